Source: an optimization exercise on an open RTL-to-GDS flow (aim: small area). Production flows keep margins and buffers that such runs may drop.
At most, simulation tests tie the RTL to the original design; equivalence was not proved.
The runs stand in the order in which they began. Some may have run side by side, so a run need not build on the results above it, and the first need not be the original design.
Some runs may be left out. An edit can pass the tests and still lose a function that they never use.
Function not checked in runs 6, 7, 15 and 16: the RTL went through the layout flow alone. The flow treats the clock pin as an ideal source, which a real chip does not have.

===== flow/config.mk =====
export PLATFORM = sky130hd
export DESIGN_NAME = te_pkt
export DESIGN_NICKNAME = te_pkt
export VERILOG_FILES = /design/flow/design.v
export SDC_FILE = /design/flow/constraint.sdc
export NUM_CORES = 4
export LEC_CHECK = 0
export CAP_MARGIN = 20
export CORE_MARGIN = 2
export CORE_UTILIZATION = 40
export SLEW_MARGIN = 20

===== flow/constraint.sdc =====
create_clock -name core_clock -period 4.0 [get_ports {clk_bus}]
set_input_delay 0.8000 -clock core_clock [delete_from_list [all_inputs] [get_ports {clk_bus}]]
set_output_delay 0.8000 -clock core_clock [all_outputs]
set_load 0.01 [all_outputs]

===== flow/design.v =====
`default_nettype none
package te_pkt_pkg;
    typedef enum logic [3-1:0] {
        AK = 3'd0,
        WQ = 3'd1,
        WR = 3'd2,
        RQ = 3'd3,
        RR = 3'd4
    } pkt_type_e;
    typedef struct packed {
        logic [10-3-1:0]       waddr;
        logic [8-1:0]                   wstrb;
        logic [8*8-1:0]    wdata;
    } bm_word_t;
    typedef struct packed {
        logic [4-1:0] sid;
        logic [3-1:0]  xid;
        logic [10-1:0] addr;
        logic [4-1:0]  len;
    } rdreq_t;
endpackage
`default_nettype wire
`timescale 1ns/1ps
`default_nettype none
module te_pkt_fifo #(
    parameter int WIDTH = 1,
    parameter int DEPTH = 4
) (
    input  wire logic     clk_bus,
    input  wire logic     rst_n,
    input  wire logic     push,
    input  wire logic     pop,
    input  wire logic [WIDTH-1:0] wr_data,
    output logic [WIDTH-1:0]      rd_data,
    output logic          empty,
    output logic          full
);
    localparam int PTR_W = (DEPTH > 1) ? $clog2(DEPTH) : 1;
    localparam int CNT_W = $clog2(DEPTH + 1);
    logic [WIDTH-1:0] mem [DEPTH];
    logic [PTR_W-1:0] wr_ptr;
    logic [PTR_W-1:0] rd_ptr;
    logic [CNT_W-1:0] count;
    logic             do_push;
    logic             do_pop;
    function automatic logic [PTR_W-1:0] ptr_inc(input logic [PTR_W-1:0] ptr);
        ptr_inc = (ptr == PTR_W'(DEPTH - 1)) ? '0 : ptr + 1'b1;
    endfunction
    assign do_push = push && !full;
    assign do_pop  = pop && !empty;
    assign empty   = (count == '0);
    assign full    = (count == CNT_W'(DEPTH));
    assign rd_data = mem[rd_ptr];
    always_ff @(posedge clk_bus) begin
        if (do_push) begin
            mem[wr_ptr] <= wr_data;
        end
    end
    always_ff @(posedge clk_bus) begin
        if (!rst_n) begin
            wr_ptr <= '0;
            rd_ptr <= '0;
            count  <= '0;
        end else begin
            if (do_push) begin
                wr_ptr <= ptr_inc(wr_ptr);
            end
            if (do_pop) begin
                rd_ptr <= ptr_inc(rd_ptr);
            end
            case ({do_push, do_pop})
                2'b10:   count <= count + 1'b1;
                2'b01:   count <= count - 1'b1;
                default: count <= count;
            endcase
        end
    end
endmodule
`default_nettype wire
`timescale 1ns/1ps
`default_nettype none
module te_pkt_rx_parser (
    input  wire logic                      clk_bus,
    input  wire logic                      rst_n,
    input  wire logic                      pkt_sop,
    input  wire logic [8-1:0] pkt_data,
    output logic                           word_push,
    output te_pkt_pkg::bm_word_t word,
    output logic                           rdreq_push,
    output te_pkt_pkg::rdreq_t rdreq_rec
);
    localparam int BYTE_W    = 8;
    localparam int LANES     = 8;
    localparam int LANE_W    = 3;
    localparam int ADDR_W    = 10;
    localparam int LEN_W     = 4;
    localparam int ADDR_HI_W = 4;
    localparam int ADDR_LO_W = ADDR_W - ADDR_HI_W;
    typedef enum logic [2:0] {
        ST_IDLE,
        ST_HDR1,
        ST_HDR2,
        ST_HDR3,
        ST_DATA
    } rx_state_e;
    rx_state_e                   state;
    te_pkt_pkg::pkt_type_e                   pkt_type;
    logic [3-1:0]    xid;
    logic [4-1:0]   sid;
    logic [LEN_W-1:0]            len;
    logic [ADDR_HI_W-1:0]        addr_hi;
    logic [ADDR_W-1:0]           byte_addr;
    logic [LEN_W-1:0]            byte_cnt;
    logic [ADDR_W-LANE_W-1:0]    acc_waddr;
    logic [LANES-1:0]            acc_strb;
    logic [LANES*BYTE_W-1:0]     acc_data;
    logic [LANE_W-1:0]           lane;
    logic [LANES-1:0]            merged_strb;
    logic [LANES*BYTE_W-1:0]     merged_data;
    logic                        last_byte;
    logic                        lane_full;
    logic                        data_byte;
    logic                        emit;
    always_comb begin
        lane        = byte_addr[LANE_W-1:0];
        merged_strb = acc_strb;
        merged_data = acc_data;
        merged_strb[lane] = 1'b1;
        merged_data[lane*BYTE_W +: BYTE_W] = pkt_data;
    end
    assign last_byte = (byte_cnt == len);
    assign lane_full = (lane == {LANE_W{1'b1}});
    assign data_byte = (state == ST_DATA) && !pkt_sop;
    assign emit      = data_byte && (lane_full || last_byte);
    always_ff @(posedge clk_bus) begin
        if (!rst_n) begin
            state      <= ST_IDLE;
            word_push  <= 1'b0;
            rdreq_push <= 1'b0;
            acc_strb   <= '0;
        end else begin
            word_push  <= 1'b0;
            rdreq_push <= 1'b0;
            if (pkt_sop) begin
                if (pkt_data[7:5] == te_pkt_pkg::WQ || pkt_data[7:5] == te_pkt_pkg::RQ) begin
                    state <= ST_HDR1;
                end else begin
                    state <= ST_IDLE;
                end
                if (|acc_strb) begin
                    word_push <= 1'b1;
                    acc_strb  <= '0;
                end
            end else begin
                case (state)
                    ST_HDR1: state <= ST_HDR2;
                    ST_HDR2: state <= ST_HDR3;
                    ST_HDR3: begin
                        if (pkt_type == te_pkt_pkg::RQ) begin
                            rdreq_push <= 1'b1;
                            state      <= ST_IDLE;
                        end else begin
                            state <= ST_DATA;
                        end
                    end
                    ST_DATA: begin
                        if (emit) begin
                            word_push <= 1'b1;
                            acc_strb  <= '0;
                        end else begin
                            acc_strb <= merged_strb;
                        end
                        if (last_byte) begin
                            state <= ST_IDLE;
                        end
                    end
                    default: state <= ST_IDLE;
                endcase
            end
        end
    end
    always_ff @(posedge clk_bus) begin
        if (pkt_sop) begin
            pkt_type   <= te_pkt_pkg::pkt_type_e'(pkt_data[7:5]);
            xid        <= pkt_data[3-1:0];
            word.waddr <= acc_waddr;
            word.wstrb <= acc_strb;
            word.wdata <= acc_data;
            acc_data   <= '0;
        end else begin
            case (state)
                ST_HDR1: sid <= pkt_data[7:4];
                ST_HDR2: begin
                    len     <= pkt_data[7:4];
                    addr_hi <= pkt_data[ADDR_HI_W-1:0];
                end
                ST_HDR3: begin
                    byte_addr      <= {addr_hi, pkt_data[ADDR_LO_W-1:0]};
                    byte_cnt       <= '0;
                    rdreq_rec.sid  <= sid;
                    rdreq_rec.xid  <= xid;
                    rdreq_rec.addr <= {addr_hi, pkt_data[ADDR_LO_W-1:0]};
                    rdreq_rec.len  <= len;
                end
                ST_DATA: begin
                    byte_addr <= byte_addr + 1'b1;
                    byte_cnt  <= byte_cnt + 1'b1;
                    acc_waddr <= byte_addr[ADDR_W-1:LANE_W];
                    if (emit) begin
                        word.waddr <= byte_addr[ADDR_W-1:LANE_W];
                        word.wstrb <= merged_strb;
                        word.wdata <= merged_data;
                        acc_data   <= '0;
                    end else begin
                        acc_data <= merged_data;
                    end
                end
                default: ;
            endcase
        end
    end
endmodule
`default_nettype wire
`timescale 1ns/1ps
`default_nettype none
module te_pkt_bm_writer (
    input  wire logic                                        clk_bus,
    input  wire logic                                        rst_n,
    input  wire logic                                        word_empty,
    input  wire te_pkt_pkg::bm_word_t word,
    input  wire logic [10-1:0]                   ib_base,
    input  wire logic                                        bm_gnt,
    output logic                                             word_pop,
    output logic                                             bm_req,
    output logic [10-1:0]                        bm_addr,
    output logic [8-1:0]                    bm_wstrb,
    output logic [8*8-1:0]     bm_wdata
);
    localparam int ADDR_W = 10;
    typedef enum logic {
        WR_IDLE,
        WR_REQ
    } wr_state_e;
    wr_state_e state;
    assign word_pop = (state == WR_IDLE) && !word_empty;
    assign bm_req   = (state == WR_REQ);
    always_ff @(posedge clk_bus) begin
        if (!rst_n) begin
            state <= WR_IDLE;
        end else begin
            case (state)
                WR_IDLE: if (word_pop) state <= WR_REQ;
                WR_REQ:  if (bm_gnt) state <= WR_IDLE;
                default: state <= WR_IDLE;
            endcase
        end
    end
    always_ff @(posedge clk_bus) begin
        if (word_pop) begin
            bm_addr  <= ib_base + ADDR_W'(word.waddr);
            bm_wstrb <= word.wstrb;
            bm_wdata <= word.wdata;
        end
    end
endmodule
`default_nettype wire
`timescale 1ns/1ps
`default_nettype none
module te_pkt (
    input  wire logic                                        clk_bus,
    input  wire logic                                        rst_n,
    input  wire logic                                        pkt_sop,
    input  wire logic [8-1:0]                   pkt_data,
    input  wire logic [10-1:0]                   ib_base,
    input  wire logic                                        bm_gnt,
    output logic                                             bm_req,
    output logic [10-1:0]                        bm_addr,
    output logic [8-1:0]                    bm_wstrb,
    output logic [8*8-1:0]     bm_wdata,
    input  wire logic                                        rdreq_pop,
    output logic                                             rdreq_valid,
    output te_pkt_pkg::rdreq_t rdreq
);
    logic     word_push;
    te_pkt_pkg::bm_word_t parsed_word;
    logic     word_pop;
    te_pkt_pkg::bm_word_t head_word;
    logic     word_empty;
    logic     rdreq_push;
    te_pkt_pkg::rdreq_t   parsed_rdreq;
    logic     rdreq_empty;
    logic     rdreq_fifo_pop;
    assign rdreq_valid    = !rdreq_empty;
    assign rdreq_fifo_pop = rdreq_pop && rdreq_valid;
    te_pkt_rx_parser rx_parser_i (
        .clk_bus    (clk_bus),
        .rst_n      (rst_n),
        .pkt_sop    (pkt_sop),
        .pkt_data   (pkt_data),
        .word_push  (word_push),
        .word       (parsed_word),
        .rdreq_push (rdreq_push),
        .rdreq_rec  (parsed_rdreq)
    );
    te_pkt_fifo #(
        .WIDTH     (10 - 3 + 8
                    + 8 * 8),
        .DEPTH     (8)
    ) word_fifo_i (
        .clk_bus (clk_bus),
        .rst_n   (rst_n),
        .push    (word_push),
        .pop     (word_pop),
        .wr_data (parsed_word),
        .rd_data (head_word),
        .empty   (word_empty),
        .full    ()
    );
    te_pkt_fifo #(
        .WIDTH     (4 + 3 + 10 + 4),
        .DEPTH     (2)
    ) rdreq_fifo_i (
        .clk_bus (clk_bus),
        .rst_n   (rst_n),
        .push    (rdreq_push),
        .pop     (rdreq_fifo_pop),
        .wr_data (parsed_rdreq),
        .rd_data (rdreq),
        .empty   (rdreq_empty),
        .full    ()
    );
    te_pkt_bm_writer bm_writer_i (
        .clk_bus    (clk_bus),
        .rst_n      (rst_n),
        .word_empty (word_empty),
        .word       (head_word),
        .ib_base    (ib_base),
        .bm_gnt     (bm_gnt),
        .word_pop   (word_pop),
        .bm_req     (bm_req),
        .bm_addr    (bm_addr),
        .bm_wstrb   (bm_wstrb),
        .bm_wdata   (bm_wdata)
    );
endmodule
`default_nettype wire

===== flow/run.sh =====
#!/bin/bash
# synth_recipe.tcl (not shown) runs the flow's synth.tcl, then flattens the netlist and writes it again
# the make line also repeats each setting of config.mk as NAME=value (left out here)
make -C /OpenROAD-flow-scripts/flow DESIGN_CONFIG=/design/flow/config.mk WORK_HOME=/design/flow/orfs CLKGATE_MAP_FILE= SYNTH_SCRIPT=/design/flow/synth_recipe.tcl finish

==> notes.md, run 1 <==
status=timing/DRC/antenna clean; flip-flop and latch count after synthesis=991; Clk Tree Root Cell=sky130_fd_sc_hd__clkbuf_16; cell area after placement=40400 sq um; number of enable-type register cells in the synthesized netlist=895; Slew Limit Headroom=32.3%; arrival time of the worst setup path=3.70 ns; finished layout cell area=43800 sq um; number of primary I/O pins=128; final critical-path required period=3.18 ns; antenna violations before repair=0; worst setup slack after placement=0.780 ns; Post-Syn Area per Cell=20.4 sq um; class of the tightest hold or removal check=flip-flop to flip-flop; clock buffer count from CTS=101; TritonCTS clock tree=done; most used flip-flop cell after synthesis=sky130_fd_sc_hd__edfxtp_1; diodes inserted=0; Global Route Usage Sum=16.5%; Buffers & Inverters on Critical Path=1; worst setup skew after layout=0.0252 ns; Total Nets Final=2080; cts repair resizes=0; maximum clock frequency=315 MHz; average detailed-routed wire length per instance=23.2 microns; sum of overflow across all layers after global routing=0; standard cell core area=91900 sq um; number of maximum-capacitance violations=0; number of global-route vias before repair=18900; die extent in x=309 microns; worst-path cell chain=mux4_2, mux2_2, ha_1, inv_1, fa_1, nor2b_1, o21ai_0, a21oi_1, or4b_2, nand4_1; post-synthesis cell count=1818; H-Tree Level Count=3; number of distinct library cells after synthesis=54; number of nets in the synthesized netlist=1868; clock-pin transition on the worst setup and hold timing paths=0.06 ns; CTS Hold Bufs=0; insertion delay of the later-clocked pin in the worst-skew pair=0.67 ns; most common cell after layout, fill and taps aside=sky130_fd_sc_hd__edfxtp_1; Crit Path Category=flip-flop to flip-flop; Final Wtd Congestion=0.851; proportion of register bits with asynchronous set or reset after synthesis=0%; Critical Path Fanout Max=16; first-pass GRT wire length=118000 microns; critical path startpoint category=flip-flop; Area growth syn-to-layout=17.7%; die area=95400 sq um; fraction of final layout cells sized beyond drive strength 1=23.1%; post-synth design cell area=37200 sq um; worst hold slack=0.423 ns; number of vias in the routed layout=18000; largest net degree at the start of global routing=117; initial standard-cell utilization of the core=40.4%; sequential area share after synthesis=77.5%; final cycle utilization of the critical path=79.4%; remaining design rule violation count=0; total number of placement rows=111; slowest stage cell on the critical path=sky130_fd_sc_hd__or4b_2; worst-case clock buffer depth=3; final antenna-violating net count=0; Data required, critical path=4.52 ns; via-per-instance ratio=5.37; half-perimeter wire length of the detailed placement result=43900 microns; count of input and output buffers=127; worst path setup slack after routing=0.822 ns; cell class contributing the biggest share of worst-path delay=multiplexers; Critical Path Max Stage Delay=0.63 ns; Total Routed Length=77700 microns; post-CTS setup-driven buffer insertion count=0; total count of hold-check failures in the final report=0; most frequent cells in the layout=sky130_fd_sc_hd__edfxtp_1, sky130_fd_sc_hd__mux4_2, sky130_fd_sc_hd__clkdlybuf4s50_1; unrepaired setup endpoints after global routing=false; setup total negative slack=0 ns; 1st-pass router iterations=5; total number of clock tree sinks=991; # setup viols final=0; die height=309 microns; number of pins exceeding their max-slew limit in the final report=0; crit end category=flip-flop; number of warnings printed during yosys synthesis=4; Hold Crit Start=rx_parser_i.sid[1]; Iter 0 DRT Violations=1528; actual transition at the worst max-transition pin=1.01 ns
[logic make-up after synthesis]
logic type	Yosys count	share of synthesized area, %
compound gates	198	4.13
xor+xnor	26	0.613
fa+ha+maj	27	0.949
buf+inv	88	0.966
flops	991	77.5
mux	266	12.8
simple gates	222	3.04
[sequential cells by signal, summed over array words and instances (netlist names), 10 cells and up, named ones only]
| register | cells |
|---|---|
| bm_writer_i.bm_addr | 10 |
| rx_parser_i.word | 79 |
| word_fifo_i.mem | 632 |
| rx_parser_i.byte_addr | 10 |
| rdreq_fifo_i.mem | 42 |
| rx_parser_i.rdreq_rec | 21 |
| rx_parser_i.acc_data | 64 |
| bm_writer_i.bm_wdata | 64 |
[metal layers]
layer	up-vias	track usage (%)	routed length (microns)
met5	-	0	0
met4	0	4.11	1420
met3	112	2.75	4130
met2	503	27.0	38100
met1	9561	23.1	34100
li1	7864	-	-
[Yosys cell counts, types with 19 or more instances]
| cell | instances | share of area (%) |
|---|---|---|
| sky130_fd_sc_hd__nor2_1 | 40 | 0.40 |
| sky130_fd_sc_hd__nand2_1 | 72 | 0.73 |
| sky130_fd_sc_hd__dfxtp_1 | 96 | 5.2 |
| sky130_fd_sc_hd__ha_1 | 25 | 0.84 |
| sky130_fd_sc_hd__mux2_2 | 105 | 3.2 |
| sky130_fd_sc_hd__clkbuf_1 | 42 | 0.42 |
| sky130_fd_sc_hd__mux4_2 | 158 | 9.6 |
| sky130_fd_sc_hd__edfxtp_1 | 895 | 72 |
| sky130_fd_sc_hd__nor2b_1 | 20 | 0.34 |
| sky130_fd_sc_hd__a22o_1 | 61 | 1.4 |
| sky130_fd_sc_hd__o21ai_0 | 39 | 0.53 |
| sky130_fd_sc_hd__inv_1 | 19 | 0.19 |
| sky130_fd_sc_hd__o2bb2ai_1 | 46 | 1.1 |
[path summary, 6_finish.rpt]
kind         depth (start not counted)                        end  slack, ns
max                                 10     bm_writer_i.bm_addr[8]       0.82
min reg2reg                          0  rx_parser_i.rdreq_rec[18]       0.42
min                                  0  rx_parser_i.rdreq_rec[18]       0.42
max reg2reg                         10     bm_writer_i.bm_addr[8]       0.82
[area by class of cell]
cell class / instances / area (sq um)
clock inverters: 50 / 613
inverters: 20 / 75.1
flip-flops and latches: 991 / 28800
repair buffers: 177 / 1820
well taps: 1243 / 1560
clock buffers: 138 / 2760
multi-input cells: 739 / 8130
fillers: 7599 / 48200
[through the flow]
step           std cells  util, %
3_3_place_gp        3170     43.9
5_1_grt             3358     47.6
2_1_floorplan       1818        -
4_1_cts             3358     47.6
3_5_place_dp        3170     43.9
6_report            3358     47.6
Power of run 1 is not shown: the default activity estimate is doubtful for this run.
==> inputs of run 2 (changes only) <==
==> flow/design.v (replaced) <==
`default_nettype none
package te_pkt_pkg;
    typedef enum logic [3-1:0] {
        AK = 3'd0,
        WQ = 3'd1,
        WR = 3'd2,
        RQ = 3'd3,
        RR = 3'd4
    } pkt_type_e;
    typedef struct packed {
        logic [10-3-1:0]       waddr;
        logic [8-1:0]                   wstrb;
        logic [8*8-1:0]    wdata;
    } bm_word_t;
    typedef struct packed {
        logic [4-1:0] sid;
        logic [3-1:0]  xid;
        logic [10-1:0] addr;
        logic [4-1:0]  len;
    } rdreq_t;
endpackage
`default_nettype wire
`timescale 1ns/1ps
`default_nettype none
module te_pkt (
    input  wire logic                                        clk_bus,
    input  wire logic                                        rst_n,
    input  wire logic                                        pkt_sop,
    input  wire logic [8-1:0]                   pkt_data,
    input  wire logic [10-1:0]                   ib_base,
    input  wire logic                                        bm_gnt,
    output logic                                             bm_req,
    output logic [10-1:0]                        bm_addr,
    output logic [8-1:0]                    bm_wstrb,
    output logic [8*8-1:0]     bm_wdata,
    input  wire logic                                        rdreq_pop,
    output logic                                             rdreq_valid,
    output te_pkt_pkg::rdreq_t rdreq
);
    localparam int NW = 9;
    localparam logic [2:0] ST_IDLE = 3'd0;
    localparam logic [2:0] ST_HDR1 = 3'd1;
    localparam logic [2:0] ST_HDR2 = 3'd2;
    localparam logic [2:0] ST_HDR3 = 3'd3;
    localparam logic [2:0] ST_DATA = 3'd4;
    logic [2:0]  state;
    logic        is_rq;
    logic [2:0]  xid;
    logic [3:0]  sid;
    logic [3:0]  len;
    logic [9:0]  baddr;
    logic        started;
    logic [NW-1:0][63:0] slot_data;
    logic [NW-1:0][6:0]  slot_waddr;
    logic [NW-1:0][2:0]  slot_first;
    logic [NW-1:0][2:0]  slot_last;
    logic [3:0]          wr_ptr;
    logic [3:0]          rd_ptr;
    logic [1:0][20:0]    rq_data;
    logic                rq_rd;
    logic [1:0]          rq_cnt;
    logic [2:0]  lane;
    logic        data_byte;
    logic        last_byte;
    logic        close_word;
    logic        rq_push;
    logic        rq_pop;
    logic [NW-1:0] wsel;
    logic [NW-1:0] rsel;
    assign lane       = baddr[2:0];
    assign data_byte  = (state == ST_DATA) && !pkt_sop;
    assign last_byte  = (len == 4'd0);
    assign close_word = (data_byte && (lane == 3'd7 || last_byte)) || (pkt_sop && started);
    assign rq_push    = (state == ST_HDR3) && !pkt_sop && is_rq;
    assign rq_pop     = rdreq_pop && rdreq_valid;
    always_comb begin
        for (int k = 0; k < NW; k++) begin
            wsel[k] = data_byte && (wr_ptr == 4'(k));
            rsel[k] = (rd_ptr == 4'(k));
        end
    end
    always_ff @(posedge clk_bus) begin
        if (!rst_n) begin
            state   <= ST_IDLE;
            started <= 1'b0;
            wr_ptr  <= '0;
            rd_ptr  <= '0;
            rq_rd   <= 1'b0;
            rq_cnt  <= '0;
        end else begin
            if (pkt_sop) begin
                started <= 1'b0;
                if (pkt_data[7:5] == 3'd1 || pkt_data[7:5] == 3'd3) state <= ST_HDR1;
                else state <= ST_IDLE;
            end else begin
                case (state)
                    ST_HDR1: state <= ST_HDR2;
                    ST_HDR2: state <= ST_HDR3;
                    ST_HDR3: state <= is_rq ? ST_IDLE : ST_DATA;
                    ST_DATA: begin
                        started <= !close_word;
                        if (last_byte) state <= ST_IDLE;
                    end
                    default: state <= ST_IDLE;
                endcase
            end
            if (close_word) wr_ptr <= (wr_ptr == 4'(NW - 1)) ? 4'd0 : wr_ptr + 4'd1;
            if (bm_req && bm_gnt) rd_ptr <= (rd_ptr == 4'(NW - 1)) ? 4'd0 : rd_ptr + 4'd1;
            if (rq_pop) rq_rd <= !rq_rd;
            case ({rq_push, rq_pop})
                2'b10:   rq_cnt <= rq_cnt + 2'd1;
                2'b01:   rq_cnt <= rq_cnt - 2'd1;
                default: ;
            endcase
        end
    end
    always_ff @(posedge clk_bus) begin
        if (pkt_sop) begin
            is_rq <= pkt_data[6];
            xid   <= pkt_data[2:0];
        end else begin
            case (state)
                ST_HDR1: sid <= pkt_data[7:4];
                ST_HDR2: begin
                    len        <= pkt_data[7:4];
                    baddr[9:6] <= pkt_data[3:0];
                end
                ST_HDR3: baddr[5:0] <= pkt_data[5:0];
                ST_DATA: begin
                    baddr <= baddr + 10'd1;
                    len   <= len - 4'd1;
                end
                default: ;
            endcase
        end
    end
    always_ff @(posedge clk_bus) begin
        for (int k = 0; k < NW; k++) begin
            if (wsel[k]) begin
                for (int j = 0; j < 8; j++) begin
                    if (lane == 3'(j)) slot_data[k][j*8 +: 8] <= pkt_data;
                end
                slot_waddr[k] <= baddr[9:3];
                slot_last[k]  <= lane;
                if (!started) slot_first[k] <= lane;
            end
        end
        if (rq_push) rq_data[rq_rd ^ rq_cnt[0]] <= {sid, xid, baddr[9:6], pkt_data[5:0], len};
    end
    logic [6:0] head_waddr;
    logic [2:0] head_first;
    logic [2:0] head_last;
    always_comb begin
        bm_wdata   = '0;
        head_waddr = '0;
        head_first = '0;
        head_last  = '0;
        for (int k = 0; k < NW; k++) begin
            bm_wdata   = bm_wdata   | ({64{rsel[k]}} & slot_data[k]);
            head_waddr = head_waddr | ({7{rsel[k]}}  & slot_waddr[k]);
            head_first = head_first | ({3{rsel[k]}}  & slot_first[k]);
            head_last  = head_last  | ({3{rsel[k]}}  & slot_last[k]);
        end
        for (int j = 0; j < 8; j++) begin
            bm_wstrb[j] = (3'(j) >= head_first) && (3'(j) <= head_last);
        end
    end
    assign bm_req      = (wr_ptr != rd_ptr);
    assign bm_addr     = ib_base + {3'd0, head_waddr};
    assign rdreq_valid = (rq_cnt != 2'd0);
    assign rdreq       = rq_data[rq_rd];
endmodule
`default_nettype wire
==> run 2 against run 1 <==
Now fails the layout checks on setup timing. Via count shrank 4.2%. Wire length grew 4.2%. Setup slack lost 1.1 ns. Cell count shrank 11%. Hold slack gained 0.026 ns. Final area shrank 19%.
==> notes.md, run 2 <==
final core utilization=48.6% (+0.98 points); total count of hold-check failures in the final report=0 (unchanged); proportion of register bits with asynchronous set or reset after synthesis=0% (unchanged); finished layout cell area=35600 sq um (-19%); final std cells w/o fill=2997 (-11%); 1st-pass router iterations=8 (+3); insertion delay of the later-clocked pin in the worst-skew pair=0.64 ns (-0.03 ns); number of enable-type register cells in the synthesized netlist=757 (-15%); number of vias in the routed layout=17300 (-4.2%); Slew Limit Headroom=30.8% (-1.5 points); number of primary I/O pins=128 (unchanged); CTS Hold Bufs=0 (unchanged); top-count cell post-synth=sky130_fd_sc_hd__edfxtp_1; largest reg by FF count=slot_data; H-Tree Level Count=3 (unchanged); worst-path cell chain=inv_4, ha_4, and2_4, buf_6, a22o_1, a221oi_2, nand3_1, buf_4, fa_2, a21o_1, a21oi_2, o21ai_2, nor4b_2, a211o_1, buf_2; Critical Path Max Stage Delay=0.39 ns (-0.24 ns); number of pins exceeding their max-slew limit in the final report=0 (unchanged); standard cell core area=73200 sq um (-20%); post-synthesis cell count=1735 (-4.6%); sequential area share after synthesis=77.6% (+0.12 points); Post-Syn Area per Cell=17.1 sq um (-16%); via-per-instance ratio=5.77 (+7.3%); final critical-path required period=4.31 ns (+1.13 ns); area fraction of the dominant cell type after synthesis=76.6% (+4.3 points); final cycle utilization of the critical path=108% (+28 points); clock buffer count from CTS=79 (-22%); arrival time of the worst setup path=3.51 ns (-0.19 ns); Buffers & Inverters on Critical Path=4 (+3); crit end category=output pin; number of placed instances, taps included=2847 (-10%); class of the tightest hold or removal check=flip-flop to flip-flop; Data required, critical path=3.20 ns (-1.32 ns); count of fill cells added during filler insertion=6039 (-21%); sum of overflow across all layers after global routing=0 (unchanged); number of distinct library cells after synthesis=64 (+19%); Final Wtd Congestion=0.844 (-0.83%); actual transition at the worst max-transition pin=1.04 ns (+0.0282 ns); cell type with the highest aggregate area in the netlist=sky130_fd_sc_hd__edfxtp_1; Critical Path Fanout Max=4 (-12); worst setup skew after layout=0.0254 ns (+0.000193 ns); slowest stage cell on the critical path=sky130_fd_sc_hd__dfxtp_4; TritonCTS clock tree=done; Global Route Usage Sum=20.6% (+4.1 points); diodes inserted=0 (unchanged); worst path setup slack after routing=-0.310 ns (-1.13 ns); die area=76400 sq um (-20%); failing layout criteria=setup timing; Iter 0 DRT Violations=2152 (+41%); Total Nets Final=2027 (-2.5%); worst hold slack=0.449 ns (+0.0258 ns); most common cell after layout, fill and taps aside=sky130_fd_sc_hd__edfxtp_1; number of maximum-capacitance violations=0 (unchanged); flip-flop and latch count after synthesis=772 (-22%); die extent in x=276 microns (-11%); Crit Path Category=flip-flop to output pin; total number of placement rows=99 (-11%); number of nets in the synthesized netlist=1782 (-4.6%); cell class contributing the biggest share of worst-path delay=compound AO/OA/AOI/OAI gates; worst-case clock buffer depth=3 (unchanged); number of warnings printed during yosys synthesis=1 (-3); count of input and output buffers=127 (unchanged); Total Routed Length=81000 microns (+4.2%); Area growth syn-to-layout=19.8%; number of global-route vias before repair=17400 (-8.3%); most used standard cells in the synthesized netlist=sky130_fd_sc_hd__edfxtp_1, sky130_fd_sc_hd__nor2_1, sky130_fd_sc_hd__a22oi_1; average detailed-routed wire length per instance=27.0 microns (+17%); clock-pin transition on the worst setup and hold timing paths=0.06 ns (about the same); total number of clock tree sinks=772 (-22%); antenna violations before repair=4 (+4); first-pass GRT wire length=116000 microns (-1.5%); most used flip-flop cell after synthesis=sky130_fd_sc_hd__edfxtp_1; die height=276 microns (-11%); Clk Tree Root Cell=sky130_fd_sc_hd__clkbuf_16; critical path startpoint category=flip-flop; post-synth design cell area=29700 sq um (-20%); max reg flops=576 (-8.9%); unrepaired setup endpoints after global routing=true; status=failed layout checks; # setup viols final=6 (+6); initial standard-cell utilization of the core=40.5% (+0.12 points); remaining design rule violation count=0 (unchanged); most frequent cells in the layout=sky130_fd_sc_hd__edfxtp_1, sky130_fd_sc_hd__buf_4, sky130_fd_sc_hd__nor2_1; cell area after placement=32600 sq um (-19%); top post-synthesis cells by area=sky130_fd_sc_hd__edfxtp_1, sky130_fd_sc_hd__a22oi_1, sky130_fd_sc_hd__a222oi_1; largest net degree at the start of global routing=65 (-44%); final antenna-violating net count=0 (unchanged); maximum clock frequency=232 MHz (-26%); half-perimeter wire length of the detailed placement result=48100 microns (+9.5%); fraction of final layout cells sized beyond drive strength 1=18.5% (-4.6 points)
[run 2: logic make-up (layout without fill, tap and decap cells)]
logic type,Yosys count,count (layout),synth area share [%]
XOR/XNOR,25,25,0.738
buffers and inverters,130,433,2.11
adder cells (fa/ha/maj),24,24,1.04
multiplexers,75,75,2.62
AND/OR/NAND/NOR,317,317,5.03
AO/OA/AOI/OAI,392,392,10.9
flip-flops,772,772,77.6
[run 2: timing repair]
item,in CTS,in global routing
gates cloned,0,1
setup endpoints to repair,81,29
setup buffers,7,3
resized for setup,95,26
pin swaps,21,12
[run 2: metal layers]
layer / up-vias / track usage (%) / part of all wire (%)
li1: 7520 / - / -
met1: 8912 / 27.4 / 40
met2: 743 / 35.3 / 50
met3: 103 / 2.71 / 7.0
met4: 0 / 6.18 / 2.2
met5: - / 0 / 0
[run 2: final timing paths]
check	from	end	slack (ns)	cells after the start
max reg2reg	state[1]	slot_data[537]	0.92	5
max	rd_ptr[0]	bm_addr[8]	-0.31	15
min	sid[2]	flip-flop	0.45	0
min reg2reg	sid[2]	flip-flop	0.45	0
[run 2: through the flow]
stage                     setup TNS [ns]  setup slack, ns
after floorplan                        0           0.0105
after global placement            -0.980           -0.278
after detailed placement           -1.49           -0.408
after CTS                          -1.33           -0.323
after global routing               -2.12           -0.467
final                              -1.10           -0.310
[run 2: area by class of cell]
type | instances | area [sq um] | area share (%)
well taps | 959 | 1200 | 3.37
multi-input cells | 833 | 6270 | 17.6
clock inverters | 46 | 417 | 1.17
inverters | 30 | 118 | 0.331
repair buffers | 264 | 2460 | 6.92
flip-flops and latches | 772 | 23000 | 64.8
clock buffers | 93 | 2050 | 5.77
[run 2: worst reg2reg max path: stages, from the launching register on]
cell and delay, ns:
sky130_fd_sc_hd__dfxtp_1 0.38, sky130_fd_sc_hd__nor2_2 0.12, sky130_fd_sc_hd__nand2_1 0.36, sky130_fd_sc_hd__or4_1 0.94
sky130_fd_sc_hd__inv_1 0.45, sky130_fd_sc_hd__and2_1 0.49
Power of run 2 is not shown: the default activity estimate is doubtful for this run.
==> inputs of run 3 (changes only) <==
==> flow/config.mk (replaced) <==
export PLATFORM = sky130hd
export DESIGN_NAME = te_pkt
export DESIGN_NICKNAME = te_pkt
export VERILOG_FILES = /design/flow/design.v
export SDC_FILE = /design/flow/constraint.sdc
export NUM_CORES = 4
export LEC_CHECK = 0
export ABC_AREA = 1
export CAP_MARGIN = 0
export CORE_MARGIN = 2
export CORE_UTILIZATION = 70
export CTS_BUF_LIST = sky130_fd_sc_hd__clkbuf_8
export CTS_CLUSTER_SIZE = 30
export SLEW_MARGIN = 0
==> run 3 against run 2 <==
Sequential cell count unchanged. Wire length down 5.8%. Synthesized area up 2.9%. Critical path type unchanged. Global-route usage up 13 points. Fmax up 8.8%. Highest routed layer unchanged. First-iteration DRC count up 12%. Now clean on timing, DRC and antenna. Setup slack better by 0.35 ns. Utilization up 34 points. Die area down 41%. Final area down 0.57%.
==> notes.md, run 3 <==
status=timing/DRC/antenna clean; most used standard cells in the synthesized netlist=sky130_fd_sc_hd__edfxtp_1, sky130_fd_sc_hd__nand2_1, sky130_fd_sc_hd__nand3_1; number of enable-type register cells in the synthesized netlist=757 (unchanged); remaining design rule violation count=0 (unchanged); actual transition at the worst max-transition pin=1.23 ns (+0.193 ns); Final Wtd Congestion=0.918 (+8.8%); 1st-pass router iterations=6 (-2); most used flip-flop cell after synthesis=sky130_fd_sc_hd__edfxtp_1; Global Route Usage Sum=33.6% (+13 points); initial standard-cell utilization of the core=70.9% (+30 points); final antenna-violating net count=0 (unchanged); final std cells w/o fill=3271 (+9.1%); # setup viols final=0 (-6); clock buffer count from CTS=115 (+46%); die extent in x=213 microns (-23%); Critical Path Max Stage Delay=0.36 ns (-0.03 ns); standard cell core area=43100 sq um (-41%); Critical Path Fanout Max=6 (+2); crit end category=output pin; total number of placement rows=76 (-23%); CTS Hold Bufs=0 (unchanged); clock-pin transition on the worst setup and hold timing paths=0.07 ns (about the same); total count of hold-check failures in the final report=0 (unchanged); diodes inserted=0 (unchanged); die height=213 microns (-23%); average detailed-routed wire length per instance=23.3 microns (-14%); number of warnings printed during yosys synthesis=1 (unchanged); die area=45300 sq um (-41%); multi-input logic area=6830 sq um (+9.0%); Total Nets Final=2642 (+30%); Clk Tree Root Cell=sky130_fd_sc_hd__clkbuf_8; H-Tree Level Count=3 (unchanged); post-synthesis cell count=2351 (+36%); class of the tightest hold or removal check=flip-flop to flip-flop; worst setup skew after layout=0.0248 ns (-0.000632 ns); top-count cell post-synth=sky130_fd_sc_hd__edfxtp_1; cell type with the highest aggregate area in the netlist=sky130_fd_sc_hd__edfxtp_1; cell area after placement=32600 sq um (about the same); TritonCTS clock tree=done; Post-Syn Area per Cell=13.0 sq um (-24%); maximum clock frequency=252 MHz (+8.8%); number of pins exceeding their max-slew limit in the final report=0 (unchanged); number of maximum-capacitance violations=0 (unchanged); critical path startpoint category=flip-flop; Crit Path Category=flip-flop to output pin; flip-flop and latch count after synthesis=772 (unchanged); worst-case clock buffer depth=3 (unchanged); Iter 0 DRT Violations=2419 (+12%); final critical-path required period=3.96 ns (-0.349 ns); worst-path cell chain=inv_2, ha_4, inv_4, nor2_4, buf_6, nand2_2, nand3_2, a21oi_2, nand4_1, ha_4, a21oi_1, nand2_2, nor2_4, nor2_2, nor2_1, nand2_1, nand2_1, buf_2; sequential area share after synthesis=75.4% (-2.2 points); max reg flops=576 (unchanged); Total Routed Length=76300 microns (-5.8%); number of distinct library cells after synthesis=43 (-33%); largest reg by FF count=slot_data; Data required, critical path=3.20 ns (about the same); Area growth syn-to-layout=15.8%; largest net degree at the start of global routing=73 (+12%); count of input and output buffers=127 (unchanged); antenna violations before repair=0 (-4); area fraction of the dominant cell type after synthesis=74.4% (-2.2 points); finished layout cell area=35400 sq um (-0.57%); unrepaired setup endpoints after global routing=true; top post-synthesis cells by area=sky130_fd_sc_hd__edfxtp_1, sky130_fd_sc_hd__nand2_1, sky130_fd_sc_hd__nand3_1; slowest stage cell on the critical path=sky130_fd_sc_hd__dfxtp_2; count of fill cells added during filler insertion=2370 (-61%); half-perimeter wire length of the detailed placement result=44000 microns (-8.7%); post-synth design cell area=30500 sq um (+2.9%); number of primary I/O pins=128 (unchanged); arrival time of the worst setup path=3.16 ns (-0.35 ns); insertion delay of the later-clocked pin in the worst-skew pair=0.71 ns (+0.07 ns); first-pass GRT wire length=111000 microns (-4.0%); number of placed instances, taps included=3037 (+6.7%); Slew Limit Headroom=18.1% (-13 points); final cycle utilization of the critical path=99.0% (-8.7 points); fraction of final layout cells sized beyond drive strength 1=13.0% (-5.5 points); total number of clock tree sinks=772 (unchanged); number of vias in the routed layout=20000 (+16%); most common cell after layout, fill and taps aside=sky130_fd_sc_hd__edfxtp_1; most frequent cells in the layout=sky130_fd_sc_hd__edfxtp_1, sky130_fd_sc_hd__nand2_1, sky130_fd_sc_hd__nand3_1; number of global-route vias before repair=19400 (+12%); sum of overflow across all layers after global routing=0 (unchanged); number of nets in the synthesized netlist=2398 (+35%); FF/Latch Area=23000 sq um (about the same); via-per-instance ratio=6.11 (+6.1%); proportion of register bits with asynchronous set or reset after synthesis=0% (unchanged)
-- run 3: final timing paths --
path | from | end | slack [ns] | depth (start not counted)
worst min-delay path | sid[0] | flip-flop | 0.44 | 0
worst max-delay path | rd_ptr[1] | bm_addr[7] | 0.04 | 18
worst min register to register | sid[0] | flip-flop | 0.44 | 0
worst max register to register | state[0] | slot_data[261] | 1.26 | 8
-- run 3: cell type report --
class	instances	share of cell area [%]
sequential	772	65.2
multi-input combinational	1376	19.3
timing repair buffer	235	6.54
clock buffer	117	4.55
tap	585	2.07
clock inverter	91	1.31
inverter	95	1.04
-- run 3: cell families (layout without fill, tap and decap cells) --
| logic type | count (synthesis) | after routing | share of synthesized area, % |
|---|---|---|---|
| xor+xnor | 19 | 19 | 0.545 |
| simple gates | 1098 | 1098 | 15.7 |
| fa+ha+maj | 24 | 24 | 1.01 |
| flops | 772 | 772 | 75.4 |
| compound gates | 235 | 235 | 4.26 |
| buf+inv | 203 | 538 | 3.04 |
-- run 3: metal layers --
| metal | routed length, microns | part of all wire, % | track usage, % | vias to the layer above |
|---|---|---|---|---|
| li1 | - | - | - | 8924 |
| met1 | 28400 | 37 | 46.0 | 9673 |
| met2 | 37200 | 49 | 53.9 | 1215 |
| met3 | 8150 | 11 | 6.35 | 189 |
| met4 | 2620 | 3.4 | 13.7 | 0 |
| met5 | 0 | 0 | 0 | - |
-- run 3: critical path, delay by kind of cell, from the launching register on --
| kind | cells | cell delay, ns |
|---|---|---|
| compound gates | 2 | 0.31 |
| simple gates | 10 | 0.90 |
| flops | 1 | 0.36 |
| fa+ha+maj | 2 | 0.49 |
| buf+inv | 4 | 0.40 |
-- run 3: metrics by stage --
step / TNS, ns / worst slack [ns] / hold WS, ns / util (%)
2_1_floorplan: 0 / 0.504 / 0.421 / -
3_3_place_gp: 0 / 0.175 / 0.422 / 75.7
3_5_place_dp: 0 / 0.121 / 0.433 / 75.7
4_1_cts: -0.0325 / -0.0320 / 0.441 / 81.4
5_1_grt: -0.382 / -0.117 / 0.444 / 82.1
6_report: 0 / 0.0390 / 0.436 / 82.1
-- run 3: timing repair --
| action | CTS | global route |
|---|---|---|
| pin swaps | 11 | 24 |
| cloned | 2 | 4 |
| endpoints found under the setup margin | 81 | 49 |
| setup buffers | 12 | 9 |
| resized for setup | 80 | 40 |
Power of run 3 is not shown: the default activity estimate is doubtful for this run.
==> inputs of run 4 (changes only) <==
--- a/flow/design.v
+++ b/flow/design.v
@@ -51,7 +51,8 @@
     logic [9:0]  baddr;
     logic        started;
     logic [NW-1:0][63:0] slot_data;
-    logic [NW-1:0][6:0]  slot_waddr;
+    logic [NW-1:0][6:0]  slot_alo;
+    logic [NW-1:0]       slot_acy;
     logic [NW-1:0][2:0]  slot_first;
     logic [NW-1:0][2:0]  slot_last;
     logic [3:0]          wr_ptr;
@@ -140,24 +141,27 @@
                 for (int j = 0; j < 8; j++) begin
                     if (lane == 3'(j)) slot_data[k][j*8 +: 8] <= pkt_data;
                 end
-                slot_waddr[k] <= baddr[9:3];
+                {slot_acy[k], slot_alo[k]} <= {1'b0, ib_base[6:0]} + {1'b0, baddr[9:3]};
                 slot_last[k]  <= lane;
                 if (!started) slot_first[k] <= lane;
             end
         end
         if (rq_push) rq_data[rq_rd ^ rq_cnt[0]] <= {sid, xid, baddr[9:6], pkt_data[5:0], len};
     end
-    logic [6:0] head_waddr;
+    logic [6:0] head_alo;
+    logic       head_acy;
     logic [2:0] head_first;
     logic [2:0] head_last;
     always_comb begin
         bm_wdata   = '0;
-        head_waddr = '0;
+        head_alo   = '0;
+        head_acy   = 1'b0;
         head_first = '0;
         head_last  = '0;
         for (int k = 0; k < NW; k++) begin
             bm_wdata   = bm_wdata   | ({64{rsel[k]}} & slot_data[k]);
-            head_waddr = head_waddr | ({7{rsel[k]}}  & slot_waddr[k]);
+            head_alo   = head_alo   | ({7{rsel[k]}}  & slot_alo[k]);
+            head_acy   = head_acy   | (rsel[k]       & slot_acy[k]);
             head_first = head_first | ({3{rsel[k]}}  & slot_first[k]);
             head_last  = head_last  | ({3{rsel[k]}}  & slot_last[k]);
         end
@@ -166,7 +170,7 @@
         end
     end
     assign bm_req      = (wr_ptr != rd_ptr);
-    assign bm_addr     = ib_base + {3'd0, head_waddr};
+    assign bm_addr     = {ib_base[9:7] + {2'd0, head_acy}, head_alo};
     assign rdreq_valid = (rq_cnt != 2'd0);
     assign rdreq       = rq_data[rq_rd];
 endmodule
==> flow/config.mk (replaced) <==
export PLATFORM = sky130hd
export DESIGN_NAME = te_pkt
export DESIGN_NICKNAME = te_pkt
export VERILOG_FILES = /design/flow/design.v
export SDC_FILE = /design/flow/constraint.sdc
export NUM_CORES = 4
export LEC_CHECK = 0
export CAP_MARGIN = 20
export CORE_MARGIN = 2
export CORE_UTILIZATION = 40
export SLEW_MARGIN = 20
==> run 4 against run 3 <==
First-iteration DRC count shrank 22%. Still clean. Clock skew shrank 0.0081 ns. Via count shrank 17%. Wire length shrank 2.6%. Final area shrank 0.97%. Critical path type unchanged.
==> notes.md, run 4 <==
status=timing/DRC/antenna clean; average detailed-routed wire length per instance=25.4 microns (+9.0%); clock-pin transition on the worst setup and hold timing paths=0.06 ns (about the same); worst-case clock buffer depth=3 (unchanged); source of the worst register-to-register timing path=state[0]; top post-synthesis cells by area=sky130_fd_sc_hd__edfxtp_1, sky130_fd_sc_hd__a22oi_1, sky130_fd_sc_hd__a222oi_1; number of global-route vias before repair=16800 (-14%); die area=75400 sq um (+66%); actual transition at the worst max-transition pin=0.988 ns (-0.241 ns); post-synthesis cell count=1669 (-29%); most used standard cells in the synthesized netlist=sky130_fd_sc_hd__edfxtp_1, sky130_fd_sc_hd__a22oi_1, sky130_fd_sc_hd__nor2_1; Post-Syn Area per Cell=17.6 sq um (+35%); 1st-pass router iterations=8 (+2); final antenna-violating net count=0 (unchanged); unrepaired setup endpoints after global routing=false; Clk Tree Root Cell=sky130_fd_sc_hd__clkbuf_16; number of maximum-capacitance violations=0 (unchanged); total number of placement rows=99 (+30%); Hold Crit Start=xid[1]; flip-flop and latch count after synthesis=781 (+1.2%); arrival time of the worst setup path=3.15 ns (about the same); proportion of register bits with asynchronous set or reset after synthesis=0% (unchanged); fraction of final layout cells sized beyond drive strength 1=15.1% (+2.1 points); via-per-instance ratio=5.66 (-7.5%); Crit Path Category=flip-flop to output pin; number of warnings printed during yosys synthesis=1 (unchanged); die height=275 microns (+29%); antenna violations before repair=0 (unchanged); first-pass GRT wire length=108000 microns (-3.2%); final core utilization=48.2% (-34 points); Global Route Usage Sum=19.4% (-14 points); number of enable-type register cells in the synthesized netlist=766 (+1.2%); final cycle utilization of the critical path=98.8% (-0.26 points); crit end category=output pin; top-count cell post-synth=sky130_fd_sc_hd__edfxtp_1; remaining design rule violation count=0 (unchanged); total number of clock tree sinks=781 (+1.2%); number of pins exceeding their max-slew limit in the final report=0 (unchanged); diodes inserted=0 (unchanged); largest reg by FF count=slot_data; number of distinct library cells after synthesis=61 (+42%); half-perimeter wire length of the detailed placement result=42500 microns (-3.3%); number of vias in the routed layout=16500 (-17%); Buffers & Inverters on Critical Path=3 (-1); Slew Limit Headroom=34.1% (+16 points); standard cell core area=72700 sq um (+69%); CTS Hold Bufs=0 (unchanged); insertion delay of the later-clocked pin in the worst-skew pair=0.62 ns (-0.09 ns); worst-path cell chain=inv_1, ha_1, and2_4, buf_16, a222oi_1, and3_1, nand2_1, clkdlybuf4s50_1; # setup viols final=0 (unchanged); H-Tree Level Count=3 (unchanged); cells on worst reg2reg path=6 (-2); slowest stage cell on the critical path=sky130_fd_sc_hd__a222oi_1; total count of hold-check failures in the final report=0 (unchanged); number of primary I/O pins=128 (unchanged); class of the tightest hold or removal check=flip-flop to flip-flop; TritonCTS clock tree=done; Total Nets Final=1949 (-26%); Total Routed Length=74300 microns (-2.6%); sum of overflow across all layers after global routing=0 (unchanged); hold depth=0 (unchanged); initial standard-cell utilization of the core=40.3% (-31 points); post-synth design cell area=29300 sq um (-4.1%); largest net degree at the start of global routing=73 (unchanged); maximum clock frequency=253 MHz (+0.26%); worst setup skew after layout=0.0167 ns (-0.00808 ns); max reg flops=576 (unchanged); Data required, critical path=3.20 ns (about the same); final critical-path required period=3.95 ns (-0.0103 ns); most used flip-flop cell after synthesis=sky130_fd_sc_hd__edfxtp_1; Critical Path Fanout Max=36 (+30); count of input and output buffers=127 (unchanged); cell type with the highest aggregate area in the netlist=sky130_fd_sc_hd__edfxtp_1; terminus of the critical flop-to-flop path=slot_last[12]; most frequent cells in the layout=sky130_fd_sc_hd__edfxtp_1, sky130_fd_sc_hd__a22oi_1, sky130_fd_sc_hd__clkdlybuf4s50_1, sky130_fd_sc_hd__buf_4, sky130_fd_sc_hd__nor2_1; die extent in x=275 microns (+29%); register-to-register path setup slack=1.13 ns (-0.13 ns); Critical Path Max Stage Delay=0.61 ns (+0.25 ns); Iter 0 DRT Violations=1885 (-22%); setup total negative slack=0 ns (unchanged); number of nets in the synthesized netlist=1718 (-28%); clock buffer count from CTS=80 (-30%); sequential area share after synthesis=79.5% (+4.1 points); critical path startpoint category=flip-flop; most common cell after layout, fill and taps aside=sky130_fd_sc_hd__edfxtp_1; Area growth syn-to-layout=19.5%; area fraction of the dominant cell type after synthesis=78.5% (+4.1 points); cell class contributing the biggest share of worst-path delay=buffers and inverters; Final Wtd Congestion=0.816 (-11%)
[run 4: cell count changes after synthesis, moves of 29 or more]
cell                       previous run  this run
sky130_fd_sc_hd__nand2_1            561        69
sky130_fd_sc_hd__nand3_1            314        47
sky130_fd_sc_hd__a22oi_1              0       158
sky130_fd_sc_hd__a21oi_1            171        26
sky130_fd_sc_hd__a222oi_1             0        72
sky130_fd_sc_hd__nor2_1             161        94
sky130_fd_sc_hd__inv_1               85        28
sky130_fd_sc_hd__and3_1               0        54
sky130_fd_sc_hd__buf_2               75        35
sky130_fd_sc_hd__a22o_1               0        36
sky130_fd_sc_hd__clkbuf_1            10        39
[run 4: kinds of logic after synthesis]
| family | count (synthesis) | synth area share, % |
|---|---|---|
| AO/OA/AOI/OAI | 364 | 10.1 |
| XOR/XNOR | 22 | 0.658 |
| adder cells (fa/ha/maj) | 26 | 1.14 |
| buffers and inverters | 123 | 1.93 |
| flip-flops | 781 | 79.5 |
| multiplexers | 32 | 1.20 |
| AND/OR/NAND/NOR | 321 | 5.38 |
[run 4: worst max path at each step]
stage	startpoint	end	slack [ns]	cells past startpoint
floorplan	rd_ptr[1]	bm_addr[9]	0.78	12
global placement	rd_ptr[0]	bm_addr[9]	0.44	10
detailed placement	rd_ptr[3]	bm_wstrb[2]	0.40	9
CTS	rd_ptr[1]	bm_wdata[54]	0.02	8
global route	rd_ptr[1]	bm_wdata[54]	0.0003	8
finish	rd_ptr[1]	bm_wdata[54]	0.05	8
[run 4: per-layer routing]
layer  share of wire (%)  GRT usage [%]
met3                 6.3           2.91
met5                   0              0
met2                  50           33.5
met1                  41           25.4
met4                 2.5           5.84
[run 4: repair_timing]
action,CTS,global route
cloned,1,1
resized for setup,17,24
pin swaps,4,11
setup buffers,5,1
setup endpoints to repair,75,27
[run 4: final cells by class]
| type | count | area, sq um |
|---|---|---|
| clock buffer | 101 | 2140 |
| clock inverter | 45 | 390 |
| fill | 6019 | 37700 |
| inverter | 30 | 113 |
| multi-input combinational | 765 | 5560 |
| sequential | 781 | 23300 |
| tap | 959 | 1200 |
| timing repair buffer | 242 | 2300 |
[run 4: stage by stage]
stage,setup slack [ns],hold slack [ns],std cells,instance area (sq um)
2_1_floorplan,0.780,0.421,1669,29300
3_3_place_gp,0.437,0.424,2769,32200
3_5_place_dp,0.397,0.438,2769,32200
4_1_cts,0.0162,0.448,2921,34900
5_1_grt,0.000269,0.455,2923,35000
6_report,0.0493,0.454,2923,35000
Power of run 4 is not shown: the default activity estimate is doubtful for this run.
==> inputs of run 5 (changes only) <==
==> flow/config.mk (replaced) <==
export PLATFORM = sky130hd
export DESIGN_NAME = te_pkt
export DESIGN_NICKNAME = te_pkt
export VERILOG_FILES = /design/flow/design.v
export SDC_FILE = /design/flow/constraint.sdc
export NUM_CORES = 4
export LEC_CHECK = 0
export CAP_MARGIN = 0
export CORE_MARGIN = 2
export CORE_UTILIZATION = 70
export CTS_BUF_LIST = sky130_fd_sc_hd__clkbuf_8
export SLEW_MARGIN = 0
==> run 5 against run 4 <==
Now fails the layout checks on setup timing. Largest cell class unchanged. Sequential cell count unchanged. Final area down 3.1%. Utilization up 34 points. Fmax down 2.6%. First-iteration DRC count up 24%.
==> notes.md, run 5 <==
status=failed layout checks; failing layout criteria=setup timing; Clk Tree Root Cell=sky130_fd_sc_hd__clkbuf_8; highest metal layer with signal wires=met4; worst setup skew after layout=0.0250 ns (+0.00836 ns); number of global-route vias before repair=17100 (+2.1%); number of primary I/O pins=128 (unchanged); die area=43500 sq um (-42%); die extent in x=209 microns (-24%); CTS Hold Bufs=0 (unchanged); sequential area share after synthesis=79.5% (unchanged); diodes inserted=0 (unchanged); antenna violations before repair=0 (unchanged); 1st-pass router iterations=6 (-2); routed length on met3=7980 microns (+71%); final antenna-violating net count=0 (unchanged); final std cells w/o fill=2533 (-13%); fraction of final layout cells sized beyond drive strength 1=14.8% (-0.23 points); insertion delay of the later-clocked pin in the worst-skew pair=0.70 ns (+0.08 ns); final cycle utilization of the critical path=101% (+2.6 points); proportion of register bits with asynchronous set or reset after synthesis=0% (unchanged); H-Tree Level Count=3 (unchanged); Area growth syn-to-layout=15.8%; number of maximum-capacitance violations=0 (unchanged); post-synthesis cell count=1669 (unchanged); number of nets in the synthesized netlist=1718 (unchanged); total count of hold-check failures in the final report=0 (unchanged); unrepaired setup endpoints after global routing=true; Global Route Usage Sum=32.4% (+13 points); maximum clock frequency=247 MHz (-2.6%); # setup viols final=1 (+1); final critical-path required period=4.05 ns (+0.104 ns); largest reg by FF count=slot_data; top-count cell post-synth=sky130_fd_sc_hd__edfxtp_1; top post-synthesis cells by area=sky130_fd_sc_hd__edfxtp_1, sky130_fd_sc_hd__a22oi_1, sky130_fd_sc_hd__a222oi_1; Final Wtd Congestion=0.835 (+2.3%); crit end category=output pin; average detailed-routed wire length per instance=28.6 microns (+13%); worst-case clock buffer depth=3 (unchanged); standard cell core area=41100 sq um (-43%); count of input and output buffers=127 (unchanged); count of fill cells added during filler insertion=2059 (-66%); Iter 0 DRT Violations=2342 (+24%); Critical Path Fanout Max=41 (+14%); slowest stage cell on the critical path=sky130_fd_sc_hd__a222oi_1; post-synth design cell area=29300 sq um (unchanged); Data required, critical path=3.20 ns (about the same); total number of clock tree sinks=781 (unchanged); worst path setup slack after routing=-0.0545 ns (-0.104 ns); half-perimeter wire length of the detailed placement result=39800 microns (-6.3%); number of distinct library cells after synthesis=61 (unchanged); arrival time of the worst setup path=3.25 ns (+0.10 ns); Total Routed Length=72500 microns (-2.5%); cell type with the highest aggregate area in the netlist=sky130_fd_sc_hd__edfxtp_1; initial standard-cell utilization of the core=71.3% (+31 points); max reg flops=576 (unchanged); cell class contributing the biggest share of worst-path delay=buffers and inverters; total number of placement rows=74 (-25%); clock buffer count from CTS=115 (+44%); most used flip-flop cell after synthesis=sky130_fd_sc_hd__edfxtp_1; area fraction of the dominant cell type after synthesis=78.5% (unchanged); critical path startpoint category=flip-flop; remaining design rule violation count=0 (unchanged); multi-input logic area=5570 sq um (about the same); class of the tightest hold or removal check=flip-flop to flip-flop; clock-pin transition on the worst setup and hold timing paths=0.06 ns (about the same); most used standard cells in the synthesized netlist=sky130_fd_sc_hd__edfxtp_1, sky130_fd_sc_hd__a22oi_1, sky130_fd_sc_hd__nor2_1; number of placed instances, taps included=2305 (-17%); FF/Latch Area=23300 sq um (about the same); most common cell after layout, fill and taps aside=sky130_fd_sc_hd__edfxtp_1; flip-flop and latch count after synthesis=781 (unchanged); met2 WL=35700 microns (-4.4%); die height=209 microns (-24%); number of warnings printed during yosys synthesis=1 (unchanged); Slew Limit Headroom=15.5% (-19 points); Critical Path Max Stage Delay=0.49 ns (-0.12 ns); number of vias in the routed layout=17200 (+4.3%); most frequent cells in the layout=sky130_fd_sc_hd__edfxtp_1, sky130_fd_sc_hd__a22oi_1, sky130_fd_sc_hd__clkbuf_8; worst-path cell chain=inv_1, ha_4, and3b_2, buf_6, a222oi_1, and3_1, nand2_1, clkdlybuf4s50_1; number of pins exceeding their max-slew limit in the final report=0 (unchanged); actual transition at the worst max-transition pin=1.27 ns (+0.279 ns); TritonCTS clock tree=done; Buffers & Inverters on Critical Path=3 (unchanged); Crit Path Category=flip-flop to output pin; number of enable-type register cells in the synthesized netlist=766 (unchanged); Post-Syn Area per Cell=17.6 sq um (unchanged); wire length on met1=26800 microns (-12%); largest net degree at the start of global routing=72 (-1.4%); Total Nets Final=1958 (+0.46%); via-per-instance ratio=6.80 (+20%); sum of overflow across all layers after global routing=0 (unchanged); first-pass GRT wire length=104000 microns (-3.8%)
-- run 5: layer usage --
metal	track usage [%]	vias to the layer above
met2	52.8	1137
met5	0	-
met3	6.72	155
li1	-	7312
met4	11.4	0
met1	44.6	8632
-- run 5: worst paths after layout --
kind,start,to,slack (ns),depth (start not counted)
hold reg to reg,xid[1],flip-flop,0.45,0
setup reg to reg,state[1],slot_data[177],0.88,6
hold / removal,xid[1],flip-flop,0.45,0
setup / recovery,rd_ptr[1],bm_wdata[16],-0.05,8
-- run 5: cell families after synthesis --
group,share of synthesized area (%)
flops,79.5
simple gates,5.38
xor+xnor,0.658
fa+ha+maj,1.14
compound gates,10.1
mux,1.20
buf+inv,1.93
-- run 5: area by class of cell --
cell class              count  share of cell area (%)
clock buffers             118                    4.79
clock inverters            91                    1.36
multi-input cells         765                    16.4
well taps                 532                    1.96
inverters                  30                   0.332
flip-flops and latches    781                    68.7
repair buffers            216                    6.45
-- run 5: through the flow --
stage	worst slack (ns)	cell area [sq um]	setup TNS (ns)	utilization [%]	hold slack (ns)
after floorplan	0.780	29300	0	-	0.421
after global placement	0.319	31400	0	76.3	0.424
after detailed placement	0.234	31400	0	76.3	0.438
after CTS	-0.0253	33700	-0.0493	81.9	0.453
after global routing	-0.0973	33900	-1.02	82.5	0.459
final	-0.0545	33900	-0.0545	82.5	0.454
-- run 5: worst register-to-register path, delay by kind of cell (launching register included) --
kind                   cells  cell delay [ns]
flip-flops                 1             0.38
AND/OR/NAND/NOR            5             2.13
buffers and inverters      1             0.24
-- run 5: timing repair --
action / in CTS / in global routing
endpoints found under the setup margin: 82 / 49
gates resized for setup: 34 / 27
pin swaps: 10 / 19
cloned: 1 / 4
setup buffers: 8 / 6
Power of run 5 is not shown: the default activity estimate is doubtful for this run.
==> inputs of run 6 (changes only) <==
--- a/flow/design.v
+++ b/flow/design.v
@@ -52,11 +52,10 @@
     logic        started;
     logic [NW-1:0][63:0] slot_data;
     logic [NW-1:0][6:0]  slot_alo;
-    logic [NW-1:0]       slot_acy;
     logic [NW-1:0][2:0]  slot_first;
     logic [NW-1:0][2:0]  slot_last;
-    logic [3:0]          wr_ptr;
-    logic [3:0]          rd_ptr;
+    logic [NW-1:0]       wr_oh;
+    logic [NW-1:0]       rd_oh;
     logic [1:0][20:0]    rq_data;
     logic                rq_rd;
     logic [1:0]          rq_cnt;
@@ -67,7 +66,6 @@
     logic        rq_push;
     logic        rq_pop;
     logic [NW-1:0] wsel;
-    logic [NW-1:0] rsel;
     assign lane       = baddr[2:0];
     assign data_byte  = (state == ST_DATA) && !pkt_sop;
     assign last_byte  = (len == 4'd0);
@@ -76,16 +74,15 @@
     assign rq_pop     = rdreq_pop && rdreq_valid;
     always_comb begin
         for (int k = 0; k < NW; k++) begin
-            wsel[k] = data_byte && (wr_ptr == 4'(k));
-            rsel[k] = (rd_ptr == 4'(k));
+            wsel[k] = data_byte && wr_oh[k];
         end
     end
     always_ff @(posedge clk_bus) begin
         if (!rst_n) begin
             state   <= ST_IDLE;
             started <= 1'b0;
-            wr_ptr  <= '0;
-            rd_ptr  <= '0;
+            wr_oh   <= NW'(1);
+            rd_oh   <= NW'(1);
             rq_rd   <= 1'b0;
             rq_cnt  <= '0;
         end else begin
@@ -105,8 +102,8 @@
                     default: state <= ST_IDLE;
                 endcase
             end
-            if (close_word) wr_ptr <= (wr_ptr == 4'(NW - 1)) ? 4'd0 : wr_ptr + 4'd1;
-            if (bm_req && bm_gnt) rd_ptr <= (rd_ptr == 4'(NW - 1)) ? 4'd0 : rd_ptr + 4'd1;
+            if (close_word) wr_oh <= {wr_oh[NW-2:0], wr_oh[NW-1]};
+            if (bm_req && bm_gnt) rd_oh <= {rd_oh[NW-2:0], rd_oh[NW-1]};
             if (rq_pop) rq_rd <= !rq_rd;
             case ({rq_push, rq_pop})
                 2'b10:   rq_cnt <= rq_cnt + 2'd1;
@@ -141,7 +138,7 @@
                 for (int j = 0; j < 8; j++) begin
                     if (lane == 3'(j)) slot_data[k][j*8 +: 8] <= pkt_data;
                 end
-                {slot_acy[k], slot_alo[k]} <= {1'b0, ib_base[6:0]} + {1'b0, baddr[9:3]};
+                slot_alo[k] <= ib_base[6:0] + baddr[9:3];
                 slot_last[k]  <= lane;
                 if (!started) slot_first[k] <= lane;
             end
@@ -155,21 +152,20 @@
     always_comb begin
         bm_wdata   = '0;
         head_alo   = '0;
-        head_acy   = 1'b0;
         head_first = '0;
         head_last  = '0;
         for (int k = 0; k < NW; k++) begin
-            bm_wdata   = bm_wdata   | ({64{rsel[k]}} & slot_data[k]);
-            head_alo   = head_alo   | ({7{rsel[k]}}  & slot_alo[k]);
-            head_acy   = head_acy   | (rsel[k]       & slot_acy[k]);
-            head_first = head_first | ({3{rsel[k]}}  & slot_first[k]);
-            head_last  = head_last  | ({3{rsel[k]}}  & slot_last[k]);
+            bm_wdata   = bm_wdata   | ({64{rd_oh[k]}} & slot_data[k]);
+            head_alo   = head_alo   | ({7{rd_oh[k]}}  & slot_alo[k]);
+            head_first = head_first | ({3{rd_oh[k]}}  & slot_first[k]);
+            head_last  = head_last  | ({3{rd_oh[k]}}  & slot_last[k]);
         end
         for (int j = 0; j < 8; j++) begin
             bm_wstrb[j] = (3'(j) >= head_first) && (3'(j) <= head_last);
         end
     end
-    assign bm_req      = (wr_ptr != rd_ptr);
+    assign bm_req      = !(|(rd_oh & wr_oh));
+    assign head_acy    = (head_alo < ib_base[6:0]);
     assign bm_addr     = {ib_base[9:7] + {2'd0, head_acy}, head_alo};
     assign rdreq_valid = (rq_cnt != 2'd0);
     assign rdreq       = rq_data[rq_rd];
--- a/flow/config.mk
+++ b/flow/config.mk
@@ -8,5 +8,7 @@
 export CAP_MARGIN = 0
 export CORE_MARGIN = 2
 export CORE_UTILIZATION = 70
-export CTS_BUF_LIST = sky130_fd_sc_hd__clkbuf_8
+export CTS_BUF_LIST = sky130_fd_sc_hd__clkbuf_16
+export CTS_CLUSTER_DIAMETER = 80
+export CTS_CLUSTER_SIZE = 30
 export SLEW_MARGIN = 0
==> run 6 against run 5 <==
Still fails the layout checks on setup timing. Die area is 1.1% lower. Global-route usage decreased by 2.1 points. Critical endpoint is now bm_addr[9]. Non-clock buffer count down 2. Synthesized cell count fell by 3.2%. Hold slack improved by 0.010 ns. Setup slack worse by 0.16 ns. Critical path type unchanged.
==> notes.md, run 6 <==
worst setup slack after placement=-0.418 ns (-0.652 ns); post-synthesis cell count=1615 (-3.2%); count of input and output buffers=127 (unchanged); largest net degree at the start of global routing=73 (+1.4%); source of the worst register-to-register timing path=state[1]; standard cell core area=40800 sq um (-0.68%); number of pins exceeding their max-slew limit in the final report=0 (unchanged); Critical Path Fanout Max=2 (-95%); worst-case clock buffer depth=3 (unchanged); Final Wtd Congestion=0.825 (-1.1%); die extent in x=207 microns (-0.57%); setup total negative slack=-0.418 ns (-0.364 ns); area fraction of the dominant cell type after synthesis=78.5% (about the same); total count of hold-check failures in the final report=0 (unchanged); most used standard cells in the synthesized netlist=sky130_fd_sc_hd__edfxtp_1, sky130_fd_sc_hd__nand3_1, sky130_fd_sc_hd__a22oi_1; half-perimeter wire length of the detailed placement result=39700 microns (-0.26%); diodes inserted=0 (unchanged); sum of overflow across all layers after global routing=0 (unchanged); cell type with the highest aggregate area in the netlist=sky130_fd_sc_hd__edfxtp_1; proportion of register bits with asynchronous set or reset after synthesis=0% (unchanged); cells on worst reg2reg path=5 (-1); Total Nets Final=1809 (-7.6%); 1st-pass router iterations=9 (+3); total number of clock tree sinks=782 (+0.13%); number of warnings printed during yosys synthesis=1 (unchanged); number of distinct library cells after synthesis=53 (-13%); most used flip-flop cell after synthesis=sky130_fd_sc_hd__edfxtp_1; number of primary I/O pins=128 (unchanged); number of vias in the routed layout=16100 (-6.7%); via-per-instance ratio=6.96 (+2.2%); unrepaired setup endpoints after global routing=true; number of enable-type register cells in the synthesized netlist=757 (-1.2%); worst setup skew after layout=0.0224 ns (-0.00262 ns); Crit Path Category=flip-flop to output pin; critical path startpoint category=flip-flop; clock buffer count from CTS=31 (-73%); final critical-path required period=4.21 ns (+0.160 ns); CP Launch Point=slot_alo[4]; final std cells w/o fill=2312 (-8.7%); Global Route Usage Sum=30.3% (-2.1 points); top-count cell post-synth=sky130_fd_sc_hd__edfxtp_1; maximum clock frequency=237 MHz (-3.8%); hold depth=0 (unchanged); average detailed-routed wire length per instance=28.2 microns (-1.4%); first-pass GRT wire length=98100 microns (-5.4%); H-Tree Level Count=1 (-2); number of maximum-capacitance violations=0 (unchanged); remaining design rule violation count=0 (unchanged); number of nets in the synthesized netlist=1661 (-3.3%); TritonCTS clock tree=done; worst path setup slack after routing=-0.215 ns (-0.160 ns); Total Routed Length=65200 microns (-10%); Slew Limit Headroom=26.4% (+11 points); max reg flops=576 (unchanged); actual transition at the worst max-transition pin=1.10 ns (-0.162 ns); clock-pin transition on the worst setup and hold timing paths=0.11 ns (+0.05 ns); total number of placement rows=74 (unchanged); flip-flop and latch count after synthesis=782 (+0.13%); Iter 0 DRT Violations=2189 (-6.5%); final cycle utilization of the critical path=105% (+4.0 points); class of the tightest hold or removal check=flip-flop to flip-flop; Hold Crit Start=xid[1]; sequential area share after synthesis=80.2% (+0.69 points); largest reg by FF count=slot_data; antenna violations before repair=0 (unchanged); die height=207 microns (-0.57%); arrival time of the worst setup path=3.41 ns (+0.16 ns); Data required, critical path=3.20 ns (about the same); Post-Syn Area per Cell=17.9 sq um (+2.1%); most frequent cells in the layout=sky130_fd_sc_hd__edfxtp_1, sky130_fd_sc_hd__clkdlybuf4s50_1, sky130_fd_sc_hd__nand3_1; top post-synthesis cells by area=sky130_fd_sc_hd__edfxtp_1, sky130_fd_sc_hd__a222oi_1, sky130_fd_sc_hd__a221oi_1; crit end category=output pin; insertion delay of the later-clocked pin in the worst-skew pair=0.62 ns (-0.08 ns); register-to-register path setup slack=0.84 ns (-0.04 ns); terminus of the critical flop-to-flop path=slot_data[98]; final antenna-violating net count=0 (unchanged); Area growth syn-to-layout=11.0%; failing layout criteria=setup timing; status=failed layout checks; Clk Tree Root Cell=sky130_fd_sc_hd__clkbuf_16; # setup viols final=6 (+5); die area=43000 sq um (-1.1%); number of placed instances, taps included=2254 (-2.2%); most common cell after layout, fill and taps aside=sky130_fd_sc_hd__edfxtp_1; post-synth design cell area=29000 sq um (-1.2%); number of global-route vias before repair=15900 (-7.0%); initial standard-cell utilization of the core=70.9% (-0.35 points); fraction of final layout cells sized beyond drive strength 1=11.2% (-3.6 points)
[run 6: cell count changes after synthesis, moves of 10 or more]
cell,before,now
sky130_fd_sc_hd__nand2_1,69,41
sky130_fd_sc_hd__nor2_1,94,81
sky130_fd_sc_hd__a22o_1,36,73
sky130_fd_sc_hd__clkbuf_1,39,62
sky130_fd_sc_hd__and3_1,54,19
sky130_fd_sc_hd__a22oi_1,158,84
sky130_fd_sc_hd__nand3_1,47,92
sky130_fd_sc_hd__dfxtp_1,15,25
sky130_fd_sc_hd__buf_2,35,20
sky130_fd_sc_hd__a221oi_1,35,74
[run 6: logic make-up after synthesis]
kind of cell	share of synthesized area [%]
buffers and inverters	1.91
DFF	80.2
adders and majority gates	1.02
AOI/OAI and AO/OA	10.6
muxes	1.13
xor gates and xnor gates	0.575
and+or+nand+nor	4.52
[run 6: what timing repair did]
| action | 4_1_cts | 5_1_grt |
|---|---|---|
| pin swaps | 18 | 6 |
| setup endpoints to repair | 11 | 9 |
| setup buffers | 7 | 2 |
| hold buffers | 0 | 0 |
| resized for setup | 37 | 5 |
[run 6: final cells by class]
type	count	area (sq um)
clock buffer	31	776
timing repair buffer	214	1910
sequential	782	23200
clock inverter	19	139
fill	2187	8700
tap	532	666
multi-input combinational	704	5280
inverter	30	113
[run 6: critical path, stage by stage (launching register included)]
cell and delay, ns:
sky130_fd_sc_hd__edfxtp_1 0.39, sky130_fd_sc_hd__a22o_1 0.23, sky130_fd_sc_hd__a221oi_2 0.25, sky130_fd_sc_hd__nand3_1 0.17, sky130_fd_sc_hd__ha_1 0.34, sky130_fd_sc_hd__a21o_1 0.18
sky130_fd_sc_hd__a21o_1 0.18, sky130_fd_sc_hd__a2111oi_4 0.34, sky130_fd_sc_hd__ha_2 0.28, sky130_fd_sc_hd__ha_4 0.13, sky130_fd_sc_hd__xor2_1 0.15, sky130_fd_sc_hd__buf_2 0.15
[run 6: how the worst max path moves through the flow]
stage | endpoint | slack (ns) | cells past startpoint
finish | bm_addr[9] | -0.21 | 11
global route | bm_addr[9] | -0.35 | 11
global placement | bm_addr[9] | -0.31 | 10
CTS | bm_addr[9] | -0.20 | 12
detailed placement | bm_addr[9] | -0.42 | 10
floorplan | bm_addr[9] | 0.35 | 12
[run 6: per-layer routing]
layer	vias up	global-route usage, %	share of wire (%)
met5	-	0	0
met4	0	8.20	2.7
met3	104	3.42	8.6
met2	914	49.4	49
met1	8139	44.9	39
li1	6927	-	-
[run 6: stage by stage]
step                      utilization, %  cell area [sq um]  hold WS [ns]
after floorplan                        -              29000         0.421
after global placement              76.0              31000         0.422
after detailed placement            76.0              31000         0.437
after CTS                           78.6              32100         0.464
after global routing                78.7              32100         0.473
final                               78.7              32100         0.465
Power of run 6 is not shown: the default activity estimate is doubtful for this run.
==> inputs of run 7 (changes only) <==
--- a/flow/config.mk
+++ b/flow/config.mk
@@ -8,7 +8,7 @@
 export CAP_MARGIN = 0
 export CORE_MARGIN = 2
 export CORE_UTILIZATION = 70
-export CTS_BUF_LIST = sky130_fd_sc_hd__clkbuf_16
-export CTS_CLUSTER_DIAMETER = 80
-export CTS_CLUSTER_SIZE = 30
+export CTS_BUF_LIST = sky130_fd_sc_hd__clkbuf_8
+export CTS_CLUSTER_DIAMETER = 60
+export CTS_CLUSTER_SIZE = 20
 export SLEW_MARGIN = 0
==> run 7 against run 6 <==
Fmax is 0.10% lower. Hold slack got worse by 0.0028 ns. Critical path type unchanged. Critical endpoint unchanged. Wire length grew 2.0%. Clock-buffer cell count increased by 19. Still fails the layout checks on setup timing. Utilization up 0.080 points. Highest routed layer unchanged. Final area rose by 0.10%.
==> notes.md, run 7 <==
worst-case clock buffer depth=3 (unchanged); final critical-path required period=4.22 ns (+0.00433 ns); total number of clock tree sinks=782 (unchanged); 1st-pass router iterations=9 (unchanged); area fraction of the dominant cell type after synthesis=78.5% (unchanged); number of pins exceeding their max-slew limit in the final report=0 (unchanged); standard cell core area=40800 sq um (unchanged); TritonCTS clock tree=done; Post-Syn Area per Cell=17.9 sq um (unchanged); # setup viols final=2 (-4); GRT busiest layer=met2; Iter 0 DRT Violations=2215 (+1.2%); total count of hold-check failures in the final report=0 (unchanged); failing layout criteria=setup timing; number of nets in the synthesized netlist=1661 (unchanged); CTS Hold Bufs=0 (unchanged); Critical Path Max Stage Delay=0.37 ns (-0.02 ns); worst-path cell chain=buf_6, a22o_1, a221oi_2, nand3_1, ha_1, nand4_1, nor2_2, a2111oi_4, ha_2, ha_4, xor2_1, buf_2; critical path startpoint category=flip-flop; number of global-route vias before repair=16100 (+1.3%); actual transition at the worst max-transition pin=1.10 ns (-0.00869 ns); most used standard cells in the synthesized netlist=sky130_fd_sc_hd__edfxtp_1, sky130_fd_sc_hd__nand3_1, sky130_fd_sc_hd__a22oi_1; unrepaired setup endpoints after global routing=true; sum of overflow across all layers after global routing=0 (unchanged); Slew Limit Headroom=26.9% (+0.58 points); Final Wtd Congestion=0.825 (unchanged); top post-synthesis cells by area=sky130_fd_sc_hd__edfxtp_1, sky130_fd_sc_hd__a222oi_1, sky130_fd_sc_hd__a221oi_1; clock-pin transition on the worst setup and hold timing paths=0.12 ns (about the same); count of fill cells added during filler insertion=2195 (+0.37%); arrival time of the worst setup path=3.42 ns (about the same); Data required, critical path=3.20 ns (about the same); final antenna-violating net count=0 (unchanged); Global Route Usage Sum=30.9% (+0.57 points); met3 track demand over resource in global routing=4.75% (+1.3 points); number of distinct library cells after synthesis=53 (unchanged); half-perimeter wire length of the detailed placement result=39700 microns (unchanged); Clk Tree Root Cell=sky130_fd_sc_hd__clkbuf_8; worst setup slack after placement=-0.418 ns (unchanged); number of maximum-capacitance violations=0 (unchanged); Area growth syn-to-layout=11.1%; average detailed-routed wire length per instance=28.5 microns (+0.89%); top-count cell post-synth=sky130_fd_sc_hd__edfxtp_1; Total Nets Final=1828 (+1.1%); post-synth design cell area=29000 sq um (unchanged); first-pass GRT wire length=99300 microns (+1.2%); number of warnings printed during yosys synthesis=1 (unchanged); maximum clock frequency=237 MHz (-0.10%); Critical Path Fanout Max=5 (+3); via-per-instance ratio=6.93 (-0.38%); most common cell after layout, fill and taps aside=sky130_fd_sc_hd__edfxtp_1; crit end category=output pin; met1 routing resource usage after global routing=44.5% (-0.42 points); count of input and output buffers=127 (unchanged); status=failed layout checks; number of vias in the routed layout=16200 (+0.70%); remaining design rule violation count=0 (unchanged); H-Tree Level Count=2 (+1); slowest stage cell on the critical path=sky130_fd_sc_hd__a2111oi_4; worst path setup slack after routing=-0.219 ns (-0.00433 ns); flip-flop and latch count after synthesis=782 (unchanged); insertion delay of the later-clocked pin in the worst-skew pair=0.67 ns (+0.05 ns); initial standard-cell utilization of the core=70.9% (unchanged); met2 demand-to-capacity share in global routing=49.9% (+0.48 points); cell type with the highest aggregate area in the netlist=sky130_fd_sc_hd__edfxtp_1; final cycle utilization of the critical path=105% (+0.11 points); worst setup skew after layout=0.0318 ns (+0.00940 ns); largest net degree at the start of global routing=73 (unchanged); Total Routed Length=66500 microns (+2.0%); largest reg by FF count=slot_data; most frequent cells in the layout=sky130_fd_sc_hd__edfxtp_1, sky130_fd_sc_hd__clkdlybuf4s50_1, sky130_fd_sc_hd__nand3_1; max reg flops=576 (unchanged); total number of placement rows=74 (unchanged); number of primary I/O pins=128 (unchanged); sequential area share after synthesis=80.2% (unchanged); die area=43000 sq um (unchanged); Crit Path Category=flip-flop to output pin; antenna violations before repair=0 (unchanged); number of enable-type register cells in the synthesized netlist=757 (unchanged); diodes inserted=0 (unchanged); clock buffer count from CTS=46 (+48%); class of the tightest hold or removal check=flip-flop to flip-flop; post-synthesis cell count=1615 (unchanged); proportion of register bits with asynchronous set or reset after synthesis=0% (unchanged); die height=207 microns (unchanged); most used flip-flop cell after synthesis=sky130_fd_sc_hd__edfxtp_1; fraction of final layout cells sized beyond drive strength 1=12.4% (+1.1 points); die extent in x=207 microns (unchanged)
-- run 7: changes by cell type in the layout (fill, tap and decap cells not counted), sizes merged --
cell / before / now
inv: 41 / 45
clkinv: 7 / 5
buf: 98 / 101
dlymetal6s2s: 0 / 7
clkdlybuf4s50: 115 / 108
clkbuf: 31 / 51
-- run 7: metal layers --
layer	vias to the layer above	part of all wire [%]
li1	6961	-
met1	8199	39
met2	918	49
met3	118	9.2
met4	0	2.6
met5	-	0
-- run 7: worst max-delay path, delay by kind of cell (launching register included) --
kind,cells,cell delay [ns]
flops,1,0.35
compound gates,3,0.84
buf+inv,2,0.28
fa+ha+maj,3,0.74
xor+xnor,1,0.15
simple gates,3,0.40
-- run 7: cell families after synthesis --
| group | count (synthesis) | share of synthesized area (%) |
|---|---|---|
| mux | 30 | 1.13 |
| compound gates | 360 | 10.6 |
| buf+inv | 129 | 1.91 |
| simple gates | 272 | 4.52 |
| xor+xnor | 19 | 0.575 |
| fa+ha+maj | 23 | 1.02 |
| flops | 782 | 80.2 |
-- run 7: final timing paths --
kind                            slack [ns]            end  cells past startpoint      from
worst max-delay path                 -0.22     bm_addr[9]                     12  rd_oh[0]
worst max register to register        0.79  slot_data[99]                      5  state[1]
worst min-delay path                  0.46      flip-flop                      0    xid[0]
worst min register to register        0.46      flip-flop                      0    xid[0]
-- run 7: final cells by class --
cell class	count	area [sq um]	area share [%]
Multi-Input combinational cell	704	5300	16.5
Tap cell	532	666	2.07
Sequential cell	782	23200	72.3
Clock inverter	21	123	0.381
Timing Repair Buffer	218	2030	6.31
Inverter	30	113	0.350
Clock buffer	50	688	2.14
-- run 7: repair_timing --
item / 4_1_cts / 5_1_grt
cloned: 0 / 1
endpoints found under the setup margin: 11 / 10
pin swaps: 19 / 9
setup buffers: 7 / 4
gates resized for setup: 41 / 21
-- run 7: per-stage QoR --
step | TNS, ns | cells | instance area, sq um | hold slack [ns] | util (%)
after floorplan | 0 | 1615 | 29000 | 0.421 | -
after global placement | -0.541 | 2254 | 31000 | 0.422 | 76.0
after detailed placement | -0.762 | 2254 | 31000 | 0.437 | 76.0
after CTS | -0.501 | 2332 | 32000 | 0.466 | 78.4
after global routing | -0.762 | 2337 | 32200 | 0.472 | 78.8
final | -0.324 | 2337 | 32200 | 0.462 | 78.8
Power of run 7 is not shown: the default activity estimate is doubtful for this run.
==> inputs of run 8 (changes only) <==
--- a/flow/design.v
+++ b/flow/design.v
@@ -52,6 +52,7 @@
     logic        started;
     logic [NW-1:0][63:0] slot_data;
     logic [NW-1:0][6:0]  slot_alo;
+    logic [NW-1:0]       slot_acy;
     logic [NW-1:0][2:0]  slot_first;
     logic [NW-1:0][2:0]  slot_last;
     logic [NW-1:0]       wr_oh;
@@ -138,7 +139,7 @@
                 for (int j = 0; j < 8; j++) begin
                     if (lane == 3'(j)) slot_data[k][j*8 +: 8] <= pkt_data;
                 end
-                slot_alo[k] <= ib_base[6:0] + baddr[9:3];
+                {slot_acy[k], slot_alo[k]} <= {1'b0, ib_base[6:0]} + {1'b0, baddr[9:3]};
                 slot_last[k]  <= lane;
                 if (!started) slot_first[k] <= lane;
             end
@@ -152,11 +153,13 @@
     always_comb begin
         bm_wdata   = '0;
         head_alo   = '0;
+        head_acy   = 1'b0;
         head_first = '0;
         head_last  = '0;
         for (int k = 0; k < NW; k++) begin
             bm_wdata   = bm_wdata   | ({64{rd_oh[k]}} & slot_data[k]);
             head_alo   = head_alo   | ({7{rd_oh[k]}}  & slot_alo[k]);
+            head_acy   = head_acy   | (rd_oh[k]       & slot_acy[k]);
             head_first = head_first | ({3{rd_oh[k]}}  & slot_first[k]);
             head_last  = head_last  | ({3{rd_oh[k]}}  & slot_last[k]);
         end
@@ -165,7 +168,6 @@
         end
     end
     assign bm_req      = !(|(rd_oh & wr_oh));
-    assign head_acy    = (head_alo < ib_base[6:0]);
     assign bm_addr     = {ib_base[9:7] + {2'd0, head_acy}, head_alo};
     assign rdreq_valid = (rq_cnt != 2'd0);
     assign rdreq       = rq_data[rq_rd];
--- a/flow/config.mk
+++ b/flow/config.mk
@@ -8,7 +8,7 @@
 export CAP_MARGIN = 0
 export CORE_MARGIN = 2
 export CORE_UTILIZATION = 70
-export CTS_BUF_LIST = sky130_fd_sc_hd__clkbuf_8
-export CTS_CLUSTER_DIAMETER = 60
-export CTS_CLUSTER_SIZE = 20
+export CTS_BUF_LIST = sky130_fd_sc_hd__clkbuf_16
+export CTS_CLUSTER_DIAMETER = 80
+export CTS_CLUSTER_SIZE = 30
 export SLEW_MARGIN = 0
==> run 8 against run 7 <==
The run now finishes clean. Non-clock buffer count fell by 24. Via count down 0.59%. Clock skew is 0.0044 ns lower. First-iteration DRC count decreased by 3.7%. Clock-buffer cell count decreased by 15. Sequential share of layout area increased by 0.78 points. Hold slack barely moved. Sequential cell count grew 9. Cell count decreased by 1.6%. Synthesized cell count shrank 0.12%. Global-route usage shrank 0.78 points. Die area up 0.28%.
==> notes.md, run 8 <==
via-per-instance ratio=7.00 (+1.0%); # setup viols final=0 (-2); average detailed-routed wire length per instance=28.3 microns (-0.56%); initial standard-cell utilization of the core=70.9% (about the same); parity-gate share of the synthesized area counting xor and xnor cells=0.543% (-0.032 points); most frequent cells in the layout=sky130_fd_sc_hd__edfxtp_1, sky130_fd_sc_hd__clkdlybuf4s50_1, sky130_fd_sc_hd__nand3_1; Total Routed Length=65100 microns (-2.1%); die area=43100 sq um (+0.28%); Critical Path Max Stage Delay=0.59 ns (+0.22 ns); TritonCTS clock tree=done; number of pins exceeding their max-slew limit in the final report=0 (unchanged); simple-gate area share of the yosys netlist=4.63% (+0.10 points); Post-Syn Area per Cell=18.0 sq um (+0.41%); post-synth design cell area=29000 sq um (+0.28%); top post-synthesis cells by area=sky130_fd_sc_hd__edfxtp_1, sky130_fd_sc_hd__a222oi_1, sky130_fd_sc_hd__a221oi_1; adder and majority gate portion of the synthesized area=0.802% (-0.22 points); cell class contributing the biggest share of worst-path delay=compound AO/OA/AOI/OAI gates; flip-flop and latch count after synthesis=791 (+1.2%); slowest stage cell on the critical path=sky130_fd_sc_hd__clkdlybuf4s50_1; largest net degree at the start of global routing=65 (-11%); final antenna-violating net count=0 (unchanged); half-perimeter wire length of the detailed placement result=38500 microns (-3.1%); sequential area share after synthesis=80.9% (+0.71 points); crit end category=output pin; clock buffer count from CTS=34 (-26%); Global Route Usage Sum=30.1% (-0.78 points); number of distinct library cells after synthesis=50 (-5.7%); post-CTS setup-driven buffer insertion count=0 (-7); H-Tree Level Count=2 (unchanged); most common cell after layout, fill and taps aside=sky130_fd_sc_hd__edfxtp_1; die extent in x=208 microns (+0.14%); Area growth syn-to-layout=10.9%; final cycle utilization of the critical path=96.4% (-9.1 points); most used standard cells in the synthesized netlist=sky130_fd_sc_hd__edfxtp_1, sky130_fd_sc_hd__nand3_1, sky130_fd_sc_hd__a22oi_1, sky130_fd_sc_hd__nor2_1, sky130_fd_sc_hd__a222oi_1; class of the tightest hold or removal check=flip-flop to flip-flop; total count of hold-check failures in the final report=0 (unchanged); FF/Latch Area=23500 sq um (+1.2%); cell type with the highest aggregate area in the netlist=sky130_fd_sc_hd__edfxtp_1; area fraction of the dominant cell type after synthesis=79.2% (+0.71 points); area fraction in compound gates after synthesis=10.3% (-0.28 points); main combinational cell family by area after synthesis=compound AO/OA/AOI/OAI gates; number of primary I/O pins=128 (unchanged); number of maximum-capacitance violations=0 (unchanged); critical path startpoint category=flip-flop; final critical-path required period=3.86 ns (-0.363 ns); unrepaired setup endpoints after global routing=false; 1st-pass router iterations=9 (unchanged); number of global-route vias before repair=15800 (-1.8%); standard cell core area=40900 sq um (+0.23%); Clk Tree Root Cell=sky130_fd_sc_hd__clkbuf_16; clock-pin transition on the worst setup and hold timing paths=0.10 ns (-0.02 ns); post-synthesis cell count=1613 (-0.12%); number of enable-type register cells in the synthesized netlist=766 (+1.2%); count of fill cells added during filler insertion=2264 (+3.1%); actual transition at the worst max-transition pin=1.25 ns (+0.149 ns); number of nets in the synthesized netlist=1654 (-0.42%); proportion of register bits with asynchronous set or reset after synthesis=0% (unchanged); top-count cell post-synth=sky130_fd_sc_hd__edfxtp_1; max reg flops=576 (unchanged); largest reg by FF count=slot_data; number of warnings printed during yosys synthesis=1 (unchanged); die height=208 microns (+0.14%); total number of clock tree sinks=791 (+1.2%); maximum clock frequency=259 MHz (+9.4%); insertion delay of the later-clocked pin in the worst-skew pair=0.58 ns (-0.09 ns); worst setup skew after layout=0.0274 ns (-0.00443 ns); fraction of final layout cells sized beyond drive strength 1=9.11% (-3.2 points); Crit Path Category=flip-flop to output pin; cts repair resizes=0 (-100%); count of input and output buffers=127 (unchanged); number of vias in the routed layout=16100 (-0.59%); first-pass GRT wire length=96900 microns (-2.3%); Total Nets Final=1786 (-2.3%); diodes inserted=0 (unchanged); status=timing/DRC/antenna clean; antenna violations before repair=1 (+1); Iter 0 DRT Violations=2133 (-3.7%); proportion of synthesized area in mux cells=1.12% (-0.0032 points); arrival time of the worst setup path=3.06 ns (-0.36 ns); Buffers & Inverters on Critical Path=1 (-1); worst-case clock buffer depth=3 (unchanged); setup total negative slack=0 ns (+0.324 ns); sum of overflow across all layers after global routing=0 (unchanged); total number of placement rows=74 (unchanged); CTS Hold Bufs=0 (unchanged); worst-path cell chain=a222oi_1, nand3_1, a221oi_2, nor2_1, nor3_1, clkdlybuf4s50_1; Slew Limit Headroom=17.0% (-9.9 points); multi-input logic area=5060 sq um (-4.4%); Critical Path Fanout Max=30 (+25); remaining design rule violation count=0 (unchanged); Data required, critical path=3.20 ns (about the same); most used flip-flop cell after synthesis=sky130_fd_sc_hd__edfxtp_1; Final Wtd Congestion=0.811 (-1.7%)
[run 8: layer usage]
layer	vias to the layer above	wire [microns]	track usage [%]
li1	6912	-	-
met1	8197	25000	42.9
met2	887	31700	48.4
met3	105	6570	5.73
met4	0	1820	9.54
met5	-	0	0
[run 8: kinds of logic (layout without fill, tap and decap cells)]
group                      Yosys count  count (layout)
adders and majority gates           18              18
buffers and inverters              119             274
xor gates and xnor gates            18              18
DFF                                791             791
muxes                               30              30
AOI/OAI and AO/OA                  358             358
and+or+nand+nor                    279             279
[run 8: metrics by stage]
step | hold WS [ns] | instance area, sq um | utilization, % | std cells | worst slack, ns
after detailed placement | 0.436 | 31100 | 76.0 | 2241 | 0.627
after global routing | 0.481 | 32200 | 78.7 | 2300 | 0.0395
after floorplan | 0.421 | 29000 | - | 1613 | 1.29
after global placement | 0.425 | 31100 | 76.0 | 2241 | 0.683
after CTS | 0.465 | 32200 | 78.7 | 2300 | 0.142
final | 0.462 | 32200 | 78.7 | 2300 | 0.144
[run 8: cell type report]
class                   count  share of cell area (%)
clock buffers              35                    2.72
clock inverters            24                   0.637
inverters                  21                   0.245
multi-input cells         703                    15.7
flip-flops and latches    791                    73.1
well taps                 532                    2.07
repair buffers            194                    5.54
[run 8: worst paths after layout]
| check | start | end | slack, ns | cells after the start |
|---|---|---|---|---|
| max | rd_oh[4] | bm_wstrb[2] | 0.14 | 6 |
| min | sid[1] | flip-flop | 0.46 | 0 |
| max reg2reg | state[1] | slot_data[269] | 1.14 | 5 |
| min reg2reg | sid[1] | flip-flop | 0.46 | 0 |
Power of run 8 is not shown: the default activity estimate is doubtful for this run.
==> inputs of run 9 (changes only) <==
==> flow/flow/run.sh (new file) <==
#!/bin/bash
# Standard layout, run through standard.sh; logs kept in this folder.
set -e
bash standard.sh > standard.log 2>&1
==> flow/standard.sh (new file) <==
#!/bin/bash
# synth_recipe.tcl (not shown) runs the flow's synth.tcl, then flattens the netlist and writes it again
# the make line also repeats each setting of config.mk as NAME=value (left out here)
make -C /OpenROAD-flow-scripts/flow DESIGN_CONFIG=/design/flow/config.mk WORK_HOME=/design/flow/orfs CLKGATE_MAP_FILE= SYNTH_SCRIPT=/design/flow/synth_recipe.tcl "${@:-finish}"
removed: flow/run.sh
==> run 9 against run 8 <==
Still clean on timing, DRC and antenna. Synthesized area unchanged. Via count is the same. Wire length unchanged. Clock skew stayed put. Sequential cell count stayed put. Die area did not move. Setup slack stayed put. Register-to-register slack barely moved. Non-clock buffer count unchanged. Fmax did not move. Largest cell class unchanged. Highest routed layer unchanged.
==> notes.md, run 9 <==
class of the tightest hold or removal check=flip-flop to flip-flop; half-perimeter wire length of the detailed placement result=38500 microns (unchanged); CTS Hold Bufs=0 (unchanged); number of warnings printed during yosys synthesis=1 (unchanged); Buffers & Inverters on Critical Path=1 (unchanged); remaining design rule violation count=0 (unchanged); Clk Tree Root Cell=sky130_fd_sc_hd__clkbuf_16; area fraction of the dominant cell type after synthesis=79.2% (unchanged); sequential area share after synthesis=80.9% (unchanged); number of distinct library cells after synthesis=50 (unchanged); flip-flop and latch count after synthesis=791 (unchanged); first-pass GRT wire length=96900 microns (unchanged); die height=208 microns (unchanged); top post-synthesis cells by area=sky130_fd_sc_hd__edfxtp_1, sky130_fd_sc_hd__a222oi_1, sky130_fd_sc_hd__a221oi_1; Global Route Usage Sum=30.1% (unchanged); Total Nets Final=1786 (unchanged); worst-case clock buffer depth=3 (unchanged); Crit Path Category=flip-flop to output pin; standard cell core area=40900 sq um (unchanged); TritonCTS clock tree=done; Iter 0 DRT Violations=2133 (unchanged); post-synth design cell area=29000 sq um (unchanged); final antenna-violating net count=0 (unchanged); # setup viols final=0 (unchanged); Data required, critical path=3.20 ns (about the same); Critical Path Fanout Max=30 (unchanged); most used flip-flop cell after synthesis=sky130_fd_sc_hd__edfxtp_1; number of global-route vias before repair=15800 (unchanged); max reg flops=576 (unchanged); fraction of final layout cells sized beyond drive strength 1=9.11% (unchanged); cts repair resizes=0 (unchanged); worst-path cell chain=a222oi_1, nand3_1, a221oi_2, nor2_1, nor3_1, clkdlybuf4s50_1; average detailed-routed wire length per instance=28.3 microns (unchanged); Slew Limit Headroom=17.0% (unchanged); H-Tree Level Count=2 (unchanged); critical path startpoint category=flip-flop; setup total negative slack=0 ns (unchanged); worst setup slack after placement=0.627 ns (unchanged); maximum clock frequency=259 MHz (unchanged); post-synthesis cell count=1613 (unchanged); 1st-pass router iterations=9 (unchanged); diodes inserted=0 (unchanged); number of primary I/O pins=128 (unchanged); cell area after placement=31100 sq um (unchanged); number of maximum-capacitance violations=0 (unchanged); Final Wtd Congestion=0.811 (unchanged); sum of overflow across all layers after global routing=0 (unchanged); status=timing/DRC/antenna clean; slowest stage cell on the critical path=sky130_fd_sc_hd__clkdlybuf4s50_1; most used standard cells in the synthesized netlist=sky130_fd_sc_hd__edfxtp_1, sky130_fd_sc_hd__nand3_1, sky130_fd_sc_hd__a22oi_1, sky130_fd_sc_hd__nor2_1, sky130_fd_sc_hd__a222oi_1; actual transition at the worst max-transition pin=1.25 ns (unchanged); proportion of register bits with asynchronous set or reset after synthesis=0% (unchanged); most common cell after layout, fill and taps aside=sky130_fd_sc_hd__edfxtp_1; Total Routed Length=65100 microns (unchanged); die area=43100 sq um (unchanged); cell type with the highest aggregate area in the netlist=sky130_fd_sc_hd__edfxtp_1; number of nets in the synthesized netlist=1654 (unchanged); unrepaired setup endpoints after global routing=false; insertion delay of the later-clocked pin in the worst-skew pair=0.58 ns (about the same); via-per-instance ratio=7.00 (unchanged); Post-Syn Area per Cell=18.0 sq um (unchanged); number of vias in the routed layout=16100 (unchanged); final critical-path required period=3.86 ns (unchanged); post-CTS setup-driven buffer insertion count=0 (unchanged); Area growth syn-to-layout=10.9% (unchanged); most frequent cells in the layout=sky130_fd_sc_hd__edfxtp_1, sky130_fd_sc_hd__clkdlybuf4s50_1, sky130_fd_sc_hd__nand3_1; worst path setup slack after routing=0.144 ns (unchanged); total count of hold-check failures in the final report=0 (unchanged); die extent in x=208 microns (unchanged); top-count cell post-synth=sky130_fd_sc_hd__edfxtp_1; total number of placement rows=74 (unchanged); largest net degree at the start of global routing=65 (unchanged); crit end category=output pin; largest reg by FF count=slot_data; Critical Path Max Stage Delay=0.59 ns (about the same); final cycle utilization of the critical path=96.4% (unchanged); finished layout cell area=32200 sq um (unchanged); count of input and output buffers=127 (unchanged); clock-pin transition on the worst setup and hold timing paths=0.10 ns (about the same); total number of clock tree sinks=791 (unchanged); cell class contributing the biggest share of worst-path delay=compound AO/OA/AOI/OAI gates; number of enable-type register cells in the synthesized netlist=766 (unchanged); worst setup skew after layout=0.0274 ns (unchanged); antenna violations before repair=1 (unchanged); clock buffer count from CTS=34 (unchanged); initial standard-cell utilization of the core=70.9% (unchanged); number of pins exceeding their max-slew limit in the final report=0 (unchanged); arrival time of the worst setup path=3.06 ns (about the same)
[run 9: cell counts after synthesis]
Identical to the previous run, type by type.
[run 9: final timing paths]
check	from	end	slack, ns	cells past startpoint
setup / recovery	rd_oh[4]	bm_wstrb[2]	0.14	6
hold / removal	sid[1]	flip-flop	0.46	0
setup reg to reg	state[1]	slot_data[269]	1.14	5
hold reg to reg	sid[1]	flip-flop	0.46	0
[run 9: per-layer routing]
layer  GRT usage (%)  wire [microns]  part of all wire [%]  vias to the layer above
met2            48.4           31700                    49                      887
met4            9.54            1820                   2.8                        0
met1            42.9           25000                    38                     8197
met3            5.73            6570                    10                      105
li1                -               -                     -                     6912
met5               0               0                     0                        -
[run 9: kinds of logic (layout without fill, tap and decap cells)]
family | count (synthesis) | count (layout) | share of synthesized area (%)
compound gates | 358 | 358 | 10.3
xor+xnor | 18 | 18 | 0.543
fa+ha+maj | 18 | 18 | 0.802
buf+inv | 119 | 274 | 1.63
flops | 791 | 791 | 80.9
mux | 30 | 30 | 1.12
simple gates | 279 | 279 | 4.63
[run 9: layout make-up]
class,count,area (sq um)
timing repair buffer,194,1780
clock buffer,35,876
multi-input combinational,703,5060
sequential,791,23500
fill,2264,8720
tap,532,666
inverter,21,78.8
clock inverter,24,205
[run 9: per-stage QoR]
| stage | std cells | hold slack (ns) | util (%) |
|---|---|---|---|
| 2_1_floorplan | 1613 | 0.421 | - |
| 3_3_place_gp | 2241 | 0.425 | 76.0 |
| 3_5_place_dp | 2241 | 0.436 | 76.0 |
| 4_1_cts | 2300 | 0.465 | 78.7 |
| 5_1_grt | 2300 | 0.481 | 78.7 |
| 6_report | 2300 | 0.462 | 78.7 |
Power of run 9 is not shown: the default activity estimate is doubtful for this run.
==> inputs of run 10 (changes only) <==
==> flow/flow/run.sh (replaced) <==
#!/bin/bash
# The standard layout (standard.sh, standard synthesis unchanged) with two
# changes passed through ORFS's own variables:
#  - port buffers are buf_1 cells instead of the delay-buffer cell buffer_ports
#    picks by default (every port still gets its own buffer);
set -euo pipefail
export BUFFER_PORTS_ARGS="-buffer_cell sky130_fd_sc_hd__buf_1"
export CTS_ARGS="-sink_clustering_enable -repair_clock_nets -sink_clustering_size 30 -sink_clustering_max_diameter 80 -buf_list sky130_fd_sc_hd__clkbuf_16 -dont_use_dummy_load"
bash standard.sh > standard.log 2>&1
==> run 10 against run 9 <==
Still clean. Hold slack worse by 0.011 ns. Cell count down 2.5%. Utilization down 3.0 points. Synthesized area unchanged. Clock skew up 0.037 ns. Critical path depth unchanged. Fmax up 5.2%. Via count down 1.8%. Non-clock buffer count down 32. Clock-buffer cell count down 1. Critical endpoint is now bm_wstrb[4]. Highest routed layer unchanged.
==> notes.md, run 10 <==
proportion of register bits with asynchronous set or reset after synthesis=0% (unchanged); number of nets in the synthesized netlist=1654 (unchanged); Slew Limit Headroom=22.2% (+5.2 points); CTS Hold Bufs=0 (unchanged); insertion delay of the later-clocked pin in the worst-skew pair=0.57 ns (about the same); post-synthesis cell count=1613 (unchanged); Area growth syn-to-layout=6.72%; cell area after placement=30100 sq um (-3.2%); Hold Crit Start=xid[2]; number of distinct library cells after synthesis=50 (unchanged); die extent in x=208 microns (unchanged); Iter 0 DRT Violations=2307 (+8.2%); number of global-route vias before repair=15500 (-2.3%); status=timing/DRC/antenna clean; top-count cell post-synth=sky130_fd_sc_hd__edfxtp_1; total number of placement rows=74 (unchanged); Global Route Usage Sum=30.1% (-0.036 points); finished layout cell area=31000 sq um (-3.8%); first-pass GRT wire length=96700 microns (-0.21%); final std cells w/o fill=2243 (-2.5%); crit end category=output pin; via-per-instance ratio=7.05 (+0.73%); post-CTS setup-driven buffer insertion count=0 (unchanged); standard cell core area=40900 sq um (unchanged); # setup viols final=0 (unchanged); Total Routed Length=64500 microns (-0.85%); critical path startpoint category=flip-flop; Data required, critical path=3.20 ns (about the same); actual transition at the worst max-transition pin=1.17 ns (-0.0782 ns); arrival time of the worst setup path=2.87 ns (-0.19 ns); Crit Path Category=flip-flop to output pin; most frequent cells in the layout=sky130_fd_sc_hd__edfxtp_1, sky130_fd_sc_hd__buf_1, sky130_fd_sc_hd__nand3_1; clock buffer count from CTS=34 (unchanged); area fraction in compound gates after synthesis=10.3% (unchanged); setup total negative slack=0 ns (unchanged); area fraction of the dominant cell type after synthesis=79.2% (unchanged); worst setup skew after layout=0.0641 ns (+0.0367 ns); half-perimeter wire length of the detailed placement result=37200 microns (-3.3%); cell type with the highest aggregate area in the netlist=sky130_fd_sc_hd__edfxtp_1; final cycle utilization of the critical path=91.6% (-4.8 points); TritonCTS clock tree=done; Post-Syn Area per Cell=18.0 sq um (unchanged); count of input and output buffers=127 (unchanged); worst-case clock buffer depth=3 (unchanged); total count of hold-check failures in the final report=0 (unchanged); final critical-path required period=3.67 ns (-0.191 ns); most used standard cells in the synthesized netlist=sky130_fd_sc_hd__edfxtp_1, sky130_fd_sc_hd__nand3_1, sky130_fd_sc_hd__a22oi_1, sky130_fd_sc_hd__nor2_1, sky130_fd_sc_hd__a222oi_1; post-synth design cell area=29000 sq um (unchanged); H-Tree Level Count=2 (unchanged); number of primary I/O pins=128 (unchanged); number of placed instances, taps included=2209 (-1.4%); Critical Path Fanout Max=81 (+170%); 1st-pass router iterations=8 (-1); die height=208 microns (unchanged); number of warnings printed during yosys synthesis=1 (unchanged); Clk Tree Root Cell=sky130_fd_sc_hd__clkbuf_16; antenna violations before repair=1 (unchanged); diodes inserted=0 (unchanged); unrepaired setup endpoints after global routing=false; Final Wtd Congestion=0.812 (about the same); simple-gate area share of the yosys netlist=4.63% (unchanged); class of the tightest hold or removal check=flip-flop to flip-flop; most common cell after layout, fill and taps aside=sky130_fd_sc_hd__edfxtp_1; maximum clock frequency=273 MHz (+5.2%); fraction of final layout cells sized beyond drive strength 1=6.84% (-2.3 points); die area=43100 sq um (unchanged); worst hold slack=0.451 ns (-0.0110 ns); main combinational cell family by area after synthesis=compound AO/OA/AOI/OAI gates; sum of overflow across all layers after global routing=0 (unchanged); sequential area share after synthesis=80.9% (unchanged); cts repair resizes=0 (unchanged); number of maximum-capacitance violations=0 (unchanged); top post-synthesis cells by area=sky130_fd_sc_hd__edfxtp_1, sky130_fd_sc_hd__a222oi_1, sky130_fd_sc_hd__a221oi_1; parity-gate share of the synthesized area counting xor and xnor cells=0.543% (unchanged); average detailed-routed wire length per instance=28.8 microns (+1.7%); most used flip-flop cell after synthesis=sky130_fd_sc_hd__edfxtp_1; largest net degree at the start of global routing=82 (+26%); adder and majority gate portion of the synthesized area=0.802% (unchanged); final antenna-violating net count=0 (unchanged); clock-pin transition on the worst setup and hold timing paths=0.10 ns (about the same); initial standard-cell utilization of the core=70.9% (unchanged); max reg flops=576 (unchanged); source of the worst register-to-register timing path=state[1]; Total Nets Final=1754 (-1.8%); flip-flop and latch count after synthesis=791 (unchanged); number of enable-type register cells in the synthesized netlist=766 (unchanged); total number of clock tree sinks=791 (unchanged); proportion of synthesized area in mux cells=1.12% (unchanged); number of vias in the routed layout=15800 (-1.8%); number of pins exceeding their max-slew limit in the final report=0 (unchanged); CP Launch Point=rd_oh[5]; remaining design rule violation count=0 (unchanged); count of fill cells added during filler insertion=2465 (+8.9%); largest reg by FF count=slot_data
-- run 10: worst paths after layout --
check	endpoint	slack [ns]	cells past startpoint
max	bm_wstrb[4]	0.33	6
min	flip-flop	0.45	0
min reg2reg	flip-flop	0.45	0
max reg2reg	slot_data[3]	0.77	5
-- run 10: worst max-delay path, cell delays in order (launching register included) --
cell and delay, ns:
sky130_fd_sc_hd__dfxtp_4 0.69, sky130_fd_sc_hd__a222oi_1 0.46, sky130_fd_sc_hd__nand3_1 0.15, sky130_fd_sc_hd__a221oi_1 0.46
sky130_fd_sc_hd__nand2_1 0.09, sky130_fd_sc_hd__a21boi_0 0.26, sky130_fd_sc_hd__buf_1 0.18
-- run 10: metal layers --
layer  up-vias  routed length, microns  global-route usage, %  share of wire [%]
met1      8012                   25000                   43.8                 39
met5         -                       0                      0                  0
met2       901                   31800                   48.7                 49
li1       6825                       -                      -                  -
met3        78                    6340                   5.20                9.8
met4         0                    1480                   7.61                2.3
-- run 10: final cells by class --
cell class / instances / area [sq um] / share of cell area (%)
clock buffer: 34 / 851 / 2.75
inverter: 21 / 78.8 / 0.254
multi-input combinational: 703 / 5060 / 16.3
sequential: 791 / 23500 / 75.9
tap: 532 / 666 / 2.15
timing repair buffer: 162 / 800 / 2.58
-- run 10: metrics by stage --
step / setup slack (ns) / util (%)
after floorplan: 1.29 / -
after global placement: 0.783 / 73.6
after detailed placement: 0.681 / 73.6
final: 0.335 / 75.7
after global routing: 0.272 / 75.7
after CTS: 0.346 / 75.7
-- run 10: cells by family (layout without fill, tap and decap cells) --
logic type               after synthesis  after routing
flip-flops                           791            791
AO/OA/AOI/OAI                        358            358
AND/OR/NAND/NOR                      279            279
buffers and inverters                119            217
multiplexers                          30             30
adder cells (fa/ha/maj)               18             18
XOR/XNOR                              18             18
Power of run 10 is not shown: the default activity estimate is doubtful for this run.
==> inputs of run 11 (changes only) <==
==> flow/flow/run.sh (replaced) <==
#!/bin/bash
# The standard layout (standard.sh, standard synthesis unchanged) with two
# changes passed through ORFS's own variables:
#  - port buffers are buf_1 cells instead of the delay-buffer cell buffer_ports
#    picks by default (every port still gets its own buffer);
set -euo pipefail
export BUFFER_PORTS_ARGS="-buffer_cell sky130_fd_sc_hd__buf_1"
export CTS_ARGS="-sink_clustering_enable -repair_clock_nets -sink_clustering_size 30 -sink_clustering_max_diameter 80 -buf_list sky130_fd_sc_hd__clkbuf_16"
bash standard.sh > standard.log 2>&1
==> run 11 against run 10 <==
Clock skew decreased by 0.031 ns. Wire length increased by 0.47%. Critical path depth unchanged. Fmax about the same. Cell count increased by 0.94%. Synthesized area unchanged. Non-clock buffer count unchanged. Largest cell class unchanged. Setup slack about the same. Utilization increased by 0.61 points. Sequential share of layout area decreased by 0.60 points. Highest routed layer unchanged. Critical path type unchanged. Die area unchanged.
==> notes.md, run 11 <==
status=timing/DRC/antenna clean; number of pins exceeding their max-slew limit in the final report=0 (unchanged); first-pass GRT wire length=97200 microns (+0.47%); die height=208 microns (unchanged); maximum clock frequency=273 MHz (about the same); final std cells w/o fill=2264 (+0.94%); total number of clock tree sinks=791 (unchanged); parity-gate share of the synthesized area counting xor and xnor cells=0.543% (unchanged); half-perimeter wire length of the detailed placement result=37200 microns (unchanged); post-synthesis cell count=1613 (unchanged); number of global-route vias before repair=15500 (+0.19%); most frequent cells in the layout=sky130_fd_sc_hd__edfxtp_1, sky130_fd_sc_hd__buf_1, sky130_fd_sc_hd__nand3_1; top post-synthesis cells by area=sky130_fd_sc_hd__edfxtp_1, sky130_fd_sc_hd__a222oi_1, sky130_fd_sc_hd__a221oi_1; initial standard-cell utilization of the core=70.9% (unchanged); number of enable-type register cells in the synthesized netlist=766 (unchanged); sequential area share after synthesis=80.9% (unchanged); via-per-instance ratio=7.00 (-0.70%); Clk Tree Root Cell=sky130_fd_sc_hd__clkbuf_16; slowest stage cell on the critical path=sky130_fd_sc_hd__dfxtp_4; Global Route Usage Sum=30.3% (+0.16 points); die area=43100 sq um (unchanged); clock-pin transition on the worst setup and hold timing paths=0.10 ns (about the same); most common cell after layout, fill and taps aside=sky130_fd_sc_hd__edfxtp_1; number of warnings printed during yosys synthesis=1 (unchanged); Iter 0 DRT Violations=2403 (+4.2%); antenna violations before repair=1 (unchanged); number of distinct library cells after synthesis=50 (unchanged); largest reg by FF count=slot_data; proportion of synthesized area in mux cells=1.12% (unchanged); number of nets in the synthesized netlist=1654 (unchanged); CTS Hold Bufs=0 (unchanged); final cycle utilization of the critical path=91.6% (about the same); Final Wtd Congestion=0.812 (unchanged); worst setup skew after layout=0.0330 ns (-0.0311 ns); top-count cell post-synth=sky130_fd_sc_hd__edfxtp_1; total count of hold-check failures in the final report=0 (unchanged); Total Nets Final=1754 (unchanged); TritonCTS clock tree=done; class of the tightest hold or removal check=flip-flop to flip-flop; number of vias in the routed layout=15900 (+0.23%); proportion of register bits with asynchronous set or reset after synthesis=0% (unchanged); total number of placement rows=74 (unchanged); simple-gate area share of the yosys netlist=4.63% (unchanged); cts repair resizes=0 (unchanged); critical path startpoint category=flip-flop; number of placed instances, taps included=2209 (unchanged); area fraction in compound gates after synthesis=10.3% (unchanged); worst-path cell chain=a222oi_1, nand3_1, a221oi_1, nand2_1, a21boi_0, buf_1; diodes inserted=0 (unchanged); Data required, critical path=3.20 ns (about the same); # setup viols final=0 (unchanged); arrival time of the worst setup path=2.87 ns (about the same); sum of overflow across all layers after global routing=0 (unchanged); insertion delay of the later-clocked pin in the worst-skew pair=0.58 ns (about the same); clock buffer count from CTS=34 (unchanged); final critical-path required period=3.67 ns (-0.000145 ns); max reg flops=576 (unchanged); count of input and output buffers=127 (unchanged); H-Tree Level Count=2 (unchanged); remaining design rule violation count=0 (unchanged); most used standard cells in the synthesized netlist=sky130_fd_sc_hd__edfxtp_1, sky130_fd_sc_hd__nand3_1, sky130_fd_sc_hd__a22oi_1, sky130_fd_sc_hd__nor2_1, sky130_fd_sc_hd__a222oi_1; fraction of final layout cells sized beyond drive strength 1=7.56% (+0.73 points); 1st-pass router iterations=7 (-1); worst-case clock buffer depth=3 (unchanged); Critical Path Max Stage Delay=0.68 ns (about the same); standard cell core area=40900 sq um (unchanged); most used flip-flop cell after synthesis=sky130_fd_sc_hd__edfxtp_1; post-CTS setup-driven buffer insertion count=0 (unchanged); worst setup slack after placement=0.681 ns (unchanged); Crit Path Category=flip-flop to output pin; Post-Syn Area per Cell=18.0 sq um (unchanged); number of maximum-capacitance violations=0 (unchanged); Total Routed Length=64900 microns (+0.47%); cell type with the highest aggregate area in the netlist=sky130_fd_sc_hd__edfxtp_1; main combinational cell family by area after synthesis=compound AO/OA/AOI/OAI gates; die extent in x=208 microns (unchanged); Slew Limit Headroom=20.1% (-2.1 points); area fraction of the dominant cell type after synthesis=79.2% (unchanged); unrepaired setup endpoints after global routing=false; average detailed-routed wire length per instance=28.6 microns (-0.46%); worst path setup slack after routing=0.335 ns (+0.000145 ns); Area growth syn-to-layout=7.57%; post-synth design cell area=29000 sq um (unchanged); setup total negative slack=0 ns (unchanged); number of primary I/O pins=128 (unchanged); flip-flop and latch count after synthesis=791 (unchanged); actual transition at the worst max-transition pin=1.20 ns (+0.0315 ns); largest net degree at the start of global routing=82 (unchanged); final antenna-violating net count=0 (unchanged); crit end category=output pin; Critical Path Fanout Max=81 (unchanged); adder and majority gate portion of the synthesized area=0.802% (unchanged)
==> run 11: cell types whose count changed in the layout (fill, tap and decap cells not counted) <==
cell	change
sky130_fd_sc_hd__inv_6	+2
sky130_fd_sc_hd__clkinv_4	+1
sky130_fd_sc_hd__clkinv_2	+3
sky130_fd_sc_hd__clkinv_16	+1
sky130_fd_sc_hd__clkinv_1	+2
sky130_fd_sc_hd__inv_1	+5
sky130_fd_sc_hd__clkinvlp_4	+2
sky130_fd_sc_hd__clkbuf_16	+3
sky130_fd_sc_hd__bufinv_16	+2
==> run 11: metal layers <==
| layer | up-vias | part of all wire (%) | track usage, % |
|---|---|---|---|
| met2 | 888 | 49 | 49.0 |
| met1 | 8024 | 39 | 44.1 |
| met3 | 88 | 9.0 | 5.05 |
| met5 | - | 0 | 0 |
| li1 | 6852 | - | - |
| met4 | 0 | 2.3 | 7.73 |
==> run 11: per-stage QoR <==
step	area, sq um	hold slack [ns]	util, %
2_1_floorplan	29000	0.421	-
3_3_place_gp	30100	0.426	73.6
3_5_place_dp	30100	0.432	73.6
4_1_cts	31200	0.456	76.3
5_1_grt	31200	0.477	76.3
6_report	31200	0.461	76.3
==> run 11: worst paths after layout <==
kind | start | to | slack [ns] | depth (start not counted)
hold / removal | xid[2] | flip-flop | 0.46 | 0
setup reg to reg | state[1] | slot_data[48] | 0.74 | 5
setup / recovery | rd_oh[5] | bm_wstrb[4] | 0.33 | 6
hold reg to reg | xid[2] | flip-flop | 0.46 | 0
==> run 11: critical path: cells and delay by family, from the launching register on <==
kind | cells | cell delay, ns
compound gates | 3 | 1.16
flops | 1 | 0.68
simple gates | 2 | 0.25
buf+inv | 1 | 0.18
==> run 11: final cells by class <==
type,count,area [sq um]
inverter,21,78.8
sequential,791,23500
fill,2438,9690
timing repair buffer,162,800
multi-input combinational,703,5060
clock buffer,37,926
tap,532,666
clock inverter,18,173
==> run 11: cells by family after synthesis <==
| family | Yosys count |
|---|---|
| adder cells (fa/ha/maj) | 18 |
| AO/OA/AOI/OAI | 358 |
| AND/OR/NAND/NOR | 279 |
| flip-flops | 791 |
| XOR/XNOR | 18 |
| multiplexers | 30 |
| buffers and inverters | 119 |
Power of run 11 is not shown: the default activity estimate is doubtful for this run.
==> inputs of run 12 (changes only) <==
--- a/flow/design.v
+++ b/flow/design.v
@@ -53,8 +53,8 @@
     logic [NW-1:0][63:0] slot_data;
     logic [NW-1:0][6:0]  slot_alo;
     logic [NW-1:0]       slot_acy;
-    logic [NW-1:0][2:0]  slot_first;
-    logic [NW-1:0][2:0]  slot_last;
+    logic [NW-1:0]       slot_fpart;
+    logic [NW-1:0]       slot_lpart;
     logic [NW-1:0]       wr_oh;
     logic [NW-1:0]       rd_oh;
     logic [1:0][20:0]    rq_data;
@@ -133,36 +133,46 @@
             endcase
         end
     end
+    logic [7:0] lane0_in;
+    logic [7:0] lane7_in;
+    assign lane0_in = {pkt_data[7:3], (lane == 3'd0) ? pkt_data[2:0] : lane};
+    assign lane7_in = {pkt_data[7:3], (lane == 3'd7) ? pkt_data[2:0] : lane};
     always_ff @(posedge clk_bus) begin
         for (int k = 0; k < NW; k++) begin
             if (wsel[k]) begin
-                for (int j = 0; j < 8; j++) begin
+                if (lane == 3'd0 || !started) slot_data[k][7:0] <= lane0_in;
+                for (int j = 1; j < 7; j++) begin
                     if (lane == 3'(j)) slot_data[k][j*8 +: 8] <= pkt_data;
                 end
+                slot_data[k][63:56] <= lane7_in;
                 {slot_acy[k], slot_alo[k]} <= {1'b0, ib_base[6:0]} + {1'b0, baddr[9:3]};
-                slot_last[k]  <= lane;
-                if (!started) slot_first[k] <= lane;
+                slot_lpart[k] <= (lane != 3'd7);
+                if (!started) slot_fpart[k] <= (lane != 3'd0);
             end
         end
         if (rq_push) rq_data[rq_rd ^ rq_cnt[0]] <= {sid, xid, baddr[9:6], pkt_data[5:0], len};
     end
     logic [6:0] head_alo;
     logic       head_acy;
+    logic       head_fpart;
+    logic       head_lpart;
     logic [2:0] head_first;
     logic [2:0] head_last;
     always_comb begin
         bm_wdata   = '0;
         head_alo   = '0;
         head_acy   = 1'b0;
-        head_first = '0;
-        head_last  = '0;
+        head_fpart = 1'b0;
+        head_lpart = 1'b0;
         for (int k = 0; k < NW; k++) begin
             bm_wdata   = bm_wdata   | ({64{rd_oh[k]}} & slot_data[k]);
             head_alo   = head_alo   | ({7{rd_oh[k]}}  & slot_alo[k]);
             head_acy   = head_acy   | (rd_oh[k]       & slot_acy[k]);
-            head_first = head_first | ({3{rd_oh[k]}}  & slot_first[k]);
-            head_last  = head_last  | ({3{rd_oh[k]}}  & slot_last[k]);
+            head_fpart = head_fpart | (rd_oh[k]       & slot_fpart[k]);
+            head_lpart = head_lpart | (rd_oh[k]       & slot_lpart[k]);
         end
+        head_first = head_fpart ? bm_wdata[2:0]   : 3'd0;
+        head_last  = head_lpart ? bm_wdata[58:56] : 3'd7;
         for (int j = 0; j < 8; j++) begin
             bm_wstrb[j] = (3'(j) >= head_first) && (3'(j) <= head_last);
         end
==> flow/flow/run.sh (replaced) <==
#!/bin/bash
# The standard layout (standard.sh, standard synthesis unchanged) with two
# changes passed through ORFS's own variables:
#  - port buffers are buf_1 cells instead of the delay-buffer cell buffer_ports
#    picks by default (every port still gets its own buffer);
set -euo pipefail
export BUFFER_PORTS_ARGS="-buffer_cell sky130_fd_sc_hd__buf_1"
export CTS_ARGS="-sink_clustering_enable -repair_clock_nets -sink_clustering_size 30 -sink_clustering_max_diameter 80 -buf_list sky130_fd_sc_hd__clkbuf_16 -dont_use_dummy_load"
bash standard.sh > standard.log 2>&1
==> run 12 against run 11 <==
Largest cell class unchanged. Fmax down 3.9%. First-iteration DRC count down 17%. Non-clock buffer count increased by 11. Clock-buffer cell count decreased by 6. Final area down 4.7%. Sequential share of layout area up 0.052 points. Sequential cell count down 36. Critical path type unchanged. Hold slack worse by 0.020 ns. Setup slack got worse by 0.15 ns. Utilization down 0.89 points.
==> notes.md, run 12 <==
cell type with the highest aggregate area in the netlist=sky130_fd_sc_hd__edfxtp_1; number of vias in the routed layout=15200 (-4.1%); total number of placement rows=73 (-1.4%); sequential area share after synthesis=80.6% (-0.38 points); most used standard cells in the synthesized netlist=sky130_fd_sc_hd__edfxtp_1, sky130_fd_sc_hd__nor2_1, sky130_fd_sc_hd__a22oi_1; largest net degree at the start of global routing=76 (-7.3%); number of pins exceeding their max-slew limit in the final report=0 (unchanged); Final Wtd Congestion=0.842 (+3.7%); worst-case clock buffer depth=3 (unchanged); Post-Syn Area per Cell=18.0 sq um (about the same); Data required, critical path=3.20 ns (about the same); die extent in x=203 microns (-2.1%); flip-flop and latch count after synthesis=755 (-4.6%); clock-pin transition on the worst setup and hold timing paths=0.11 ns (about the same); setup total negative slack=0 ns (unchanged); via-per-instance ratio=6.96 (-0.66%); count of input and output buffers=127 (unchanged); half-perimeter wire length of the detailed placement result=37300 microns (+0.26%); hold depth=0 (unchanged); most common cell after layout, fill and taps aside=sky130_fd_sc_hd__edfxtp_1; average detailed-routed wire length per instance=28.0 microns (-2.3%); Global Route Usage Sum=29.8% (-0.42 points); Slew Limit Headroom=23.1% (+2.9 points); number of primary I/O pins=128 (unchanged); cells on worst reg2reg path=5 (unchanged); crit end category=output pin; number of distinct library cells after synthesis=48 (-4.0%); worst setup slack after placement=0.889 ns (+0.209 ns); Clk Tree Root Cell=sky130_fd_sc_hd__clkbuf_16; most used flip-flop cell after synthesis=sky130_fd_sc_hd__edfxtp_1; number of nets in the synthesized netlist=1586 (-4.1%); number of maximum-capacitance violations=0 (unchanged); critical path startpoint category=flip-flop; total number of clock tree sinks=755 (-4.6%); H-Tree Level Count=1 (-1); status=timing/DRC/antenna clean; fraction of final layout cells sized beyond drive strength 1=7.89% (+0.32 points); remaining design rule violation count=0 (unchanged); arrival time of the worst setup path=3.02 ns (+0.15 ns); insertion delay of the later-clocked pin in the worst-skew pair=0.64 ns (+0.06 ns); die area=41400 sq um (-4.1%); initial standard-cell utilization of the core=70.5% (-0.41 points); terminus of the critical flop-to-flop path=rd_oh[0]; die height=203 microns (-2.1%); clock buffer count from CTS=31 (-8.8%); Area growth syn-to-layout=6.95%; finished layout cell area=29800 sq um (-4.7%); worst path setup slack after routing=0.185 ns (-0.150 ns); unrepaired setup endpoints after global routing=false; maximum clock frequency=262 MHz (-3.9%); 1st-pass router iterations=10 (+3); proportion of register bits with asynchronous set or reset after synthesis=0% (unchanged); most frequent cells in the layout=sky130_fd_sc_hd__edfxtp_1, sky130_fd_sc_hd__buf_1, sky130_fd_sc_hd__nor2_1; top post-synthesis cells by area=sky130_fd_sc_hd__edfxtp_1, sky130_fd_sc_hd__a222oi_1, sky130_fd_sc_hd__a22oi_1; worst setup skew after layout=0.0470 ns (+0.0140 ns); final cycle utilization of the critical path=95.4% (+3.8 points); top-count cell post-synth=sky130_fd_sc_hd__edfxtp_1; number of global-route vias before repair=14400 (-6.8%); number of placed instances, taps included=2155 (-2.4%); final std cells w/o fill=2186 (-3.4%); source of the worst register-to-register timing path=rd_oh[8]; register-to-register path setup slack=1.13 ns (+0.39 ns); number of warnings printed during yosys synthesis=1 (unchanged); number of enable-type register cells in the synthesized netlist=730 (-4.7%); Iter 0 DRT Violations=1985 (-17%); TritonCTS clock tree=done; CTS Hold Bufs=0 (unchanged); largest reg by FF count=slot_data; antenna violations before repair=0 (-1); sum of overflow across all layers after global routing=0 (unchanged); Critical Path Fanout Max=47 (-42%); max reg flops=576 (unchanged); post-synthesis cell count=1545 (-4.2%); final antenna-violating net count=0 (unchanged); post-synth design cell area=27800 sq um (-4.1%); first-pass GRT wire length=90500 microns (-6.9%); cts repair resizes=0 (unchanged); Total Routed Length=61200 microns (-5.7%); cell area after placement=29000 sq um (-3.8%); Hold Crit Start=sid[0]; area fraction of the dominant cell type after synthesis=78.8% (-0.46 points); diodes inserted=0 (unchanged); count of fill cells added during filler insertion=2345 (-3.8%); final critical-path required period=3.82 ns (+0.150 ns); standard cell core area=39500 sq um (-3.6%); total count of hold-check failures in the final report=0 (unchanged); Crit Path Category=flip-flop to output pin; # setup viols final=0 (unchanged); actual transition at the worst max-transition pin=1.14 ns (-0.0562 ns); post-CTS setup-driven buffer insertion count=0 (unchanged); class of the tightest hold or removal check=flip-flop to flip-flop; Total Nets Final=1704 (-2.9%)
==> run 12: layer usage <==
layer	share of wire [%]	wire (microns)	GRT usage, %	vias up
li1	-	-	-	6568
met2	50	30500	49.2	823
met1	38	23400	43.5	7722
met5	0	0	0	-
met4	2.6	1560	8.24	0
met3	9.3	5680	3.24	92
==> run 12: cells by family after synthesis <==
logic type	synth area share [%]
buffers and inverters	1.65
AND/OR/NAND/NOR	4.37
flip-flops	80.6
multiplexers	1.61
AO/OA/AOI/OAI	10.4
adder cells (fa/ha/maj)	0.836
XOR/XNOR	0.535
==> run 12: cell type report <==
| class | count | area, sq um | share of cell area, % |
|---|---|---|---|
| tap | 525 | 657 | 2.21 |
| timing repair buffer | 173 | 845 | 2.84 |
| multi-input combinational | 676 | 4950 | 16.6 |
| clock buffer | 31 | 776 | 2.61 |
| sequential | 755 | 22400 | 75.4 |
| inverter | 26 | 97.6 | 0.328 |
==> run 12: critical path: stages (launching register included) <==
cell and delay, ns:
sky130_fd_sc_hd__dfxtp_2 0.63, sky130_fd_sc_hd__a222oi_1 0.50, sky130_fd_sc_hd__nand3_1 0.17, sky130_fd_sc_hd__a221oi_2 0.34, sky130_fd_sc_hd__nor2_2 0.15, sky130_fd_sc_hd__nor3_1 0.35
sky130_fd_sc_hd__buf_1 0.20
==> run 12: worst max-delay path by stage <==
stage | from | to | slack (ns) | cells after the start
finish | rd_oh[3] | bm_wstrb[2] | 0.18 | 6
detailed placement | rd_oh[3] | bm_wstrb[2] | 0.89 | 6
global placement | rd_oh[3] | bm_wstrb[4] | 0.99 | 6
global route | rd_oh[3] | bm_wstrb[4] | 0.09 | 6
CTS | rd_oh[3] | bm_wstrb[2] | 0.19 | 6
floorplan | rd_oh[6] | bm_addr[9] | 1.25 | 9
==> run 12: through the flow <==
stage	util [%]	hold slack, ns
finish	75.4	0.441
global route	75.4	0.453
CTS	75.4	0.443
detailed placement	73.5	0.433
global placement	73.5	0.424
floorplan	-	0.421
Power of run 12 is not shown: the default activity estimate is doubtful for this run.
==> inputs of run 13 (changes only) <==
--- a/flow/config.mk
+++ b/flow/config.mk
@@ -7,7 +7,7 @@
 export LEC_CHECK = 0
 export CAP_MARGIN = 0
 export CORE_MARGIN = 2
-export CORE_UTILIZATION = 70
+export CORE_UTILIZATION = 85
 export CTS_BUF_LIST = sky130_fd_sc_hd__clkbuf_16
 export CTS_CLUSTER_DIAMETER = 80
 export CTS_CLUSTER_SIZE = 30
==> run 13 against run 12 <==
Still clean. Critical path depth decreased by 1. Synthesized area unchanged. First-iteration DRC count increased by 62%. Via count increased by 8.7%. Sequential share of layout area increased by 0.40 points. Setup slack got worse by 0.022 ns. Global-route usage increased by 10 points. Cell count decreased by 3.9%. Wire length increased by 9.7%. Sequential cell count unchanged. Final area decreased by 0.53%. Critical path type unchanged. Critical endpoint is now bm_wstrb[6]. Largest cell class unchanged.
==> notes.md, run 13 <==
setup total negative slack=0 ns (unchanged); flip-flop and latch count after synthesis=755 (unchanged); via-per-instance ratio=7.87 (+13%); Area growth syn-to-layout=6.37%; arrival time of the worst setup path=3.04 ns (+0.02 ns); post-synthesis cell count=1545 (unchanged); average detailed-routed wire length per instance=32.0 microns (+14%); number of warnings printed during yosys synthesis=1 (unchanged); most used flip-flop cell after synthesis=sky130_fd_sc_hd__edfxtp_1; number of pins exceeding their max-slew limit in the final report=0 (unchanged); die area=34200 sq um (-17%); total number of clock tree sinks=755 (unchanged); number of distinct library cells after synthesis=48 (unchanged); terminus of the critical flop-to-flop path=slot_data[299]; number of maximum-capacitance violations=0 (unchanged); Final Wtd Congestion=0.866 (+2.9%); cells on worst reg2reg path=5 (unchanged); register-to-register path setup slack=0.94 ns (-0.19 ns); Iter 0 DRT Violations=3212 (+62%); main combinational cell family by area after synthesis=compound AO/OA/AOI/OAI gates; total count of hold-check failures in the final report=0 (unchanged); status=timing/DRC/antenna clean; Crit Path Category=flip-flop to output pin; sum of overflow across all layers after global routing=0 (unchanged); die extent in x=185 microns (-9.1%); source of the worst register-to-register timing path=state[1]; number of global-route vias before repair=15900 (+9.9%); largest net degree at the start of global routing=58 (-24%); Data required, critical path=3.20 ns (about the same); area fraction of the dominant cell type after synthesis=78.8% (unchanged); half-perimeter wire length of the detailed placement result=39000 microns (+4.7%); worst path setup slack after routing=0.163 ns (-0.0219 ns); most common cell after layout, fill and taps aside=sky130_fd_sc_hd__edfxtp_1; Total Routed Length=67100 microns (+9.7%); Critical Path Fanout Max=44 (-6.4%); adder and majority gate portion of the synthesized area=0.836% (unchanged); top post-synthesis cells by area=sky130_fd_sc_hd__edfxtp_1, sky130_fd_sc_hd__a222oi_1, sky130_fd_sc_hd__a22oi_1; post-CTS setup-driven buffer insertion count=0 (unchanged); H-Tree Level Count=1 (unchanged); crit end category=output pin; 1st-pass router iterations=7 (-3); most used standard cells in the synthesized netlist=sky130_fd_sc_hd__edfxtp_1, sky130_fd_sc_hd__nor2_1, sky130_fd_sc_hd__a22oi_1; largest reg by FF count=slot_data; final cycle utilization of the critical path=95.9% (+0.55 points); Clk Tree Root Cell=sky130_fd_sc_hd__clkbuf_16; TritonCTS clock tree=done; count of input and output buffers=127 (unchanged); worst setup slack after placement=0.890 ns (+0.00113 ns); number of enable-type register cells in the synthesized netlist=730 (unchanged); max reg flops=576 (unchanged); clock-pin transition on the worst setup and hold timing paths=0.12 ns (about the same); antenna violations before repair=0 (unchanged); Global Route Usage Sum=39.9% (+10 points); fraction of final layout cells sized beyond drive strength 1=7.72% (-0.17 points); simple-gate area share of the yosys netlist=4.37% (unchanged); diodes inserted=0 (unchanged); final antenna-violating net count=0 (unchanged); parity-gate share of the synthesized area counting xor and xnor cells=0.535% (unchanged); cell type with the highest aggregate area in the netlist=sky130_fd_sc_hd__edfxtp_1; sequential area share after synthesis=80.6% (unchanged); critical path startpoint category=flip-flop; number of primary I/O pins=128 (unchanged); final critical-path required period=3.84 ns (+0.0219 ns); initial standard-cell utilization of the core=86.0% (+15 points); CTS Hold Bufs=0 (unchanged); area fraction in compound gates after synthesis=10.4% (unchanged); top-count cell post-synth=sky130_fd_sc_hd__edfxtp_1; first-pass GRT wire length=98200 microns (+8.5%); cts repair resizes=0 (unchanged); worst setup skew after layout=0.0719 ns (+0.0249 ns); proportion of synthesized area in mux cells=1.61% (unchanged); clock buffer count from CTS=30 (-3.2%); endpoint of the worst setup timing path=bm_wstrb[6]; Hold Crit Start=xid[0]; proportion of register bits with asynchronous set or reset after synthesis=0% (unchanged); Post-Syn Area per Cell=18.0 sq um (unchanged); # setup viols final=0 (unchanged); number of vias in the routed layout=16500 (+8.7%); class of the tightest hold or removal check=flip-flop to flip-flop; most frequent cells in the layout=sky130_fd_sc_hd__edfxtp_1, sky130_fd_sc_hd__buf_1, sky130_fd_sc_hd__nor2_1; actual transition at the worst max-transition pin=1.22 ns (+0.0750 ns); post-synth design cell area=27800 sq um (unchanged); maximum clock frequency=261 MHz (-0.57%); CP Launch Point=rd_oh[1]; insertion delay of the later-clocked pin in the worst-skew pair=0.63 ns (about the same); unrepaired setup endpoints after global routing=false; standard cell core area=32400 sq um (-18%); worst hold slack=0.414 ns (-0.0263 ns); Slew Limit Headroom=18.2% (-4.8 points); number of nets in the synthesized netlist=1586 (unchanged); die height=185 microns (-9.1%); remaining design rule violation count=0 (unchanged); worst-case clock buffer depth=3 (unchanged); Total Nets Final=1701 (-0.18%); total number of placement rows=66 (-9.6%)
[run 13: worst max-delay path, cell delays in order, from the launching register on]
cell                       delay, ns
sky130_fd_sc_hd__dfxtp_2        0.94
sky130_fd_sc_hd__buf_4          0.61
sky130_fd_sc_hd__a221oi_2       0.20
sky130_fd_sc_hd__nor3_1         0.32
sky130_fd_sc_hd__a211oi_2       0.15
sky130_fd_sc_hd__buf_1          0.16
[run 13: how the worst min path moves through the flow]
stage	slack (ns)	to	cells past startpoint
floorplan	0.42	flip-flop	0
global placement	0.42	flip-flop	0
detailed placement	0.44	flip-flop	0
CTS	0.42	flip-flop	0
global route	0.42	flip-flop	0
finish	0.41	flip-flop	0
[run 13: area by class of cell]
| type | instances | area (sq um) |
|---|---|---|
| Multi-Input combinational cell | 676 | 4950 |
| Tap cell | 442 | 553 |
| Inverter | 26 | 97.6 |
| Timing Repair Buffer | 171 | 817 |
| Sequential cell | 755 | 22400 |
| Fill cell | 1059 | 2770 |
| Clock buffer | 30 | 751 |
[run 13: metal layers]
layer | up-vias | share of wire [%] | track usage, %
met4 | 0 | 4.4 | 16.5
met1 | 8036 | 33 | 55.0
met3 | 240 | 13 | 6.17
li1 | 6557 | - | -
met5 | - | 0 | 0
met2 | 1688 | 50 | 65.7
[run 13: logic make-up (layout without fill, tap and decap cells)]
| group | after synthesis | count (layout) |
|---|---|---|
| AND/OR/NAND/NOR | 257 | 257 |
| AO/OA/AOI/OAI | 342 | 342 |
| XOR/XNOR | 17 | 17 |
| multiplexers | 42 | 42 |
| adder cells (fa/ha/maj) | 18 | 18 |
| flip-flops | 755 | 755 |
| buffers and inverters | 114 | 227 |
[run 13: through the flow]
| step | std cells | utilization, % | area [sq um] |
|---|---|---|---|
| after global routing | 2100 | 91.5 | 29600 |
| final | 2100 | 91.5 | 29600 |
| after floorplan | 1545 | - | 27800 |
| after detailed placement | 2070 | 89.1 | 28900 |
| after CTS | 2100 | 91.5 | 29600 |
| after global placement | 2070 | 89.1 | 28900 |
Power of run 13 is not shown: the default activity estimate is doubtful for this run.
==> inputs of run 14 (changes only) <==
==> flow/flow/run.sh (replaced) <==
#!/bin/bash
# The standard layout (standard.sh, standard synthesis unchanged) with two
# changes passed through ORFS's own variables:
#  - port buffers are buf_1 cells instead of the delay-buffer cell buffer_ports
#    picks by default (every port still gets its own buffer);
set -euo pipefail
export BUFFER_PORTS_ARGS="-buffer_cell sky130_fd_sc_hd__buf_1"
export CTS_ARGS="-sink_clustering_enable -repair_clock_nets -sink_clustering_size 36 -sink_clustering_max_diameter 100 -buf_list sky130_fd_sc_hd__clkbuf_16 -dont_use_dummy_load"
bash standard.sh > standard.log 2>&1
--- a/flow/config.mk
+++ b/flow/config.mk
@@ -7,7 +7,7 @@
 export LEC_CHECK = 0
 export CAP_MARGIN = 0
 export CORE_MARGIN = 2
-export CORE_UTILIZATION = 85
+export CORE_UTILIZATION = 80
 export CTS_BUF_LIST = sky130_fd_sc_hd__clkbuf_16
 export CTS_CLUSTER_DIAMETER = 80
 export CTS_CLUSTER_SIZE = 30
==> run 14 against run 13 <==
Cell count shrank 0.14%. Setup slack better by 0.15 ns. Critical path depth up 1. Critical path type unchanged. Critical endpoint unchanged. Highest routed layer unchanged.
==> notes.md, run 14 <==
setup total negative slack=0 ns (unchanged); final cycle utilization of the critical path=92.1% (-3.8 points); number of primary I/O pins=128 (unchanged); most frequent cells in the layout=sky130_fd_sc_hd__edfxtp_1, sky130_fd_sc_hd__buf_1, sky130_fd_sc_hd__nor2_1; total count of hold-check failures in the final report=0 (unchanged); worst-path cell chain=a222oi_1, nand3_1, a221oi_2, nor3_1, a211oi_2, buf_1; clock-pin transition on the worst setup and hold timing paths=0.12 ns (about the same); top-count cell post-synth=sky130_fd_sc_hd__edfxtp_1; Crit Path Category=flip-flop to output pin; largest net degree at the start of global routing=59 (+1.7%); die height=191 microns (+3.0%); number of enable-type register cells in the synthesized netlist=730 (unchanged); Iter 0 DRT Violations=2858 (-11%); diodes inserted=0 (unchanged); initial standard-cell utilization of the core=81.0% (-5.0 points); cells on worst reg2reg path=5 (unchanged); Area growth syn-to-layout=5.76%; fraction of final layout cells sized beyond drive strength 1=6.82% (-0.90 points); crit end category=output pin; worst path setup slack after routing=0.315 ns (+0.152 ns); number of maximum-capacitance violations=0 (unchanged); post-synthesis cell count=1545 (unchanged); max reg flops=576 (unchanged); post-synth design cell area=27800 sq um (unchanged); via-per-instance ratio=7.58 (-3.6%); proportion of register bits with asynchronous set or reset after synthesis=0% (unchanged); critical path startpoint category=flip-flop; post-CTS setup-driven buffer insertion count=0 (unchanged); hold depth=0 (unchanged); die area=36300 sq um (+6.1%); maximum clock frequency=271 MHz (+4.1%); clock buffer count from CTS=24 (-20%); average detailed-routed wire length per instance=30.9 microns (-3.3%); # setup viols final=0 (unchanged); status=timing/DRC/antenna clean; Post-Syn Area per Cell=18.0 sq um (unchanged); H-Tree Level Count=1 (unchanged); CTS Hold Bufs=0 (unchanged); Clk Tree Root Cell=sky130_fd_sc_hd__clkbuf_16; remaining design rule violation count=0 (unchanged); half-perimeter wire length of the detailed placement result=39600 microns (+1.4%); sum of overflow across all layers after global routing=0 (unchanged); Critical Path Fanout Max=30 (-32%); Final Wtd Congestion=0.883 (+2.0%); slowest stage cell on the critical path=sky130_fd_sc_hd__dfxtp_2; flip-flop and latch count after synthesis=755 (unchanged); most used standard cells in the synthesized netlist=sky130_fd_sc_hd__edfxtp_1, sky130_fd_sc_hd__nor2_1, sky130_fd_sc_hd__a22oi_1; class of the tightest hold or removal check=flip-flop to flip-flop; unrepaired setup endpoints after global routing=false; largest reg by FF count=slot_data; standard cell core area=34400 sq um (+6.2%); Data required, critical path=3.20 ns (about the same); number of pins exceeding their max-slew limit in the final report=0 (unchanged); worst hold slack=0.473 ns (+0.0582 ns); worst setup skew after layout=0.0475 ns (-0.0245 ns); final critical-path required period=3.69 ns (-0.152 ns); 1st-pass router iterations=11 (+4); antenna violations before repair=0 (unchanged); number of distinct library cells after synthesis=48 (unchanged); arrival time of the worst setup path=2.89 ns (-0.15 ns); total number of clock tree sinks=755 (unchanged); count of input and output buffers=127 (unchanged); Slew Limit Headroom=8.84% (-9.4 points); first-pass GRT wire length=95500 microns (-2.8%); final antenna-violating net count=0 (unchanged); Total Nets Final=1685 (-0.94%); insertion delay of the later-clocked pin in the worst-skew pair=0.61 ns (-0.02 ns); top post-synthesis cells by area=sky130_fd_sc_hd__edfxtp_1, sky130_fd_sc_hd__a222oi_1, sky130_fd_sc_hd__a22oi_1; Total Routed Length=64800 microns (-3.4%); number of warnings printed during yosys synthesis=1 (unchanged); number of vias in the routed layout=15900 (-3.8%); number of global-route vias before repair=15400 (-3.0%); number of nets in the synthesized netlist=1586 (unchanged); sequential area share after synthesis=80.6% (unchanged); total number of placement rows=68 (+3.0%); worst setup slack after placement=0.809 ns (-0.0816 ns); Global Route Usage Sum=36.4% (-3.5 points); area fraction of the dominant cell type after synthesis=78.8% (unchanged); most used flip-flop cell after synthesis=sky130_fd_sc_hd__edfxtp_1; worst-case clock buffer depth=3 (unchanged); cts repair resizes=0 (unchanged); most common cell after layout, fill and taps aside=sky130_fd_sc_hd__edfxtp_1; Critical Path Max Stage Delay=0.58 ns (-0.36 ns); cell type with the highest aggregate area in the netlist=sky130_fd_sc_hd__edfxtp_1; TritonCTS clock tree=done; actual transition at the worst max-transition pin=1.35 ns (+0.136 ns); die extent in x=191 microns (+3.0%)
==> run 14: layer usage <==
| metal | global-route usage, % | wire (microns) | vias to the layer above |
|---|---|---|---|
| met5 | 0 | 0 | - |
| met4 | 10.5 | 1870 | 0 |
| met3 | 7.73 | 8970 | 144 |
| met2 | 58.0 | 31400 | 1402 |
| met1 | 52.4 | 22600 | 7828 |
| li1 | - | - | 6527 |
==> run 14: metrics by stage <==
step | cells | cell area [sq um] | utilization (%)
floorplan | 1545 | 27800 | -
global route | 2097 | 29400 | 85.6
finish | 2097 | 29400 | 85.6
detailed placement | 2073 | 28800 | 83.9
CTS | 2097 | 29400 | 85.6
global placement | 2073 | 28800 | 83.9
==> run 14: worst paths after layout <==
kind	from	end	slack, ns
worst max-delay path	rd_oh[1]	bm_wstrb[6]	0.31
worst min-delay path	sid[0]	flip-flop	0.47
worst min register to register	sid[0]	flip-flop	0.47
worst max register to register	state[1]	slot_data[298]	0.90
==> run 14: final cells by class <==
| class | instances | area, sq um |
|---|---|---|
| tap | 455 | 569 |
| sequential | 755 | 22400 |
| fill | 1529 | 4940 |
| inverter | 26 | 97.6 |
| multi-input combinational | 676 | 4950 |
| clock buffer | 24 | 601 |
| timing repair buffer | 161 | 779 |
==> run 14: kinds of logic (layout without fill, tap and decap cells) <==
group | Yosys count | in the layout | synth area share, %
and+or+nand+nor | 257 | 257 | 4.37
muxes | 42 | 42 | 1.61
AOI/OAI and AO/OA | 342 | 342 | 10.4
DFF | 755 | 755 | 80.6
adders and majority gates | 18 | 18 | 0.836
xor gates and xnor gates | 17 | 17 | 0.535
buffers and inverters | 114 | 211 | 1.65
==> run 14: worst max-delay path: cells and delay by family, from the launching register on <==
family	cells	cell delay (ns)
AOI/OAI and AO/OA	3	1.19
DFF	1	0.58
and+or+nand+nor	2	0.36
buffers and inverters	1	0.18
Power of run 14 is not shown: the default activity estimate is doubtful for this run.
==> inputs of run 15 (changes only) <==
--- a/flow/design.v
+++ b/flow/design.v
@@ -38,6 +38,19 @@
     output te_pkt_pkg::rdreq_t rdreq
 );
     localparam int NW = 9;
+    function automatic logic [3:0] add9(input logic [3:0] a, input logic [3:0] b);
+        logic [4:0] s;
+        s = {1'b0, a} + {1'b0, b};
+        add9 = (s >= 5'd9) ? 4'(s - 5'd9) : s[3:0];
+    endfunction
+    function automatic logic [3:0] sub9(input logic [3:0] a, input logic [3:0] b);
+        logic [4:0] s;
+        s = {1'b0, a} + 5'd9 - {1'b0, b};
+        sub9 = (s >= 5'd9) ? 4'(s - 5'd9) : s[3:0];
+    endfunction
+    function automatic logic [3:0] inc9(input logic [3:0] a);
+        inc9 = (a == 4'd8) ? 4'd0 : a + 4'd1;
+    endfunction
     localparam logic [2:0] ST_IDLE = 3'd0;
     localparam logic [2:0] ST_HDR1 = 3'd1;
     localparam logic [2:0] ST_HDR2 = 3'd2;
@@ -50,13 +63,31 @@
     logic [3:0]  len;
     logic [9:0]  baddr;
     logic        started;
-    logic [NW-1:0][63:0] slot_data;
+    logic [3:0]  wr_ptr;
+    logic [3:0]  rd_ptr;
+    logic [3:0]  phase;
     logic [NW-1:0][6:0]  slot_alo;
     logic [NW-1:0]       slot_acy;
-    logic [NW-1:0]       slot_fpart;
-    logic [NW-1:0]       slot_lpart;
-    logic [NW-1:0]       wr_oh;
-    logic [NW-1:0]       rd_oh;
+    logic [NW-1:0][2:0]  slot_first;
+    logic [NW-1:0][2:0]  slot_last;
+    logic [NW-1:0][63:0] ring;
+    logic [8:1][7:0]     dly;
+    logic [8:1]          dly_v;
+    logic [8:1]          dly_p;
+    logic [8:0][7:0]     tap;
+    logic [8:0]          tap_v;
+    logic [8:0]          tap_p;
+    logic        cur_port;
+    logic [1:0][8:0] pt_dly;
+    logic [1:0][8:0] pt_sel;
+    logic [1:0][2:0] pt_lane;
+    logic [1:0][3:0] pt_slot;
+    logic [1:0]      pt_emit;
+    logic [1:0][7:0] pt_byte;
+    logic [1:0]      pt_busy;
+    logic [63:0] out_data;
+    logic [7:0]  out_seen;
+    logic        out_full;
     logic [1:0][20:0]    rq_data;
     logic                rq_rd;
     logic [1:0]          rq_cnt;
@@ -64,28 +95,45 @@
     logic        data_byte;
     logic        last_byte;
     logic        close_word;
+    logic        wq_start;
     logic        rq_push;
     logic        rq_pop;
     logic [NW-1:0] wsel;
+    logic [NW-1:0] rsel;
+    logic [3:0]  new_dly;
+    logic [3:0]  head_pos;
+    logic        head_ready;
+    logic [7:0][7:0] lane_in;
+    logic [7:0]  lane_w0;
+    logic [7:0]  lane_w1;
     assign lane       = baddr[2:0];
     assign data_byte  = (state == ST_DATA) && !pkt_sop;
     assign last_byte  = (len == 4'd0);
     assign close_word = (data_byte && (lane == 3'd7 || last_byte)) || (pkt_sop && started);
+    assign wq_start   = (state == ST_HDR3) && !pkt_sop && !is_rq;
     assign rq_push    = (state == ST_HDR3) && !pkt_sop && is_rq;
     assign rq_pop     = rdreq_pop && rdreq_valid;
     always_comb begin
         for (int k = 0; k < NW; k++) begin
-            wsel[k] = data_byte && wr_oh[k];
-        end
-    end
+            wsel[k] = data_byte && (wr_ptr == 4'(k));
+            rsel[k] = (rd_ptr == 4'(k));
+        end
+    end
+    assign new_dly = sub9(sub9({1'b0, pkt_data[2:0]}, inc9(phase)), wr_ptr);
     always_ff @(posedge clk_bus) begin
         if (!rst_n) begin
-            state   <= ST_IDLE;
-            started <= 1'b0;
-            wr_oh   <= NW'(1);
-            rd_oh   <= NW'(1);
-            rq_rd   <= 1'b0;
-            rq_cnt  <= '0;
+            state    <= ST_IDLE;
+            started  <= 1'b0;
+            wr_ptr   <= '0;
+            rd_ptr   <= '0;
+            phase    <= '0;
+            rq_rd    <= 1'b0;
+            rq_cnt   <= '0;
+            cur_port <= 1'b0;
+            pt_dly   <= {2{9'd1}};
+            dly_v    <= '0;
+            out_full <= 1'b0;
+            out_seen <= '0;
         end else begin
             if (pkt_sop) begin
                 started <= 1'b0;
@@ -103,8 +151,25 @@
                     default: state <= ST_IDLE;
                 endcase
             end
-            if (close_word) wr_oh <= {wr_oh[NW-2:0], wr_oh[NW-1]};
-            if (bm_req && bm_gnt) rd_oh <= {rd_oh[NW-2:0], rd_oh[NW-1]};
+            if (close_word) wr_ptr <= inc9(wr_ptr);
+            phase <= inc9(phase);
+            if (wq_start) begin
+                cur_port         <= !cur_port;
+                for (int k = 0; k < 9; k++) pt_dly[!cur_port][k] <= (4'(k) <= new_dly);
+            end
+            dly_v <= {dly_v[7:1], tap_v[0]};
+            if (out_full) begin
+                if (bm_gnt) begin
+                    out_full <= 1'b0;
+                    out_seen <= '0;
+                    rd_ptr   <= inc9(rd_ptr);
+                end
+            end else begin
+                for (int j = 0; j < 8; j++) begin
+                    if (head_pos == 4'(j)) out_seen[j] <= 1'b1;
+                end
+                if (head_ready) out_full <= 1'b1;
+            end
             if (rq_pop) rq_rd <= !rq_rd;
             case ({rq_push, rq_pop})
                 2'b10:   rq_cnt <= rq_cnt + 2'd1;
@@ -133,51 +198,99 @@
             endcase
         end
     end
-    logic [7:0] lane0_in;
-    logic [7:0] lane7_in;
-    assign lane0_in = {pkt_data[7:3], (lane == 3'd0) ? pkt_data[2:0] : lane};
-    assign lane7_in = {pkt_data[7:3], (lane == 3'd7) ? pkt_data[2:0] : lane};
     always_ff @(posedge clk_bus) begin
         for (int k = 0; k < NW; k++) begin
             if (wsel[k]) begin
-                if (lane == 3'd0 || !started) slot_data[k][7:0] <= lane0_in;
-                for (int j = 1; j < 7; j++) begin
-                    if (lane == 3'(j)) slot_data[k][j*8 +: 8] <= pkt_data;
-                end
-                slot_data[k][63:56] <= lane7_in;
                 {slot_acy[k], slot_alo[k]} <= {1'b0, ib_base[6:0]} + {1'b0, baddr[9:3]};
-                slot_lpart[k] <= (lane != 3'd7);
-                if (!started) slot_fpart[k] <= (lane != 3'd0);
+                slot_last[k] <= lane;
+                if (!started) slot_first[k] <= lane;
             end
         end
         if (rq_push) rq_data[rq_rd ^ rq_cnt[0]] <= {sid, xid, baddr[9:6], pkt_data[5:0], len};
+    end
+    always_comb begin
+        tap[0]   = pkt_data;
+        tap_v[0] = data_byte;
+        tap_p[0] = cur_port;
+        for (int k = 1; k <= 8; k++) begin
+            tap[k]   = dly[k];
+            tap_v[k] = dly_v[k];
+            tap_p[k] = dly_p[k];
+        end
+        for (int x = 0; x < 2; x++) begin
+            pt_sel[x]  = pt_dly[x] & ~{1'b0, pt_dly[x][8:1]};
+            pt_byte[x] = '0;
+            pt_emit[x] = 1'b0;
+            pt_busy[x] = 1'b0;
+            for (int k = 0; k <= 8; k++) begin
+                pt_byte[x] = pt_byte[x] | ({8{pt_sel[x][k]}} & tap[k]);
+                pt_emit[x] = pt_emit[x] | (pt_sel[x][k] && tap_v[k] && tap_p[k] == 1'(x));
+                pt_busy[x] = pt_busy[x] | (pt_dly[x][k] && tap_v[k] && tap_p[k] == 1'(x));
+            end
+        end
+    end
+    always_ff @(posedge clk_bus) begin
+        dly   <= {dly[7:1], pkt_data};
+        dly_p <= {dly_p[7:1], cur_port};
+    end
+    always_ff @(posedge clk_bus) begin
+        for (int x = 0; x < 2; x++) begin
+            if (wq_start && (!cur_port == 1'(x))) begin
+                pt_lane[x] <= pkt_data[2:0];
+                pt_slot[x] <= wr_ptr;
+            end else if (pt_emit[x]) begin
+                pt_lane[x] <= pt_lane[x] + 3'd1;
+                if (pt_lane[x] == 3'd7) pt_slot[x] <= inc9(pt_slot[x]);
+            end
+        end
+    end
+    always_comb begin
+        for (int j = 0; j < 8; j++) begin
+            lane_w0[j] = pt_emit[0] && pt_lane[0] == 3'(j);
+            lane_w1[j] = pt_emit[1] && pt_lane[1] == 3'(j);
+            lane_in[j] = ({8{lane_w0[j]}} & pt_byte[0])
+                       | ({8{lane_w1[j]}} & pt_byte[1])
+                       | ({8{!(lane_w0[j] || lane_w1[j])}} & ring[j][j*8 +: 8]);
+        end
+    end
+    always_ff @(posedge clk_bus) begin
+        ring[0] <= ring[NW-1];
+        for (int p = 1; p < NW; p++) begin
+            ring[p] <= ring[p-1];
+            ring[p][(p-1)*8 +: 8] <= lane_in[p-1];
+        end
+    end
+    assign head_pos   = add9(rd_ptr, phase);
+    assign head_ready = (rd_ptr != wr_ptr)
+                     && !(pt_busy[0] && pt_slot[0] == rd_ptr)
+                     && !(pt_busy[1] && pt_slot[1] == rd_ptr)
+                     && (&out_seen);
+    always_ff @(posedge clk_bus) begin
+        for (int j = 0; j < 8; j++) begin
+            if (!out_full && head_pos == 4'(j)) out_data[j*8 +: 8] <= lane_in[j];
+        end
     end
     logic [6:0] head_alo;
     logic       head_acy;
-    logic       head_fpart;
-    logic       head_lpart;
     logic [2:0] head_first;
     logic [2:0] head_last;
     always_comb begin
-        bm_wdata   = '0;
         head_alo   = '0;
         head_acy   = 1'b0;
-        head_fpart = 1'b0;
-        head_lpart = 1'b0;
+        head_first = '0;
+        head_last  = '0;
         for (int k = 0; k < NW; k++) begin
-            bm_wdata   = bm_wdata   | ({64{rd_oh[k]}} & slot_data[k]);
-            head_alo   = head_alo   | ({7{rd_oh[k]}}  & slot_alo[k]);
-            head_acy   = head_acy   | (rd_oh[k]       & slot_acy[k]);
-            head_fpart = head_fpart | (rd_oh[k]       & slot_fpart[k]);
-            head_lpart = head_lpart | (rd_oh[k]       & slot_lpart[k]);
-        end
-        head_first = head_fpart ? bm_wdata[2:0]   : 3'd0;
-        head_last  = head_lpart ? bm_wdata[58:56] : 3'd7;
+            head_alo   = head_alo   | ({7{rsel[k]}}  & slot_alo[k]);
+            head_acy   = head_acy   | (rsel[k]       & slot_acy[k]);
+            head_first = head_first | ({3{rsel[k]}}  & slot_first[k]);
+            head_last  = head_last  | ({3{rsel[k]}}  & slot_last[k]);
+        end
         for (int j = 0; j < 8; j++) begin
             bm_wstrb[j] = (3'(j) >= head_first) && (3'(j) <= head_last);
         end
     end
-    assign bm_req      = !(|(rd_oh & wr_oh));
+    assign bm_req      = out_full;
+    assign bm_wdata    = out_data;
     assign bm_addr     = {ib_base[9:7] + {2'd0, head_acy}, head_alo};
     assign rdreq_valid = (rq_cnt != 2'd0);
     assign rdreq       = rq_data[rq_rd];
==> flow/flow/run.sh (replaced) <==
#!/bin/bash
# The standard layout (standard.sh, standard synthesis unchanged) with two
# changes passed through ORFS's own variables:
#  - port buffers are buf_1 cells instead of the delay-buffer cell buffer_ports
#    picks by default (every port still gets its own buffer);
set -euo pipefail
export BUFFER_PORTS_ARGS="-buffer_cell sky130_fd_sc_hd__buf_1"
export CTS_ARGS="-sink_clustering_enable -repair_clock_nets -sink_clustering_size 30 -sink_clustering_max_diameter 80 -buf_list sky130_fd_sc_hd__clkbuf_16 -dont_use_dummy_load"
bash standard.sh > standard.log 2>&1
--- a/flow/config.mk
+++ b/flow/config.mk
@@ -7,7 +7,7 @@
 export LEC_CHECK = 0
 export CAP_MARGIN = 0
 export CORE_MARGIN = 2
-export CORE_UTILIZATION = 80
+export CORE_UTILIZATION = 70
 export CTS_BUF_LIST = sky130_fd_sc_hd__clkbuf_16
 export CTS_CLUSTER_DIAMETER = 80
 export CTS_CLUSTER_SIZE = 30
==> run 15 against run 14 <==
The layout now fails its checks (setup timing). Fmax shrank 34%. Sequential cell count grew 216. Synthesized area grew 5.0%. Clock skew grew 0.033 ns. Critical endpoint is now pt_dly[14].
==> notes.md, run 15 <==
count of input and output buffers=127 (unchanged); half-perimeter wire length of the detailed placement result=40300 microns (+1.9%); most frequent cells in the layout=sky130_fd_sc_hd__dfxtp_1, sky130_fd_sc_hd__edfxtp_1, sky130_fd_sc_hd__buf_1; remaining design rule violation count=0 (unchanged); unrepaired setup endpoints after global routing=true; post-synth design cell area=29200 sq um (+5.0%); Global Route Usage Sum=28.5% (-7.8 points); Total Nets Final=2300 (+36%); number of nets in the synthesized netlist=2100 (+32%); final core utilization=78.3% (-7.3 points); die area=43400 sq um (+20%); status=failed layout checks; critical path startpoint category=flip-flop; final critical-path required period=5.55 ns (+1.86 ns); number of vias in the routed layout=16600 (+4.5%); slowest stage cell on the critical path=sky130_fd_sc_hd__or4_1; Critical Path Fanout Max=7 (-77%); maximum clock frequency=180 MHz (-34%); top-count cell post-synth=sky130_fd_sc_hd__dfxtp_1; Iter 0 DRT Violations=1762 (-38%); failing layout criteria=setup timing; number of maximum-capacitance violations=0 (unchanged); worst setup slack after placement=-2.07 ns (-2.87 ns); H-Tree Level Count=2 (+1); worst setup skew after layout=0.0807 ns (+0.0332 ns); number of distinct library cells after synthesis=83 (+73%); most used flip-flop cell after synthesis=sky130_fd_sc_hd__dfxtp_1; area fraction in compound gates after synthesis=9.58% (-0.85 points); number of pins exceeding their max-slew limit in the final report=0 (unchanged); clock-pin transition on the worst setup and hold timing paths=0.11 ns (about the same); standard cell core area=41000 sq um (+19%); sum of overflow across all layers after global routing=0 (unchanged); area fraction of the dominant cell type after synthesis=48.1% (-31 points); class of the tightest hold or removal check=flip-flop to flip-flop; antenna violations before repair=0 (unchanged); Total Routed Length=62400 microns (-3.8%); most common cell after layout, fill and taps aside=sky130_fd_sc_hd__dfxtp_1; Critical Path Max Stage Delay=0.47 ns (-0.11 ns); final antenna-violating net count=0 (unchanged); actual transition at the worst max-transition pin=1.12 ns (-0.235 ns); final std cells w/o fill=2742 (+31%); total number of clock tree sinks=971 (+29%); total count of hold-check failures in the final report=0 (unchanged); crit end category=flip-flop; Clk Tree Root Cell=sky130_fd_sc_hd__clkbuf_16; final cycle utilization of the critical path=139% (+47 points); sequential area share after synthesis=75.7% (-4.9 points); Data required, critical path=4.46 ns (+1.26 ns); post-synthesis cell count=2011 (+30%); adder and majority gate portion of the synthesized area=2.93% (+2.1 points); most used standard cells in the synthesized netlist=sky130_fd_sc_hd__dfxtp_1, sky130_fd_sc_hd__edfxtp_1, sky130_fd_sc_hd__nand3_1; initial standard-cell utilization of the core=71.3% (-9.7 points); proportion of register bits with asynchronous set or reset after synthesis=0% (unchanged); first-pass GRT wire length=94800 microns (-0.70%); largest reg by FF count=ring; 1st-pass router iterations=8 (-3); insertion delay of the later-clocked pin in the worst-skew pair=0.61 ns (about the same); max reg flops=576 (unchanged); fraction of final layout cells sized beyond drive strength 1=12.0% (+5.2 points); Area growth syn-to-layout=9.87%; die extent in x=208 microns (+9.4%); worst-case clock buffer depth=3 (unchanged); Post-Syn Area per Cell=14.5 sq um (-19%); Crit Path Category=flip-flop to flip-flop; number of primary I/O pins=128 (unchanged); parity-gate share of the synthesized area counting xor and xnor cells=1.26% (+0.72 points); cell type with the highest aggregate area in the netlist=sky130_fd_sc_hd__dfxtp_1; # setup viols final=16 (+16); total number of placement rows=74 (+8.8%); Slew Limit Headroom=24.9% (+16 points); TritonCTS clock tree=done; flip-flop and latch count after synthesis=971 (+29%); number of global-route vias before repair=16500 (+7.5%); worst path setup slack after routing=-1.55 ns (-1.86 ns); worst-path cell chain=inv_2, ha_4, nand2_4, nand2_2, mux2_4, ha_4, fa_2, or4_4, and3b_1, a41o_1, nor3b_4, buf_4, xnor2_1, ha_2, ha_4, fa_1, or4_1, a32oi_1, o311a_4, buf_6, or3_4, a21boi_2, o31a_1; Final Wtd Congestion=0.863 (-2.3%); Worst path most repeated cell=sky130_fd_sc_hd__ha_4; main combinational cell family by area after synthesis=compound AO/OA/AOI/OAI gates; top post-synthesis cells by area=sky130_fd_sc_hd__dfxtp_1, sky130_fd_sc_hd__edfxtp_1, sky130_fd_sc_hd__ha_1; proportion of synthesized area in mux cells=1.29% (-0.33 points); number of warnings printed during yosys synthesis=1 (unchanged); number of placed instances, taps included=2687 (+30%); simple-gate area share of the yosys netlist=7.45% (+3.1 points); number of enable-type register cells in the synthesized netlist=268 (-63%); via-per-instance ratio=6.06 (-20%); clock buffer count from CTS=40 (+67%); largest net degree at the start of global routing=31 (-47%); arrival time of the worst setup path=6.01 ns (+3.12 ns); average detailed-routed wire length per instance=22.7 microns (-26%); die height=208 microns (+9.4%)
## run 15: cell count changes in the layout (fill, tap and decap cells not counted), moves of 53 or more
cell and change:
sky130_fd_sc_hd__buf_4 +74, sky130_fd_sc_hd__o221ai_1 +53, sky130_fd_sc_hd__a221oi_1 -63, sky130_fd_sc_hd__a222oi_1 -57, sky130_fd_sc_hd__dfxtp_1 +683, sky130_fd_sc_hd__edfxtp_1 -462
## run 15: cell families after synthesis
group                    count (synthesis)
flip-flops                             971
AND/OR/NAND/NOR                        395
AO/OA/AOI/OAI                          377
buffers and inverters                  126
adder cells (fa/ha/maj)                 66
XOR/XNOR                                42
multiplexers                            34
## run 15: cell type report
class	instances	area, sq um
clock buffer	40	1000
antenna	1	2.50
timing repair buffer	237	1320
inverter	47	189
sequential	971	22100
fill	2340	8900
multi-input combinational	914	6810
tap	532	666
## run 15: critical path, delay by kind of cell, from the launching register on
| family | cells | cell delay, ns |
|---|---|---|
| adders and majority gates | 6 | 1.73 |
| and+or+nand+nor | 7 | 1.56 |
| AOI/OAI and AO/OA | 5 | 1.03 |
| DFF | 1 | 0.36 |
| buffers and inverters | 3 | 0.36 |
| muxes | 1 | 0.27 |
| xor gates and xnor gates | 1 | 0.14 |
## run 15: final timing paths
check	start	endpoint	slack, ns	cells past startpoint
hold reg to reg	ring[573]	ring[61]	0.31	0
hold / removal	ring[573]	ring[61]	0.31	0
setup / recovery	phase[0]	pt_dly[14]	-1.55	23
setup reg to reg	phase[0]	pt_dly[14]	-1.55	23
## run 15: repair_timing
item | CTS | global route
gates cloned | 0 | 0
endpoints found under the setup margin | 16 | 22
gates resized for setup | 28 | 12
pin swaps | 15 | 13
setup buffers | 10 | 6
hold buffers | 0 | 0
## run 15: per-stage QoR
stage	instance area [sq um]	TNS, ns	hold slack, ns
after detailed placement	30900	-30.09	0.312
final	32100	-22.54	0.313
after floorplan	29300	-19.89	0.310
after global routing	32100	-25.86	0.320
after global placement	30900	-28.38	0.310
after CTS	32000	-22.07	0.317
## run 15: metal layers
metal  track usage [%]  share of wire [%]  vias to the layer above
li1                  -                  -                     7684
met1              40.2                 44                     8138
met2              45.4                 47                      663
met3              4.56                6.6                      126
met4              10.1                2.9                        0
met5              1.11                  0                        -
Power of run 15 is not shown: the default activity estimate is doubtful for this run.
==> inputs of run 16 (changes only) <==
==> flow/design.v (replaced) <==
`default_nettype none
package te_pkt_pkg;
    typedef enum logic [3-1:0] {
        AK = 3'd0,
        WQ = 3'd1,
        WR = 3'd2,
        RQ = 3'd3,
        RR = 3'd4
    } pkt_type_e;
    typedef struct packed {
        logic [10-3-1:0]       waddr;
        logic [8-1:0]                   wstrb;
        logic [8*8-1:0]    wdata;
    } bm_word_t;
    typedef struct packed {
        logic [4-1:0] sid;
        logic [3-1:0]  xid;
        logic [10-1:0] addr;
        logic [4-1:0]  len;
    } rdreq_t;
endpackage
`default_nettype wire
`timescale 1ns/1ps
`default_nettype none
module te_pkt (
    input  wire logic                                        clk_bus,
    input  wire logic                                        rst_n,
    input  wire logic                                        pkt_sop,
    input  wire logic [8-1:0]                   pkt_data,
    input  wire logic [10-1:0]                   ib_base,
    input  wire logic                                        bm_gnt,
    output logic                                             bm_req,
    output logic [10-1:0]                        bm_addr,
    output logic [8-1:0]                    bm_wstrb,
    output logic [8*8-1:0]     bm_wdata,
    input  wire logic                                        rdreq_pop,
    output logic                                             rdreq_valid,
    output te_pkt_pkg::rdreq_t rdreq
);
    localparam int NW = 9;
    localparam logic [2:0] ST_IDLE = 3'd0;
    localparam logic [2:0] ST_HDR1 = 3'd1;
    localparam logic [2:0] ST_HDR2 = 3'd2;
    localparam logic [2:0] ST_HDR3 = 3'd3;
    localparam logic [2:0] ST_DATA = 3'd4;
    logic [2:0]  state;
    logic        is_rq;
    logic [2:0]  xid;
    logic [3:0]  sid;
    logic [3:0]  len;
    logic [9:0]  baddr;
    logic        started;
    logic [NW-1:0][63:0] slot_data;
    logic [NW-1:0][6:0]  slot_waddr;
    logic [NW-1:0]       slot_fpart;
    logic [NW-1:0]       slot_lpart;
    logic [NW-1:0]       wr_oh;
    logic [NW-1:0]       rd_oh;
    logic [1:0][20:0]    rq_data;
    logic                rq_rd;
    logic [1:0]          rq_cnt;
    logic [2:0]  lane;
    logic        data_byte;
    logic        last_byte;
    logic        close_word;
    logic        rq_push;
    logic        rq_pop;
    logic [NW-1:0] wsel;
    assign lane       = baddr[2:0];
    assign data_byte  = (state == ST_DATA) && !pkt_sop;
    assign last_byte  = (len == 4'd0);
    assign close_word = (data_byte && (lane == 3'd7 || last_byte)) || (pkt_sop && started);
    assign rq_push    = (state == ST_HDR3) && !pkt_sop && is_rq;
    assign rq_pop     = rdreq_pop && rdreq_valid;
    always_comb begin
        for (int k = 0; k < NW; k++) begin
            wsel[k] = data_byte && wr_oh[k];
        end
    end
    always_ff @(posedge clk_bus) begin
        if (!rst_n) begin
            state   <= ST_IDLE;
            started <= 1'b0;
            wr_oh   <= NW'(1);
            rd_oh   <= NW'(1);
            rq_rd   <= 1'b0;
            rq_cnt  <= '0;
        end else begin
            if (pkt_sop) begin
                started <= 1'b0;
                if (pkt_data[7:5] == 3'd1 || pkt_data[7:5] == 3'd3) state <= ST_HDR1;
                else state <= ST_IDLE;
            end else begin
                case (state)
                    ST_HDR1: state <= ST_HDR2;
                    ST_HDR2: state <= ST_HDR3;
                    ST_HDR3: state <= is_rq ? ST_IDLE : ST_DATA;
                    ST_DATA: begin
                        started <= !close_word;
                        if (last_byte) state <= ST_IDLE;
                    end
                    default: state <= ST_IDLE;
                endcase
            end
            if (close_word) wr_oh <= {wr_oh[NW-2:0], wr_oh[NW-1]};
            if (bm_req && bm_gnt) rd_oh <= {rd_oh[NW-2:0], rd_oh[NW-1]};
            if (rq_pop) rq_rd <= !rq_rd;
            case ({rq_push, rq_pop})
                2'b10:   rq_cnt <= rq_cnt + 2'd1;
                2'b01:   rq_cnt <= rq_cnt - 2'd1;
                default: ;
            endcase
        end
    end
    always_ff @(posedge clk_bus) begin
        if (pkt_sop) begin
            is_rq <= pkt_data[6];
            xid   <= pkt_data[2:0];
        end else begin
            case (state)
                ST_HDR1: sid <= pkt_data[7:4];
                ST_HDR2: begin
                    len        <= pkt_data[7:4];
                    baddr[9:6] <= pkt_data[3:0];
                end
                ST_HDR3: baddr[5:0] <= pkt_data[5:0];
                ST_DATA: begin
                    baddr <= baddr + 10'd1;
                    len   <= len - 4'd1;
                end
                default: ;
            endcase
        end
    end
    logic [7:0] lane0_in;
    logic [7:0] lane7_in;
    assign lane0_in = {pkt_data[7:3], (lane == 3'd0) ? pkt_data[2:0] : lane};
    assign lane7_in = {pkt_data[7:3], (lane == 3'd7) ? pkt_data[2:0] : lane};
    always_ff @(posedge clk_bus) begin
        for (int k = 0; k < NW; k++) begin
            if (wsel[k]) begin
                if (lane == 3'd0 || !started) slot_data[k][7:0] <= lane0_in;
                for (int j = 1; j < 7; j++) begin
                    if (lane == 3'(j)) slot_data[k][j*8 +: 8] <= pkt_data;
                end
                slot_data[k][63:56] <= lane7_in;
                slot_waddr[k] <= baddr[9:3];
                slot_lpart[k] <= (lane != 3'd7);
                if (!started) slot_fpart[k] <= (lane != 3'd0);
            end
        end
        if (rq_push) rq_data[rq_rd ^ rq_cnt[0]] <= {sid, xid, baddr[9:6], pkt_data[5:0], len};
    end
    logic [6:0] head_waddr;
    logic       head_fpart;
    logic       head_lpart;
    logic [2:0] head_first;
    logic [2:0] head_last;
    always_comb begin
        bm_wdata   = '0;
        head_waddr = '0;
        head_fpart = 1'b0;
        head_lpart = 1'b0;
        for (int k = 0; k < NW; k++) begin
            bm_wdata   = bm_wdata   | ({64{rd_oh[k]}} & slot_data[k]);
            head_waddr = head_waddr | ({7{rd_oh[k]}}  & slot_waddr[k]);
            head_fpart = head_fpart | (rd_oh[k]       & slot_fpart[k]);
            head_lpart = head_lpart | (rd_oh[k]       & slot_lpart[k]);
        end
        head_first = head_fpart ? bm_wdata[2:0]   : 3'd0;
        head_last  = head_lpart ? bm_wdata[58:56] : 3'd7;
        for (int j = 0; j < 8; j++) begin
            bm_wstrb[j] = (3'(j) >= head_first) && (3'(j) <= head_last);
        end
    end
    assign bm_req      = !(|(rd_oh & wr_oh));
    assign bm_addr     = ib_base + {3'd0, head_waddr};
    assign rdreq_valid = (rq_cnt != 2'd0);
    assign rdreq       = rq_data[rq_rd];
endmodule
`default_nettype wire
--- a/flow/config.mk
+++ b/flow/config.mk
@@ -7,7 +7,7 @@
 export LEC_CHECK = 0
 export CAP_MARGIN = 0
 export CORE_MARGIN = 2
-export CORE_UTILIZATION = 70
+export CORE_UTILIZATION = 80
 export CTS_BUF_LIST = sky130_fd_sc_hd__clkbuf_16
 export CTS_CLUSTER_DIAMETER = 80
 export CTS_CLUSTER_SIZE = 30
==> run 16 against run 15 <==
The layout fails its checks (capacitance limit). Non-clock buffer count is 22 lower. Via count is 3.7% lower. First-iteration DRC count is 55% higher. Fmax is 40% higher. Clock-buffer cell count is 12 lower. Critical endpoint is now bm_wstrb[5]. Largest cell class unchanged.
==> notes.md, run 16 <==
status=failed layout checks; failing layout criteria=capacitance limit; source of the worst register-to-register timing path=rd_oh[7]; total count of hold-check failures in the final report=0 (unchanged); setup total negative slack=0 ns (+22.54 ns); Total Routed Length=65000 microns (+4.2%); Iter 0 DRT Violations=2737 (+55%); number of pins exceeding their max-slew limit in the final report=0 (unchanged); arrival time of the worst setup path=3.15 ns (-2.86 ns); actual transition at the worst max-transition pin=1.46 ns (+0.344 ns); Total Nets Final=1731 (-25%); number of distinct library cells after synthesis=48 (-42%); die height=190 microns (-9.0%); worst setup slack after placement=0.442 ns (+2.51 ns); remaining design rule violation count=0 (unchanged); cell class contributing the biggest share of worst-path delay=buffers and inverters; crit end category=output pin; maximum clock frequency=253 MHz (+40%); most used flip-flop cell after synthesis=sky130_fd_sc_hd__edfxtp_1; proportion of register bits with asynchronous set or reset after synthesis=0% (unchanged); slowest stage cell on the critical path=sky130_fd_sc_hd__dfxtp_2; worst setup skew after layout=0.0310 ns (-0.0497 ns); die area=35900 sq um (-17%); number of enable-type register cells in the synthesized netlist=721 (+170%); critical path startpoint category=flip-flop; most used standard cells in the synthesized netlist=sky130_fd_sc_hd__edfxtp_1, sky130_fd_sc_hd__nor2_1, sky130_fd_sc_hd__a22oi_1; number of global-route vias before repair=15800 (-4.2%); worst-path cell chain=buf_4, buf_6, a221oi_1, nand3_1, nor3_1, a211oi_1, buf_1; max reg flops=576 (unchanged); average detailed-routed wire length per instance=30.4 microns (+34%); worst-case clock buffer depth=3 (unchanged); Final Wtd Congestion=0.828 (-4.0%); cell type with the highest aggregate area in the netlist=sky130_fd_sc_hd__edfxtp_1; Clk Tree Root Cell=sky130_fd_sc_hd__clkbuf_16; Hold Crit Start=sid[0]; area fraction of the dominant cell type after synthesis=78.6% (+30 points); number of nets in the synthesized netlist=1574 (-25%); post-synth design cell area=27500 sq um (-5.8%); Data required, critical path=3.20 ns (-1.26 ns); number of warnings printed during yosys synthesis=1 (unchanged); cells on worst reg2reg path=6 (-74%); CTS Hold Bufs=0 (unchanged); Post-Syn Area per Cell=17.9 sq um (+23%); final cycle utilization of the critical path=98.8% (-40 points); number of maximum-capacitance violations=1 (+1); half-perimeter wire length of the detailed placement result=38100 microns (-5.5%); Slew Limit Headroom=1.50% (-23 points); worst path setup slack after routing=0.0475 ns (+1.59 ns); final antenna-violating net count=0 (unchanged); clock buffer count from CTS=28 (-30%); number of placed instances, taps included=2106 (-22%); clock-pin transition on the worst setup and hold timing paths=0.10 ns (about the same); unrepaired setup endpoints after global routing=true; fraction of final layout cells sized beyond drive strength 1=10.4% (-1.6 points); flip-flop and latch count after synthesis=746 (-23%); count of input and output buffers=127 (unchanged); total number of clock tree sinks=746 (-23%); largest reg by FF count=slot_data; Buffers & Inverters on Critical Path=3 (unchanged); standard cell core area=33700 sq um (-18%); # setup viols final=0 (-16); path length in cells of the critical path=7 (-70%); hold depth=0 (unchanged); most frequent cells in the layout=sky130_fd_sc_hd__edfxtp_1, sky130_fd_sc_hd__buf_1, sky130_fd_sc_hd__buf_4; top-count cell post-synth=sky130_fd_sc_hd__edfxtp_1; 1st-pass router iterations=7 (-1); count of fill cells added during filler insertion=1329 (-43%); diodes inserted=0 (-1); sum of overflow across all layers after global routing=0 (unchanged); first-pass GRT wire length=95500 microns (+0.74%); die extent in x=190 microns (-9.0%); insertion delay of the later-clocked pin in the worst-skew pair=0.60 ns (about the same); sequential area share after synthesis=80.4% (+4.8 points); final critical-path required period=3.95 ns (-1.59 ns); cell area after placement=28900 sq um (-6.4%); class of the tightest hold or removal check=flip-flop to flip-flop; antenna violations before repair=0 (unchanged); via-per-instance ratio=7.48 (+24%); total number of placement rows=67 (-9.5%); TritonCTS clock tree=done; number of primary I/O pins=128 (unchanged); Global Route Usage Sum=36.5% (+8.0 points); most common cell after layout, fill and taps aside=sky130_fd_sc_hd__edfxtp_1; Critical Path Fanout Max=43 (+36); Area growth syn-to-layout=7.74%; H-Tree Level Count=1 (-1); top post-synthesis cells by area=sky130_fd_sc_hd__edfxtp_1, sky130_fd_sc_hd__a222oi_1, sky130_fd_sc_hd__a221oi_1; final std cells w/o fill=2138 (-22%); Critical Path Max Stage Delay=0.50 ns (+0.03 ns); finished layout cell area=29700 sq um (-7.6%); CP Launch Point=rd_oh[8]; post-synthesis cell count=1535 (-24%); Crit Path Category=flip-flop to output pin; number of vias in the routed layout=16000 (-3.7%); largest net degree at the start of global routing=61 (+97%); initial standard-cell utilization of the core=81.7% (+10 points)
[run 16: cell types whose count changed in the layout (fill, tap and decap cells not counted), moves of 40 or more]
cell                       previous run  this run
sky130_fd_sc_hd__a21oi_1             59        18
sky130_fd_sc_hd__a221oi_1             6        68
sky130_fd_sc_hd__a222oi_1            18        74
sky130_fd_sc_hd__a22o_1              19        69
sky130_fd_sc_hd__dfxtp_1            699        16
sky130_fd_sc_hd__edfxtp_1           268       721
sky130_fd_sc_hd__ha_1                53        13
sky130_fd_sc_hd__o221ai_1            53         0
[run 16: repair_timing]
action                     CTS  global route
gates resized for setup      8             9
setup buffers                1             3
pin swaps                    3             7
setup endpoints to repair    7            11
[run 16: kinds of logic after synthesis]
logic type      after synthesis  synth area share, %
fa+ha+maj                    16                0.754
mux                          39                 1.51
flops                       746                 80.4
buf+inv                     111                 1.65
simple gates                257                 4.45
xor+xnor                     20                0.636
compound gates              346                 10.6
[run 16: worst register-to-register path, stage by stage (launching register included)]
cell                       delay [ns]
sky130_fd_sc_hd__dfxtp_2         0.45
sky130_fd_sc_hd__buf_4           0.54
sky130_fd_sc_hd__buf_4           0.56
sky130_fd_sc_hd__a222oi_1        0.16
sky130_fd_sc_hd__nand4_1         0.64
sky130_fd_sc_hd__mux2i_1         0.29
sky130_fd_sc_hd__nand2_1         0.09
[run 16: layout make-up]
class	instances	area, sq um	area share [%]
clock buffers	28	701	2.36
inverters	23	86.3	0.291
well taps	448	561	1.89
multi-input cells	678	5000	16.9
flip-flops and latches	746	22200	74.7
repair buffers	215	1160	3.90
[run 16: metal layers]
metal / up-vias / GRT usage [%] / wire length, microns
met5: - / 0 / 0
met4: 0 / 13.2 / 2120
met3: 162 / 5.24 / 8110
met2: 1376 / 60.3 / 32600
met1: 7870 / 51.5 / 22200
li1: 6591 / - / -
[run 16: final timing paths]
check        slack, ns     endpoint
min reg2reg       0.46    flip-flop
min               0.46    flip-flop
max reg2reg       1.12     rd_oh[0]
max               0.05  bm_wstrb[5]
[run 16: metrics by stage]
stage / util, % / hold slack [ns]
after floorplan: - / 0.421
after global placement: 85.7 / 0.422
after detailed placement: 85.7 / 0.430
after CTS: 87.8 / 0.455
after global routing: 88.1 / 0.474
final: 88.1 / 0.456
Power of run 16 is not shown: the default activity estimate is doubtful for this run.
==> inputs of run 17 (changes only) <==
--- a/flow/design.v
+++ b/flow/design.v
@@ -51,7 +51,8 @@
     logic [9:0]  baddr;
     logic        started;
     logic [NW-1:0][63:0] slot_data;
-    logic [NW-1:0][6:0]  slot_waddr;
+    logic [NW-1:0][6:0]  slot_alo;
+    logic [NW-1:0]       slot_acy;
     logic [NW-1:0]       slot_fpart;
     logic [NW-1:0]       slot_lpart;
     logic [NW-1:0]       wr_oh;
@@ -144,26 +145,29 @@
                     if (lane == 3'(j)) slot_data[k][j*8 +: 8] <= pkt_data;
                 end
                 slot_data[k][63:56] <= lane7_in;
-                slot_waddr[k] <= baddr[9:3];
+                {slot_acy[k], slot_alo[k]} <= {1'b0, ib_base[6:0]} + {1'b0, baddr[9:3]};
                 slot_lpart[k] <= (lane != 3'd7);
                 if (!started) slot_fpart[k] <= (lane != 3'd0);
             end
         end
         if (rq_push) rq_data[rq_rd ^ rq_cnt[0]] <= {sid, xid, baddr[9:6], pkt_data[5:0], len};
     end
-    logic [6:0] head_waddr;
+    logic [6:0] head_alo;
+    logic       head_acy;
     logic       head_fpart;
     logic       head_lpart;
     logic [2:0] head_first;
     logic [2:0] head_last;
     always_comb begin
         bm_wdata   = '0;
-        head_waddr = '0;
+        head_alo   = '0;
+        head_acy   = 1'b0;
         head_fpart = 1'b0;
         head_lpart = 1'b0;
         for (int k = 0; k < NW; k++) begin
             bm_wdata   = bm_wdata   | ({64{rd_oh[k]}} & slot_data[k]);
-            head_waddr = head_waddr | ({7{rd_oh[k]}}  & slot_waddr[k]);
+            head_alo   = head_alo   | ({7{rd_oh[k]}}  & slot_alo[k]);
+            head_acy   = head_acy   | (rd_oh[k]       & slot_acy[k]);
             head_fpart = head_fpart | (rd_oh[k]       & slot_fpart[k]);
             head_lpart = head_lpart | (rd_oh[k]       & slot_lpart[k]);
         end
@@ -174,7 +178,7 @@
         end
     end
     assign bm_req      = !(|(rd_oh & wr_oh));
-    assign bm_addr     = ib_base + {3'd0, head_waddr};
+    assign bm_addr     = {ib_base[9:7] + {2'd0, head_acy}, head_alo};
     assign rdreq_valid = (rq_cnt != 2'd0);
     assign rdreq       = rq_data[rq_rd];
 endmodule
==> run 17 against run 16 <==
Now clean on timing, DRC and antenna. Critical path depth is 1 lower. Wire length shrank 1.2%. Via count barely moved. Highest routed layer unchanged.
==> notes.md, run 17 <==
hold depth=0 (unchanged); FF/Latch Area=22400 sq um (+1.2%); flip-flop and latch count after synthesis=755 (+1.2%); initial standard-cell utilization of the core=81.0% (-0.76 points); most frequent cells in the layout=sky130_fd_sc_hd__edfxtp_1, sky130_fd_sc_hd__buf_1, sky130_fd_sc_hd__nor2_1; Global Route Usage Sum=36.0% (-0.49 points); post-synthesis cell count=1545 (+0.65%); Data required, critical path=3.20 ns (about the same); die extent in x=191 microns (+0.51%); total number of placement rows=68 (+1.5%); most used standard cells in the synthesized netlist=sky130_fd_sc_hd__edfxtp_1, sky130_fd_sc_hd__nor2_1, sky130_fd_sc_hd__a22oi_1; proportion of register bits with asynchronous set or reset after synthesis=0% (unchanged); number of nets in the synthesized netlist=1586 (+0.76%); 1st-pass router iterations=8 (+1); cell area after placement=28800 sq um (-0.11%); half-perimeter wire length of the detailed placement result=39600 microns (+3.9%); worst setup skew after layout=0.0263 ns (-0.00472 ns); sum of overflow across all layers after global routing=0 (unchanged); unrepaired setup endpoints after global routing=false; Final Wtd Congestion=0.883 (+6.7%); met3 track demand over resource in global routing=6.88% (+1.6 points); number of pins exceeding their max-slew limit in the final report=0 (unchanged); final antenna-violating net count=0 (unchanged); CTS Hold Bufs=0 (unchanged); sequential area share after synthesis=80.6% (+0.13 points); Post-Syn Area per Cell=18.0 sq um (+0.40%); actual transition at the worst max-transition pin=1.36 ns (-0.100 ns); count of fill cells added during filler insertion=1513 (+14%); clock-pin transition on the worst setup and hold timing paths=0.10 ns (about the same); count of input and output buffers=127 (unchanged); largest net degree at the start of global routing=59 (-3.3%); most used flip-flop cell after synthesis=sky130_fd_sc_hd__edfxtp_1; critical path startpoint category=flip-flop; most common cell after layout, fill and taps aside=sky130_fd_sc_hd__edfxtp_1; GRT busiest layer=met2; top-count cell post-synth=sky130_fd_sc_hd__edfxtp_1; standard cell core area=34400 sq um (+2.0%); die height=191 microns (+0.51%); cell type with the highest aggregate area in the netlist=sky130_fd_sc_hd__edfxtp_1; multi-input logic area=4950 sq um (-0.93%); number of enable-type register cells in the synthesized netlist=730 (+1.2%); CP Launch Point=rd_oh[1]; diodes inserted=0 (unchanged); Total Nets Final=1690 (-2.4%); area fraction of the dominant cell type after synthesis=78.8% (+0.15 points); post-CTS setup-driven buffer insertion count=0 (-1); top post-synthesis cells by area=sky130_fd_sc_hd__edfxtp_1, sky130_fd_sc_hd__a222oi_1, sky130_fd_sc_hd__a22oi_1; total count of hold-check failures in the final report=0 (unchanged); worst-path cell chain=a222oi_1, nand3_1, a221oi_2, nor3_1, a211oi_2, buf_1; Iter 0 DRT Violations=2950 (+7.8%); die area=36300 sq um (+1.0%); final critical-path required period=3.69 ns (-0.262 ns); number of warnings printed during yosys synthesis=1 (unchanged); max reg flops=576 (unchanged); arrival time of the worst setup path=2.89 ns (-0.26 ns); Crit Path Category=flip-flop to output pin; worst hold slack=0.451 ns (-0.00411 ns); Critical Path Fanout Max=30 (-30%); number of maximum-capacitance violations=0 (-1); cts repair resizes=0 (-8); average detailed-routed wire length per instance=30.5 microns (+0.51%); largest reg by FF count=slot_data; clock buffer count from CTS=29 (+3.6%); setup total negative slack=0 ns (unchanged); cells on worst reg2reg path=5 (-1); fraction of final layout cells sized beyond drive strength 1=7.10% (-3.3 points); number of vias in the routed layout=16000 (-0.094%); met1 routing resource usage after global routing=54.2% (+2.7 points); Area growth syn-to-layout=6.21%; Total Routed Length=64200 microns (-1.2%); total number of clock tree sinks=755 (+1.2%); Clk Tree Root Cell=sky130_fd_sc_hd__clkbuf_16; maximum clock frequency=271 MHz (+7.1%); slowest stage cell on the critical path=sky130_fd_sc_hd__dfxtp_2; status=timing/DRC/antenna clean; number of primary I/O pins=128 (unchanged); # setup viols final=0 (unchanged); Slew Limit Headroom=8.26% (+6.8 points); met2 demand-to-capacity share in global routing=56.3% (-4.0 points); remaining design rule violation count=0 (unchanged); first-pass GRT wire length=95000 microns (-0.59%); number of global-route vias before repair=15200 (-4.3%); register-to-register path setup slack=0.96 ns (-0.16 ns); worst-case clock buffer depth=3 (unchanged); insertion delay of the later-clocked pin in the worst-skew pair=0.60 ns (about the same); class of the tightest hold or removal check=flip-flop to flip-flop; Critical Path Max Stage Delay=0.57 ns (+0.07 ns); source of the worst register-to-register timing path=state[0]; crit end category=output pin; post-synth design cell area=27800 sq um (+1.1%); via-per-instance ratio=7.60 (+1.6%); finished layout cell area=29600 sq um (-0.38%); number of distinct library cells after synthesis=48 (unchanged); antenna violations before repair=0 (unchanged); terminus of the critical flop-to-flop path=slot_data[297]; Hold Crit Start=sid[0]; final cycle utilization of the critical path=92.3% (-6.6 points); H-Tree Level Count=1 (unchanged); TritonCTS clock tree=done
==> run 17: cell types whose count changed in the layout (fill, tap and decap cells not counted), moves of 3 or more <==
cell	change
sky130_fd_sc_hd__buf_4	-55
sky130_fd_sc_hd__a211oi_1	-5
sky130_fd_sc_hd__edfxtp_1	+9
sky130_fd_sc_hd__buf_12	+3
sky130_fd_sc_hd__o21ai_0	-3
sky130_fd_sc_hd__ha_1	+4
sky130_fd_sc_hd__nand2_1	-3
==> run 17: worst max-delay path by stage <==
stage	cells after the start	slack, ns	endpoint
2_1_floorplan	9	1.25	bm_addr[9]
3_3_place_gp	4	0.91	slot_data[302]
3_5_place_dp	4	0.81	slot_acy[5]
4_1_cts	6	0.33	bm_wstrb[6]
5_1_grt	6	0.19	bm_wstrb[5]
6_report	6	0.31	bm_wstrb[6]
==> run 17: per-stage QoR <==
stage / util (%) / cells / setup slack [ns]
4_1_cts: 86.0 / 2102 / 0.331
5_1_grt: 86.0 / 2102 / 0.193
6_report: 86.0 / 2102 / 0.310
3_5_place_dp: 83.9 / 2073 / 0.809
2_1_floorplan: - / 1545 / 1.25
3_3_place_gp: 83.9 / 2073 / 0.915
==> run 17: cell families (layout without fill, tap and decap cells) <==
group	after synthesis	after routing	synth area share, %
flops	755	755	80.6
compound gates	342	342	10.4
simple gates	257	257	4.37
buf+inv	114	216	1.65
mux	42	42	1.61
fa+ha+maj	18	18	0.836
xor+xnor	17	17	0.535
==> run 17: critical path: cells and delay by family (launching register included) <==
family                 cells  cell delay [ns]
AO/OA/AOI/OAI              3             1.21
buffers and inverters      1             0.18
flip-flops                 1             0.57
AND/OR/NAND/NOR            2             0.35
==> run 17: final cells by class <==
| cell class | count | share of cell area [%] |
|---|---|---|
| inverters | 26 | 0.330 |
| repair buffers | 161 | 2.64 |
| well taps | 455 | 1.93 |
| multi-input cells | 676 | 16.8 |
| clock buffers | 29 | 2.46 |
| flip-flops and latches | 755 | 75.9 |
==> run 17: per-layer routing <==
layer	part of all wire [%]	up-vias
met5	0	-
met4	2.7	0
met1	35	7814
li1	-	6530
met3	15	143
met2	48	1497
Power of run 17 is not shown: the default activity estimate is doubtful for this run.
==> inputs of run 18 (changes only) <==
--- a/flow/design.v
+++ b/flow/design.v
@@ -124,14 +124,15 @@
                     len        <= pkt_data[7:4];
                     baddr[9:6] <= pkt_data[3:0];
                 end
-                ST_HDR3: baddr[5:0] <= pkt_data[5:0];
                 ST_DATA: begin
-                    baddr <= baddr + 10'd1;
-                    len   <= len - 4'd1;
+                    baddr[9:6] <= baddr[9:6] + {3'd0, &baddr[5:0]};
+                    len        <= len - 4'd1;
                 end
                 default: ;
             endcase
         end
+        if (!pkt_sop && state == ST_HDR3) baddr[5:0] <= pkt_data[5:0];
+        else baddr[5:0] <= baddr[5:0] + 6'd1;
     end
     logic [7:0] lane0_in;
     logic [7:0] lane7_in;
==> run 18 against run 17 <==
Still clean. Critical path depth unchanged. Synthesized cell count about the same. Fmax down 6.1%. Global-route usage is 0.21 points higher. First-iteration DRC count decreased by 12%. Non-clock buffer count is 13 higher. Wire length increased by 1.2%. Final area hardly changed. Setup slack worse by 0.24 ns. Register-to-register slack improved by 0.20 ns. Via count is essentially flat. Cell count grew 0.62%. Critical path type unchanged.
==> notes.md, run 18 <==
number of vias in the routed layout=16000 (-0.069%); largest net degree at the start of global routing=79 (+34%); standard cell core area=34400 sq um (unchanged); Critical Path Max Stage Delay=0.58 ns (about the same); Slew Limit Headroom=10.8% (+2.5 points); cells on worst reg2reg path=6 (+1); hold depth=0 (unchanged); insertion delay of the later-clocked pin in the worst-skew pair=0.61 ns (about the same); Iter 0 DRT Violations=2591 (-12%); initial standard-cell utilization of the core=80.8% (-0.13 points); most frequent cells in the layout=sky130_fd_sc_hd__edfxtp_1, sky130_fd_sc_hd__buf_1, sky130_fd_sc_hd__nor2_1; worst setup skew after layout=0.0675 ns (+0.0412 ns); 1st-pass router iterations=9 (+1); largest reg by FF count=slot_data; maximum clock frequency=254 MHz (-6.1%); die height=190 microns (about the same); Clk Tree Root Cell=sky130_fd_sc_hd__clkbuf_16; sum of overflow across all layers after global routing=0 (unchanged); Buffers & Inverters on Critical Path=1 (unchanged); actual transition at the worst max-transition pin=1.34 ns (-0.0238 ns); most used standard cells in the synthesized netlist=sky130_fd_sc_hd__edfxtp_1, sky130_fd_sc_hd__nor2_1, sky130_fd_sc_hd__a22oi_1; number of maximum-capacitance violations=0 (unchanged); final cycle utilization of the critical path=98.2% (+6.0 points); Final Wtd Congestion=0.850 (-3.8%); most used flip-flop cell after synthesis=sky130_fd_sc_hd__edfxtp_1; number of enable-type register cells in the synthesized netlist=724 (-0.82%); post-synthesis cell count=1544 (-0.065%); TritonCTS clock tree=done; Critical Path Fanout Max=32 (+6.7%); arrival time of the worst setup path=3.13 ns (+0.24 ns); cts repair resizes=0 (unchanged); average detailed-routed wire length per instance=30.7 microns (+0.62%); source of the worst register-to-register timing path=state[1]; die extent in x=190 microns (about the same); area fraction of the dominant cell type after synthesis=78.2% (-0.52 points); cell type with the highest aggregate area in the netlist=sky130_fd_sc_hd__edfxtp_1; most common cell after layout, fill and taps aside=sky130_fd_sc_hd__edfxtp_1; top post-synthesis cells by area=sky130_fd_sc_hd__edfxtp_1, sky130_fd_sc_hd__a222oi_1, sky130_fd_sc_hd__dfxtp_1; total number of placement rows=68 (unchanged); Data required, critical path=3.20 ns (about the same); critical path startpoint category=flip-flop; final antenna-violating net count=0 (unchanged); Crit Path Category=flip-flop to output pin; max reg flops=576 (unchanged); setup total negative slack=0 ns (unchanged); Hold Crit Start=sid[2]; crit end category=output pin; total count of hold-check failures in the final report=0 (unchanged); remaining design rule violation count=0 (unchanged); count of input and output buffers=127 (unchanged); clock-pin transition on the worst setup and hold timing paths=0.11 ns (about the same); # setup viols final=0 (unchanged); register-to-register path setup slack=1.16 ns (+0.20 ns); half-perimeter wire length of the detailed placement result=38000 microns (-4.0%); terminus of the critical flop-to-flop path=slot_data[48]; worst-case clock buffer depth=3 (unchanged); Total Routed Length=65000 microns (+1.2%); unrepaired setup endpoints after global routing=false; clock buffer count from CTS=30 (+3.4%); H-Tree Level Count=1 (unchanged); number of warnings printed during yosys synthesis=1 (unchanged); number of global-route vias before repair=15400 (+1.8%); worst-path cell chain=a222oi_1, nand3_1, a221oi_2, nor2_2, a21oi_1, buf_1; Global Route Usage Sum=36.2% (+0.21 points); number of nets in the synthesized netlist=1587 (+0.063%); Post-Syn Area per Cell=18.0 sq um (about the same); diodes inserted=0 (unchanged); CTS Hold Bufs=0 (unchanged); final core utilization=86.1% (about the same); number of distinct library cells after synthesis=47 (-2.1%); final std cells w/o fill=2115 (+0.62%); cell class contributing the biggest share of worst-path delay=compound AO/OA/AOI/OAI gates; antenna violations before repair=0 (unchanged); flip-flop and latch count after synthesis=755 (unchanged); sequential area share after synthesis=80.5% (-0.086 points); status=timing/DRC/antenna clean; post-synth design cell area=27800 sq um (-0.16%); number of pins exceeding their max-slew limit in the final report=0 (unchanged); total number of clock tree sinks=755 (unchanged); number of placed instances, taps included=2085 (+0.58%); final critical-path required period=3.93 ns (+0.239 ns); top-count cell post-synth=sky130_fd_sc_hd__edfxtp_1; via-per-instance ratio=7.55 (-0.68%); number of primary I/O pins=128 (unchanged); fraction of final layout cells sized beyond drive strength 1=7.83% (+0.73 points); Area growth syn-to-layout=6.48%; die area=36200 sq um (-0.16%); post-CTS setup-driven buffer insertion count=0 (unchanged); count of fill cells added during filler insertion=1481 (-2.1%); first-pass GRT wire length=96000 microns (+1.0%); slowest stage cell on the critical path=sky130_fd_sc_hd__dfxtp_2; proportion of register bits with asynchronous set or reset after synthesis=0% (unchanged); Total Nets Final=1705 (+0.89%); class of the tightest hold or removal check=flip-flop to flip-flop
## run 18: cell count changes after synthesis, sizes merged, moves of 3 or more
cell,before,now
dfxtp,25,31
clkbuf,51,61
nand2,33,37
edfxtp,730,724
nor2,90,87
buf,37,27
a21oi,19,15
a211oi,1,4
o21ai,11,14
nand4,4,1
## run 18: area by class of cell
type	count	area (sq um)	share of cell area (%)
Inverter	26	97.6	0.330
Timing Repair Buffer	174	840	2.84
Tap cell	455	569	1.92
Sequential cell	755	22400	75.6
Multi-Input combinational cell	675	4950	16.7
Clock buffer	30	751	2.54
## run 18: per-stage QoR
step | hold slack [ns] | worst slack (ns) | area, sq um
finish | 0.467 | 0.0706 | 29600
floorplan | 0.421 | 1.21 | 27800
global route | 0.475 | 0.0103 | 29600
global placement | 0.423 | 0.919 | 28800
CTS | 0.462 | 0.198 | 29600
detailed placement | 0.437 | 0.865 | 28800
## run 18: worst max-delay path by stage
stage	startpoint	end	slack (ns)	cells after the start
2_1_floorplan	pkt_sop	flip-flop	1.21	5
3_3_place_gp	rd_oh[3]	bm_wstrb[6]	0.92	5
3_5_place_dp	rd_oh[3]	bm_wstrb[6]	0.86	5
4_1_cts	rd_oh[4]	bm_wstrb[1]	0.20	6
5_1_grt	rd_oh[3]	bm_wstrb[6]	0.01	5
6_report	rd_oh[4]	bm_wstrb[4]	0.07	6
## run 18: kinds of logic after synthesis
logic type	after synthesis	synth area share, %
mux	42	1.62
fa+ha+maj	20	0.928
compound gates	340	10.4
xor+xnor	17	0.536
buf+inv	114	1.70
flops	755	80.5
simple gates	256	4.35
## run 18: per-layer routing
layer  global-route usage [%]  share of wire, %  up-vias
met2                     58.4                49     1379
met5                        0                 0        -
met1                     51.2                35     7864
met4                     13.7               4.2        0
met3                     6.20                12      190
li1                         -                 -     6540
Power of run 18 is not shown: the default activity estimate is doubtful for this run.

==> re-timing with driven ports <==
No port has a modelled driver above. Below, the same layouts with a new extraction and two added sets of constraints. Step 1 (the two cells are an assumption about what drives the block):
set clk [get_ports {clk_bus}]
set_driving_cell -lib_cell sky130_fd_sc_hd__clkbuf_16 $clk
set_driving_cell -lib_cell sky130_fd_sc_hd__buf_2 [delete_from_list [all_inputs] $clk]
Step 2, shift: input delay + t, output delay - t, t = (earliest + latest rising clock arrival at the registers) / 2. This alone moves slack from input paths to output paths. Slacks: no drivers / after step 1 / after step 2; pairs: no drivers / after step 1.
| run | t, ns | setup slack, ns | hold slack, ns | worst register clock-pin slew, ns |
|---|---|---|---|---|
| run 1 | 0.725 | 0.822 / 0.822 / 0.750 | 0.423 / 0.423 / 0.423 | 0.07 / 0.07 |
| run 2 | 0.685 | -0.310 / -0.370 / 0.316 | 0.449 / 0.449 / 0.449 | 0.06 / 0.06 |
| run 3 | 0.756 | 0.039 / -0.016 / 0.655 | 0.436 / 0.436 / 0.436 | 0.07 / 0.07 |
| run 4 | 0.676 | 0.049 / -0.009 / 0.612 | 0.454 / 0.435 / 0.454 | 0.06 / 0.06 |
| run 5 | 0.740 | -0.054 / -0.108 / 0.317 | 0.454 / 0.454 / 0.454 | 0.07 / 0.07 |
| run 6 | 0.671 | -0.215 / -0.272 / 0.087 | 0.465 / 0.465 / 0.465 | 0.11 / 0.11 |
| run 7 | 0.710 | -0.219 / -0.272 / 0.125 | 0.462 / 0.462 / 0.462 | 0.12 / 0.12 |
| run 8 | 0.631 | 0.144 / 0.086 / 0.595 | 0.462 / 0.462 / 0.462 | 0.11 / 0.11 |
| run 9 | 0.631 | 0.144 / 0.086 / 0.595 | 0.462 / 0.462 / 0.462 | 0.11 / 0.11 |
| run 10 | 0.606 | 0.335 / 0.274 / 0.601 | 0.451 / 0.451 / 0.451 | 0.11 / 0.11 |
| run 11 | 0.627 | 0.335 / 0.275 / 0.562 | 0.461 / 0.461 / 0.461 | 0.11 / 0.11 |
| run 12 | 0.675 | 0.185 / 0.123 / 0.799 | 0.441 / 0.441 / 0.441 | 0.11 / 0.11 |
| run 13 | 0.650 | 0.163 / 0.108 / 0.741 | 0.414 / 0.414 / 0.414 | 0.12 / 0.12 |
| run 14 | 0.643 | 0.315 / 0.258 / 0.642 | 0.473 / 0.473 / 0.473 | 0.12 / 0.12 |
| run 15 | 0.623 | -1.546 / -1.546 / -1.954 | 0.313 / 0.313 / 0.313 | 0.11 / 0.11 |
| run 16 | 0.637 | 0.047 / -0.007 / 0.631 | 0.456 / 0.456 / 0.456 | 0.11 / 0.11 |
| run 17 | 0.643 | 0.310 / 0.254 / 0.675 | 0.451 / 0.451 / 0.451 | 0.11 / 0.11 |
| run 18 | 0.635 | 0.071 / 0.015 / 0.650 | 0.467 / 0.467 / 0.467 | 0.11 / 0.11 |
For run 15, which loses most, drivers alone change the setup slack by 0.000 ns; drivers and shift together by -0.408 ns.
